Background: an optimization exercise with open tools, aiming at small area, a short achievable clock period and few clock cycles. Do not read the settings as production practice.
RTL that was checked went through simulation tests only; none was proved equivalent to the original.
Runs are listed by start time; runs that overlapped did not see each other's results, and the first one shown may already differ from the original design.
The series may have gaps, and a smaller design here may also do less where the tests do not look.
The RTL of run 24 was laid out without a check of its function.

<file path="design/flow/run.sh">
#!/bin/bash
# synth_recipe.tcl (not shown) runs the flow's synth.tcl, then flattens the netlist and writes it again
# the make line also repeats each setting of config.mk as NAME=value (left out here)
make -C /OpenROAD-flow-scripts/flow DESIGN_CONFIG=/design/flow/config.mk WORK_HOME=/design/flow/orfs CLKGATE_MAP_FILE= SYNTH_SCRIPT=/design/flow/synth_recipe.tcl finish
</file>
<file path="design/flow/config.mk">
export PLATFORM = sky130hd
export DESIGN_NAME = shell_top
export DESIGN_NICKNAME = shell_top
export VERILOG_FILES = /design/flow/design.v
export SDC_FILE = /design/flow/constraint.sdc
export NUM_CORES = 4
export LEC_CHECK = 0
export CAP_MARGIN = 20
export CORE_MARGIN = 2
export CORE_UTILIZATION = 40
export PLACE_DENSITY = 0.6
export SLEW_MARGIN = 20
</file>
<file path="design/flow/constraint.sdc">
create_clock -name core_clock -period 5.0 [get_ports {aclk}]
set_input_delay 1.0000 -clock core_clock [delete_from_list [all_inputs] [get_ports {aclk}]]
set_output_delay 1.0000 -clock core_clock [all_outputs]
set_load 0.01 [all_outputs]
</file>
<file path="design/flow/design.v">
`default_nettype none
package shell_pkg;
    localparam int ADDR_W     = 20;
    localparam int DATA_W     = 32;
    localparam int STRB_W     = DATA_W / 8;
    localparam int N_IRQ      = 16;
    localparam int MGMT_OFS_W = 16;
    localparam logic [ADDR_W-1:0] REGION0_BASE = 20'h0_0000;
    localparam logic [ADDR_W-1:0] REGION0_MASK = 20'hC_0000;
    localparam logic [ADDR_W-1:0] REGION1_BASE = 20'h4_0000;
    localparam logic [ADDR_W-1:0] REGION1_MASK = 20'hF_0000;
    localparam logic [ADDR_W-1:0] REGION2_BASE = 20'h5_0000;
    localparam logic [ADDR_W-1:0] REGION2_MASK = 20'hF_0000;
    localparam logic [MGMT_OFS_W-1:0] FW_CTRL_OFS    = 16'h0000;
    localparam logic [MGMT_OFS_W-1:0] FW_BLOCKED_OFS = 16'h0004;
    localparam int EMU_NREGS      = 16;
    localparam int EMU_IRQ_IDX    = 0;
    localparam int EMU_FINISH_IDX = 1;
    typedef enum logic [1:0] {
        RESP_OKAY   = 2'd0,
        RESP_SLVERR = 2'd2,
        RESP_DECERR = 2'd3
    } axil_resp_e;
    typedef enum logic [1:0] {
        REG_EMU,
        REG_CLKGEN,
        REG_MGMT,
        REG_NONE
    } region_e;
    typedef enum logic [1:0] {
        ST_IDLE,
        ST_REQ,
        ST_WAIT,
        ST_RESP
    } xact_state_e;
    typedef struct packed {
        logic [ADDR_W-1:0] addr;
        logic              write;
        logic [DATA_W-1:0] wdata;
        logic [STRB_W-1:0] wstrb;
    } axil_req_t;
    typedef struct packed {
        logic [DATA_W-1:0] rdata;
        axil_resp_e        resp;
    } axil_rsp_t;
endpackage
`default_nettype wire
`default_nettype none
module axil_demux (
    input  logic                 aclk,
    input  logic                 aresetn,
    input  logic                 req_valid_i,
    input  shell_pkg::axil_req_t req_i,
    output logic                 req_ready_o,
    output logic                 rsp_valid_o,
    output shell_pkg::axil_rsp_t rsp_o,
    input  logic                 rsp_ready_i,
    output logic                 emu_req_valid_o,
    output shell_pkg::axil_req_t emu_req_o,
    input  logic                 emu_req_ready_i,
    input  logic                 emu_rsp_valid_i,
    input  shell_pkg::axil_rsp_t emu_rsp_i,
    output logic                 emu_rsp_ready_o,
    output logic                 mgmt_req_valid_o,
    output shell_pkg::axil_req_t mgmt_req_o,
    input  logic                 mgmt_req_ready_i,
    input  logic                 mgmt_rsp_valid_i,
    input  shell_pkg::axil_rsp_t mgmt_rsp_i,
    output logic                 mgmt_rsp_ready_o
);
    shell_pkg::xact_state_e state_q;
    shell_pkg::region_e     region_q;
    shell_pkg::region_e     region_d;
    shell_pkg::axil_req_t   req_q;
    shell_pkg::axil_rsp_t   rsp_q;
    logic        req_hs;
    logic        sel_req_ready;
    logic        sel_rsp_valid;
    shell_pkg::axil_rsp_t   sel_rsp;
    always_comb begin
        if ((req_i.addr & shell_pkg::REGION0_MASK) == shell_pkg::REGION0_BASE)
            region_d = shell_pkg::REG_EMU;
        else if ((req_i.addr & shell_pkg::REGION1_MASK) == shell_pkg::REGION1_BASE)
            region_d = shell_pkg::REG_CLKGEN;
        else if ((req_i.addr & shell_pkg::REGION2_MASK) == shell_pkg::REGION2_BASE)
            region_d = shell_pkg::REG_MGMT;
        else
            region_d = shell_pkg::REG_NONE;
    end
    assign req_hs   = req_valid_i && (state_q == shell_pkg::ST_IDLE);
    assign sel_req_ready = (region_q == shell_pkg::REG_MGMT) ? mgmt_req_ready_i : emu_req_ready_i;
    assign sel_rsp_valid = (region_q == shell_pkg::REG_MGMT) ? mgmt_rsp_valid_i : emu_rsp_valid_i;
    assign sel_rsp       = (region_q == shell_pkg::REG_MGMT) ? mgmt_rsp_i : emu_rsp_i;
    assign req_ready_o      = (state_q == shell_pkg::ST_IDLE);
    assign rsp_valid_o      = (state_q == shell_pkg::ST_RESP);
    assign rsp_o            = rsp_q;
    assign emu_req_valid_o  = (state_q == shell_pkg::ST_REQ) && (region_q == shell_pkg::REG_EMU);
    assign emu_req_o        = req_q;
    assign emu_rsp_ready_o  = (state_q == shell_pkg::ST_WAIT) && (region_q == shell_pkg::REG_EMU);
    assign mgmt_req_valid_o = (state_q == shell_pkg::ST_REQ) && (region_q == shell_pkg::REG_MGMT);
    assign mgmt_req_o       = req_q;
    assign mgmt_rsp_ready_o = (state_q == shell_pkg::ST_WAIT) && (region_q == shell_pkg::REG_MGMT);
    always_ff @(posedge aclk or negedge aresetn) begin
        if (!aresetn) begin
            state_q  <= shell_pkg::ST_IDLE;
            region_q <= shell_pkg::REG_NONE;
        end else begin
            case (state_q)
                shell_pkg::ST_IDLE: begin
                    if (req_hs) begin
                        region_q <= region_d;
                        if (region_d == shell_pkg::REG_EMU || region_d == shell_pkg::REG_MGMT)
                            state_q <= shell_pkg::ST_REQ;
                        else
                            state_q <= shell_pkg::ST_RESP;
                    end
                end
                shell_pkg::ST_REQ: begin
                    if (sel_req_ready)
                        state_q <= shell_pkg::ST_WAIT;
                end
                shell_pkg::ST_WAIT: begin
                    if (sel_rsp_valid)
                        state_q <= shell_pkg::ST_RESP;
                end
                default: begin
                    if (rsp_ready_i)
                        state_q <= shell_pkg::ST_IDLE;
                end
            endcase
        end
    end
    always_ff @(posedge aclk) begin
        if (req_hs) begin
            req_q <= req_i;
            rsp_q <= {{shell_pkg::DATA_W{1'b0}}, shell_pkg::RESP_DECERR};
        end else if (state_q == shell_pkg::ST_WAIT && sel_rsp_valid) begin
            rsp_q <= sel_rsp;
        end
    end
endmodule
`default_nettype wire
`default_nettype none
module axil_firewall (
    input  logic                 aclk,
    input  logic                 aresetn,
    input  logic                 s_req_valid_i,
    input  shell_pkg::axil_req_t s_req_i,
    output logic                 s_req_ready_o,
    output logic                 s_rsp_valid_o,
    output shell_pkg::axil_rsp_t s_rsp_o,
    input  logic                 s_rsp_ready_i,
    output logic                 m_req_valid_o,
    output shell_pkg::axil_req_t m_req_o,
    input  logic                 m_req_ready_i,
    input  logic                 m_rsp_valid_i,
    input  shell_pkg::axil_rsp_t m_rsp_i,
    output logic                 m_rsp_ready_o,
    input  logic                 mgmt_req_valid_i,
    input  shell_pkg::axil_req_t mgmt_req_i,
    output logic                 mgmt_req_ready_o,
    output logic                 mgmt_rsp_valid_o,
    output shell_pkg::axil_rsp_t mgmt_rsp_o,
    input  logic                 mgmt_rsp_ready_i
);
    shell_pkg::xact_state_e             state_q;
    shell_pkg::axil_req_t               req_q;
    shell_pkg::axil_rsp_t               rsp_q;
    logic                    s_req_hs;
    logic                    decouple_q;
    logic [shell_pkg::DATA_W-1:0]       blocked_cnt_q;
    logic                    mgmt_hs;
    logic                    mgmt_rsp_valid_q;
    shell_pkg::axil_rsp_t               mgmt_rsp_q;
    shell_pkg::axil_rsp_t               mgmt_rsp_d;
    logic [shell_pkg::MGMT_OFS_W-1:0]   mgmt_ofs;
    assign s_req_hs      = s_req_valid_i && (state_q == shell_pkg::ST_IDLE);
    assign s_req_ready_o = (state_q == shell_pkg::ST_IDLE);
    assign s_rsp_valid_o = (state_q == shell_pkg::ST_RESP);
    assign s_rsp_o       = rsp_q;
    assign m_req_valid_o = (state_q == shell_pkg::ST_REQ);
    assign m_req_o       = req_q;
    assign m_rsp_ready_o = (state_q == shell_pkg::ST_WAIT);
    always_ff @(posedge aclk or negedge aresetn) begin
        if (!aresetn) begin
            state_q       <= shell_pkg::ST_IDLE;
            blocked_cnt_q <= '0;
        end else begin
            case (state_q)
                shell_pkg::ST_IDLE: begin
                    if (s_req_hs) begin
                        if (decouple_q) begin
                            state_q       <= shell_pkg::ST_RESP;
                            blocked_cnt_q <= blocked_cnt_q + 1'b1;
                        end else begin
                            state_q <= shell_pkg::ST_REQ;
                        end
                    end
                end
                shell_pkg::ST_REQ: begin
                    if (m_req_ready_i)
                        state_q <= shell_pkg::ST_WAIT;
                end
                shell_pkg::ST_WAIT: begin
                    if (m_rsp_valid_i)
                        state_q <= shell_pkg::ST_RESP;
                end
                default: begin
                    if (s_rsp_ready_i)
                        state_q <= shell_pkg::ST_IDLE;
                end
            endcase
        end
    end
    always_ff @(posedge aclk) begin
        if (s_req_hs) begin
            req_q <= s_req_i;
            rsp_q <= {{shell_pkg::DATA_W{1'b0}}, shell_pkg::RESP_SLVERR};
        end else if (state_q == shell_pkg::ST_WAIT && m_rsp_valid_i) begin
            rsp_q <= m_rsp_i;
        end
    end
    assign mgmt_ofs         = mgmt_req_i.addr[shell_pkg::MGMT_OFS_W-1:0];
    assign mgmt_hs          = mgmt_req_valid_i && !mgmt_rsp_valid_q;
    assign mgmt_req_ready_o = !mgmt_rsp_valid_q;
    assign mgmt_rsp_valid_o = mgmt_rsp_valid_q;
    assign mgmt_rsp_o       = mgmt_rsp_q;
    always_comb begin
        mgmt_rsp_d = {{shell_pkg::DATA_W{1'b0}}, shell_pkg::RESP_OKAY};
        case (mgmt_ofs)
            shell_pkg::FW_CTRL_OFS:    mgmt_rsp_d.rdata = {{(shell_pkg::DATA_W-1){1'b0}}, decouple_q};
            shell_pkg::FW_BLOCKED_OFS: mgmt_rsp_d.rdata = blocked_cnt_q;
            default:        mgmt_rsp_d.resp  = shell_pkg::RESP_SLVERR;
        endcase
    end
    always_ff @(posedge aclk or negedge aresetn) begin
        if (!aresetn) begin
            mgmt_rsp_valid_q <= 1'b0;
            decouple_q       <= 1'b0;
        end else if (mgmt_hs) begin
            mgmt_rsp_valid_q <= 1'b1;
            if (mgmt_req_i.write && mgmt_ofs == shell_pkg::FW_CTRL_OFS && mgmt_req_i.wstrb[0])
                decouple_q <= mgmt_req_i.wdata[0];
        end else if (mgmt_rsp_ready_i) begin
            mgmt_rsp_valid_q <= 1'b0;
        end
    end
    always_ff @(posedge aclk) begin
        if (mgmt_hs)
            mgmt_rsp_q <= mgmt_rsp_d;
    end
endmodule
`default_nettype wire
`default_nettype none
module emu_regs (
    input  logic                        aclk,
    input  logic                        aresetn,
    input  logic                        req_valid_i,
    input  shell_pkg::axil_req_t        req_i,
    output logic                        req_ready_o,
    output logic                        rsp_valid_o,
    output shell_pkg::axil_rsp_t        rsp_o,
    input  logic                        rsp_ready_i,
    output logic [shell_pkg::N_IRQ-1:0] irq_o,
    output logic                        finish_o
);
    logic [shell_pkg::DATA_W-1:0]            regs_q [shell_pkg::EMU_NREGS];
    logic [$clog2(shell_pkg::EMU_NREGS)-1:0] idx;
    logic                         req_hs;
    logic                         rsp_valid_q;
    shell_pkg::axil_rsp_t                    rsp_q;
    assign idx = req_i.addr[2 +: $clog2(shell_pkg::EMU_NREGS)];
    assign req_hs      = req_valid_i && !rsp_valid_q;
    assign req_ready_o = !rsp_valid_q;
    assign rsp_valid_o = rsp_valid_q;
    assign rsp_o       = rsp_q;
    always_ff @(posedge aclk or negedge aresetn) begin
        if (!aresetn) begin
            for (int i = 0; i < shell_pkg::EMU_NREGS; i++)
                regs_q[i] <= '0;
        end else if (req_hs && req_i.write) begin
            for (int b = 0; b < shell_pkg::STRB_W; b++) begin
                if (req_i.wstrb[b])
                    regs_q[idx][8*b +: 8] <= req_i.wdata[8*b +: 8];
            end
        end
    end
    always_ff @(posedge aclk or negedge aresetn) begin
        if (!aresetn)
            rsp_valid_q <= 1'b0;
        else if (req_hs)
            rsp_valid_q <= 1'b1;
        else if (rsp_ready_i)
            rsp_valid_q <= 1'b0;
    end
    always_ff @(posedge aclk) begin
        if (req_hs)
            rsp_q <= {regs_q[idx], shell_pkg::RESP_OKAY};
    end
    assign irq_o    = regs_q[shell_pkg::EMU_IRQ_IDX][shell_pkg::N_IRQ-1:0];
    assign finish_o = regs_q[shell_pkg::EMU_FINISH_IDX][0];
endmodule
`default_nettype wire
`default_nettype none
module shell_top (
    input  logic                        aclk,
    input  logic                        aresetn,
    input  logic                        req_valid_i,
    input  shell_pkg::axil_req_t        req_i,
    output logic                        req_ready_o,
    output logic                        rsp_valid_o,
    output shell_pkg::axil_rsp_t        rsp_o,
    input  logic                        rsp_ready_i,
    output logic [shell_pkg::N_IRQ-1:0] irq_o,
    output logic                        finish_o
);
    logic      dmx_emu_req_valid;
    shell_pkg::axil_req_t dmx_emu_req;
    logic      dmx_emu_req_ready;
    logic      dmx_emu_rsp_valid;
    shell_pkg::axil_rsp_t dmx_emu_rsp;
    logic      dmx_emu_rsp_ready;
    logic      dmx_mgmt_req_valid;
    shell_pkg::axil_req_t dmx_mgmt_req;
    logic      dmx_mgmt_req_ready;
    logic      dmx_mgmt_rsp_valid;
    shell_pkg::axil_rsp_t dmx_mgmt_rsp;
    logic      dmx_mgmt_rsp_ready;
    logic      fw_req_valid;
    shell_pkg::axil_req_t fw_req;
    logic      fw_req_ready;
    logic      fw_rsp_valid;
    shell_pkg::axil_rsp_t fw_rsp;
    logic      fw_rsp_ready;
    axil_demux u_demux (
        .aclk             (aclk),
        .aresetn          (aresetn),
        .req_valid_i      (req_valid_i),
        .req_i            (req_i),
        .req_ready_o      (req_ready_o),
        .rsp_valid_o      (rsp_valid_o),
        .rsp_o            (rsp_o),
        .rsp_ready_i      (rsp_ready_i),
        .emu_req_valid_o  (dmx_emu_req_valid),
        .emu_req_o        (dmx_emu_req),
        .emu_req_ready_i  (dmx_emu_req_ready),
        .emu_rsp_valid_i  (dmx_emu_rsp_valid),
        .emu_rsp_i        (dmx_emu_rsp),
        .emu_rsp_ready_o  (dmx_emu_rsp_ready),
        .mgmt_req_valid_o (dmx_mgmt_req_valid),
        .mgmt_req_o       (dmx_mgmt_req),
        .mgmt_req_ready_i (dmx_mgmt_req_ready),
        .mgmt_rsp_valid_i (dmx_mgmt_rsp_valid),
        .mgmt_rsp_i       (dmx_mgmt_rsp),
        .mgmt_rsp_ready_o (dmx_mgmt_rsp_ready)
    );
    axil_firewall u_firewall (
        .aclk             (aclk),
        .aresetn          (aresetn),
        .s_req_valid_i    (dmx_emu_req_valid),
        .s_req_i          (dmx_emu_req),
        .s_req_ready_o    (dmx_emu_req_ready),
        .s_rsp_valid_o    (dmx_emu_rsp_valid),
        .s_rsp_o          (dmx_emu_rsp),
        .s_rsp_ready_i    (dmx_emu_rsp_ready),
        .m_req_valid_o    (fw_req_valid),
        .m_req_o          (fw_req),
        .m_req_ready_i    (fw_req_ready),
        .m_rsp_valid_i    (fw_rsp_valid),
        .m_rsp_i          (fw_rsp),
        .m_rsp_ready_o    (fw_rsp_ready),
        .mgmt_req_valid_i (dmx_mgmt_req_valid),
        .mgmt_req_i       (dmx_mgmt_req),
        .mgmt_req_ready_o (dmx_mgmt_req_ready),
        .mgmt_rsp_valid_o (dmx_mgmt_rsp_valid),
        .mgmt_rsp_o       (dmx_mgmt_rsp),
        .mgmt_rsp_ready_i (dmx_mgmt_rsp_ready)
    );
    emu_regs u_emu_regs (
        .aclk        (aclk),
        .aresetn     (aresetn),
        .req_valid_i (fw_req_valid),
        .req_i       (fw_req),
        .req_ready_o (fw_req_ready),
        .rsp_valid_o (fw_rsp_valid),
        .rsp_o       (fw_rsp),
        .rsp_ready_i (fw_rsp_ready),
        .irq_o       (irq_o),
        .finish_o    (finish_o)
    );
endmodule
`default_nettype wire
</file>
==> metrics.yaml, run 1 <==
sta:
  finalSetupViolations: 0
  fmax_mhz: 278.9
  period_share_pct: 71.72
  worstMarginPinSlew_ns: 1.193
  rsz0062_at_grt: "false"
  maxSlewViolCount: 0
  min_period_ns: 3.586
  slew_headroom_pct: 20.19
  tns_ns: 0
  clock_skew_ns: 0.03344
  hold_viol: 0
clocking:
  path_clk_slew_ns: 0.06
  cts-hold-fix-buffers: 0
  clockBufferDepth: 3
  clock_latency_ns: 0.64
  post_cts.repair.setup_buffers: 0
  numCtsBuffers: 87
  cts_tree: "built"
  cts.repair.resized: 0
  cts_root_buf: "clkbuf_16"
  cts_sinks: 779
  htreeDepth: 3
yosys:
  yosysSeqAreaShare_pct: 60.45
  synth_comb_area_leader: "multiplexers"
  synth_adder_area_share_pct: 0.4169
  synth-compound-area-share_pct: 8.683
  synthArstFlopShare_pct: 70.99
  synth-simple-area-share_pct: 6.416
  ys_warn_count: 4
  avgSynthCellArea_um2: 13.38
  synth_cell_type_count: 66
  netlist_instances: 2468
  netlist_area_um2: 33010
  ys.flop_type: "dfrtp_1"
  synth-xor-area-share_pct: 0.8224
  synth-edff-count: 159
  synth_seq_cells: 779
  synth.area.mux_share_pct: 20.98
route:
  first_iter_violations: 2306
  ant_nets: 0
  num_vias: 22200
  avgRoutedWirePerCell_um: 28.63
  wl_um: 106900
  drtPass1Iterations: 6
  via_per_inst: 5.946
  drc: 0
setup_path:
  path_cells: "and2_1 > nand2_1 > nor2_1 > mux2_2"
  path_class: "reg2reg"
  worstPathMaxFanout: 15
  r2r-end: "u_emu_regs.regs_q[11][9]"
  cpPeakStageDelay_ns: 0.93
  required_ns: 5.51
  critPathSlowestCell: "nor2_1"
  reg2reg_from: "u_firewall.req_q[39]"
  rrSetupSlack_ns: 1.41
  worstSetupEndpointType: "flip-flop"
  crit_path_start_kind: "flip-flop"
  r2r_cells: 4
  worstPathArrival_ns: 4.09
cells_and_area:
  area_growth_pct: 16.15
  final_nets: 2663
  drive_gt1_share_pct: 14.87
global_route:
  antenna_found_initial: 3
  grt_max_degree: 91
  grt_pass1_wl_um: 158100
  grt_usage_pct: 25.20
  grt_pass1_vias: 23300
  grt_remaining_overflow: 0
floorplanning:
  rows: 105
  start_util_pct: 40.34
  die_y_um: 291.3
  io_pins: 114
  dieArea_um2: 84850
  die_x_um: 291.3
  core_um2: 81850
placed_design:
  io_buffers: 113
  gp_congestion: 0.9255
  hpwl_um: 70610
hold_path:
  hold_class: "in2async"
run_status:
  status: "finished clean"
run:
  cap_viol_max_count: 0
[cell usage in the layout, fill, tap and decap left out, drive strengths merged, types with 11 or more instances in the layout]
cell,n
and3,13
nor2,131
inv,20
nand2b,14
ha,11
dfxtp,67
a22oi,82
a22o,16
xnor2,24
and2,37
mux2,537
clkbuf,137
a32oi,11
mux2i,79
nor2b,15
clkdlybuf4s50,112
o21ai,24
dfrtp,551
nand2,167
o22ai,26
clkinv,15
buf,79
nor3,26
nand3,25
a211oi,37
a221oi,24
o32a,15
a21oi,88
edfxtp,159
o221ai,13
nor4,11
[cell families (layout without fill, tap and decap cells)]
| family | Yosys count | count (layout) |
|---|---|---|
| buffers and inverters | 172 | 367 |
| AOI/OAI and AO/OA | 400 | 400 |
| xor gates and xnor gates | 31 | 31 |
| muxes | 620 | 620 |
| and+or+nand+nor | 455 | 455 |
| adders and majority gates | 11 | 11 |
| DFF | 779 | 779 |
| other | 0 | 1 |
[worst max path at each step]
stage                                     from                         to  slack (ns)
final                     u_firewall.req_q[39]   u_emu_regs.regs_q[11][9]        1.41
after global routing      u_firewall.req_q[40]       u_emu_regs.rsp_q[17]        1.30
after CTS                 u_firewall.req_q[39]  u_emu_regs.regs_q[11][23]        1.37
after detailed placement  u_firewall.req_q[39]  u_emu_regs.regs_q[11][21]        1.40
after global placement    u_firewall.req_q[39]   u_emu_regs.regs_q[11][5]        1.47
after floorplan                    req_valid_i           u_demux.req_q[0]        1.66
[final cells by class]
class / count / area (um2)
antenna: 1 / 2.502
timing repair buffer: 191 / 1804
clock inverter: 24 / 220.2
sequential: 779 / 19960
fill: 7224 / 43500
multi-input combinational: 1517 / 12380
tap: 1070 / 1339
inverter: 15 / 58.81
clock buffer: 137 / 2590
[registers in the layout (all words and copies together) (netlist names)]
name and count:
u_firewall.rsp_q 33, u_emu_regs.rsp_valid_q 1, u_demux.region_q 2, u_emu_regs.regs_q 512, u_demux.state_q 2, u_firewall.mgmt_rsp_valid_q 1, u_firewall.blocked_cnt_q 32, u_demux.rsp_q 34
u_firewall.mgmt_rsp_q 33, u_firewall.req_q 41, u_firewall.state_q 2, u_emu_regs.rsp_q 32, u_demux.req_q 53, u_firewall.decouple_q 1
[synth_stat cells, types with 67 or more instances]
cell        n  area share [%]
a21oi_1    88             1.3
a22oi_1    82             1.9
clkbuf_1  114             1.3
dfrtp_1   551              42
dfxtp_1    67             4.1
edfxtp_1  159              14
mux2_1    388              13
mux2_2    149             5.1
mux2i_1    79             2.4
nand2_1   167             1.9
nor2_1    126             1.4
[through the flow]
| stage | area, um2 | utilization, % | setup slack [ns] | cells | hold slack (ns) |
|---|---|---|---|---|---|
| finish | 38350 | 46.85 | 1.414 | 3734 | 0.4161 |
| global route | 38340 | 46.85 | 1.300 | 3733 | 0.4225 |
| CTS | 38330 | 46.83 | 1.374 | 3732 | 0.4168 |
| detailed placement | 35520 | 43.39 | 1.404 | 3571 | 0.4045 |
| global placement | 35500 | 43.37 | 1.468 | 3570 | 0.4038 |
| floorplan | 33010 | - | 1.655 | 2468 | 0.4003 |
[layer usage]
metal | GRT usage (%) | part of all wire (%) | vias up
li1 | - | - | 9361
met1 | 32.88 | 41 | 11460
met2 | 39.76 | 46 | 1093
met3 | 6.024 | 8.4 | 290
met4 | 11.61 | 4.5 | 2
met5 | 0 | 0.0094 | -
[worst max-delay path: cells and delay by family, from the launching register on]
kind             cells  cell delay [ns]
and+or+nand+nor      3             2.15
muxes                1             0.42
DFF                  1             0.85
Testbench counts, summed over its fixed seeds: cycles 11,586.
Power of run 1 is not shown: the default activity estimate is doubtful for this run.
==> run 2, diff against run 1 <==
==> design/flow/design.v (replaced) <==
`default_nettype none
package shell_pkg;
    localparam int ADDR_W     = 20;
    localparam int DATA_W     = 32;
    localparam int STRB_W     = DATA_W / 8;
    localparam int N_IRQ      = 16;
    localparam int MGMT_OFS_W = 16;
    localparam logic [ADDR_W-1:0] REGION0_BASE = 20'h0_0000;
    localparam logic [ADDR_W-1:0] REGION0_MASK = 20'hC_0000;
    localparam logic [ADDR_W-1:0] REGION1_BASE = 20'h4_0000;
    localparam logic [ADDR_W-1:0] REGION1_MASK = 20'hF_0000;
    localparam logic [ADDR_W-1:0] REGION2_BASE = 20'h5_0000;
    localparam logic [ADDR_W-1:0] REGION2_MASK = 20'hF_0000;
    localparam logic [MGMT_OFS_W-1:0] FW_CTRL_OFS    = 16'h0000;
    localparam logic [MGMT_OFS_W-1:0] FW_BLOCKED_OFS = 16'h0004;
    localparam int EMU_NREGS      = 16;
    localparam int EMU_IRQ_IDX    = 0;
    localparam int EMU_FINISH_IDX = 1;
    typedef enum logic [1:0] {
        RESP_OKAY   = 2'd0,
        RESP_SLVERR = 2'd2,
        RESP_DECERR = 2'd3
    } axil_resp_e;
    typedef enum logic [1:0] {
        REG_EMU,
        REG_CLKGEN,
        REG_MGMT,
        REG_NONE
    } region_e;
    typedef enum logic [1:0] {
        ST_IDLE,
        ST_REQ,
        ST_WAIT,
        ST_RESP
    } xact_state_e;
    typedef struct packed {
        logic [ADDR_W-1:0] addr;
        logic              write;
        logic [DATA_W-1:0] wdata;
        logic [STRB_W-1:0] wstrb;
    } axil_req_t;
    typedef struct packed {
        logic [DATA_W-1:0] rdata;
        axil_resp_e        resp;
    } axil_rsp_t;
endpackage
`default_nettype wire
`default_nettype none
module shell_top (
    input  logic        aclk,
    input  logic        aresetn,
    input  logic        req_valid_i,
    input  logic [56:0] req_i,
    output logic        req_ready_o,
    output logic        rsp_valid_o,
    output logic [33:0] rsp_o,
    input  logic        rsp_ready_i,
    output logic [15:0] irq_o,
    output logic        finish_o
);
    logic [19:0] addr;
    logic        wr;
    logic [31:0] wdata;
    logic [3:0]  wstrb;
    logic [3:0]  idx;
    assign addr  = req_i[56:37];
    assign wr    = req_i[36];
    assign wdata = req_i[35:4];
    assign wstrb = req_i[3:0];
    assign idx   = addr[5:2];
    logic        rsp_valid_q;
    logic [33:0] rsp_q;
    logic        decouple_q;
    logic [31:0] blocked_cnt_q;
    logic [31:0] regs_q [16];
    logic        accept;
    logic        in_emu, in_mgmt, ofs_ctrl, ofs_blk;
    logic        emu_ok, emu_blk;
    logic [33:0] rsp_d;
    assign in_emu   = (addr[19:18] == 2'b00);
    assign in_mgmt  = (addr[19:16] == 4'h5);
    assign ofs_ctrl = in_mgmt && (addr[15:0] == 16'h0000);
    assign ofs_blk  = in_mgmt && (addr[15:0] == 16'h0004);
    assign emu_ok   = in_emu && !decouple_q;
    assign emu_blk  = in_emu && decouple_q;
    assign req_ready_o = !rsp_valid_q || rsp_ready_i;
    assign accept      = req_valid_i && req_ready_o;
    assign rsp_valid_o = rsp_valid_q;
    assign rsp_o       = rsp_q;
    always_comb begin
        if (emu_ok)
            rsp_d = {regs_q[idx], shell_pkg::RESP_OKAY};
        else if (ofs_ctrl)
            rsp_d = {31'b0, decouple_q, shell_pkg::RESP_OKAY};
        else if (ofs_blk)
            rsp_d = {blocked_cnt_q, shell_pkg::RESP_OKAY};
        else if (emu_blk || in_mgmt)
            rsp_d = {32'b0, shell_pkg::RESP_SLVERR};
        else
            rsp_d = {32'b0, shell_pkg::RESP_DECERR};
    end
    always_ff @(posedge aclk or negedge aresetn) begin
        if (!aresetn)
            rsp_valid_q <= 1'b0;
        else if (req_ready_o)
            rsp_valid_q <= req_valid_i;
    end
    always_ff @(posedge aclk) begin
        if (req_ready_o)
            rsp_q <= rsp_d;
    end
    always_ff @(posedge aclk or negedge aresetn) begin
        if (!aresetn) begin
            decouple_q    <= 1'b0;
            blocked_cnt_q <= '0;
        end else if (accept) begin
            if (ofs_ctrl && wr && wstrb[0])
                decouple_q <= wdata[0];
            if (emu_blk)
                blocked_cnt_q <= blocked_cnt_q + 1'b1;
        end
    end
    always_ff @(posedge aclk or negedge aresetn) begin
        if (!aresetn) begin
            for (int i = 0; i < 16; i++)
                regs_q[i] <= '0;
        end else if (accept && emu_ok && wr) begin
            for (int b = 0; b < 4; b++) begin
                if (wstrb[b])
                    regs_q[idx][8*b +: 8] <= wdata[8*b +: 8];
            end
        end
    end
    assign irq_o    = regs_q[0][15:0];
    assign finish_o = regs_q[1][0];
endmodule
`default_nettype wire
==> run 2 against run 1 <==
Clock-buffer cell count down 41. Cell area down 20%. Clock skew decreased by 0.013 ns. Die area shrank 20%. Sequential cell count fell by 199. Non-clock buffer count shrank 9. Register-to-register slack gained 0.64 ns. Critical path depth is the same. Critical path type is now in2out. Routed wire length shrank 14%. Maximum frequency decreased by 1.0%. Sequential share of layout area is 4.2 points lower. Synthesized cell count fell by 17%.
==> metrics.yaml, run 2 <==
clocking:
  cts_root_buf: "clkbuf_16"
  cts.repair.resized: 0  # unchanged
  clock_latency_ns: 0.64  # about the same
  cts_sinks: 580  # -26%
  path_clk_slew_ns: 0.06  # about the same
  htreeDepth: 2  # -1
  numCtsBuffers: 61  # -30%
  cts_tree: "built"
  cts-hold-fix-buffers: 0  # unchanged
  clockBufferDepth: 3  # unchanged
  post_cts.repair.setup_buffers: 0  # unchanged
global_route:
  grt_max_degree: 108  # +19%
  antenna_found_initial: 1  # -2
  grt_pass1_wl_um: 134000  # -15%
  grt_usage_pct: 26.94  # +1.7 points
  grt_pass1_vias: 19250  # -17%
  grt_remaining_overflow: 0  # unchanged
placed_design:
  hpwl_um: 61210  # -13%
  io_buffers: 113  # unchanged
  gp_congestion: 0.9278  # +0.25%
hold_path:
  hold_class: "in2async"
cells_and_area:
  fillers: 5906  # -18%
  diodes: 0  # -1
  largest_reg_flops: 512  # unchanged
  reg.largest.list: "regs_q: 512 flops, rsp_q: 34 flops, blocked_cnt_q: 32 flops"
  area_growth_pct: 15.94
  layout_common_cells: "546 x dfrtp_1, 539 x mux2_2, 131 x nand2_1"
  drive_gt1_share_pct: 34.21  # +19 points
  final_util_pct: 46.80  # -0.049 points
  final_common_cell: "dfrtp_1"
  final_nets: 2222  # -17%
  top_register: "regs_q"
run_status:
  status: "finished clean"
setup_path:
  critPathSlowestCell: "clkdlybuf4s50_1"
  worstSetupEndpointType: "output pin"
  required_ns: 4.00  # -1.51 ns
  path_class: "in2out"
  critPathTopFamily: "buffers and inverters"
  rrSetupSlack_ns: 2.05  # +0.64 ns
  crit_top_cell: "clkdlybuf4s50_1"
  r2r-end: "regs_q[14][7]"
  crit_path_start_kind: "input port"
  path_cells: "clkdlybuf4s50_1 > nand2b_2 > buf_4 > clkdlybuf4s50_1"
  worstPathMaxFanout: 17  # +2
  path_buf_inv: 3  # +3
  worstPathArrival_ns: 2.62  # -1.47 ns
  cpPeakStageDelay_ns: 0.60  # -0.33 ns
  r2r_cells: 5  # +1
  reg2reg_from: "rsp_valid_q"
yosys:
  ys_top_cells_by_area: "dfrtp_1 52%, mux2_2 23%, edfxtp_1 3.9%"
  synth_seq_cells: 580  # -26%
  yosysSeqAreaShare_pct: 55.43  # -5.0 points
  synth-xor-area-share_pct: 1.025  # +0.20 points
  ys_warn_count: 2  # -2
  synth_area_leader_cell: "dfrtp_1"
  netlist_instances: 2052  # -17%
  synth_comb_area_leader: "multiplexers"
  synthArstFlopShare_pct: 94.14  # +23 points
  yosysMostFrequentCell: "dfrtp_1"
  ys.flop_type: "dfrtp_1"
  synth_adder_area_share_pct: 0.04723  # -0.37 points
  yosys-top-cells-count: "546 x dfrtp_1, 539 x mux2_2, 131 x nand2_1, 98 x a22oi_1, 72 x clkbuf_1"
  synth_cell_type_count: 73  # +11%
  yosysTopAreaCellShare_pct: 51.58  # +9.8 points
  synth-compound-area-share_pct: 9.219  # +0.54 points
  synth-simple-area-share_pct: 6.834  # +0.42 points
  netlist_area_um2: 26490  # -20%
  avgSynthCellArea_um2: 12.91  # -3.5%
  synth-edff-count: 34  # -79%
  synth.area.mux_share_pct: 24.88  # +3.9 points
floorplanning:
  die_x_um: 261.4  # -10%
  rows: 94  # -10%
  core_um2: 65630  # -20%
  die_y_um: 261.4  # -10%
  io_pins: 114  # unchanged
  start_util_pct: 40.37  # about the same
  dieArea_um2: 68300  # -20%
sta:
  timing.hold.ws_ns: 0.4020  # -0.01418 ns
  worstMarginPinSlew_ns: 1.184  # -0.009199 ns
  fmax_mhz: 276.0  # -1.0%
  slew_headroom_pct: 20.49  # +0.30 points
  hold_viol: 0  # unchanged
  min_period_ns: 3.624  # +0.03782 ns
  tns_ns: 0  # unchanged
  period_share_pct: 72.47  # +0.76 points
  clock_skew_ns: 0.02078  # -0.01266 ns
  rsz0062_at_grt: "false"
  maxSlewViolCount: 0  # unchanged
  finalSetupViolations: 0  # unchanged
route:
  ant_nets: 0  # unchanged
  num_vias: 18900  # -15%
  wl_um: 91850  # -14%
  avgRoutedWirePerCell_um: 29.88  # +4.4%
  via_per_inst: 6.150  # +3.4%
  drtPass1Iterations: 6  # unchanged
  first_iter_violations: 2169  # -5.9%
  drc: 0  # unchanged
run:
  cap_viol_max_count: 0  # unchanged
run 2: cell types whose count changed after synthesis, sizes merged, moves of 22 or more:
cell    change
clkbuf     -42
dfxtp      -67
a21oi      -58
mux2i      -46
a211oi     -33
buf        +22
edfxtp    -125
o21ai      +46
nand2      -29
and2       -30
nor2       -63
run 2: logic make-up (layout without fill, tap and decap cells):
| family | Yosys count | in the layout |
|---|---|---|
| muxes | 586 | 586 |
| DFF | 580 | 580 |
| and+or+nand+nor | 359 | 359 |
| AOI/OAI and AO/OA | 347 | 347 |
| buffers and inverters | 148 | 306 |
| xor gates and xnor gates | 31 | 31 |
| adders and majority gates | 1 | 1 |
run 2: metrics by stage:
| step | worst slack, ns | cells | area (um2) |
|---|---|---|---|
| detailed placement | 0.9474 | 2961 | 28690 |
| CTS | 1.373 | 3074 | 30720 |
| global placement | 0.8967 | 2959 | 28660 |
| finish | 1.376 | 3074 | 30720 |
| floorplan | 1.289 | 2052 | 26490 |
| global route | 1.305 | 3074 | 30720 |
run 2: worst register-to-register path, cell delays in order (launching register included):
cell and delay [ns]:
dfrtp_1 0.39, nand2b_2 0.17, nand3_1 0.25, nor2_1 0.81, nand2_1 0.69, mux2_1 0.52
run 2: cell type report:
class	count	area, um2	area share, %
clock inverters	17	120.1	0.3911
repair buffers	182	1692	5.507
flip-flops and latches	580	14680	47.81
clock buffers	96	1911	6.220
inverters	11	41.29	0.1344
multi-input cells	1324	11190	36.42
well taps	864	1081	3.520
run 2: layer usage:
layer  vias up  part of all wire, %  global-route usage, %
li1       7831                    -                      -
met1      9938                   42                  36.32
met2       912                   45                  40.96
met3       223                  9.6                  7.811
met4         0                  4.1                  10.73
met5         -                    0                      0
run 2: worst max path at each step:
stage                           start            end  slack [ns]  cells after the start
final                     rsp_ready_i    req_ready_o        1.38                      4
after global routing      rsp_ready_i    req_ready_o        1.30                      4
after CTS                 rsp_ready_i    req_ready_o        1.37                      4
after detailed placement    req_i[42]      rsp_q[26]        0.95                      8
after global placement    rsp_ready_i  regs_q[2][29]        0.90                      6
after floorplan           rsp_ready_i  regs_q[1][11]        1.29                      7
Testbench counts for the RTL of run 2, summed over its fixed seeds: cycles 2,408.
Power of run 2 is not shown: the default activity estimate is doubtful for this run.
==> run 3, diff against run 2 <==
--- a/design/flow/design.v
+++ b/design/flow/design.v
@@ -72,7 +72,7 @@
     logic [33:0] rsp_q;
     logic        decouple_q;
     logic [31:0] blocked_cnt_q;
-    logic [31:0] regs_q [16];
+    logic [31:0] rd_val;         
     logic        accept;
     logic        in_emu, in_mgmt, ofs_ctrl, ofs_blk;
     logic        emu_ok, emu_blk;
@@ -89,7 +89,7 @@
     assign rsp_o       = rsp_q;
     always_comb begin
         if (emu_ok)
-            rsp_d = {regs_q[idx], shell_pkg::RESP_OKAY};
+            rsp_d = {rd_val, shell_pkg::RESP_OKAY};
         else if (ofs_ctrl)
             rsp_d = {31'b0, decouple_q, shell_pkg::RESP_OKAY};
         else if (ofs_blk)
@@ -120,18 +120,32 @@
                 blocked_cnt_q <= blocked_cnt_q + 1'b1;
         end
     end
+    logic [15:0] vld_q;
+    logic [31:0] dat_q [16];
+    logic [31:0] wmask;
+    logic [31:0] wval;
+    logic        wr_en;
+    for (genvar b = 0; b < 4; b++) begin : g_mask
+        assign wmask[8*b +: 8] = {8{wstrb[b]}};
+    end
+    assign wval  = wdata & wmask;
+    assign wr_en = accept && emu_ok && wr;
     always_ff @(posedge aclk or negedge aresetn) begin
-        if (!aresetn) begin
-            for (int i = 0; i < 16; i++)
-                regs_q[i] <= '0;
-        end else if (accept && emu_ok && wr) begin
-            for (int b = 0; b < 4; b++) begin
-                if (wstrb[b])
-                    regs_q[idx][8*b +: 8] <= wdata[8*b +: 8];
+        if (!aresetn)
+            vld_q <= '0;
+        else if (wr_en)
+            vld_q[idx] <= 1'b1;
+    end
+    for (genvar i = 0; i < 16; i++) begin : g_reg
+        for (genvar b = 0; b < 4; b++) begin : g_byte
+            always_ff @(posedge aclk) begin
+                if (wr_en && idx == i && (wstrb[b] || !vld_q[i]))
+                    dat_q[i][8*b +: 8] <= wval[8*b +: 8];
             end
         end
     end
-    assign irq_o    = regs_q[0][15:0];
-    assign finish_o = regs_q[1][0];
+    assign rd_val   = dat_q[idx] & {32{vld_q[idx]}};
+    assign irq_o    = dat_q[0][15:0] & {16{vld_q[0]}};
+    assign finish_o = dat_q[1][0] & vld_q[1];
 endmodule
 `default_nettype wire
--- a/design/flow/config.mk
+++ b/design/flow/config.mk
@@ -5,8 +5,10 @@
 export SDC_FILE = /design/flow/constraint.sdc
 export NUM_CORES = 4
 export LEC_CHECK = 0
+export ABC_AREA = 1
 export CAP_MARGIN = 20
 export CORE_MARGIN = 2
 export CORE_UTILIZATION = 40
 export PLACE_DENSITY = 0.6
+export SETUP_SLACK_MARGIN = 2.6
 export SLEW_MARGIN = 20
==> run 3 against run 2 <==
Synthesized cell count is 23% higher. Core utilization rose by 4.1 points. Sequential cell count grew 16. Clock-buffer cell count fell by 22. Setup slack better by 0.99 ns. Cell area grew 6.3%. Worst hold slack better by 0.11 ns. Clock skew down 0.00060 ns. Non-clock buffer count up 60. Highest routed layer is now met5.
==> metrics.yaml, run 3 <==
setup_path:
  crit_path_start_kind: "flip-flop"
  worstSetupEndpointType: "output pin"
  crit_top_cell: "buf_12"
  critPathSlowestCell: "dfrtp_4"
  r2r_cells: 11  # +6
  path_buf_inv: 4  # +1
  rrSetupSlack_ns: 2.76  # +0.71 ns
  required_ns: 4.00  # about the same
  worstPathMaxFanout: 8  # -9
  critPathTopFamily: "flip-flops"
  worstPathArrival_ns: 1.63  # -0.99 ns
  reg2reg_from: "rsp_valid_q"
  path_class: "reg2out"
  path_cells: "buf_12 > buf_12 > nand2_2 > inv_1 > buf_2"
  r2r-end: "blocked_cnt_q[19]"
  cpPeakStageDelay_ns: 0.51  # -0.09 ns
  startpoint: "vld_q[0]"
placed_design:
  hpwl_um: 47710  # -22%
  io_buffers: 113  # unchanged
  gp_congestion: 0.8756  # -5.6%
route:
  ant_nets: 0  # unchanged
  route.met3.wl_um: 4606  # -48%
  wl_met1_um: 31200  # -18%
  first_iter_violations: 1524  # -30%
  avgRoutedWirePerCell_um: 20.24  # -32%
  drc: 0  # unchanged
  top_layer: "met5"
  via_per_inst: 5.025  # -18%
  wl_met2_um: 36190  # -12%
  num_vias: 18300  # -3.2%
  drtPass1Iterations: 6  # unchanged
  wl_um: 73730  # -20%
yosys:
  yosysMostFrequentCell: "nand2_1"
  yosysSeqAreaShare_pct: 68.45  # +13 points
  avgSynthCellArea_um2: 10.17  # -21%
  synth_seq_cells: 596  # +2.8%
  synthArstFlopShare_pct: 8.389  # -86 points
  synth.area.mux_share_pct: 0  # -25 points
  netlist_instances: 2534  # +23%
  synth_adder_area_share_pct: 0.2912  # +0.24 points
  synth_comb_area_leader: "simple AND/OR/NAND/NOR gates"
  netlist_area_um2: 25780  # -2.7%
  ys_warn_count: 2  # unchanged
  synth-simple-area-share_pct: 21.68  # +15 points
  yosys-top-cells-count: "687 x nand2_1, 546 x edfxtp_1, 365 x inv_1, 312 x nor2_1, 288 x nand3_1"
  synth-edff-count: 546  # +1500%
  synth_cell_type_count: 24  # -67%
  synth-xor-area-share_pct: 0.8153  # -0.21 points
  ys.flop_type: "edfxtp_1"
  synth_area_leader_cell: "edfxtp_1"
  ys_top_cells_by_area: "edfxtp_1 64%, nand2_1 10%, nand3_1 5.6%"
  yosysTopAreaCellShare_pct: 63.59  # +12 points
  synth-compound-area-share_pct: 1.679  # -7.5 points
floorplanning:
  die_x_um: 257.9  # -1.3%
  start_util_pct: 40.21  # -0.15 points
  io_pins: 114  # unchanged
  die_y_um: 257.9  # -1.3%
  dieArea_um2: 66500  # -2.6%
  rows: 93  # -1.1%
  core_um2: 64120  # -2.3%
cells_and_area:
  drive_gt1_share_pct: 15.32  # -19 points
  largest_reg_flops: 512  # unchanged
  seqCellArea_um2: 17650  # +20%
  diodes: 0  # unchanged
  top_register: "dat_q"
  reg.largest.list: "dat_q: 512 flops, rsp_q: 34 flops, blocked_cnt_q: 32 flops"
  layout_common_cells: "659 x nand2_1, 546 x edfxtp_1, 343 x inv_1"
  final_common_cell: "nand2_1"
  area_growth_pct: 26.60
  final_nets: 2806  # +26%
  multiInputGateArea_um2: 7622  # -32%
  fillers: 5543  # -6.1%
clocking:
  clockBufferDepth: 3  # unchanged
  cts-hold-fix-buffers: 0  # unchanged
  cts_sinks: 596  # +2.8%
  cts_tree: "built"
  clock_latency_ns: 0.63  # about the same
  path_clk_slew_ns: 0.07  # about the same
  cts_root_buf: "clkbuf_16"
  numCtsBuffers: 61  # unchanged
  htreeDepth: 2  # unchanged
global_route:
  grt_remaining_overflow: 0  # unchanged
  antenna_found_initial: 1  # unchanged
  grt_usage_pct: 22.12  # -4.8 points
  grt_pass1_vias: 17900  # -7.1%
  grt_pass1_wl_um: 111100  # -17%
  grt_max_degree: 67  # -38%
sta:
  finalSetupViolations: 0  # unchanged
  maxSlewViolCount: 0  # unchanged
  rsz0062_at_grt: "true"
  tns_ns: 0  # unchanged
  slew_headroom_pct: 51.42  # +31 points
  clock_skew_ns: 0.02018  # -0.0006014 ns
  hold_viol: 0  # unchanged
  fmax_mhz: 379.6  # +38%
  min_period_ns: 2.634  # -0.9894 ns
  worstMarginPinSlew_ns: 0.7279  # -0.4557 ns
  period_share_pct: 52.68  # -20 points
hold_path:
  hold_class: "in2async"
run_status:
  status: "finished clean"
run:
  cap_viol_max_count: 0  # unchanged
[run 3: changes by cell type after synthesis, moves of 29 or more]
cell	previous run	this run
mux2_2	539	0
a21oi_1	30	65
nand2_1	131	687
nor2_1	56	312
o22ai_1	31	0
a22oi_1	98	0
nand3_1	26	288
mux2i_1	33	0
dfrtp_1	546	50
clkbuf_1	72	36
inv_1	11	365
edfxtp_1	34	546
nand4_1	9	38
o21ai_0	69	18
[run 3: cells by family after synthesis]
group	after synthesis
buffers and inverters	470
adder cells (fa/ha/maj)	6
XOR/XNOR	24
AO/OA/AOI/OAI	85
AND/OR/NAND/NOR	1353
flip-flops	596
[run 3: how the worst max path moves through the flow]
stage / endpoint / depth (start not counted) / slack, ns
floorplan: dat_q[7][0] / 7 / 2.40
global placement: rsp_q[23] / 9 / 0.65
detailed placement: rsp_q[24] / 11 / 0.70
CTS: irq_o[10] / 5 / 2.34
global route: irq_o[4] / 5 / 2.32
finish: irq_o[12] / 5 / 2.37
[run 3: per-layer routing]
metal  vias to the layer above  track usage [%]
met2                       607            37.51
met4                         2            5.941
li1                       8675                -
met3                        99            3.494
met5                         -                0
met1                      8917            29.64
[run 3: layout make-up]
type,count,share of cell area (%)
timing repair buffer,242,8.843
clock inverter,37,1.081
tap,855,3.278
multi-input combinational,1470,23.35
inverter,368,4.404
clock buffer,74,4.956
sequential,596,54.08
[run 3: metrics by stage]
| step | instance area (um2) | hold slack, ns | setup slack [ns] | util, % | instances |
|---|---|---|---|---|---|
| after floorplan | 26860 | 0.4665 | 2.399 | - | 2534 |
| after global placement | 28790 | 0.5158 | 0.6497 | 44.90 | 3435 |
| after detailed placement | 28790 | 0.5146 | 0.6951 | 44.91 | 3435 |
| after CTS | 32260 | 0.5058 | 2.340 | 50.32 | 3627 |
| after global routing | 32640 | 0.5444 | 2.324 | 50.91 | 3642 |
| final | 32640 | 0.5082 | 2.366 | 50.91 | 3642 |
[run 3: timing repair]
action | CTS | global route
gates resized for setup | 235 | 58
setup buffers | 79 | 15
setup endpoints to repair | 625 | 397
pin swaps | 5 | 5
gates cloned | 2 | 0
Testbench counts for the RTL of run 3, summed over its fixed seeds: cycles 2,408.
Power of run 3 is not shown: the default activity estimate is doubtful for this run.
==> run 4, diff against run 3 <==
--- a/design/flow/config.mk
+++ b/design/flow/config.mk
@@ -5,7 +5,6 @@
 export SDC_FILE = /design/flow/constraint.sdc
 export NUM_CORES = 4
 export LEC_CHECK = 0
-export ABC_AREA = 1
 export CAP_MARGIN = 20
 export CORE_MARGIN = 2
 export CORE_UTILIZATION = 40
==> run 4 against run 3 <==
Synthesized cell count shrank 37%. Worst hold slack lost 0.038 ns. Core utilization grew 3.1 points. Cell area shrank 0.16%. Sequential cell count is the same. Synthesized area shrank 5.2%. Global-route usage grew 3.3 points. Die area shrank 5.1%. Sequential share of layout area grew 0.089 points. Highest routed layer is now met4.
==> metrics.yaml, run 4 <==
run_status:
  status: "finished clean"
cells_and_area:
  largest_reg_flops: 512  # unchanged
  fillers: 4670  # -16%
  layout_common_cells: "546 x edfxtp_1, 100 x buf_4, 86 x a22oi_1"
  reg.largest.list: "dat_q: 512 flops, rsp_q: 34 flops, blocked_cnt_q: 32 flops"
  area_growth_pct: 33.31
  final_common_cell: "edfxtp_1"
  final_nets: 1944  # -31%
  seqCellArea_um2: 17650  # unchanged
  top_register: "dat_q"
  multiInputGateArea_um2: 7672  # +0.66%
  instances_no_fill: 2709  # -26%
  drive_gt1_share_pct: 31.78  # +16 points
placed_design:
  place_inst: 2423  # -29%
  gp_congestion: 0.9244  # +5.6%
  dp_slack_ns: 0.5852  # -0.1099 ns
  io_buffers: 113  # unchanged
  hpwl_um: 48150  # +0.92%
clocking:
  clock_latency_ns: 0.65  # +0.02 ns
  numCtsBuffers: 59  # -3.3%
  clockBufferDepth: 3  # unchanged
  path_clk_slew_ns: 0.06  # about the same
  cts_tree: "built"
  cts_root_buf: "clkbuf_16"
  htreeDepth: 2  # unchanged
  cts_sinks: 596  # unchanged
yosys:
  synth_cell_type_count: 76  # +220%
  yosys-top-cells-count: "546 x edfxtp_1, 102 x a21oi_1, 102 x a22oi_1, 82 x nand2_1, 57 x nor2_1"
  synth-edff-count: 546  # unchanged
  avgSynthCellArea_um2: 15.33  # +51%
  ys.flop_type: "edfxtp_1"
  ys_top_cells_by_area: "edfxtp_1 67%, dfrtp_1 5.1%, a22oi_1 3.1%"
  synth_seq_cells: 596  # unchanged
  synthArstFlopShare_pct: 8.389  # unchanged
  synth_area_leader_cell: "edfxtp_1"
  netlist_area_um2: 24440  # -5.2%
  netlist_instances: 1595  # -37%
  yosysTopAreaCellShare_pct: 67.07  # +3.5 points
  yosysMostFrequentCell: "edfxtp_1"
  yosysSeqAreaShare_pct: 72.19  # +3.7 points
  ys_warn_count: 2  # unchanged
setup_path:
  worstPathMaxFanout: 8  # unchanged
  worstSetupEndpointType: "output pin"
  required_ns: 4.00  # about the same
  path_class: "reg2out"
  crit_path_start_kind: "flip-flop"
  worstPathArrival_ns: 1.68  # +0.05 ns
global_route:
  grt_max_degree: 51  # -24%
  grt_usage_pct: 25.46  # +3.3 points
  grt_pass1_vias: 16070  # -10%
  antenna_found_initial: 1  # unchanged
  grt_remaining_overflow: 0  # unchanged
  grt_pass1_wl_um: 116300  # +4.7%
floorplanning:
  dieArea_um2: 63100  # -5.1%
  die_x_um: 251.2  # -2.6%
  core_um2: 60360  # -5.9%
  rows: 90  # -3.2%
  io_pins: 114  # unchanged
  die_y_um: 251.2  # -2.6%
  start_util_pct: 40.50  # +0.29 points
route:
  drc: 0  # unchanged
  avgRoutedWirePerCell_um: 30.88  # +53%
  first_iter_violations: 1956  # +28%
  drtPass1Iterations: 5  # -1
  via_per_inst: 6.149  # +22%
  num_vias: 16660  # -9.0%
  ant_nets: 0  # unchanged
  wl_um: 83640  # +13%
sta:
  maxSlewViolCount: 0  # unchanged
  period_share_pct: 53.65  # +0.97 points
  worst_slack_ns: 2.317  # -0.04854 ns
  tns_ns: 0  # unchanged
  finalSetupViolations: 0  # unchanged
  slew_headroom_pct: 48.71  # -2.7 points
  fmax_mhz: 372.8  # -1.8%
  min_period_ns: 2.683  # +0.04854 ns
  rsz0062_at_grt: "true"
  worstMarginPinSlew_ns: 0.7694  # +0.04150 ns
  hold_viol: 0  # unchanged
  clock_skew_ns: 0.04125  # +0.02107 ns
hold_path:
  hold_class: "reg2reg"
run:
  cap_viol_max_count: 0  # unchanged
-- run 4: worst paths after layout --
kind                                        start           endpoint  slack [ns]  cells past startpoint
min in group asynchronous                 aresetn  blocked_cnt_q[16]        0.48                      2
max in group asynchronous                 aresetn           vld_q[0]        3.90                      2
worst max register to register        rsp_valid_q      dat_q[12][13]        2.65                     10
worst min register to register  blocked_cnt_q[31]  blocked_cnt_q[31]        0.47                      1
worst min-delay path            blocked_cnt_q[31]  blocked_cnt_q[31]        0.47                      1
worst max-delay path                     vld_q[0]           irq_o[8]        2.32                      4
-- run 4: timing repair --
action                                  4_1_cts  5_1_grt
setup buffers                               121       37
pin swaps                                    20       48
gates cloned                                  8        9
hold buffers                                  0        0
endpoints found under the setup margin      639      489
resized for setup                           235      105
-- run 4: through the flow --
step / area [um2] / utilization, % / hold slack [ns]
after floorplan: 25660 / - / 0.4415
after global placement: 27310 / 45.25 / 0.4642
after detailed placement: 27310 / 45.25 / 0.4569
after CTS: 31520 / 52.22 / 0.4722
after global routing: 32580 / 53.98 / 0.4911
final: 32590 / 53.99 / 0.4703
-- run 4: cell families (layout without fill, tap and decap cells) --
group | after synthesis | in the layout | synth area share [%]
AO/OA/AOI/OAI | 450 | 450 | 13.23
XOR/XNOR | 32 | 32 | 1.147
AND/OR/NAND/NOR | 337 | 339 | 7.755
buffers and inverters | 125 | 454 | 2.872
other | 0 | 1 | 0
multiplexers | 49 | 49 | 2.503
adder cells (fa/ha/maj) | 6 | 6 | 0.3071
flip-flops | 596 | 596 | 72.19
-- run 4: critical path, stage by stage, from the launching register on --
cell	delay, ns
dfrtp_4	0.53
buf_12	0.16
buf_12	0.13
and2_4	0.13
buf_6	0.11
-- run 4: layout make-up --
| class | instances | share of cell area [%] |
|---|---|---|
| clock inverters | 40 | 1.597 |
| clock buffers | 70 | 4.658 |
| inverters | 16 | 0.3033 |
| flip-flops and latches | 596 | 54.17 |
| multi-input cells | 876 | 23.54 |
| well taps | 782 | 3.003 |
| repair buffers | 328 | 12.71 |
| diodes | 1 | 0.007679 |
-- run 4: metal layers --
metal / global-route usage [%] / up-vias / wire (um)
met5: 0 / - / 0
met4: 9.847 / 0 / 3397
met3: 4.421 / 193 / 8182
met2: 40.51 / 1028 / 39220
met1: 35.00 / 8510 / 32850
li1: - / 6927 / -
Power of run 4 is not shown: the default activity estimate is doubtful for this run.
==> run 5, diff against run 4 <==
--- a/design/flow/design.v
+++ b/design/flow/design.v
@@ -120,6 +120,8 @@
                 blocked_cnt_q <= blocked_cnt_q + 1'b1;
         end
     end
+    localparam logic [31:0] HARD0 = 32'h0000_FFFF;   
+    localparam logic [31:0] HARD1 = 32'h0000_0001;   
     logic [15:0] vld_q;
     logic [31:0] dat_q [16];
     logic [31:0] wmask;
@@ -137,15 +139,27 @@
             vld_q[idx] <= 1'b1;
     end
     for (genvar i = 0; i < 16; i++) begin : g_reg
-        for (genvar b = 0; b < 4; b++) begin : g_byte
-            always_ff @(posedge aclk) begin
-                if (wr_en && idx == i && (wstrb[b] || !vld_q[i]))
-                    dat_q[i][8*b +: 8] <= wval[8*b +: 8];
+        for (genvar k = 0; k < 32; k++) begin : g_bit
+            if ((i == 0 && HARD0[k]) || (i == 1 && HARD1[k])) begin : g_hard
+                always_ff @(posedge aclk or negedge aresetn) begin
+                    if (!aresetn)
+                        dat_q[i][k] <= 1'b0;
+                    else if (wr_en && idx == i && wstrb[k/8])
+                        dat_q[i][k] <= wdata[k];
+                end
+            end else begin : g_soft
+                always_ff @(posedge aclk) begin
+                    if (wr_en && idx == i && (wstrb[k/8] || !vld_q[i]))
+                        dat_q[i][k] <= wval[k];
+                end
             end
         end
     end
-    assign rd_val   = dat_q[idx] & {32{vld_q[idx]}};
-    assign irq_o    = dat_q[0][15:0] & {16{vld_q[0]}};
-    assign finish_o = dat_q[1][0] & vld_q[1];
+    logic [15:0] vld_b0, vld_lo;
+    assign vld_b0 = vld_q | 16'h0003;
+    assign vld_lo = vld_q | 16'h0001;
+    assign rd_val = dat_q[idx] & {{16{vld_q[idx]}}, {15{vld_lo[idx]}}, vld_b0[idx]};
+    assign irq_o    = dat_q[0][15:0];
+    assign finish_o = dat_q[1][0];
 endmodule
 `default_nettype wire
--- a/design/flow/config.mk
+++ b/design/flow/config.mk
@@ -9,5 +9,5 @@
 export CORE_MARGIN = 2
 export CORE_UTILIZATION = 40
 export PLACE_DENSITY = 0.6
-export SETUP_SLACK_MARGIN = 2.6
+export SETUP_SLACK_MARGIN = 2.7
 export SLEW_MARGIN = 20
==> run 5 against run 4 <==
Still clean on timing, DRC and antenna. Worst hold slack worse by 0.12 ns. Synthesized area is 0.98% lower. Cell area is 0.36% higher.
==> metrics.yaml, run 5 <==
run_status:
  status: "finished clean"
setup_path:
  rrSetupSlack_ns: 2.69  # +0.04 ns
  worstPathMaxFanout: 2  # -6
  required_ns: 4.00  # about the same
  crit_path_start_kind: "input port"
  worstSetupEndpointType: "output pin"
  path_class: "in2out"
  worstPathArrival_ns: 1.62  # -0.06 ns
cells_and_area:
  final_common_cell: "edfxtp_1"
  layout_common_cells: "529 x edfxtp_1, 116 x nand2_1, 112 x buf_4"
  reg.largest.list: "dat_q: 512 flops, rsp_q: 34 flops, blocked_cnt_q: 32 flops"
  area_growth_pct: 35.12
  drive_gt1_share_pct: 33.04  # +1.3 points
  top_register: "dat_q"
  final_nets: 1952  # +0.41%
  largest_reg_flops: 512  # unchanged
  diodes: 0  # -1
yosys:
  netlist_area_um2: 24200  # -0.98%
  ys.flop_type: "edfxtp_1"
  ys_warn_count: 2  # unchanged
  synth-edff-count: 529  # -3.1%
  synth_area_leader_cell: "edfxtp_1"
  netlist_instances: 1596  # +0.063%
  synth_cell_type_count: 62  # -18%
  yosysMostFrequentCell: "edfxtp_1"
  yosysTopAreaCellShare_pct: 65.63  # -1.4 points
  synth_seq_cells: 596  # unchanged
  synthArstFlopShare_pct: 11.24  # +2.9 points
  avgSynthCellArea_um2: 15.17  # -1.0%
  ys_top_cells_by_area: "edfxtp_1 66%, dfrtp_1 6.9%, mux2_2 2.6%"
  yosysSeqAreaShare_pct: 72.56  # +0.36 points
  yosys-top-cells-count: "529 x edfxtp_1, 121 x a21oi_1, 121 x nand2_1, 77 x a22oi_1, 67 x dfrtp_1"
clocking:
  cts_root_buf: "clkbuf_16"
  numCtsBuffers: 60  # +1.7%
  htreeDepth: 2  # unchanged
  cts_tree: "built"
  clock_latency_ns: 0.64  # about the same
  path_clk_slew_ns: 0.06  # about the same
  cts-hold-fix-buffers: 0  # unchanged
  clockBufferDepth: 3  # unchanged
  cts_sinks: 596  # unchanged
route:
  avgRoutedWirePerCell_um: 29.69  # -3.8%
  drc: 0  # unchanged
  first_iter_violations: 1757  # -10%
  via_per_inst: 6.107  # -0.68%
  num_vias: 16610  # -0.31%
  wl_um: 80720  # -3.5%
  drtPass1Iterations: 6  # +1
  ant_nets: 0  # unchanged
global_route:
  grt_pass1_wl_um: 112700  # -3.2%
  antenna_found_initial: 1  # unchanged
  grt_pass1_vias: 16310  # +1.5%
  grt_remaining_overflow: 0  # unchanged
  grt_max_degree: 45  # -12%
  grt_usage_pct: 24.79  # -0.67 points
run:
  cap_viol_max_count: 0  # unchanged
sta:
  slew_headroom_pct: 50.97  # +2.3 points
  hold_viol: 0  # unchanged
  period_share_pct: 52.42  # -1.2 points
  tns_ns: 0  # unchanged
  min_period_ns: 2.621  # -0.06191 ns
  clock_skew_ns: 0.01610  # -0.02515 ns
  maxSlewViolCount: 0  # unchanged
  rsz0062_at_grt: "true"
  finalSetupViolations: 0  # unchanged
  fmax_mhz: 381.6  # +2.4%
  worstMarginPinSlew_ns: 0.7354  # -0.03396 ns
placed_design:
  hpwl_um: 43640  # -9.4%
  gp_congestion: 0.8996  # -2.7%
  io_buffers: 113  # unchanged
hold_path:
  hold_class: "in2async"
floorplanning:
  core_um2: 60130  # -0.37%
  rows: 90  # unchanged
  start_util_pct: 40.25  # -0.25 points
  die_x_um: 250.0  # -0.48%
  die_y_um: 250.0  # -0.48%
  dieArea_um2: 62500  # -0.97%
  io_pins: 114  # unchanged
## run 5: final timing paths
path,from,endpoint,cells past startpoint
setup / recovery,rsp_ready_i,req_ready_o,5
hold / removal,aresetn,dat_q[0][12],1
setup reg to reg,vld_q[3],rsp_q[3],6
hold reg to reg,blocked_cnt_q[31],blocked_cnt_q[31],1
max in group asynchronous,aresetn,dat_q[0][7],2
min in group core_clock,blocked_cnt_q[31],blocked_cnt_q[31],1
## run 5: what timing repair did
action | CTS | global route
setup buffers | 137 | 40
resized for setup | 293 | 137
endpoints found under the setup margin | 634 | 300
cloned | 12 | 3
pin swaps | 29 | 64
## run 5: metal layers
layer	share of wire [%]	GRT usage, %	vias up
met1	39	33.07	8443
met2	45	39.04	991
met4	5.7	11.91	4
li1	-	-	6895
met5	0.14	0	-
met3	9.7	4.923	273
## run 5: kinds of logic (layout without fill, tap and decap cells)
family / after synthesis / in the layout / synth area share (%)
XOR/XNOR: 33 / 33 / 1.194
adder cells (fa/ha/maj): 6 / 6 / 0.3101
buffers and inverters: 139 / 478 / 2.734
AO/OA/AOI/OAI: 406 / 406 / 12.39
flip-flops: 596 / 596 / 72.56
multiplexers: 92 / 92 / 4.141
AND/OR/NAND/NOR: 324 / 326 / 6.674
## run 5: per-stage QoR
step           setup WS [ns]  cell area [um2]  instances  hold slack, ns  util [%]
3_5_place_dp          0.5751            26990       2413          0.4683     44.88
5_1_grt                2.341            32700       2719          0.3821     54.39
3_3_place_gp          0.6503            26990       2413          0.4650     44.88
6_report               2.379            32700       2719          0.3487     54.39
4_1_cts                2.368            31640       2676          0.3494     52.62
2_1_floorplan          1.966            25360       1596          0.4422         -
## run 5: final cells by class
type / count / area, um2
clock inverters: 21 / 215.2
repair buffers: 348 / 4338
inverters: 16 / 88.84
well taps: 782 / 978.4
multi-input cells: 863 / 7734
clock buffers: 93 / 1777
flip-flops and latches: 596 / 17570
fillers: 4724 / 27430
## run 5: worst max-delay path: stages
cell and delay [ns]:
buf_6 0.10, nor2b_4 0.13, clkinvlp_4 0.12, buf_12 0.16, buf_6 0.12
Testbench counts for the RTL of run 5, summed over its fixed seeds: cycles 2,408.
Power of run 5 is not shown: the default activity estimate is doubtful for this run.
==> run 6, diff against run 5 <==
--- a/design/flow/design.v
+++ b/design/flow/design.v
@@ -69,9 +69,13 @@
     assign wstrb = req_i[3:0];
     assign idx   = addr[5:2];
     logic        rsp_valid_q;
+    logic        rsp_idle_q;     
+    logic        rsp_free;       
     logic [33:0] rsp_q;
     logic        decouple_q;
     logic [31:0] blocked_cnt_q;
+    logic        blocked_inc_q;
+    logic [31:0] blocked_cnt;    
     logic [31:0] rd_val;         
     logic        accept;
     logic        in_emu, in_mgmt, ofs_ctrl, ofs_blk;
@@ -83,8 +87,9 @@
     assign ofs_blk  = in_mgmt && (addr[15:0] == 16'h0004);
     assign emu_ok   = in_emu && !decouple_q;
     assign emu_blk  = in_emu && decouple_q;
-    assign req_ready_o = !rsp_valid_q || rsp_ready_i;
-    assign accept      = req_valid_i && req_ready_o;
+    assign req_ready_o = rsp_idle_q || rsp_ready_i;
+    assign rsp_free    = !rsp_valid_q || rsp_ready_i;
+    assign accept      = req_valid_i && rsp_free;
     assign rsp_valid_o = rsp_valid_q;
     assign rsp_o       = rsp_q;
     always_comb begin
@@ -93,31 +98,36 @@
         else if (ofs_ctrl)
             rsp_d = {31'b0, decouple_q, shell_pkg::RESP_OKAY};
         else if (ofs_blk)
-            rsp_d = {blocked_cnt_q, shell_pkg::RESP_OKAY};
+            rsp_d = {blocked_cnt, shell_pkg::RESP_OKAY};
         else if (emu_blk || in_mgmt)
             rsp_d = {32'b0, shell_pkg::RESP_SLVERR};
         else
             rsp_d = {32'b0, shell_pkg::RESP_DECERR};
     end
     always_ff @(posedge aclk or negedge aresetn) begin
-        if (!aresetn)
+        if (!aresetn) begin
             rsp_valid_q <= 1'b0;
-        else if (req_ready_o)
+            rsp_idle_q  <= 1'b1;
+        end else if (rsp_free) begin
             rsp_valid_q <= req_valid_i;
+            rsp_idle_q  <= !req_valid_i;
+        end
     end
     always_ff @(posedge aclk) begin
-        if (req_ready_o)
+        if (rsp_free)
             rsp_q <= rsp_d;
     end
+    assign blocked_cnt = blocked_cnt_q + {31'b0, blocked_inc_q};
     always_ff @(posedge aclk or negedge aresetn) begin
         if (!aresetn) begin
             decouple_q    <= 1'b0;
+            blocked_inc_q <= 1'b0;
             blocked_cnt_q <= '0;
-        end else if (accept) begin
-            if (ofs_ctrl && wr && wstrb[0])
+        end else begin
+            if (accept && ofs_ctrl && wr && wstrb[0])
                 decouple_q <= wdata[0];
-            if (emu_blk)
-                blocked_cnt_q <= blocked_cnt_q + 1'b1;
+            blocked_inc_q <= accept && emu_blk;
+            blocked_cnt_q <= blocked_cnt;
         end
     end
     localparam logic [31:0] HARD0 = 32'h0000_FFFF;   
--- a/design/flow/config.mk
+++ b/design/flow/config.mk
@@ -9,5 +9,5 @@
 export CORE_MARGIN = 2
 export CORE_UTILIZATION = 40
 export PLACE_DENSITY = 0.6
-export SETUP_SLACK_MARGIN = 2.7
+export SETUP_SLACK_MARGIN = 2.75
 export SLEW_MARGIN = 20
==> run 6 against run 5 <==
Worst hold slack better by 0.043 ns. Critical path depth is 5 higher. Highest routed layer is now met4. Die area is 0.77% higher. Clock skew is 0.022 ns higher.
==> metrics.yaml, run 6 <==
cells_and_area:
  largest_reg_flops: 512  # unchanged
  final_common_cell: "edfxtp_1"
  top_register: "dat_q"
  seqCellArea_um2: 17620  # +0.27%
  final_nets: 1963  # +0.56%
  fillers: 4645  # -1.7%
  diodes: 0  # unchanged
  area_growth_pct: 35.36
  reg.largest.list: "dat_q: 512 flops, rsp_q: 34 flops, blocked_cnt_q: 32 flops"
  drive_gt1_share_pct: 37.57  # +4.5 points
  multiInputGateArea_um2: 8049  # +4.1%
  layout_common_cells: "529 x edfxtp_1, 127 x buf_4, 80 x buf_12"
global_route:
  grt_pass1_vias: 16800  # +3.0%
  grt_max_degree: 70  # +56%
  grt_remaining_overflow: 0  # unchanged
  antenna_found_initial: 0  # -1
  grt_pass1_wl_um: 121000  # +7.4%
  grt_usage_pct: 26.85  # +2.1 points
setup_path:
  worstSetupEndpointType: "flip-flop"
  reg2reg_from: "vld_q[15]"
  critPathSlowestCell: "o32ai_4"
  critPathTopFamily: "compound AO/OA/AOI/OAI gates"
  crit_path_start_kind: "input port"
  worstPathMaxFanout: 17  # +15
  path_cells: "buf_12 > inv_8 > ha_4 > buf_12 > buf_16 > a22o_1 > a22oi_2 > nand3_1 > o32ai_4 > o2bb2ai_2"
  worstPathArrival_ns: 2.86  # +1.24 ns
  crit_top_cell: "buf_12"
  path_buf_inv: 4  # unchanged
  r2r-end: "rsp_q[14]"
  rrSetupSlack_ns: 2.75  # +0.06 ns
  r2r_cells: 6  # unchanged
  required_ns: 5.38  # +1.38 ns
  path_class: "in2reg"
  cpPeakStageDelay_ns: 0.42  # +0.26 ns
sta:
  min_period_ns: 2.480  # -0.1410 ns
  slew_headroom_pct: 49.60  # -1.4 points
  fmax_mhz: 403.3  # +5.7%
  rsz0062_at_grt: "true"
  tns_ns: 0  # unchanged
  worstMarginPinSlew_ns: 0.7560  # +0.02058 ns
  finalSetupViolations: 0  # unchanged
  hold_viol: 0  # unchanged
  clock_skew_ns: 0.03844  # +0.02234 ns
  period_share_pct: 49.60  # -2.8 points
  timing.hold.ws_ns: 0.3913  # +0.04269 ns
  maxSlewViolCount: 0  # unchanged
route:
  wl_um: 86490  # +7.1%
  num_vias: 16900  # +1.8%
  drc: 0  # unchanged
  first_iter_violations: 2382  # +36%
  avgRoutedWirePerCell_um: 31.74  # +6.9%
  ant_nets: 0  # unchanged
  drtPass1Iterations: 6  # unchanged
  via_per_inst: 6.201  # +1.5%
yosys:
  yosys-top-cells-count: "529 x edfxtp_1, 86 x a21oi_1, 82 x nand2_1, 74 x a22oi_1, 68 x dfrtp_1"
  synth_seq_cells: 598  # +0.34%
  ys.flop_type: "edfxtp_1"
  synthArstFlopShare_pct: 11.54  # +0.30 points
  netlist_instances: 1572  # -1.5%
  yosysTopAreaCellShare_pct: 65.12  # -0.51 points
  yosysMostFrequentCell: "edfxtp_1"
  yosysSeqAreaShare_pct: 72.20  # -0.35 points
  ys_warn_count: 2  # unchanged
  netlist_area_um2: 24390  # +0.78%
  synth_area_leader_cell: "edfxtp_1"
  ys_top_cells_by_area: "edfxtp_1 65%, dfrtp_1 7.0%, mux2_2 2.4%"
  synth-edff-count: 529  # unchanged
  synth_cell_type_count: 73  # +18%
  avgSynthCellArea_um2: 15.52  # +2.3%
clocking:
  numCtsBuffers: 59  # -1.7%
  path_clk_slew_ns: 0.06  # about the same
  htreeDepth: 2  # unchanged
  clockBufferDepth: 3  # unchanged
  cts_tree: "built"
  cts_root_buf: "clkbuf_16"
  cts_sinks: 598  # +0.34%
  clock_latency_ns: 0.65  # about the same
floorplanning:
  io_pins: 114  # unchanged
  die_y_um: 251.0  # +0.38%
  dieArea_um2: 62980  # +0.77%
  die_x_um: 251.0  # +0.38%
  rows: 90  # unchanged
  core_um2: 60360  # +0.37%
  start_util_pct: 40.41  # +0.16 points
run_status:
  status: "finished clean"
placed_design:
  io_buffers: 113  # unchanged
  gp_congestion: 0.9323  # +3.6%
  hpwl_um: 49960  # +14%
hold_path:
  hold_class: "in2async"
run:
  cap_viol_max_count: 0  # unchanged
==> run 6: cell count changes after synthesis, sizes merged, moves of 20 or more <==
cell     change
a221oi      +22
nor3        -20
a21oi       -35
nand2       -39
o2bb2ai     -24
a32o        -23
o21ai       +23
==> run 6: worst max-delay path by stage <==
stage | end | depth (start not counted) | from
after floorplan | dat_q[2][0] | 7 | rsp_ready_i
after global placement | rsp_q[16] | 9 | req_i[40]
after detailed placement | rsp_q[16] | 9 | req_i[39]
after CTS | req_ready_o | 3 | rsp_ready_i
after global routing | rsp_q[24] | 10 | req_i[39]
final | rsp_q[24] | 10 | req_i[40]
==> run 6: logic make-up (layout without fill, tap and decap cells) <==
family	Yosys count	in the layout	synth area share, %
AND/OR/NAND/NOR	291	295	6.422
multiplexers	87	87	3.991
buffers and inverters	134	501	3.072
AO/OA/AOI/OAI	423	423	12.79
adder cells (fa/ha/maj)	8	8	0.4104
flip-flops	598	598	72.20
XOR/XNOR	31	31	1.113
==> run 6: per-layer routing <==
layer  vias to the layer above  track usage (%)  part of all wire (%)
met2                      1162            42.57                    46
met3                       280            6.989                    12
met1                      8490            34.93                    37
met5                         -                0                     0
met4                         0            11.92                   5.2
li1                       6965                -                     -
==> run 6: area by class of cell <==
cell class / instances / area share [%]
timing repair buffer: 376 / 13.57
inverter: 15 / 0.2615
multi-input combinational: 844 / 24.38
sequential: 598 / 53.37
clock inverter: 22 / 0.4472
tap: 782 / 2.963
clock buffer: 88 / 5.017
==> run 6: timing repair <==
item                                    in CTS  in global routing
pin swaps                                   60                 65
setup buffers                              155                 38
endpoints found under the setup margin     615                206
cloned                                      15                  2
hold buffers                                 0                  0
resized for setup                          394                111
==> run 6: stage by stage <==
stage	worst slack (ns)	area (um2)	instances	util, %
floorplan	2.266	25770	1572	-
global placement	0.5716	27310	2404	45.26
detailed placement	0.5359	27340	2405	45.30
CTS	2.570	32250	2685	53.43
global route	2.533	33020	2725	54.70
finish	2.520	33020	2725	54.70
Testbench counts for the RTL of run 6, summed over its fixed seeds: cycles 2,408.
Power of run 6 is not shown: the default activity estimate is doubtful for this run.
==> run 7, diff against run 6 <==
==> design/flow/flow/run.sh (new file) <==
#!/bin/bash
# The standard layout, with plain buffers (not delay cells) on the ports.
set -euo pipefail
export BUFFER_PORTS_ARGS="-buffer_cell sky130_fd_sc_hd__buf_2"
bash standard.sh > standard.log 2>&1
==> design/flow/standard.sh (new file) <==
#!/bin/bash
# synth_recipe.tcl (not shown) runs the flow's synth.tcl, then flattens the netlist and writes it again
# the make line also repeats each setting of config.mk as NAME=value (left out here)
make -C /OpenROAD-flow-scripts/flow DESIGN_CONFIG=/design/flow/config.mk WORK_HOME=/design/flow/orfs CLKGATE_MAP_FILE= SYNTH_SCRIPT=/design/flow/synth_recipe.tcl "${@:-finish}"
removed: design/flow/run.sh
==> run 7 against run 6 <==
Still clean. Clock-buffer cell count down 14. Die area stayed put. Worst hold slack improved by 0.0087 ns. Cell area is 2.9% lower. Routed wire length about the same. Non-clock buffer count down 45. Sequential cell count is the same. Via count down 0.66%. Core utilization shrank 1.6 points. Highest routed layer is now met5.
==> metrics.yaml, run 7 <==
run_status:
  status: "finished clean"
floorplanning:
  die_x_um: 251.0  # unchanged
  rows: 90  # unchanged
  io_pins: 114  # unchanged
  dieArea_um2: 62980  # unchanged
  core_um2: 60360  # unchanged
  die_y_um: 251.0  # unchanged
  start_util_pct: 40.41  # unchanged
yosys:
  yosysTopAreaCellShare_pct: 65.12  # unchanged
  synth_seq_cells: 598  # unchanged
  synth-edff-count: 529  # unchanged
  ys_warn_count: 2  # unchanged
  netlist_area_um2: 24390  # unchanged
  ys_top_cells_by_area: "edfxtp_1 65%, dfrtp_1 7.0%, mux2_2 2.4%"
  synthArstFlopShare_pct: 11.54  # unchanged
  yosys-top-cells-count: "529 x edfxtp_1, 86 x a21oi_1, 82 x nand2_1, 74 x a22oi_1, 68 x dfrtp_1"
  yosysSeqAreaShare_pct: 72.20  # unchanged
  ys.flop_type: "edfxtp_1"
  avgSynthCellArea_um2: 15.52  # unchanged
  yosysMostFrequentCell: "edfxtp_1"
  netlist_instances: 1572  # unchanged
  synth_cell_type_count: 73  # unchanged
  synth_area_leader_cell: "edfxtp_1"
placed_design:
  gp_congestion: 0.9573  # +2.7%
  hpwl_um: 49920  # about the same
  io_buffers: 113  # unchanged
sta:
  worstMarginPinSlew_ns: 0.7611  # +0.005098 ns
  min_period_ns: 2.465  # -0.01450 ns
  timing.hold.ws_ns: 0.4001  # +0.008730 ns
  tns_ns: 0  # unchanged
  rsz0062_at_grt: "true"
  period_share_pct: 49.31  # -0.29 points
  clock_skew_ns: 0.01835  # -0.02009 ns
  slew_headroom_pct: 49.26  # -0.34 points
  hold_viol: 0  # unchanged
  fmax_mhz: 405.6  # +0.59%
  finalSetupViolations: 0  # unchanged
  maxSlewViolCount: 0  # unchanged
route:
  wl_um: 86520  # about the same
  via_per_inst: 6.256  # +0.89%
  drtPass1Iterations: 6  # unchanged
  ant_nets: 0  # unchanged
  first_iter_violations: 2360  # -0.92%
  drc: 0  # unchanged
  num_vias: 16790  # -0.66%
  avgRoutedWirePerCell_um: 32.25  # +1.6%
setup_path:
  path_class: "in2reg"
  worstPathMaxFanout: 8  # -9
  worstPathArrival_ns: 2.84  # -0.02 ns
  required_ns: 5.38  # about the same
  worstSetupEndpointType: "flip-flop"
  crit_path_start_kind: "input port"
clocking:
  clockBufferDepth: 3  # unchanged
  cts_root_buf: "clkbuf_16"
  cts_tree: "built"
  cts_sinks: 598  # unchanged
  htreeDepth: 2  # unchanged
  path_clk_slew_ns: 0.06  # about the same
  clock_latency_ns: 0.63  # -0.02 ns
  numCtsBuffers: 59  # unchanged
global_route:
  grt_max_degree: 49  # -30%
  antenna_found_initial: 5  # +5
  grt_pass1_wl_um: 119500  # -1.2%
  grt_usage_pct: 26.78  # -0.076 points
  grt_pass1_vias: 16220  # -3.4%
  grt_remaining_overflow: 0  # unchanged
cells_and_area:
  seqCellArea_um2: 17620  # about the same
  layout_common_cells: "529 x edfxtp_1, 117 x buf_4, 101 x buf_2"
  final_nets: 1920  # -2.2%
  top_register: "dat_q"
  multiInputGateArea_um2: 7940  # -1.4%
  reg.largest.list: "dat_q: 512 flops, rsp_q: 34 flops, blocked_cnt_q: 32 flops"
  area_growth_pct: 31.46
  largest_reg_flops: 512  # unchanged
  drive_gt1_share_pct: 38.05  # +0.48 points
  final_common_cell: "edfxtp_1"
  fillers: 4730  # +1.8%
run:
  cap_viol_max_count: 0  # unchanged
hold_path:
  hold_class: "in2async"
## run 7: area by class of cell
class,count,area share (%)
clock inverters,36,1.416
flip-flops and latches,598,54.95
well taps,782,3.051
diodes,1,0.007804
inverters,15,0.2575
repair buffers,331,10.64
clock buffers,74,4.912
multi-input cells,846,24.76
## run 7: metal layers
layer / routed length (um) / GRT usage, % / vias to the layer above
li1: - / - / 6863
met1: 32550 / 36.28 / 8489
met2: 38680 / 40.80 / 1162
met3: 10550 / 6.585 / 265
met4: 4701 / 12.52 / 6
met5: 37 / 0 / -
## run 7: what timing repair did
item / 4_1_cts / 5_1_grt
setup buffers: 135 / 35
gates resized for setup: 147 / 95
cloned: 10 / 3
hold buffers: 0 / 0
pin swaps: 40 / 59
endpoints found under the setup margin: 582 / 371
## run 7: kinds of logic (layout without fill, tap and decap cells)
group | count (synthesis) | count (layout) | share of synthesized area [%]
other | 0 | 1 | 0
buffers and inverters | 134 | 456 | 3.072
DFF | 598 | 598 | 72.20
AOI/OAI and AO/OA | 423 | 424 | 12.79
and+or+nand+nor | 291 | 296 | 6.422
muxes | 87 | 87 | 3.991
adders and majority gates | 8 | 8 | 0.4104
xor gates and xnor gates | 31 | 31 | 1.113
## run 7: final timing paths
| kind | depth (start not counted) | slack (ns) | start | end |
|---|---|---|---|---|
| max | 9 | 2.53 | req_i[39] | rsp_q[24] |
| min reg2reg | 1 | 0.47 | blocked_cnt_q[31] | blocked_cnt_q[31] |
| max reg2reg | 6 | 2.68 | vld_q[7] | rsp_q[7] |
| min in group core_clock | 1 | 0.47 | blocked_cnt_q[31] | blocked_cnt_q[31] |
| max in group asynchronous | 2 | 3.70 | aresetn | dat_q[0][13] |
| min | 1 | 0.40 | aresetn | blocked_cnt_q[18] |
## run 7: through the flow
step / area (um2) / util (%) / instances / setup slack [ns]
finish: 32070 / 53.13 / 2683 / 2.535
CTS: 31070 / 51.48 / 2644 / 2.572
floorplan: 25770 / - / 1572 / 2.266
global placement: 26650 / 44.15 / 2389 / 0.9052
global route: 32060 / 53.12 / 2682 / 2.462
detailed placement: 26650 / 44.15 / 2389 / 0.8519
## run 7: critical path: stages
cell and delay [ns]:
buf_12 0.11, inv_8 0.04, ha_4 0.23, buf_8 0.15, and3b_2 0.27, a222oi_1 0.27
nand3_1 0.21, o32ai_4 0.45, o2bb2ai_1 0.09
Power of run 7 is not shown: the default activity estimate is doubtful for this run.
==> run 8, diff against run 7 <==
--- a/design/flow/design.v
+++ b/design/flow/design.v
@@ -68,6 +68,8 @@
     assign wdata = req_i[35:4];
     assign wstrb = req_i[3:0];
     assign idx   = addr[5:2];
+    localparam logic [31:0] HARD0 = 32'h0000_FFFF;   
+    localparam logic [31:0] HARD1 = 32'h0000_0001;   
     logic        rsp_valid_q;
     logic        rsp_idle_q;     
     logic        rsp_free;       
@@ -76,34 +78,41 @@
     logic [31:0] blocked_cnt_q;
     logic        blocked_inc_q;
     logic [31:0] blocked_cnt;    
-    logic [31:0] rd_val;         
+    logic [15:0] vld_q;
+    logic [31:0] dat_q [16];
     logic        accept;
     logic        in_emu, in_mgmt, ofs_ctrl, ofs_blk;
     logic        emu_ok, emu_blk;
-    logic [33:0] rsp_d;
+    logic [15:0] row;            
+    logic [31:0] rdata;
+    logic [1:0]  resp;
     assign in_emu   = (addr[19:18] == 2'b00);
     assign in_mgmt  = (addr[19:16] == 4'h5);
     assign ofs_ctrl = in_mgmt && (addr[15:0] == 16'h0000);
     assign ofs_blk  = in_mgmt && (addr[15:0] == 16'h0004);
     assign emu_ok   = in_emu && !decouple_q;
     assign emu_blk  = in_emu && decouple_q;
+    for (genvar i = 0; i < 16; i++) begin : g_row
+        assign row[i] = emu_ok && (idx == i);
+    end
     assign req_ready_o = rsp_idle_q || rsp_ready_i;
     assign rsp_free    = !rsp_valid_q || rsp_ready_i;
     assign accept      = req_valid_i && rsp_free;
     assign rsp_valid_o = rsp_valid_q;
     assign rsp_o       = rsp_q;
     always_comb begin
-        if (emu_ok)
-            rsp_d = {rd_val, shell_pkg::RESP_OKAY};
-        else if (ofs_ctrl)
-            rsp_d = {31'b0, decouple_q, shell_pkg::RESP_OKAY};
-        else if (ofs_blk)
-            rsp_d = {blocked_cnt, shell_pkg::RESP_OKAY};
-        else if (emu_blk || in_mgmt)
-            rsp_d = {32'b0, shell_pkg::RESP_SLVERR};
-        else
-            rsp_d = {32'b0, shell_pkg::RESP_DECERR};
+        rdata = {31'b0, ofs_ctrl && decouple_q} | ({32{ofs_blk}} & blocked_cnt);
+        for (int i = 0; i < 16; i++) begin
+            for (int k = 0; k < 32; k++) begin
+                if ((i == 0 && HARD0[k]) || (i == 1 && HARD1[k]))
+                    rdata[k] = rdata[k] | (row[i] && dat_q[i][k]);
+                else
+                    rdata[k] = rdata[k] | (row[i] && vld_q[i] && dat_q[i][k]);
+            end
+        end
     end
+    assign resp[1] = !(emu_ok || ofs_ctrl || ofs_blk);
+    assign resp[0] = !(in_emu || in_mgmt);
     always_ff @(posedge aclk or negedge aresetn) begin
         if (!aresetn) begin
             rsp_valid_q <= 1'b0;
@@ -115,7 +124,7 @@
     end
     always_ff @(posedge aclk) begin
         if (rsp_free)
-            rsp_q <= rsp_d;
+            rsp_q <= {rdata, resp};
     end
     assign blocked_cnt = blocked_cnt_q + {31'b0, blocked_inc_q};
     always_ff @(posedge aclk or negedge aresetn) begin
@@ -130,23 +139,19 @@
             blocked_cnt_q <= blocked_cnt;
         end
     end
-    localparam logic [31:0] HARD0 = 32'h0000_FFFF;   
-    localparam logic [31:0] HARD1 = 32'h0000_0001;   
-    logic [15:0] vld_q;
-    logic [31:0] dat_q [16];
     logic [31:0] wmask;
     logic [31:0] wval;
-    logic        wr_en;
+    logic [15:0] wrow;
     for (genvar b = 0; b < 4; b++) begin : g_mask
         assign wmask[8*b +: 8] = {8{wstrb[b]}};
     end
-    assign wval  = wdata & wmask;
-    assign wr_en = accept && emu_ok && wr;
+    assign wval = wdata & wmask;
+    assign wrow = row & {16{accept && wr}};
     always_ff @(posedge aclk or negedge aresetn) begin
         if (!aresetn)
             vld_q <= '0;
-        else if (wr_en)
-            vld_q[idx] <= 1'b1;
+        else
+            vld_q <= vld_q | wrow;
     end
     for (genvar i = 0; i < 16; i++) begin : g_reg
         for (genvar k = 0; k < 32; k++) begin : g_bit
@@ -154,21 +159,17 @@
                 always_ff @(posedge aclk or negedge aresetn) begin
                     if (!aresetn)
                         dat_q[i][k] <= 1'b0;
-                    else if (wr_en && idx == i && wstrb[k/8])
+                    else if (wrow[i] && wstrb[k/8])
                         dat_q[i][k] <= wdata[k];
                 end
             end else begin : g_soft
                 always_ff @(posedge aclk) begin
-                    if (wr_en && idx == i && (wstrb[k/8] || !vld_q[i]))
+                    if (wrow[i] && (wstrb[k/8] || !vld_q[i]))
                         dat_q[i][k] <= wval[k];
                 end
             end
         end
     end
-    logic [15:0] vld_b0, vld_lo;
-    assign vld_b0 = vld_q | 16'h0003;
-    assign vld_lo = vld_q | 16'h0001;
-    assign rd_val = dat_q[idx] & {{16{vld_q[idx]}}, {15{vld_lo[idx]}}, vld_b0[idx]};
     assign irq_o    = dat_q[0][15:0];
     assign finish_o = dat_q[1][0];
 endmodule
==> design/flow/run.sh (new file) <==
#!/bin/bash
# synth_recipe.tcl (not shown) runs the flow's synth.tcl, then flattens the netlist and writes it again
# the make line also repeats each setting of config.mk as NAME=value (left out here)
make -C /OpenROAD-flow-scripts/flow DESIGN_CONFIG=/design/flow/config.mk WORK_HOME=/design/flow/orfs CLKGATE_MAP_FILE= SYNTH_SCRIPT=/design/flow/synth_recipe.tcl finish
removed: design/flow/flow/run.sh
removed: design/flow/standard.sh
==> run 8 against run 7 <==
Via count increased by 8.3%. Critical path depth decreased by 6. Maximum frequency increased by 1.6%. First-iteration DRC count increased by 17%. Final cell count increased by 5.6%. Routed wire length increased by 12%. Cell area increased by 5.6%. Largest cell class unchanged. Setup slack improved by 0.038 ns. Core utilization increased by 3.3 points. Synthesized cell count increased by 3.3%.
==> metrics.yaml, run 8 <==
run_status:
  status: "finished clean"
cells_and_area:
  top_register: "dat_q"
  fillers: 4520  # -4.4%
  final_common_cell: "edfxtp_1"
  final_nets: 2060  # +7.3%
  drive_gt1_share_pct: 39.56  # +1.5 points
  diodes: 0  # -1
  area_growth_pct: 40.05
  layout_common_cells: "529 x edfxtp_1, 180 x buf_4, 74 x buf_12"
  reg.largest.list: "dat_q: 512 flops, rsp_q: 34 flops, blocked_cnt_q: 32 flops"
  largest_reg_flops: 512  # unchanged
sta:
  hold_viol: 0  # unchanged
  worst_slack_ns: 2.572  # +0.03780 ns
  finalSetupViolations: 0  # unchanged
  period_share_pct: 48.55  # -0.76 points
  worstMarginPinSlew_ns: 0.8653  # +0.1042 ns
  fmax_mhz: 411.9  # +1.6%
  maxSlewViolCount: 0  # unchanged
  min_period_ns: 2.428  # -0.03780 ns
  tns_ns: 0  # unchanged
  rsz0062_at_grt: "true"
  slew_headroom_pct: 42.31  # -6.9 points
  clock_skew_ns: 0.04313  # +0.02478 ns
global_route:
  grt_pass1_wl_um: 130600  # +9.3%
  grt_remaining_overflow: 0  # unchanged
  grt_pass1_vias: 17360  # +7.0%
  grt_usage_pct: 29.60  # +2.8 points
  grt_max_degree: 70  # +43%
  antenna_found_initial: 0  # -5
yosys:
  netlist_area_um2: 24180  # -0.89%
  yosys-top-cells-count: "529 x edfxtp_1, 142 x a21oi_1, 105 x a22oi_1, 75 x nand2_1"
  yosysSeqAreaShare_pct: 72.85  # +0.65 points
  ys.flop_type: "edfxtp_1"
  synthArstFlopShare_pct: 11.54  # unchanged
  synth_area_leader_cell: "edfxtp_1"
  synth-edff-count: 529  # unchanged
  netlist_instances: 1624  # +3.3%
  ys_warn_count: 2  # unchanged
  synth_cell_type_count: 83  # +14%
  yosysTopAreaCellShare_pct: 65.71  # +0.59 points
  synth_seq_cells: 598  # unchanged
  avgSynthCellArea_um2: 14.89  # -4.1%
  ys_top_cells_by_area: "edfxtp_1 66%, dfrtp_1 7.0%, a22oi_1 3.3%"
  yosysMostFrequentCell: "edfxtp_1"
route:
  via_per_inst: 6.420  # +2.6%
  first_iter_violations: 2764  # +17%
  avgRoutedWirePerCell_um: 34.08  # +5.7%
  drtPass1Iterations: 7  # +1
  drc: 0  # unchanged
  wl_um: 96510  # +12%
  num_vias: 18180  # +8.3%
  ant_nets: 0  # unchanged
clocking:
  numCtsBuffers: 61  # +3.4%
  path_clk_slew_ns: 0.06  # about the same
  cts_root_buf: "clkbuf_16"
  clock_latency_ns: 0.66  # +0.03 ns
  cts-hold-fix-buffers: 0  # unchanged
  cts_sinks: 598  # unchanged
  cts_tree: "built"
  htreeDepth: 2  # unchanged
  clockBufferDepth: 3  # unchanged
floorplanning:
  start_util_pct: 40.28  # -0.14 points
  dieArea_um2: 62420  # -0.88%
  die_x_um: 249.8  # -0.44%
  core_um2: 60020  # -0.56%
  io_pins: 114  # unchanged
  rows: 90  # unchanged
  die_y_um: 249.8  # -0.44%
setup_path:
  r2r_cells: 7  # +1
  worstSetupEndpointType: "output pin"
  crit_path_start_kind: "input port"
  startpoint: "rsp_ready_i"
  path_class: "in2out"
  worstPathMaxFanout: 2  # -6
  worstPathArrival_ns: 1.43  # -1.41 ns
  crit_end: "req_ready_o"
  required_ns: 4.00  # -1.38 ns
  reg2reg_from: "decouple_q"
  r2r-end: "dat_q[0][11]"
  rrSetupSlack_ns: 2.60  # -0.08 ns
run:
  cap_viol_max_count: 0  # unchanged
placed_design:
  io_buffers: 113  # unchanged
  dp_slack_ns: 0.6142  # -0.2377 ns
  gp_congestion: 0.9546  # -0.28%
  hpwl_um: 57520  # +15%
hold_path:
  hold_class: "in2async"
-- run 8: cell types whose count changed in the layout (fill, tap and decap cells not counted), moves of 19 or more --
cell             delta
mux2_2             -41
a32oi_1            +19
buf_4              +63
o2bb2ai_1          -21
and3_1             +19
a21oi_1            +40
buf_2              -51
clkdlybuf4s50_1    +36
a22o_1             -22
mux2i_1            -32
a22oi_1            +21
nand3_1            +20
-- run 8: logic make-up (layout without fill, tap and decap cells) --
| group | Yosys count | after routing | share of synthesized area (%) |
|---|---|---|---|
| flip-flops | 598 | 598 | 72.85 |
| AO/OA/AOI/OAI | 448 | 448 | 12.77 |
| AND/OR/NAND/NOR | 377 | 382 | 9.523 |
| buffers and inverters | 157 | 578 | 2.997 |
| XOR/XNOR | 30 | 30 | 1.149 |
| multiplexers | 12 | 12 | 0.6055 |
| adder cells (fa/ha/maj) | 2 | 2 | 0.1035 |
-- run 8: worst min path at each step --
| stage | cells after the start | slack (ns) | from | to |
|---|---|---|---|---|
| global placement | 2 | 0.45 | rsp_idle_q | rsp_idle_q |
| finish | 1 | 0.39 | aresetn | blocked_cnt_q[13] |
| CTS | 2 | 0.47 | rsp_idle_q | rsp_idle_q |
| floorplan | 2 | 0.44 | rsp_idle_q | rsp_idle_q |
| global route | 1 | 0.44 | aresetn | blocked_cnt_q[13] |
| detailed placement | 2 | 0.45 | rsp_idle_q | rsp_idle_q |
-- run 8: metrics by stage --
stage	std cells	utilization (%)	hold WS [ns]	instance area, um2
floorplan	1624	-	0.4391	25480
global placement	2448	45.23	0.4507	27150
detailed placement	2448	45.23	0.4547	27150
CTS	2769	54.18	0.4664	32520
global route	2832	56.41	0.4442	33860
finish	2832	56.41	0.3852	33860
-- run 8: final cells by class --
cell class	count	area, um2	area share [%]
Sequential cell	598	17650	52.13
Clock inverter	44	473.0	1.397
Timing Repair Buffer	436	4862	14.36
Tap cell	782	978.4	2.890
Clock buffer	72	1660	4.904
Inverter	26	121.4	0.3585
Multi-Input combinational cell	874	8112	23.96
-- run 8: timing repair --
item	CTS	global route
gates cloned	14	3
setup endpoints to repair	620	478
gates resized for setup	518	169
pin swaps	70	67
setup buffers	191	60
-- run 8: worst max-delay path, stage by stage --
cell   delay, ns
buf_8       0.09
or2_4       0.22
buf_6       0.12
-- run 8: layer usage --
| metal | up-vias | wire length, um | global-route usage [%] |
|---|---|---|---|
| li1 | 7267 | - | - |
| met1 | 9148 | 35260 | 38.86 |
| met2 | 1463 | 43180 | 45.74 |
| met3 | 304 | 12770 | 9.564 |
| met4 | 0 | 5307 | 11.50 |
| met5 | - | 0 | 0 |
Testbench counts for the RTL of run 8, summed over its fixed seeds: cycles 2,408.
Power of run 8 is not shown: the default activity estimate is doubtful for this run.
==> run 9, diff against run 8 <==
==> design/flow/flow/run.sh (new file) <==
#!/bin/bash
# The standard layout, with plain buffers (not delay cells) on the ports
# and no dummy loads in the clock tree.
set -euo pipefail
export BUFFER_PORTS_ARGS="-buffer_cell sky130_fd_sc_hd__buf_2"
export CTS_ARGS="-sink_clustering_enable -repair_clock_nets -dont_use_dummy_load"
bash standard.sh > standard.log 2>&1
==> design/flow/standard.sh (new file) <==
#!/bin/bash
# synth_recipe.tcl (not shown) runs the flow's synth.tcl, then flattens the netlist and writes it again
# the make line also repeats each setting of config.mk as NAME=value (left out here)
make -C /OpenROAD-flow-scripts/flow DESIGN_CONFIG=/design/flow/config.mk WORK_HOME=/design/flow/orfs CLKGATE_MAP_FILE= SYNTH_SCRIPT=/design/flow/synth_recipe.tcl "${@:-finish}"
removed: design/flow/run.sh
==> run 9 against run 8 <==
Global-route usage fell by 0.83 points. Register-to-register slack improved by 0.03 ns. Die area did not move.
==> metrics.yaml, run 9 <==
global_route:
  grt_usage_pct: 28.77  # -0.83 points
  grt_pass1_wl_um: 127300  # -2.6%
  antenna_found_initial: 1  # +1
  grt_max_degree: 44  # -37%
  grt_remaining_overflow: 0  # unchanged
  grt_pass1_vias: 17270  # -0.50%
yosys:
  netlist_instances: 1624  # unchanged
  synth_area_leader_cell: "edfxtp_1"
  synth-edff-count: 529  # unchanged
  ys.flop_type: "edfxtp_1"
  synth_cell_type_count: 83  # unchanged
  yosysMostFrequentCell: "edfxtp_1"
  avgSynthCellArea_um2: 14.89  # unchanged
  synth_seq_cells: 598  # unchanged
  yosysSeqAreaShare_pct: 72.85  # unchanged
  ys_warn_count: 2  # unchanged
  yosys-top-cells-count: "529 x edfxtp_1, 142 x a21oi_1, 105 x a22oi_1, 75 x nand2_1"
  synthArstFlopShare_pct: 11.54  # unchanged
  yosysTopAreaCellShare_pct: 65.71  # unchanged
  netlist_area_um2: 24180  # unchanged
  ys_top_cells_by_area: "edfxtp_1 66%, dfrtp_1 7.0%, a22oi_1 3.3%"
sta:
  maxSlewViolCount: 0  # unchanged
  min_period_ns: 2.434  # +0.006100 ns
  slew_headroom_pct: 35.52  # -6.8 points
  period_share_pct: 48.67  # +0.12 points
  rsz0062_at_grt: "true"
  hold_viol: 0  # unchanged
  worstMarginPinSlew_ns: 0.9653  # +0.1000 ns
  finalSetupViolations: 0  # unchanged
  fmax_mhz: 410.9  # -0.25%
  clock_skew_ns: 0.04586  # +0.002730 ns
  timing.hold.ws_ns: 0.3958  # +0.01064 ns
  worst_slack_ns: 2.566  # -0.006100 ns
  tns_ns: 0  # unchanged
clocking:
  cts_root_buf: "clkbuf_16"
  cts_sinks: 598  # unchanged
  numCtsBuffers: 61  # unchanged
  htreeDepth: 2  # unchanged
  cts-hold-fix-buffers: 0  # unchanged
  clock_latency_ns: 0.64  # -0.02 ns
  clockBufferDepth: 3  # unchanged
  cts_tree: "built"
  path_clk_slew_ns: 0.06  # about the same
route:
  num_vias: 17610  # -3.2%
  avgRoutedWirePerCell_um: 33.63  # -1.3%
  drc: 0  # unchanged
  drtPass1Iterations: 8  # +1
  first_iter_violations: 2862  # +3.5%
  ant_nets: 0  # unchanged
  wl_um: 91810  # -4.9%
  via_per_inst: 6.449  # +0.44%
run_status:
  status: "finished clean"
setup_path:
  crit_path_start_kind: "input port"
  cpPeakStageDelay_ns: 0.22  # about the same
  startpoint: "rsp_ready_i"
  worstPathMaxFanout: 2  # unchanged
  worstPathArrival_ns: 1.43  # about the same
  critPathSlowestCell: "or2_4"
  critPathTopFamily: "simple AND/OR/NAND/NOR gates"
  path_class: "in2out"
  worstSetupEndpointType: "output pin"
  r2r_cells: 7  # unchanged
  reg2reg_from: "vld_q[6]"
  path_buf_inv: 2  # unchanged
  cp.depth: 3  # unchanged
  path_cells: "buf_8 > or2_4 > buf_6"
  required_ns: 4.00  # about the same
cells_and_area:
  top_register: "dat_q"
  layout_common_cells: "529 x edfxtp_1, 156 x buf_4, 105 x buf_2"
  area_growth_pct: 33.03
  final_common_cell: "edfxtp_1"
  drive_gt1_share_pct: 37.49  # -2.1 points
  final_nets: 2012  # -2.3%
  largest_reg_flops: 512  # unchanged
  reg.largest.list: "dat_q: 512 flops, rsp_q: 34 flops, blocked_cnt_q: 32 flops"
  fillers: 4677  # +3.5%
placed_design:
  hpwl_um: 54930  # -4.5%
  dp_slack_ns: 0.6418  # +0.02765 ns
  gp_congestion: 0.9279  # -2.8%
  io_buffers: 113  # unchanged
hold_path:
  hold_class: "in2async"
floorplanning:
  core_um2: 60020  # unchanged
  io_pins: 114  # unchanged
  start_util_pct: 40.28  # unchanged
  die_x_um: 249.8  # unchanged
  die_y_um: 249.8  # unchanged
  rows: 90  # unchanged
  dieArea_um2: 62420  # unchanged
run:
  cap_viol_max_count: 0  # unchanged
## run 9: cell counts after synthesis
No cell type changed its count.
## run 9: through the flow
stage                     cell area (um2)  utilization [%]  cells
final                               32160            53.58   2730
after global routing                32160            53.58   2729
after CTS                           31320            52.18   2682
after detailed placement            26590            44.30   2446
after global placement              26590            44.30   2446
after floorplan                     25480                -   1624
## run 9: kinds of logic after synthesis
family,count (synthesis),share of synthesized area [%]
mux,12,0.6055
simple gates,377,9.523
fa+ha+maj,2,0.1035
xor+xnor,30,1.149
flops,598,72.85
compound gates,448,12.77
buf+inv,157,2.997
## run 9: final timing paths
kind / end / slack [ns]
setup / recovery: req_ready_o / 2.57
hold / removal: dat_q[0][9] / 0.40
setup reg to reg: rsp_q[21] / 2.63
hold reg to reg: rsp_idle_q / 0.46
max in group asynchronous: vld_q[13] / 3.67
min in group core_clock: rsp_idle_q / 0.46
## run 9: layout make-up
type	instances	area [um2]	area share [%]
flip-flops and latches	598	17630	54.83
multi-input cells	875	7812	24.29
repair buffers	387	4095	12.73
clock buffers	61	1526	4.746
well taps	782	978.4	3.042
inverters	26	111.4	0.3463
diodes	1	2.502	0.007781
## run 9: what timing repair did
action / CTS / global route
endpoints found under the setup margin: 573 / 284
cloned: 17 / 4
resized for setup: 228 / 70
setup buffers: 158 / 43
pin swaps: 70 / 64
hold endpoints to repair: 0 / 0
## run 9: routing by layer
metal | GRT usage [%] | vias up | share of wire (%)
met3 | 9.345 | 254 | 14
met4 | 13.48 | 2 | 5.5
li1 | - | 7116 | -
met5 | 0.6950 | - | 0.069
met2 | 44.27 | 1449 | 45
met1 | 36.91 | 8784 | 36
Power of run 9 is not shown: the default activity estimate is doubtful for this run.
==> run 10, diff against run 9 <==
--- a/design/flow/config.mk
+++ b/design/flow/config.mk
@@ -9,5 +9,5 @@
 export CORE_MARGIN = 2
 export CORE_UTILIZATION = 40
 export PLACE_DENSITY = 0.6
-export SETUP_SLACK_MARGIN = 2.75
+export SETUP_SLACK_MARGIN = 2.5
 export SLEW_MARGIN = 20
==> run 10 against run 9 <==
Sequential share of layout area grew 5.0 points. Critical endpoint is now rsp_q[6]. Highest routed layer is now met4. Via count is 6.3% lower. Synthesized area unchanged. Critical path depth up 5. Cell area decreased by 8.5%.
==> metrics.yaml, run 10 <==
run_status:
  status: "finished clean"
sta:
  tns_ns: 0  # unchanged
  clock_skew_ns: 0.05147  # +0.005613 ns
  finalSetupViolations: 0  # unchanged
  maxSlewViolCount: 0  # unchanged
  worstMarginPinSlew_ns: 0.9322  # -0.03312 ns
  hold_viol: 0  # unchanged
  rsz0062_at_grt: "true"
  min_period_ns: 2.531  # +0.09760 ns
  period_share_pct: 50.62  # +2.0 points
  slew_headroom_pct: 37.86  # +2.3 points
  fmax_mhz: 395.1  # -3.9%
setup_path:
  path_class: "in2reg"
  worstPathArrival_ns: 2.85  # +1.42 ns
  worstPathMaxFanout: 18  # +16
  reg2reg_from: "vld_q[11]"
  r2r_cells: 5  # -2
  r2r-end: "rsp_q[6]"
  rrSetupSlack_ns: 2.48  # -0.15 ns
  worstSetupEndpointType: "flip-flop"
  crit_path_start_kind: "input port"
  required_ns: 5.32  # +1.32 ns
yosys:
  yosys-top-cells-count: "529 x edfxtp_1, 142 x a21oi_1, 105 x a22oi_1, 75 x nand2_1"
  synth-edff-count: 529  # unchanged
  synth_cell_type_count: 83  # unchanged
  synth_area_leader_cell: "edfxtp_1"
  netlist_area_um2: 24180  # unchanged
  yosysTopAreaCellShare_pct: 65.71  # unchanged
  synthArstFlopShare_pct: 11.54  # unchanged
  yosysMostFrequentCell: "edfxtp_1"
  synth_seq_cells: 598  # unchanged
  yosysSeqAreaShare_pct: 72.85  # unchanged
  ys_warn_count: 2  # unchanged
  ys.flop_type: "edfxtp_1"
  netlist_instances: 1624  # unchanged
  ys_top_cells_by_area: "edfxtp_1 66%, dfrtp_1 7.0%, a22oi_1 3.3%"
  avgSynthCellArea_um2: 14.89  # unchanged
clocking:
  htreeDepth: 3  # +1
  cts_tree: "built"
  cts_sinks: 598  # unchanged
  clock_latency_ns: 0.61  # -0.03 ns
  clockBufferDepth: 3  # unchanged
  cts-hold-fix-buffers: 0  # unchanged
  numCtsBuffers: 66  # +8.2%
  cts_root_buf: "clkbuf_16"
  path_clk_slew_ns: 0.06  # about the same
global_route:
  grt_pass1_vias: 16090  # -6.9%
  grt_usage_pct: 26.76  # -2.0 points
  antenna_found_initial: 0  # -1
  grt_pass1_wl_um: 118700  # -6.7%
  grt_max_degree: 46  # +4.5%
  grt_remaining_overflow: 0  # unchanged
route:
  num_vias: 16500  # -6.3%
  first_iter_violations: 2325  # -19%
  ant_nets: 0  # unchanged
  wl_um: 84970  # -7.5%
  avgRoutedWirePerCell_um: 33.11  # -1.5%
  drc: 0  # unchanged
  drtPass1Iterations: 8  # unchanged
  via_per_inst: 6.429  # -0.30%
cells_and_area:
  diodes: 0  # -1
  drive_gt1_share_pct: 28.20  # -9.3 points
  largest_reg_flops: 512  # unchanged
  layout_common_cells: "529 x edfxtp_1, 107 x buf_2, 87 x a22oi_1"
  top_register: "dat_q"
  final_nets: 1849  # -8.1%
  area_growth_pct: 21.77
  reg.largest.list: "dat_q: 512 flops, rsp_q: 34 flops, blocked_cnt_q: 32 flops"
  final_common_cell: "edfxtp_1"
placed_design:
  io_buffers: 113  # unchanged
  gp_congestion: 0.9519  # +2.6%
  hpwl_um: 56520  # +2.9%
floorplanning:
  io_pins: 114  # unchanged
  rows: 90  # unchanged
  start_util_pct: 40.28  # unchanged
  dieArea_um2: 62420  # unchanged
  core_um2: 60020  # unchanged
  die_x_um: 249.8  # unchanged
  die_y_um: 249.8  # unchanged
run:
  cap_viol_max_count: 0  # unchanged
hold_path:
  hold_class: "in2async"
[run 10: cell count changes in the layout (fill, tap and decap cells not counted), moves of 9 or more]
cell and delta:
buf_4 -76, buf_12 -60, buf_6 -16, a22oi_1 +12, a22oi_2 -12, a21oi_1 +10, a21oi_2 -9
[run 10: routing by layer]
metal | vias to the layer above | track usage (%) | routed length, um | part of all wire (%)
li1 | 6768 | - | - | -
met1 | 8369 | 35.60 | 32360 | 38
met3 | 197 | 6.915 | 10180 | 12
met4 | 0 | 11.39 | 3728 | 4.4
met2 | 1163 | 41.66 | 38700 | 46
met5 | - | 0 | 0 | 0
[run 10: cells by family (layout without fill, tap and decap cells)]
kind of cell    after synthesis  after routing  share of synthesized area (%)
buf+inv                     157            317                          2.997
fa+ha+maj                     2              2                         0.1035
compound gates              448            448                          12.77
xor+xnor                     30             30                          1.149
flops                       598            598                          72.85
simple gates                377            377                          9.523
mux                          12             12                         0.6055
[run 10: cell type report]
class	instances	area (um2)
inverter	26	110.1
tap	782	978.4
fill	5017	30580
sequential	598	17620
clock buffer	66	1652
timing repair buffer	225	1846
multi-input combinational	869	7229
[run 10: how the worst max path moves through the flow]
stage                          start           to
finish                     req_i[40]     rsp_q[6]
global route        blocked_cnt_q[0]    rsp_q[28]
CTS                        req_i[40]    rsp_q[30]
detailed placement         req_i[40]    rsp_q[26]
global placement           req_i[40]    rsp_q[26]
floorplan                  req_i[56]  dat_q[9][0]
[run 10: repair_timing]
action,in CTS,in global routing
cloned,1,4
endpoints found under the setup margin,551,96
pin swaps,15,9
setup buffers,42,13
gates resized for setup,103,34
[run 10: through the flow]
stage          std cells  utilization (%)  hold WS [ns]  cell area (um2)  setup slack (ns)
3_3_place_gp        2439            44.19        0.4464            26520            0.6896
6_report            2566            49.05        0.3838            29440             2.469
5_1_grt             2566            49.05        0.4335            29440             2.455
3_5_place_dp        2440            44.22        0.4493            26540            0.7173
2_1_floorplan       1624                -        0.4355            25470             2.175
4_1_cts             2549            48.42        0.3930            29060             2.457
[run 10: critical path, stage by stage]
cell and delay, ns:
buf_16 0.16, buf_12 0.17, clkinv_4 0.16, buf_6 0.22, a21oi_1 0.21, o21ai_0 0.16, a222oi_1 0.55, o2111ai_1 0.20
Power of run 10 is not shown: the default activity estimate is doubtful for this run.
==> run 11, diff against run 10 <==
--- a/design/flow/config.mk
+++ b/design/flow/config.mk
@@ -9,5 +9,6 @@
 export CORE_MARGIN = 2
 export CORE_UTILIZATION = 40
 export PLACE_DENSITY = 0.6
-export SETUP_SLACK_MARGIN = 2.5
+export SETUP_SLACK_MARGIN = 2.75
 export SLEW_MARGIN = 20
+export TNS_END_PERCENT = 10
==> run 11 against run 10 <==
Critical path depth fell by 5. Via count rose by 9.8%. Clock-buffer cell count fell by 7. Non-clock buffer count rose by 174. Synthesized area did not move. Final cell count rose by 6.9%. First-iteration DRC count rose by 37%. Sequential cell count did not move. Worst hold slack improved by 0.036 ns. Critical path type is now in2out.
==> metrics.yaml, run 11 <==
run_status:
  status: "finished clean"
cells_and_area:
  largest_reg_flops: 512  # unchanged
  fillers: 4666  # -7.0%
  final_util_pct: 53.23  # +4.2 points
  reg.largest.list: "dat_q: 512 flops, rsp_q: 34 flops, blocked_cnt_q: 32 flops"
  area_growth_pct: 32.14
  seqCellArea_um2: 17650  # +0.13%
  final_nets: 2021  # +9.3%
  top_register: "dat_q"
  drive_gt1_share_pct: 36.30  # +8.1 points
  multiInputGateArea_um2: 7660  # +6.0%
  layout_common_cells: "529 x edfxtp_1, 172 x buf_4, 104 x buf_2"
  final_common_cell: "edfxtp_1"
setup_path:
  reg2reg_from: "decouple_q"
  path_class: "in2out"
  worstPathMaxFanout: 2  # -16
  path_cells: "buf_8 > or2_4 > buf_6"
  r2r-end: "dat_q[14][11]"
  critPathTopFamily: "simple AND/OR/NAND/NOR gates"
  critPathSlowestCell: "or2_4"
  crit_path_start_kind: "input port"
  cpPeakStageDelay_ns: 0.22  # -0.33 ns
  path_buf_inv: 2  # -2
  worstSetupEndpointType: "output pin"
  worstPathArrival_ns: 1.44  # -1.41 ns
  rrSetupSlack_ns: 2.60  # +0.12 ns
  required_ns: 4.00  # -1.32 ns
  r2r_cells: 5  # unchanged
yosys:
  avgSynthCellArea_um2: 14.89  # unchanged
  ys.flop_type: "edfxtp_1"
  synthArstFlopShare_pct: 11.54  # unchanged
  synth-edff-count: 529  # unchanged
  netlist_instances: 1624  # unchanged
  yosys-top-cells-count: "529 x edfxtp_1, 142 x a21oi_1, 105 x a22oi_1, 75 x nand2_1"
  ys_warn_count: 2  # unchanged
  netlist_area_um2: 24180  # unchanged
  synth_cell_type_count: 83  # unchanged
  synth_seq_cells: 598  # unchanged
  yosysSeqAreaShare_pct: 72.85  # unchanged
  ys_top_cells_by_area: "edfxtp_1 66%, dfrtp_1 7.0%, a22oi_1 3.3%"
  synth_area_leader_cell: "edfxtp_1"
  yosysTopAreaCellShare_pct: 65.71  # unchanged
  yosysMostFrequentCell: "edfxtp_1"
clocking:
  htreeDepth: 2  # -1
  clock_latency_ns: 0.64  # +0.03 ns
  cts_tree: "built"
  clockBufferDepth: 3  # unchanged
  cts_sinks: 598  # unchanged
  cts_root_buf: "clkbuf_16"
  path_clk_slew_ns: 0.06  # about the same
  cts-hold-fix-buffers: 0  # unchanged
  numCtsBuffers: 59  # -11%
sta:
  tns_ns: 0  # unchanged
  maxSlewViolCount: 0  # unchanged
  min_period_ns: 2.438  # -0.09337 ns
  timing.hold.ws_ns: 0.4197  # +0.03590 ns
  finalSetupViolations: 0  # unchanged
  rsz0062_at_grt: "true"
  clock_skew_ns: 0.04562  # -0.005845 ns
  hold_viol: 0  # unchanged
  period_share_pct: 48.76  # -1.9 points
  slew_headroom_pct: 41.13  # +3.3 points
  worstMarginPinSlew_ns: 0.8831  # -0.04910 ns
  fmax_mhz: 410.2  # +3.8%
placed_design:
  hpwl_um: 56760  # +0.42%
  io_buffers: 113  # unchanged
  gp_congestion: 0.9349  # -1.8%
floorplanning:
  rows: 90  # unchanged
  io_pins: 114  # unchanged
  dieArea_um2: 62420  # unchanged
  die_x_um: 249.8  # unchanged
  core_um2: 60020  # unchanged
  die_y_um: 249.8  # unchanged
  start_util_pct: 40.28  # unchanged
hold_path:
  hold_class: "in2async"
global_route:
  grt_pass1_vias: 16870  # +4.8%
  grt_pass1_wl_um: 126000  # +6.2%
  grt_usage_pct: 28.40  # +1.6 points
  grt_max_degree: 70  # +52%
  grt_remaining_overflow: 0  # unchanged
  antenna_found_initial: 10  # +10
route:
  drtPass1Iterations: 6  # -2
  wl_um: 93620  # +10%
  ant_nets: 0  # unchanged
  first_iter_violations: 3192  # +37%
  drc: 0  # unchanged
  via_per_inst: 6.603  # +2.7%
  avgRoutedWirePerCell_um: 34.13  # +3.1%
  num_vias: 18110  # +9.8%
run:
  cap_viol_max_count: 0  # unchanged
run 11: logic make-up after synthesis:
family / share of synthesized area [%]
compound gates: 12.77
xor+xnor: 1.149
fa+ha+maj: 0.1035
buf+inv: 2.997
flops: 72.85
mux: 0.6055
simple gates: 9.523
run 11: per-stage QoR:
step | std cells | setup WS (ns) | area, um2
after floorplan | 1624 | 2.143 | 25080
after global placement | 2438 | 0.3034 | 26370
after detailed placement | 2438 | 0.3629 | 26380
after CTS | 2648 | 2.572 | 30440
after global routing | 2739 | 2.550 | 31940
final | 2743 | 2.562 | 31950
run 11: final cells by class:
cell class	instances	area share [%]
timing repair buffer	399	12.69
clock buffer	59	4.621
inverter	26	0.3447
tap	782	3.063
timing repair inverter	1	0.02350
antenna	5	0.03916
multi-input combinational	873	23.98
sequential	598	55.24
run 11: worst max-delay path by stage:
stage                start      endpoint  slack, ns  cells past startpoint
6_report       rsp_ready_i   req_ready_o       2.56                      3
5_1_grt        rsp_ready_i   req_ready_o       2.55                      3
4_1_cts        rsp_ready_i   req_ready_o       2.57                      3
3_5_place_dp     req_i[41]     rsp_q[28]       0.36                      7
3_3_place_gp     req_i[39]     rsp_q[18]       0.30                      7
2_1_floorplan    req_i[55]  dat_q[4][16]       2.14                      7
run 11: repair_timing:
| action | 4_1_cts | 5_1_grt |
|---|---|---|
| gates resized for setup | 188 | 119 |
| cloned | 11 | 12 |
| setup buffers | 140 | 78 |
| pin swaps | 39 | 34 |
| setup endpoints to repair | 581 | 549 |
run 11: routing by layer:
| layer | GRT usage, % | vias up | routed length (um) |
|---|---|---|---|
| met5 | 0 | - | 34 |
| met4 | 12.41 | 4 | 5467 |
| met3 | 8.855 | 367 | 14290 |
| met2 | 42.88 | 1662 | 40460 |
| met1 | 37.82 | 8955 | 33360 |
| li1 | - | 7123 | - |
run 11: worst register-to-register path: stages (launching register included):
cell     delay [ns]
dfrtp_2        0.46
or4b_4         0.63
nor2_4         0.27
buf_4          0.20
nand2_4        0.11
a21oi_4        0.40
Power of run 11 is not shown: the default activity estimate is doubtful for this run.
==> run 12, diff against run 11 <==
--- a/design/flow/config.mk
+++ b/design/flow/config.mk
@@ -9,6 +9,5 @@
 export CORE_MARGIN = 2
 export CORE_UTILIZATION = 40
 export PLACE_DENSITY = 0.6
-export SETUP_SLACK_MARGIN = 2.75
+export SETUP_SLACK_MARGIN = 2.3
 export SLEW_MARGIN = 20
-export TNS_END_PERCENT = 10
==> run 12 against run 11 <==
Sequential share of layout area increased by 6.6 points. Worst hold slack worse by 0.0089 ns. Register-to-register slack got worse by 0.31 ns. Setup slack worse by 0.35 ns. Die area unchanged.
==> metrics.yaml, run 12 <==
run_status:
  status: "finished clean"
yosys:
  ys_top_cells_by_area: "edfxtp_1 66%, dfrtp_1 7.0%, a22oi_1 3.3%"
  yosysTopAreaCellShare_pct: 65.71  # unchanged
  synth_adder_area_share_pct: 0.1035  # unchanged
  yosys-top-cells-count: "529 x edfxtp_1, 142 x a21oi_1, 105 x a22oi_1, 75 x nand2_1"
  netlist_instances: 1624  # unchanged
  synthArstFlopShare_pct: 11.54  # unchanged
  synth_cell_type_count: 83  # unchanged
  yosysMostFrequentCell: "edfxtp_1"
  synth-xor-area-share_pct: 1.149  # unchanged
  synth-edff-count: 529  # unchanged
  synth_comb_area_leader: "compound AO/OA/AOI/OAI gates"
  synth_seq_cells: 598  # unchanged
  ys.flop_type: "edfxtp_1"
  synth_area_leader_cell: "edfxtp_1"
  synth-compound-area-share_pct: 12.77  # unchanged
  synth-simple-area-share_pct: 9.523  # unchanged
  yosysSeqAreaShare_pct: 72.85  # unchanged
  ys_warn_count: 2  # unchanged
  synth.area.mux_share_pct: 0.6055  # unchanged
  netlist_area_um2: 24180  # unchanged
  avgSynthCellArea_um2: 14.89  # unchanged
route:
  num_vias: 16190  # -11%
  ant_nets: 0  # unchanged
  avgRoutedWirePerCell_um: 32.95  # -3.5%
  drc: 0  # unchanged
  drtPass1Iterations: 6  # unchanged
  first_iter_violations: 2538  # -20%
  via_per_inst: 6.410  # -2.9%
  wl_um: 83230  # -11%
global_route:
  grt_remaining_overflow: 0  # unchanged
  grt_max_degree: 54  # -23%
  grt_pass1_vias: 15850  # -6.0%
  antenna_found_initial: 4  # -6
  grt_usage_pct: 26.32  # -2.1 points
  grt_pass1_wl_um: 117100  # -7.1%
sta:
  period_share_pct: 55.86  # +7.1 points
  tns_ns: 0  # unchanged
  clock_skew_ns: 0.03451  # -0.01112 ns
  slew_headroom_pct: 29.21  # -12 points
  rsz0062_at_grt: "true"
  worstMarginPinSlew_ns: 1.057  # +0.1741 ns
  maxSlewViolCount: 0  # unchanged
  finalSetupViolations: 0  # unchanged
  min_period_ns: 2.793  # +0.3549 ns
  hold_viol: 0  # unchanged
  worst_slack_ns: 2.207  # -0.3549 ns
  fmax_mhz: 358.1  # -13%
clocking:
  numCtsBuffers: 61  # +3.4%
  cts-hold-fix-buffers: 0  # unchanged
  clockBufferDepth: 3  # unchanged
  cts_root_buf: "clkbuf_16"
  cts_tree: "built"
  path_clk_slew_ns: 0.06  # about the same
  clock_latency_ns: 0.64  # about the same
  htreeDepth: 2  # unchanged
  cts_sinks: 598  # unchanged
floorplanning:
  rows: 90  # unchanged
  io_pins: 114  # unchanged
  start_util_pct: 40.28  # unchanged
  die_y_um: 249.8  # unchanged
  die_x_um: 249.8  # unchanged
  dieArea_um2: 62420  # unchanged
  core_um2: 60020  # unchanged
placed_design:
  hpwl_um: 55520  # -2.2%
  gp_congestion: 0.9659  # +3.3%
  dp_slack_ns: 0.6799  # +0.3170 ns
  io_buffers: 113  # unchanged
setup_path:
  worstPathArrival_ns: 3.19  # +1.75 ns
  critPathSlowestCell: "or4_1"
  worstPathMaxFanout: 53  # +51
  crit_top_cell: "buf_4"
  worstSetupEndpointType: "flip-flop"
  crit_path_start_kind: "input port"
  path_cells: "buf_12 > buf_4 > nor2b_1 > buf_4 > a32oi_1 > a21oi_1 > or4_1 > a31o_1"
  path_buf_inv: 3  # +1
  critPathTopFamily: "simple AND/OR/NAND/NOR gates"
  required_ns: 5.39  # +1.39 ns
  cpPeakStageDelay_ns: 0.67  # +0.45 ns
  path_class: "in2reg"
cells_and_area:
  final_nets: 1809  # -10%
  top_register: "dat_q"
  largest_reg_flops: 512  # unchanged
  layout_common_cells: "529 x edfxtp_1, 110 x buf_2, 97 x a22oi_1"
  drive_gt1_share_pct: 24.20  # -12 points
  reg.largest.list: "dat_q: 512 flops, rsp_q: 34 flops, blocked_cnt_q: 32 flops"
  diodes: 0  # -5
  area_growth_pct: 17.79
  fillers: 5111  # +9.5%
  final_common_cell: "edfxtp_1"
  final_util_pct: 47.45  # -5.8 points
hold_path:
  hold_class: "in2async"
run:
  cap_viol_max_count: 0  # unchanged
run 12: cell counts after synthesis:
Identical to the previous run, type by type.
run 12: cell families after synthesis:
group / after synthesis
AND/OR/NAND/NOR: 377
AO/OA/AOI/OAI: 448
XOR/XNOR: 30
multiplexers: 12
buffers and inverters: 157
adder cells (fa/ha/maj): 2
flip-flops: 598
run 12: per-stage QoR:
step	hold slack [ns]	cell area, um2	instances
3_3_place_gp	0.4493	26510	2445
3_5_place_dp	0.4507	26510	2445
2_1_floorplan	0.4355	25260	1624
5_1_grt	0.4557	28480	2526
4_1_cts	0.4325	28380	2523
6_report	0.4107	28480	2526
run 12: worst register-to-register path, cell delays in order, from the launching register on:
cell and delay (ns):
dfrtp_4 0.63, nor3b_2 0.23, buf_4 0.24, a222oi_1 0.63
a311o_1 0.46, o211ai_1 0.24
run 12: final timing paths:
check / start / endpoint / slack [ns] / depth (start not counted)
min: aresetn / dat_q[0][9] / 0.41 / 1
max: req_i[40] / rsp_q[21] / 2.21 / 8
max in group asynchronous: aresetn / vld_q[11] / 3.57 / 2
min in group core_clock: rsp_idle_q / rsp_idle_q / 0.45 / 2
max reg2reg: vld_q[8] / rsp_q[18] / 2.29 / 5
min reg2reg: rsp_idle_q / rsp_idle_q / 0.45 / 2
run 12: area by class of cell:
type	count	area [um2]	area share [%]
multi-input cells	869	6965	24.46
repair buffers	190	1279	4.490
clock buffers	61	1526	5.360
well taps	782	978.4	3.436
inverters	26	107.6	0.3779
flip-flops and latches	598	17620	61.88
run 12: repair_timing:
item | CTS | global route
pin swaps | 4 | 2
cloned | 1 | 0
setup buffers | 16 | 3
setup endpoints to repair | 520 | 38
resized for setup | 43 | 17
run 12: metal layers:
| layer | routed length, um | global-route usage (%) | vias to the layer above |
|---|---|---|---|
| met5 | 127 | 1.004 | - |
| met4 | 3674 | 11.43 | 8 |
| met3 | 9441 | 7.989 | 176 |
| met2 | 37090 | 39.36 | 1058 |
| met1 | 32900 | 35.46 | 8274 |
| li1 | - | - | 6675 |
Power of run 12 is not shown: the default activity estimate is doubtful for this run.
==> run 13, diff against run 12 <==
--- a/design/flow/config.mk
+++ b/design/flow/config.mk
@@ -9,5 +9,5 @@
 export CORE_MARGIN = 2
 export CORE_UTILIZATION = 40
 export PLACE_DENSITY = 0.6
-export SETUP_SLACK_MARGIN = 2.3
+export SETUP_SLACK_MARGIN = 2.1
 export SLEW_MARGIN = 20
==> run 13 against run 12 <==
Still clean. Final cell count is 0.28% higher. Critical path depth down 2. Maximum frequency fell by 7.0%. Global-route usage fell by 0.15 points. Sequential cell count did not move. First-iteration DRC count increased by 5.1%. Die area unchanged. Clock skew down 0.0035 ns. Setup slack got worse by 0.21 ns. Sequential share of layout area rose by 1.5 points. Worst hold slack gained 0.0060 ns. Routed wire length shrank 0.49%. Critical endpoint is now rsp_q[30].
==> metrics.yaml, run 13 <==
route:
  drtPass1Iterations: 10  # +4
  first_iter_violations: 2668  # +5.1%
  via_per_inst: 6.493  # +1.3%
  drc: 0  # unchanged
  wl_um: 82820  # -0.49%
  avgRoutedWirePerCell_um: 32.70  # -0.77%
  num_vias: 16450  # +1.6%
  ant_nets: 0  # unchanged
clocking:
  path_clk_slew_ns: 0.06  # about the same
  cts_tree: "built"
  cts-hold-fix-buffers: 0  # unchanged
  clockBufferDepth: 3  # unchanged
  cts_sinks: 598  # unchanged
  clock_latency_ns: 0.63  # about the same
  htreeDepth: 2  # unchanged
  cts_root_buf: "clkbuf_16"
  numCtsBuffers: 59  # -3.3%
yosys:
  yosys-top-cells-count: "529 x edfxtp_1, 142 x a21oi_1, 105 x a22oi_1, 75 x nand2_1"
  synth_area_leader_cell: "edfxtp_1"
  ys_warn_count: 2  # unchanged
  yosysSeqAreaShare_pct: 72.85  # unchanged
  netlist_instances: 1624  # unchanged
  ys_top_cells_by_area: "edfxtp_1 66%, dfrtp_1 7.0%, a22oi_1 3.3%"
  avgSynthCellArea_um2: 14.89  # unchanged
  yosysTopAreaCellShare_pct: 65.71  # unchanged
  synth_seq_cells: 598  # unchanged
  synth-edff-count: 529  # unchanged
  synthArstFlopShare_pct: 11.54  # unchanged
  yosysMostFrequentCell: "edfxtp_1"
  synth_cell_type_count: 83  # unchanged
  ys.flop_type: "edfxtp_1"
  netlist_area_um2: 24180  # unchanged
cells_and_area:
  final_util_pct: 46.28  # -1.2 points
  fillers: 5212  # +2.0%
  diodes: 0  # unchanged
  final_nets: 1816  # +0.39%
  seqCellArea_um2: 17620  # about the same
  instances_no_fill: 2533  # +0.28%
  layout_common_cells: "529 x edfxtp_1, 110 x buf_2, 105 x a22oi_1"
  reg.largest.list: "dat_q: 512 flops, rsp_q: 34 flops, blocked_cnt_q: 32 flops"
  area_growth_pct: 14.90
  largest_reg_flops: 512  # unchanged
  drive_gt1_share_pct: 20.90  # -3.3 points
  multiInputGateArea_um2: 6319  # -9.3%
  top_register: "dat_q"
  final_common_cell: "edfxtp_1"
sta:
  clock_skew_ns: 0.03100  # -0.003510 ns
  min_period_ns: 3.002  # +0.2097 ns
  timing.hold.ws_ns: 0.4167  # +0.005996 ns
  worstMarginPinSlew_ns: 1.195  # +0.1381 ns
  finalSetupViolations: 0  # unchanged
  hold_viol: 0  # unchanged
  tns_ns: 0  # unchanged
  period_share_pct: 60.05  # +4.2 points
  slew_headroom_pct: 20.23  # -9.0 points
  maxSlewViolCount: 0  # unchanged
  rsz0062_at_grt: "true"
  fmax_mhz: 333.1  # -7.0%
floorplanning:
  rows: 90  # unchanged
  die_y_um: 249.8  # unchanged
  io_pins: 114  # unchanged
  core_um2: 60020  # unchanged
  dieArea_um2: 62420  # unchanged
  die_x_um: 249.8  # unchanged
  start_util_pct: 40.28  # unchanged
placed_design:
  io_buffers: 113  # unchanged
  gp_congestion: 0.9708  # +0.51%
  hpwl_um: 56190  # +1.2%
  place_inst: 2469  # +0.98%
setup_path:
  path_class: "in2reg"
  required_ns: 5.50  # +0.11 ns
  worstPathMaxFanout: 9  # -83%
  crit_path_start_kind: "input port"
  worstPathArrival_ns: 3.51  # +0.32 ns
  worstSetupEndpointType: "flip-flop"
global_route:
  grt_remaining_overflow: 0  # unchanged
  grt-busiest-layer: "met2"
  grt_pass1_vias: 15980  # +0.81%
  grt_pass1_wl_um: 117200  # +0.14%
  use_met2_pct: 39.47  # +0.11 points
  grt_usage_pct: 26.17  # -0.15 points
  grt_max_degree: 62  # +15%
  grtUsageMet1_pct: 36.63  # +1.2 points
  grt_use_met3_pct: 5.945  # -2.0 points
  antenna_found_initial: 6  # +2
run_status:
  status: "finished clean"
run:
  cap_viol_max_count: 0  # unchanged
hold_path:
  hold_class: "in2async"
## run 13: cell counts after synthesis
Identical to the previous run, type by type.
## run 13: cell families (layout without fill, tap and decap cells)
logic type	after synthesis	in the layout	share of synthesized area [%]
multiplexers	12	12	0.6055
adder cells (fa/ha/maj)	2	2	0.1035
AND/OR/NAND/NOR	377	377	9.523
buffers and inverters	157	284	2.997
flip-flops	598	598	72.85
XOR/XNOR	30	30	1.149
AO/OA/AOI/OAI	448	448	12.77
## run 13: metal layers
metal / up-vias / routed length, um
li1: 6691 / -
met2: 1211 / 36940
met5: - / 25
met3: 204 / 9464
met1: 8336 / 33040
met4: 4 / 3353
## run 13: final timing paths
path | endpoint | depth (start not counted) | from | slack [ns]
max in group asynchronous | blocked_cnt_q[23] | 2 | aresetn | 3.56
setup reg to reg | dat_q[4][8] | 4 | decouple_q | 2.14
hold / removal | vld_q[4] | 1 | aresetn | 0.42
setup / recovery | rsp_q[30] | 6 | req_i[42] | 2.00
hold reg to reg | rsp_idle_q | 2 | rsp_idle_q | 0.46
min in group core_clock | rsp_idle_q | 2 | rsp_idle_q | 0.46
## run 13: critical path, stage by stage
cell and delay, ns:
buf_2 0.34, nor4b_4 0.64, nand3_1 0.48, o22ai_1 0.51, or4_1 0.36, a31o_2 0.15
## run 13: cell type report
cell class | instances | area share (%)
flip-flops and latches | 598 | 63.42
multi-input cells | 869 | 22.75
clock buffers | 59 | 5.315
repair buffers | 199 | 4.621
well taps | 782 | 3.522
inverters | 26 | 0.3784
## run 13: stage by stage
step | instance area [um2] | worst slack, ns
2_1_floorplan | 24420 | 1.925
3_3_place_gp | 25990 | 0.9988
3_5_place_dp | 25990 | 0.9369
4_1_cts | 27640 | 1.997
5_1_grt | 27780 | 2.074
6_report | 27780 | 1.998
## run 13: what timing repair did
action | CTS | global route
setup endpoints to repair | 303 | 220
setup buffers | 3 | 1
endpoints found under the hold margin | 0 | 0
pin swaps | 1 | 0
resized for setup | 36 | 24
Power of run 13 is not shown: the default activity estimate is doubtful for this run.
==> run 14, diff against run 13 <==
==> design/flow/flow/run.sh (replaced) <==
#!/bin/bash
# The standard layout, with plain buffers (not delay cells) on the ports
# and a clock tree of smaller buffers without dummy loads.
set -euo pipefail
export BUFFER_PORTS_ARGS="-buffer_cell sky130_fd_sc_hd__buf_2"
export CTS_ARGS="-sink_clustering_enable -repair_clock_nets -dont_use_dummy_load -buf_list {sky130_fd_sc_hd__clkbuf_4 sky130_fd_sc_hd__clkbuf_8}"
bash standard.sh > standard.log 2>&1
--- a/design/flow/config.mk
+++ b/design/flow/config.mk
@@ -9,5 +9,5 @@
 export CORE_MARGIN = 2
 export CORE_UTILIZATION = 40
 export PLACE_DENSITY = 0.6
-export SETUP_SLACK_MARGIN = 2.1
+export SETUP_SLACK_MARGIN = 2.5
 export SLEW_MARGIN = 20
==> run 14 against run 13 <==
Core utilization is 2.1 points higher. Non-clock buffer count increased by 23. Maximum frequency grew 16%. Clock-buffer cell count grew 38. Cell area is 4.5% higher. Synthesized area unchanged. Via count rose by 1.3%. Register-to-register slack gained 0.27 ns. Worst hold slack got worse by 0.13 ns. Setup slack improved by 0.41 ns. Clock skew is 0.028 ns higher. Sequential cell count is the same. Highest routed layer is now met4.
==> metrics.yaml, run 14 <==
setup_path:
  path_class: "reg2reg"
  worstPathArrival_ns: 3.01  # -0.50 ns
  rrSetupSlack_ns: 2.41  # +0.27 ns
  crit_path_start_kind: "flip-flop"
  worstSetupEndpointType: "flip-flop"
  worstPathMaxFanout: 12  # +3
  required_ns: 5.42  # -0.08 ns
sta:
  worstMarginPinSlew_ns: 0.9433  # -0.2519 ns
  worst_slack_ns: 2.410  # +0.4122 ns
  tns_ns: 0  # unchanged
  maxSlewViolCount: 0  # unchanged
  rsz0062_at_grt: "true"
  fmax_mhz: 386.1  # +16%
  clock_skew_ns: 0.05937  # +0.02837 ns
  finalSetupViolations: 0  # unchanged
  timing.hold.ws_ns: 0.2854  # -0.1313 ns
  hold_viol: 0  # unchanged
  period_share_pct: 51.81  # -8.2 points
  slew_headroom_pct: 37.11  # +17 points
  min_period_ns: 2.590  # -0.4122 ns
global_route:
  grt_pass1_vias: 16310  # +2.0%
  grt_pass1_wl_um: 119000  # +1.5%
  grt_max_degree: 46  # -26%
  grt_usage_pct: 26.86  # +0.70 points
  grt_remaining_overflow: 0  # unchanged
  antenna_found_initial: 0  # -6
route:
  ant_nets: 0  # unchanged
  route.met3.wl_um: 9360  # -1.1%
  drc: 0  # unchanged
  via_per_inst: 6.421  # -1.1%
  top_layer: "met4"
  num_vias: 16660  # +1.3%
  wl_met2_um: 38760  # +4.9%
  wl_um: 84710  # +2.3%
  first_iter_violations: 2385  # -11%
  avgRoutedWirePerCell_um: 32.64  # -0.17%
  drtPass1Iterations: 8  # -2
  wl_met1_um: 32820  # -0.68%
yosys:
  netlist_instances: 1624  # unchanged
  netlist_area_um2: 24180  # unchanged
  avgSynthCellArea_um2: 14.89  # unchanged
  synth_seq_cells: 598  # unchanged
  yosys-top-cells-count: "529 x edfxtp_1, 142 x a21oi_1, 105 x a22oi_1, 75 x nand2_1"
  yosysSeqAreaShare_pct: 72.85  # unchanged
  ys.flop_type: "edfxtp_1"
  yosysTopAreaCellShare_pct: 65.71  # unchanged
  synthArstFlopShare_pct: 11.54  # unchanged
  ys_warn_count: 2  # unchanged
  ys_top_cells_by_area: "edfxtp_1 66%, dfrtp_1 7.0%, a22oi_1 3.3%"
  synth_cell_type_count: 83  # unchanged
  synth-edff-count: 529  # unchanged
  yosysMostFrequentCell: "edfxtp_1"
  synth_area_leader_cell: "edfxtp_1"
clocking:
  cts_tree: "built"
  path_clk_slew_ns: 0.06  # about the same
  cts_root_buf: "clkbuf_8"
  cts_sinks: 598  # unchanged
  htreeDepth: 3  # +1
  clockBufferDepth: 3  # unchanged
  cts-hold-fix-buffers: 0  # unchanged
  clock_latency_ns: 0.72  # +0.09 ns
  numCtsBuffers: 97  # +64%
placed_design:
  hpwl_um: 56520  # +0.60%
  io_buffers: 113  # unchanged
  place_inst: 2440  # -1.2%
  gp_congestion: 0.9519  # -1.9%
  dp_slack_ns: 0.7173  # -0.2196 ns
floorplanning:
  die_y_um: 249.8  # unchanged
  dieArea_um2: 62420  # unchanged
  core_um2: 60020  # unchanged
  start_util_pct: 40.28  # unchanged
  rows: 90  # unchanged
  die_x_um: 249.8  # unchanged
  io_pins: 114  # unchanged
run:
  cap_viol_max_count: 0  # unchanged
cells_and_area:
  final_common_cell: "edfxtp_1"
  drive_gt1_share_pct: 28.92  # +8.0 points
  layout_common_cells: "529 x edfxtp_1, 108 x buf_2, 97 x clkbuf_8"
  instances_no_fill: 2595  # +2.4%
  area_growth_pct: 20.05
  reg.largest.list: "dat_q: 512 flops, rsp_q: 34 flops, blocked_cnt_q: 32 flops"
  final_nets: 1877  # +3.4%
  largest_reg_flops: 512  # unchanged
  top_register: "dat_q"
run_status:
  status: "finished clean"
hold_path:
  hold_class: "in2async"
run 14: final timing paths:
check | depth (start not counted) | end | start
setup / recovery | 5 | rsp_q[27] | vld_q[9]
hold reg to reg | 2 | rsp_idle_q | rsp_idle_q
min in group core_clock | 2 | rsp_idle_q | rsp_idle_q
max in group asynchronous | 2 | decouple_q | aresetn
setup reg to reg | 5 | rsp_q[27] | vld_q[9]
hold / removal | 1 | blocked_cnt_q[21] | aresetn
run 14: cell families (layout without fill, tap and decap cells):
group | after synthesis | after routing | synth area share, %
compound gates | 448 | 448 | 12.77
xor+xnor | 30 | 30 | 1.149
fa+ha+maj | 2 | 2 | 0.1035
buf+inv | 157 | 345 | 2.997
flops | 598 | 598 | 72.85
mux | 12 | 12 | 0.6055
other cells | 0 | 1 | 0
simple gates | 377 | 377 | 9.523
run 14: what timing repair did:
action                                 CTS  global route
endpoints found under the hold margin    0             0
setup buffers                           39            17
gates resized for setup                 82            43
setup endpoints to repair              551           114
pin swaps                               15             7
cloned                                   1             0
run 14: area by class of cell:
cell class | instances | area, um2
Antenna cell | 1 | 2.502
Clock buffer | 97 | 1335
Fill cell | 5069 | 31000
Inverter | 26 | 112.6
Multi-Input combinational cell | 869 | 7207
Sequential cell | 598 | 17630
Tap cell | 782 | 978.4
Timing Repair Buffer | 222 | 1760
run 14: stage by stage:
step | util (%) | area [um2]
after floorplan | - | 25470
after global placement | 44.19 | 26520
after detailed placement | 44.22 | 26540
after CTS | 47.71 | 28630
after global routing | 48.35 | 29020
final | 48.36 | 29020
run 14: routing by layer:
| metal | track usage, % | up-vias |
|---|---|---|
| met5 | 0 | - |
| met3 | 7.520 | 226 |
| met1 | 35.34 | 8473 |
| met4 | 12.05 | 0 |
| li1 | - | 6807 |
| met2 | 41.56 | 1156 |
run 14: critical path: stages, from the launching register on:
cell,delay [ns]
dfrtp_2,0.58
and3b_4,0.33
buf_4,0.22
and3_2,0.36
a21oi_1,0.57
o211ai_1,0.22
Power of run 14 is not shown: the default activity estimate is doubtful for this run.
==> run 15, diff against run 14 <==
==> design/flow/flow/run.sh (replaced) <==
#!/bin/bash
# The standard layout, with plain buffers (not delay cells) on the ports
# and a clock tree of smaller buffers without dummy loads.
set -euo pipefail
export BUFFER_PORTS_ARGS="-buffer_cell sky130_fd_sc_hd__buf_2"
export CTS_ARGS="-sink_clustering_enable -repair_clock_nets -dont_use_dummy_load -buf_list {sky130_fd_sc_hd__clkbuf_8} -sink_clustering_size 16 -sink_clustering_max_diameter 60"
bash standard.sh > standard.log 2>&1
==> run 15 against run 14 <==
Clock-buffer cell count fell by 50. Global-route usage fell by 0.34 points. Register-to-register slack improved by 0.05 ns. Synthesized area did not move. Setup slack improved by 0.053 ns. Cell area fell by 3.0%. Routed wire length fell by 1.6%. Highest routed layer is now met5.
==> metrics.yaml, run 15 <==
run_status:
  status: "finished clean"
yosys:
  synth_area_leader_cell: "edfxtp_1"
  yosysMostFrequentCell: "edfxtp_1"
  synth-edff-count: 529  # unchanged
  yosys-top-cells-count: "529 x edfxtp_1, 142 x a21oi_1, 105 x a22oi_1, 75 x nand2_1"
  synth-simple-area-share_pct: 9.523  # unchanged
  synth-compound-area-share_pct: 12.77  # unchanged
  synth.area.mux_share_pct: 0.6055  # unchanged
  synth_seq_cells: 598  # unchanged
  netlist_instances: 1624  # unchanged
  synth_comb_area_leader: "compound AO/OA/AOI/OAI gates"
  avgSynthCellArea_um2: 14.89  # unchanged
  ys_top_cells_by_area: "edfxtp_1 66%, dfrtp_1 7.0%, a22oi_1 3.3%"
  yosysTopAreaCellShare_pct: 65.71  # unchanged
  synth_adder_area_share_pct: 0.1035  # unchanged
  ys_warn_count: 2  # unchanged
  netlist_area_um2: 24180  # unchanged
  synthArstFlopShare_pct: 11.54  # unchanged
  synth_cell_type_count: 83  # unchanged
  ys.flop_type: "edfxtp_1"
  yosysSeqAreaShare_pct: 72.85  # unchanged
  synth-xor-area-share_pct: 1.149  # unchanged
clocking:
  numCtsBuffers: 47  # -52%
  cts_sinks: 598  # unchanged
  clock_latency_ns: 0.70  # -0.02 ns
  path_clk_slew_ns: 0.10  # +0.04 ns
  cts_tree: "built"
  cts_root_buf: "clkbuf_8"
  clockBufferDepth: 3  # unchanged
  htreeDepth: 2  # -1
floorplanning:
  rows: 90  # unchanged
  die_x_um: 249.8  # unchanged
  start_util_pct: 40.28  # unchanged
  dieArea_um2: 62420  # unchanged
  die_y_um: 249.8  # unchanged
  core_um2: 60020  # unchanged
  io_pins: 114  # unchanged
cells_and_area:
  drive_gt1_share_pct: 26.44  # -2.5 points
  top_register: "dat_q"
  area_growth_pct: 16.42
  largest_reg_flops: 512  # unchanged
  final_nets: 1816  # -3.2%
  layout_common_cells: "529 x edfxtp_1, 108 x buf_2, 91 x a22oi_1"
  final_util_pct: 46.89  # -1.5 points
  final_common_cell: "edfxtp_1"
  diodes: 0  # -1
  reg.largest.list: "dat_q: 512 flops, rsp_q: 34 flops, blocked_cnt_q: 32 flops"
setup_path:
  critPathTopFamily: "simple AND/OR/NAND/NOR gates"
  crit_top_cell: "buf_4"
  worstPathArrival_ns: 2.96  # -0.05 ns
  worstPathMaxFanout: 9  # -3
  cpPeakStageDelay_ns: 0.54  # -0.04 ns
  worstSetupEndpointType: "flip-flop"
  path_cells: "or4b_4 > nor2_4 > buf_4 > buf_4 > a32o_1 > or4_4 > a31o_1"
  crit_path_start_kind: "flip-flop"
  path_buf_inv: 2  # +1
  critPathSlowestCell: "dfrtp_2"
  path_class: "reg2reg"
  required_ns: 5.43  # about the same
global_route:
  grt_pass1_vias: 15790  # -3.1%
  grt_usage_pct: 26.52  # -0.34 points
  antenna_found_initial: 2  # +2
  grt_remaining_overflow: 0  # unchanged
  grt_max_degree: 46  # unchanged
  grt_pass1_wl_um: 117600  # -1.1%
placed_design:
  gp_congestion: 0.9519  # unchanged
  dp_slack_ns: 0.7173  # unchanged
  io_buffers: 113  # unchanged
  hpwl_um: 56520  # unchanged
sta:
  clock_skew_ns: 0.08109  # +0.02172 ns
  tns_ns: 0  # unchanged
  maxSlewViolCount: 0  # unchanged
  min_period_ns: 2.537  # -0.05339 ns
  rsz0062_at_grt: "true"
  finalSetupViolations: 0  # unchanged
  slew_headroom_pct: 39.58  # +2.5 points
  fmax_mhz: 394.2  # +2.1%
  period_share_pct: 50.74  # -1.1 points
  hold_viol: 0  # unchanged
  timing.hold.ws_ns: 0.2959  # +0.01048 ns
  worstMarginPinSlew_ns: 0.9063  # -0.03699 ns
  worst_slack_ns: 2.463  # +0.05339 ns
route:
  avgRoutedWirePerCell_um: 32.91  # +0.82%
  drc: 0  # unchanged
  num_vias: 16190  # -2.9%
  ant_nets: 0  # unchanged
  first_iter_violations: 2456  # +3.0%
  via_per_inst: 6.390  # -0.48%
  wl_um: 83360  # -1.6%
  drtPass1Iterations: 7  # -1
run:
  cap_viol_max_count: 0  # unchanged
hold_path:
  hold_class: "in2async"
## run 15: cell counts after synthesis
No cell type changed its count.
## run 15: cell families (layout without fill, tap and decap cells)
kind of cell             after synthesis  in the layout
adder cells (fa/ha/maj)                2              2
AND/OR/NAND/NOR                      377            377
multiplexers                          12             12
flip-flops                           598            598
XOR/XNOR                              30             30
AO/OA/AOI/OAI                        448            448
buffers and inverters                157            284
## run 15: layout make-up
| class | instances | area [um2] |
|---|---|---|
| clock buffer | 47 | 646.9 |
| fill | 5137 | 31870 |
| inverter | 26 | 112.6 |
| multi-input combinational | 869 | 7176 |
| sequential | 598 | 17630 |
| tap | 782 | 978.4 |
| timing repair buffer | 211 | 1605 |
## run 15: metrics by stage
step           instance area (um2)  cells
2_1_floorplan                25470   1624
6_report                     28150   2533
4_1_cts                      27850   2521
3_3_place_gp                 26520   2439
3_5_place_dp                 26540   2440
5_1_grt                      28150   2533
## run 15: worst paths after layout
path,start,endpoint,slack (ns),depth (start not counted)
hold reg to reg,rsp_idle_q,rsp_idle_q,0.46,2
setup / recovery,decouple_q,rsp_q[21],2.46,7
min in group core_clock,rsp_idle_q,rsp_idle_q,0.46,2
max in group asynchronous,aresetn,vld_q[12],3.66,2
setup reg to reg,decouple_q,rsp_q[21],2.46,7
hold / removal,aresetn,blocked_cnt_q[26],0.30,1
## run 15: repair_timing
action                                  4_1_cts  5_1_grt
resized for setup                            84       35
gates cloned                                  1        0
hold buffers                                  0        0
pin swaps                                    16        5
endpoints found under the setup margin      555       47
hold endpoints to repair                      0        0
setup buffers                                33       12
## run 15: routing by layer
layer  vias up  GRT usage, %  wire, um
met1      8185         35.60     32020
met5         -             0        23
met3       218         7.322      9641
li1       6672             -         -
met4         4         10.28      3755
met2      1107         41.05     37920
Power of run 15 is not shown: the default activity estimate is doubtful for this run.
==> run 16, diff against run 15 <==
==> design/flow/flow/run.sh (replaced) <==
#!/bin/bash
# The standard layout, with plain buffers (not delay cells) on the ports
# and a clock tree of smaller buffers without dummy loads.
set -euo pipefail
export BUFFER_PORTS_ARGS="-buffer_cell sky130_fd_sc_hd__buf_2"
export CTS_ARGS="-sink_clustering_enable -repair_clock_nets -dont_use_dummy_load -buf_list {sky130_fd_sc_hd__clkbuf_8} -sink_clustering_size 12 -sink_clustering_max_diameter 50"
bash standard.sh > standard.log 2>&1
--- a/design/flow/config.mk
+++ b/design/flow/config.mk
@@ -9,5 +9,5 @@
 export CORE_MARGIN = 2
 export CORE_UTILIZATION = 40
 export PLACE_DENSITY = 0.6
-export SETUP_SLACK_MARGIN = 2.5
+export SETUP_SLACK_MARGIN = 2.6
 export SLEW_MARGIN = 20
==> run 16 against run 15 <==
Setup slack improved by 0.062 ns. Clock skew down 0.014 ns. Cell area rose by 3.4%. Non-clock buffer count grew 38. Global-route usage increased by 0.66 points. Sequential cell count unchanged. Clock-buffer cell count increased by 14. Routed wire length grew 3.7%. Sequential share of layout area shrank 2.0 points. Synthesized area unchanged.
==> metrics.yaml, run 16 <==
run_status:
  status: "finished clean"
floorplanning:
  die_x_um: 249.8  # unchanged
  start_util_pct: 40.28  # unchanged
  die_y_um: 249.8  # unchanged
  io_pins: 114  # unchanged
  core_um2: 60020  # unchanged
  rows: 90  # unchanged
  dieArea_um2: 62420  # unchanged
setup_path:
  crit_path_start_kind: "input port"
  worstPathMaxFanout: 26  # +17
  worstSetupEndpointType: "flip-flop"
  path_cells: "buf_16 > buf_6 > clkinv_2 > buf_6 > nand3_1 > o22ai_1 > or4_4 > a31o_2"
  critPathTopFamily: "simple AND/OR/NAND/NOR gates"
  crit_top_cell: "buf_6"
  worstPathArrival_ns: 2.90  # -0.06 ns
  critPathSlowestCell: "or4_4"
  path_buf_inv: 4  # +2
  required_ns: 5.42  # about the same
  cpPeakStageDelay_ns: 0.59  # +0.05 ns
  path_class: "in2reg"
cells_and_area:
  final_util_pct: 48.49  # +1.6 points
  fillers: 5038  # -1.9%
  top_register: "dat_q"
  layout_common_cells: "529 x edfxtp_1, 105 x buf_2, 88 x a22oi_1"
  seqCellArea_um2: 17640  # about the same
  instances_no_fill: 2590  # +2.3%
  final_cell_area_um2: 29100  # +3.4%
  drive_gt1_share_pct: 29.66  # +3.2 points
  reg.largest.list: "dat_q: 512 flops, rsp_q: 34 flops, blocked_cnt_q: 32 flops"
  final_common_cell: "edfxtp_1"
  largest_reg_flops: 512  # unchanged
  final_nets: 1872  # +3.1%
  multiInputGateArea_um2: 7305  # +1.8%
  area_growth_pct: 20.38
route:
  ant_nets: 0  # unchanged
  via_per_inst: 6.505  # +1.8%
  drc: 0  # unchanged
  num_vias: 16850  # +4.1%
  avgRoutedWirePerCell_um: 33.37  # +1.4%
  wl_um: 86430  # +3.7%
  drtPass1Iterations: 5  # -2
  first_iter_violations: 2485  # +1.2%
sta:
  worstMarginPinSlew_ns: 0.9554  # +0.04911 ns
  slew_headroom_pct: 36.03  # -3.6 points
  maxSlewViolCount: 0  # unchanged
  hold_viol: 0  # unchanged
  rsz0062_at_grt: "true"
  finalSetupViolations: 0  # unchanged
  period_share_pct: 49.50  # -1.2 points
  fmax_mhz: 404.1  # +2.5%
  min_period_ns: 2.475  # -0.06199 ns
  clock_skew_ns: 0.06724  # -0.01385 ns
  tns_ns: 0  # unchanged
yosys:
  ys.flop_type: "edfxtp_1"
  synth-edff-count: 529  # unchanged
  synth_seq_cells: 598  # unchanged
  yosysMostFrequentCell: "edfxtp_1"
  netlist_instances: 1624  # unchanged
  yosys-top-cells-count: "529 x edfxtp_1, 142 x a21oi_1, 105 x a22oi_1, 75 x nand2_1"
  synth_cell_type_count: 83  # unchanged
  ys_warn_count: 2  # unchanged
  synth_area_leader_cell: "edfxtp_1"
  synthArstFlopShare_pct: 11.54  # unchanged
  netlist_area_um2: 24180  # unchanged
  yosysSeqAreaShare_pct: 72.85  # unchanged
  ys_top_cells_by_area: "edfxtp_1 66%, dfrtp_1 7.0%, a22oi_1 3.3%"
  yosysTopAreaCellShare_pct: 65.71  # unchanged
  avgSynthCellArea_um2: 14.89  # unchanged
global_route:
  grt_max_degree: 70  # +52%
  grt_remaining_overflow: 0  # unchanged
  grt_pass1_vias: 16250  # +2.9%
  antenna_found_initial: 2  # unchanged
  grt_pass1_wl_um: 120800  # +2.7%
  grt_usage_pct: 27.18  # +0.66 points
clocking:
  numCtsBuffers: 61  # +30%
  path_clk_slew_ns: 0.08  # -0.02 ns
  cts-hold-fix-buffers: 0  # unchanged
  cts_tree: "built"
  clock_latency_ns: 0.71  # about the same
  cts_root_buf: "clkbuf_8"
  cts_sinks: 598  # unchanged
  htreeDepth: 2  # unchanged
  clockBufferDepth: 3  # unchanged
placed_design:
  place_inst: 2436  # -0.16%
  dpl-instance-area_um2: 26520  # about the same
  gp_congestion: 0.9326  # -2.0%
  io_buffers: 113  # unchanged
  hpwl_um: 55710  # -1.4%
run:
  cap_viol_max_count: 0  # unchanged
hold_path:
  hold_class: "in2async"
[run 16: changes by cell type in the layout (fill, tap and decap cells not counted), sizes merged]
cell / previous run / this run
clkinv: 0 / 1
clkinvlp: 2 / 3
buf: 210 / 246
and3b: 21 / 22
nor3b: 4 / 5
clkbuf: 47 / 62
inv: 24 / 22
and3: 38 / 40
diode: 0 / 1
bufbuf: 1 / 2
[run 16: what timing repair did]
item / CTS / global route
setup buffers: 62 / 23
setup endpoints to repair: 563 / 227
gates cloned: 4 / 3
resized for setup: 106 / 44
pin swaps: 13 / 14
[run 16: metrics by stage]
| stage | hold slack [ns] | setup slack, ns |
|---|---|---|
| final | 0.3068 | 2.525 |
| after global routing | 0.3452 | 2.548 |
| after CTS | 0.4727 | 2.548 |
| after detailed placement | 0.4643 | 1.043 |
| after global placement | 0.4458 | 0.7691 |
| after floorplan | 0.4355 | 2.175 |
[run 16: routing by layer]
metal / routed length [um] / up-vias / global-route usage [%]
li1: - / 6808 / -
met1: 32960 / 8549 / 36.42
met2: 39200 / 1237 / 42.39
met3: 9981 / 251 / 6.800
met4: 4269 / 2 / 11.17
met5: 13 / - / 0
[run 16: cell families (layout without fill, tap and decap cells)]
group	Yosys count	in the layout	share of synthesized area [%]
AOI/OAI and AO/OA	448	448	12.77
xor gates and xnor gates	30	30	1.149
adders and majority gates	2	2	0.1035
buffers and inverters	157	336	2.997
DFF	598	598	72.85
muxes	12	12	0.6055
other	0	1	0
and+or+nand+nor	377	381	9.523
[run 16: worst paths after layout]
| path | slack [ns] | to | start | cells past startpoint |
|---|---|---|---|---|
| setup / recovery | 2.53 | rsp_q[30] | req_i[40] | 8 |
| setup reg to reg | 2.57 | rsp_q[18] | vld_q[8] | 6 |
| hold reg to reg | 0.47 | rsp_idle_q | rsp_idle_q | 2 |
| hold / removal | 0.31 | dat_q[0][9] | aresetn | 1 |
| max in group asynchronous | 4.06 | vld_q[9] | aresetn | 1 |
| min in group core_clock | 0.47 | rsp_idle_q | rsp_idle_q | 2 |
[run 16: layout make-up]
class / count / area share (%)
antenna: 1 / 0.008598
clock buffer: 61 / 2.885
inverter: 26 / 0.3783
multi-input combinational: 873 / 25.10
sequential: 598 / 60.61
tap: 782 / 3.362
timing repair buffer: 249 / 7.661
Power of run 16 is not shown: the default activity estimate is doubtful for this run.
==> run 17, diff against run 16 <==
==> design/flow/flow/run.sh (replaced) <==
#!/bin/bash
# The standard layout, with plain buffers (not delay cells) on the ports
# and a clock tree of smaller buffers without dummy loads.
set -euo pipefail
export BUFFER_PORTS_ARGS="-buffer_cell sky130_fd_sc_hd__buf_2"
export CTS_ARGS="-sink_clustering_enable -repair_clock_nets -dont_use_dummy_load -buf_list {sky130_fd_sc_hd__clkbuf_8} -sink_clustering_size 16 -sink_clustering_max_diameter 60"
bash standard.sh > standard.log 2>&1
--- a/design/flow/config.mk
+++ b/design/flow/config.mk
@@ -7,7 +7,7 @@
 export LEC_CHECK = 0
 export CAP_MARGIN = 20
 export CORE_MARGIN = 2
-export CORE_UTILIZATION = 40
-export PLACE_DENSITY = 0.6
-export SETUP_SLACK_MARGIN = 2.6
+export CORE_UTILIZATION = 55
+export PLACE_DENSITY = 0.75
+export SETUP_SLACK_MARGIN = 2.5
 export SLEW_MARGIN = 20
==> run 17 against run 16 <==
Sequential cell count did not move. Routed wire length fell by 8.0%. Final cell count fell by 9.9%. Core utilization rose by 16 points. Worst hold slack improved by 0.070 ns. Synthesized area did not move. First-iteration DRC count rose by 18%. Setup slack got worse by 0.085 ns. Register-to-register slack got worse by 0.13 ns. Cell area fell by 4.2%. Highest routed layer unchanged.
==> metrics.yaml, run 17 <==
global_route:
  grt-busiest-layer: "met2"
  grtUsageMet1_pct: 46.17  # +9.7 points
  antenna_found_initial: 5  # +3
  use_met2_pct: 50.73  # +8.3 points
  grt_remaining_overflow: 0  # unchanged
  grt_pass1_vias: 16200  # -0.30%
  grt_pass1_wl_um: 110700  # -8.3%
  grt_use_met3_pct: 12.70  # +5.9 points
  grt_usage_pct: 34.68  # +7.5 points
  grt_max_degree: 48  # -31%
clocking:
  cts_sinks: 598  # unchanged
  cts_root_buf: "clkbuf_8"
  numCtsBuffers: 46  # -25%
  clock_latency_ns: 0.66  # -0.05 ns
  cts_tree: "built"
  path_clk_slew_ns: 0.10  # +0.02 ns
  clockBufferDepth: 3  # unchanged
  htreeDepth: 2  # unchanged
yosys:
  ys_warn_count: 2  # unchanged
  synth-edff-count: 529  # unchanged
  synth_seq_cells: 598  # unchanged
  synth_cell_type_count: 83  # unchanged
  avgSynthCellArea_um2: 14.89  # unchanged
  synth_area_leader_cell: "edfxtp_1"
  yosysSeqAreaShare_pct: 72.85  # unchanged
  yosysTopAreaCellShare_pct: 65.71  # unchanged
  ys.flop_type: "edfxtp_1"
  netlist_instances: 1624  # unchanged
  synthArstFlopShare_pct: 11.54  # unchanged
  netlist_area_um2: 24180  # unchanged
  ys_top_cells_by_area: "edfxtp_1 66%, dfrtp_1 7.0%, a22oi_1 3.3%"
  yosysMostFrequentCell: "edfxtp_1"
  yosys-top-cells-count: "529 x edfxtp_1, 142 x a21oi_1, 105 x a22oi_1, 75 x nand2_1"
cells_and_area:
  layout_common_cells: "529 x edfxtp_1, 107 x buf_2, 89 x a22oi_1"
  final_nets: 1809  # -3.4%
  area_growth_pct: 15.30
  fillers: 2962  # -41%
  final_common_cell: "edfxtp_1"
  top_register: "dat_q"
  reg.largest.list: "dat_q: 512 flops, rsp_q: 34 flops, blocked_cnt_q: 32 flops"
  drive_gt1_share_pct: 25.40  # -4.3 points
  largest_reg_flops: 512  # unchanged
  final_util_pct: 64.43  # +16 points
route:
  first_iter_violations: 2924  # +18%
  drtPass1Iterations: 6  # +1
  avgRoutedWirePerCell_um: 34.09  # +2.1%
  ant_nets: 0  # unchanged
  wl_um: 79520  # -8.0%
  via_per_inst: 7.172  # +10%
  drc: 0  # unchanged
  num_vias: 16730  # -0.68%
placed_design:
  gp_congestion: 0.9384  # +0.62%
  io_buffers: 113  # unchanged
  hpwl_um: 50020  # -10%
setup_path:
  worstPathMaxFanout: 22  # -15%
  required_ns: 5.38  # -0.04 ns
  crit_path_start_kind: "flip-flop"
  path_class: "reg2reg"
  reg2reg_from: "vld_q[11]"
  r2r-end: "rsp_q[3]"
  worstSetupEndpointType: "flip-flop"
  worstPathArrival_ns: 2.94  # +0.04 ns
  r2r_cells: 5  # -1
  rrSetupSlack_ns: 2.44  # -0.13 ns
floorplanning:
  rows: 76  # -16%
  core_um2: 43270  # -28%
  die_y_um: 213.7  # -14%
  start_util_pct: 55.88  # +16 points
  die_x_um: 213.7  # -14%
  dieArea_um2: 45650  # -27%
  io_pins: 114  # unchanged
sta:
  finalSetupViolations: 0  # unchanged
  tns_ns: 0  # unchanged
  min_period_ns: 2.560  # +0.08466 ns
  worstMarginPinSlew_ns: 1.105  # +0.1497 ns
  maxSlewViolCount: 0  # unchanged
  period_share_pct: 51.19  # +1.7 points
  rsz0062_at_grt: "true"
  hold_viol: 0  # unchanged
  fmax_mhz: 390.7  # -3.3%
  slew_headroom_pct: 26.25  # -9.8 points
  clock_skew_ns: 0.05855  # -0.008693 ns
run:
  cap_viol_max_count: 0  # unchanged
hold_path:
  hold_class: "in2async"
run_status:
  status: "finished clean"
==> run 17: repair_timing <==
item                       in CTS  in global routing
gates resized for setup        61                 32
setup endpoints to repair     545                168
setup buffers                  25                 18
pin swaps                       7                  6
cloned                          2                  3
hold buffers                    0                  0
==> run 17: critical path, cell delays in order (launching register included) <==
cell	delay (ns)
dfrtp_4	0.67
and3_4	0.41
a221oi_1	0.49
o2bb2ai_1	0.16
a211oi_2	0.34
o211ai_1	0.19
==> run 17: how the worst max path moves through the flow <==
stage,startpoint,to,slack (ns)
global route,vld_q[11],rsp_q[3],2.47
global placement,req_i[40],rsp_q[26],0.59
finish,vld_q[11],rsp_q[3],2.44
detailed placement,req_i[40],rsp_q[26],0.86
CTS,req_i[40],rsp_q[21],2.37
floorplan,req_i[56],dat_q[9][0],2.18
==> run 17: kinds of logic (layout without fill, tap and decap cells) <==
kind of cell               Yosys count  after routing  share of synthesized area, %
other                                0              4                             0
muxes                               12             12                        0.6055
and+or+nand+nor                    377            380                         9.523
adders and majority gates            2              2                        0.1035
buffers and inverters              157            274                         2.997
xor gates and xnor gates            30             30                         1.149
AOI/OAI and AO/OA                  448            448                         12.77
DFF                                598            598                         72.85
==> run 17: per-layer routing <==
layer / up-vias / wire [um]
met5: - / 27
met2: 1527 / 34700
met3: 335 / 12560
met4: 4 / 4692
met1: 8197 / 27540
li1: 6669 / -
==> run 17: per-stage QoR <==
stage               setup slack [ns]  instance area (um2)  hold WS [ns]  cells
floorplan                      2.175                25470        0.4355   1624
global placement              0.5947                26230        0.4467   2235
detailed placement            0.8573                26230        0.4509   2235
CTS                            2.375                27390        0.3588   2308
global route                   2.471                27870        0.3979   2330
finish                         2.440                27880        0.3767   2333
==> run 17: layout make-up <==
cell class / count / area, um2 / share of cell area, %
Timing Repair Buffer: 202 / 1619 / 5.808
Multi-Input combinational cell: 872 / 7154 / 25.67
Sequential cell: 598 / 17620 / 63.23
Antenna cell: 4 / 10.01 / 0.03591
Tap cell: 585 / 732.0 / 2.626
Clock buffer: 46 / 633.1 / 2.271
Inverter: 26 / 102.6 / 0.3681
Power of run 17 is not shown: the default activity estimate is doubtful for this run.
==> run 18, diff against run 17 <==
--- a/design/flow/design.v
+++ b/design/flow/design.v
@@ -73,7 +73,8 @@
     logic        rsp_valid_q;
     logic        rsp_idle_q;     
     logic        rsp_free;       
-    logic [33:0] rsp_q;
+    logic [33:0] rsp_q;          
+    logic        rsp_blk_q;      
     logic        decouple_q;
     logic [31:0] blocked_cnt_q;
     logic        blocked_inc_q;
@@ -99,9 +100,9 @@
     assign rsp_free    = !rsp_valid_q || rsp_ready_i;
     assign accept      = req_valid_i && rsp_free;
     assign rsp_valid_o = rsp_valid_q;
-    assign rsp_o       = rsp_q;
+    assign rsp_o       = {rsp_q[33:2] | ({32{rsp_blk_q}} & blocked_cnt_q), rsp_q[1:0]};
     always_comb begin
-        rdata = {31'b0, ofs_ctrl && decouple_q} | ({32{ofs_blk}} & blocked_cnt);
+        rdata = {31'b0, ofs_ctrl && decouple_q};
         for (int i = 0; i < 16; i++) begin
             for (int k = 0; k < 32; k++) begin
                 if ((i == 0 && HARD0[k]) || (i == 1 && HARD1[k]))
@@ -123,8 +124,10 @@
         end
     end
     always_ff @(posedge aclk) begin
-        if (rsp_free)
-            rsp_q <= {rdata, resp};
+        if (rsp_free) begin
+            rsp_q     <= {rdata, resp};
+            rsp_blk_q <= ofs_blk;
+        end
     end
     assign blocked_cnt = blocked_cnt_q + {31'b0, blocked_inc_q};
     always_ff @(posedge aclk or negedge aresetn) begin
--- a/design/flow/config.mk
+++ b/design/flow/config.mk
@@ -7,7 +7,7 @@
 export LEC_CHECK = 0
 export CAP_MARGIN = 20
 export CORE_MARGIN = 2
-export CORE_UTILIZATION = 55
-export PLACE_DENSITY = 0.75
+export CORE_UTILIZATION = 40
+export PLACE_DENSITY = 0.6
 export SETUP_SLACK_MARGIN = 2.5
 export SLEW_MARGIN = 20
==> run 18 against run 17 <==
Global-route usage down 9.2 points. Sequential share of layout area is essentially flat. Maximum frequency down 4.6%. Worst hold slack better by 0.010 ns. Clock skew decreased by 0.015 ns. Via count down 4.9%. Routed wire length increased by 1.0%. Final cell count increased by 8.5%. Cell area is 0.14% higher. Die area grew 36%. Critical path type is now reg2out.
==> metrics.yaml, run 18 <==
route:
  avgRoutedWirePerCell_um: 31.74  # -6.9%
  first_iter_violations: 2216  # -24%
  drc: 0  # unchanged
  wl_um: 80330  # +1.0%
  drtPass1Iterations: 6  # unchanged
  ant_nets: 0  # unchanged
  via_per_inst: 6.285  # -12%
  num_vias: 15910  # -4.9%
cells_and_area:
  reg.largest.list: "dat_q: 512 flops, rsp_q: 34 flops, blocked_cnt_q: 32 flops"
  top_register: "dat_q"
  drive_gt1_share_pct: 23.23  # -2.2 points
  instances_no_fill: 2531  # +8.5%
  layout_common_cells: "530 x edfxtp_1, 106 x buf_2, 95 x nand3_1"
  final_nets: 1821  # +0.66%
  final_common_cell: "edfxtp_1"
  largest_reg_flops: 512  # unchanged
  area_growth_pct: 16.16
sta:
  period_share_pct: 53.67  # +2.5 points
  slew_headroom_pct: 36.87  # +11 points
  fmax_mhz: 372.6  # -4.6%
  finalSetupViolations: 0  # unchanged
  tns_ns: 0  # unchanged
  clock_skew_ns: 0.04390  # -0.01465 ns
  min_period_ns: 2.684  # +0.1241 ns
  rsz0062_at_grt: "true"
  maxSlewViolCount: 0  # unchanged
  hold_viol: 0  # unchanged
  worstMarginPinSlew_ns: 0.9391  # -0.1660 ns
setup_path:
  worstPathMaxFanout: 10  # -55%
  worstSetupEndpointType: "output pin"
  path_class: "reg2out"
  startpoint: "rsp_blk_q"
  worstPathArrival_ns: 1.68  # -1.26 ns
  reg2reg_from: "vld_q[15]"
  crit_path_start_kind: "flip-flop"
  required_ns: 4.00  # -1.38 ns
placed_design:
  hpwl_um: 53230  # +6.4%
  place_inst: 2431  # +8.8%
  io_buffers: 113  # unchanged
  gp_congestion: 0.9082  # -3.2%
floorplanning:
  start_util_pct: 40.57  # -15 points
  io_pins: 114  # unchanged
  die_y_um: 249.1  # +17%
  dieArea_um2: 62060  # +36%
  rows: 89  # +17%
  die_x_um: 249.1  # +17%
  core_um2: 59240  # +37%
yosys:
  netlist_instances: 1629  # +0.31%
  synth_cell_type_count: 66  # -20%
  yosysMostFrequentCell: "edfxtp_1"
  ys_top_cells_by_area: "edfxtp_1 66%, dfrtp_1 7.1%, a21oi_1 3.1%"
  ys.flop_type: "edfxtp_1"
  yosys-top-cells-count: "530 x edfxtp_1, 149 x a21oi_1, 104 x nand2_1, 97 x nand3_1, 75 x a32oi_1"
  synth-edff-count: 530  # +0.19%
  yosysTopAreaCellShare_pct: 66.23  # +0.52 points
  netlist_area_um2: 24030  # -0.60%
  synth_area_leader_cell: "edfxtp_1"
  synth_seq_cells: 599  # +0.17%
  avgSynthCellArea_um2: 14.75  # -0.90%
  yosysSeqAreaShare_pct: 73.42  # +0.56 points
  ys_warn_count: 2  # unchanged
  synthArstFlopShare_pct: 11.52  # -0.019 points
run:
  cap_viol_max_count: 0  # unchanged
global_route:
  grt_pass1_wl_um: 113700  # +2.7%
  grt_pass1_vias: 15460  # -4.6%
  grt_remaining_overflow: 0  # unchanged
  grt_usage_pct: 25.50  # -9.2 points
  grt_max_degree: 56  # +17%
  antenna_found_initial: 3  # -2
clocking:
  cts_tree: "built"
  numCtsBuffers: 45  # -2.2%
  htreeDepth: 2  # unchanged
  path_clk_slew_ns: 0.10  # about the same
  clock_latency_ns: 0.66  # about the same
  clockBufferDepth: 3  # unchanged
  cts_root_buf: "clkbuf_8"
  cts_sinks: 599  # +0.17%
  cts-hold-fix-buffers: 0  # unchanged
hold_path:
  hold_class: "in2async"
run_status:
  status: "finished clean"
## run 18: cell count changes after synthesis, sizes merged, moves of 10 or more
cell | before | now
nor2b | 13 | 25
and3b | 21 | 4
o21ai | 38 | 15
nand3 | 58 | 99
a22oi | 105 | 29
a221oi | 17 | 30
a32oi | 35 | 75
nor4 | 18 | 5
and3 | 38 | 15
inv | 25 | 8
nand2 | 76 | 104
a21o | 1 | 32
or4 | 11 | 1
## run 18: path summary, 6_finish.rpt
path	slack, ns	to	depth (start not counted)
worst max-delay path	2.32	rsp_o[25]	4
worst min-delay path	0.39	dat_q[0][7]	1
worst max register to register	2.47	rsp_q[33]	4
worst min register to register	0.47	rsp_idle_q	2
max in group asynchronous	3.72	vld_q[1]	2
min in group core_clock	0.47	rsp_idle_q	2
## run 18: through the flow
step	area, um2	hold WS (ns)	utilization [%]	setup slack, ns
6_report	27910	0.3869	47.12	2.316
5_1_grt	27910	0.4125	47.12	2.267
4_1_cts	27420	0.3731	46.29	2.266
3_5_place_dp	26210	0.4606	44.23	1.291
3_3_place_gp	26200	0.4469	44.22	1.056
2_1_floorplan	25000	0.4355	-	2.337
## run 18: repair_timing
action / in CTS / in global routing
cloned: 1 / 0
endpoints found under the hold margin: 0 / 0
pin swaps: 16 / 16
setup buffers: 31 / 21
resized for setup: 45 / 23
setup endpoints to repair: 563 / 248
## run 18: logic make-up (layout without fill, tap and decap cells)
group / count (synthesis) / count (layout) / share of synthesized area (%)
AOI/OAI and AO/OA: 434 / 434 / 12.71
xor gates and xnor gates: 30 / 30 / 1.093
adders and majority gates: 2 / 2 / 0.1041
buffers and inverters: 139 / 266 / 2.718
DFF: 599 / 599 / 73.42
muxes: 10 / 10 / 0.4686
other: 0 / 2 / 0
and+or+nand+nor: 415 / 415 / 9.486
## run 18: critical path: stages (launching register included)
cell and delay (ns):
edfxtp_1 0.40, buf_6 0.16, buf_12 0.14, a21o_1 0.18, buf_2 0.13
## run 18: layer usage
layer / global-route usage, % / share of wire [%] / up-vias
li1: - / - / 6643
met1: 34.31 / 40 / 8137
met2: 40.66 / 47 / 950
met3: 5.340 / 9.3 / 176
met4: 10.03 / 4.3 / 2
met5: 0 / 0.015 / -
## run 18: final cells by class
type | count | area (um2)
Multi-Input combinational cell | 891 | 6740
Antenna cell | 2 | 5.005
Fill cell | 5077 | 31330
Tap cell | 773 | 967.2
Clock buffer | 45 | 619.3
Timing Repair Buffer | 213 | 1903
Sequential cell | 599 | 17650
Inverter | 8 | 33.78
Testbench counts for the RTL of run 18, summed over its fixed seeds: cycles 2,408.
Power of run 18 is not shown: the default activity estimate is doubtful for this run.
==> run 19, diff against run 18 <==
--- a/design/flow/design.v
+++ b/design/flow/design.v
@@ -73,8 +73,7 @@
     logic        rsp_valid_q;
     logic        rsp_idle_q;     
     logic        rsp_free;       
-    logic [33:0] rsp_q;          
-    logic        rsp_blk_q;      
+    logic [33:0] rsp_q;
     logic        decouple_q;
     logic [31:0] blocked_cnt_q;
     logic        blocked_inc_q;
@@ -100,9 +99,9 @@
     assign rsp_free    = !rsp_valid_q || rsp_ready_i;
     assign accept      = req_valid_i && rsp_free;
     assign rsp_valid_o = rsp_valid_q;
-    assign rsp_o       = {rsp_q[33:2] | ({32{rsp_blk_q}} & blocked_cnt_q), rsp_q[1:0]};
+    assign rsp_o       = rsp_q;
     always_comb begin
-        rdata = {31'b0, ofs_ctrl && decouple_q};
+        rdata = {31'b0, ofs_ctrl && decouple_q} | ({32{ofs_blk}} & blocked_cnt);
         for (int i = 0; i < 16; i++) begin
             for (int k = 0; k < 32; k++) begin
                 if ((i == 0 && HARD0[k]) || (i == 1 && HARD1[k]))
@@ -124,10 +123,8 @@
         end
     end
     always_ff @(posedge aclk) begin
-        if (rsp_free) begin
-            rsp_q     <= {rdata, resp};
-            rsp_blk_q <= ofs_blk;
-        end
+        if (rsp_free)
+            rsp_q <= {rdata, resp};
     end
     assign blocked_cnt = blocked_cnt_q + {31'b0, blocked_inc_q};
     always_ff @(posedge aclk or negedge aresetn) begin
--- a/design/flow/flow/run.sh
+++ b/design/flow/flow/run.sh
@@ -4,4 +4,5 @@
 set -euo pipefail
 export BUFFER_PORTS_ARGS="-buffer_cell sky130_fd_sc_hd__buf_2"
 export CTS_ARGS="-sink_clustering_enable -repair_clock_nets -dont_use_dummy_load -buf_list {sky130_fd_sc_hd__clkbuf_8} -sink_clustering_size 16 -sink_clustering_max_diameter 60"
+export REMOVE_ABC_BUFFERS=1
 bash standard.sh > standard.log 2>&1
==> run 19 against run 18 <==
Still clean on timing, DRC and antenna. Non-clock buffer count rose by 24. Cell area fell by 1.9%. Critical path type is now in2reg. Via count rose by 3.4%. Final cell count rose by 1.1%. Clock-buffer cell count did not move.
==> metrics.yaml, run 19 <==
route:
  via_per_inst: 6.427  # +2.3%
  drc: 0  # unchanged
  avgRoutedWirePerCell_um: 32.87  # +3.6%
  drtPass1Iterations: 5  # -1
  wl_um: 84080  # +4.7%
  first_iter_violations: 2357  # +6.4%
  ant_nets: 0  # unchanged
  num_vias: 16440  # +3.4%
yosys:
  synth_adder_area_share_pct: 0.1035  # -0.00062 points
  yosysMostFrequentCell: "edfxtp_1"
  netlist_instances: 1624  # -0.31%
  yosysTopAreaCellShare_pct: 65.71  # -0.52 points
  synth-compound-area-share_pct: 12.77  # +0.054 points
  synth_cell_type_count: 83  # +26%
  ys.flop_type: "edfxtp_1"
  synth.area.mux_share_pct: 0.6055  # +0.14 points
  avgSynthCellArea_um2: 14.89  # +0.91%
  netlist_area_um2: 24180  # +0.60%
  synth_area_leader_cell: "edfxtp_1"
  synth_seq_cells: 598  # -0.17%
  ys_top_cells_by_area: "edfxtp_1 66%, dfrtp_1 7.0%, a22oi_1 3.3%"
  synth-simple-area-share_pct: 9.523  # +0.037 points
  synth_comb_area_leader: "compound AO/OA/AOI/OAI gates"
  ys_warn_count: 2  # unchanged
  synth-edff-count: 529  # -0.19%
  synthArstFlopShare_pct: 11.54  # +0.019 points
  synth-xor-area-share_pct: 1.149  # +0.056 points
  yosys-top-cells-count: "529 x edfxtp_1, 142 x a21oi_1, 105 x a22oi_1, 75 x nand2_1"
  yosysSeqAreaShare_pct: 72.85  # -0.56 points
sta:
  period_share_pct: 51.78  # -1.9 points
  finalSetupViolations: 0  # unchanged
  fmax_mhz: 386.2  # +3.7%
  rsz0062_at_grt: "true"
  worstMarginPinSlew_ns: 1.133  # +0.1942 ns
  slew_headroom_pct: 24.36  # -13 points
  hold_viol: 0  # unchanged
  clock_skew_ns: 0.1018  # +0.05787 ns
  tns_ns: 0  # unchanged
  min_period_ns: 2.589  # -0.09458 ns
  maxSlewViolCount: 0  # unchanged
cells_and_area:
  fillers: 5274  # +3.9%
  area_growth_pct: 13.27
  drive_gt1_share_pct: 22.92  # -0.32 points
  layout_common_cells: "529 x edfxtp_1, 126 x a21oi_1, 112 x buf_4"
  final_nets: 1841  # +1.1%
  multiInputGateArea_um2: 6390  # -5.2%
  top_register: "dat_q"
  largest_reg_flops: 512  # unchanged
  seqCellArea_um2: 17620  # -0.12%
  instances_no_fill: 2558  # +1.1%
  diodes: 0  # -2
  reg.largest.list: "dat_q: 512 flops, rsp_q: 34 flops, blocked_cnt_q: 32 flops"
  final_common_cell: "edfxtp_1"
clocking:
  cts_tree: "built"
  numCtsBuffers: 45  # unchanged
  path_clk_slew_ns: 0.10  # about the same
  cts_root_buf: "clkbuf_8"
  cts_sinks: 598  # -0.17%
  clock_latency_ns: 0.68  # +0.02 ns
  htreeDepth: 2  # unchanged
  clockBufferDepth: 3  # unchanged
global_route:
  grt_remaining_overflow: 0  # unchanged
  antenna_found_initial: 1  # -2
  grt_usage_pct: 26.64  # +1.1 points
  grt_pass1_vias: 16030  # +3.7%
  grt_pass1_wl_um: 118500  # +4.2%
  grt_max_degree: 70  # +25%
setup_path:
  cpPeakStageDelay_ns: 0.64  # +0.24 ns
  required_ns: 5.38  # +1.38 ns
  r2r_cells: 6  # +2
  cp.depth: 7  # +3
  path_buf_inv: 3  # unchanged
  worstPathArrival_ns: 2.97  # +1.29 ns
  r2r-end: "dat_q[2][15]"
  crit_top_cell: "buf_4"
  reg2reg_from: "decouple_q"
  worstSetupEndpointType: "flip-flop"
  rrSetupSlack_ns: 2.47  # about the same
  critPathSlowestCell: "or4_4"
  worstPathMaxFanout: 9  # -1
  path_cells: "buf_2 > or4_4 > nor2_4 > buf_4 > nand2_2 > a21oi_1 > buf_4"
  critPathTopFamily: "simple AND/OR/NAND/NOR gates"
  path_class: "in2reg"
  crit_path_start_kind: "input port"
floorplanning:
  die_x_um: 249.8  # +0.30%
  io_pins: 114  # unchanged
  core_um2: 60020  # +1.3%
  dieArea_um2: 62420  # +0.59%
  start_util_pct: 40.28  # -0.29 points
  rows: 90  # +1.1%
  die_y_um: 249.8  # +0.30%
placed_design:
  gp_congestion: 0.9296  # +2.4%
  place_inst: 2494  # +2.6%
  hpwl_um: 56090  # +5.4%
  io_buffers: 113  # unchanged
run:
  cap_viol_max_count: 0  # unchanged
hold_path:
  hold_class: "in2async"
run_status:
  status: "finished clean"
## run 19: cell types whose count changed after synthesis, moves of 10 or more
| cell | delta |
|---|---|
| inv_1 | +17 |
| and3b_1 | +17 |
| nor2b_1 | -12 |
| nor2_1 | -10 |
| a32oi_1 | -40 |
| nand2_1 | -29 |
| a21o_1 | -31 |
| nor4_1 | +10 |
| nand3_1 | -40 |
| and3_1 | +23 |
| a221oi_1 | -13 |
| a22oi_1 | +76 |
| o21ai_0 | +21 |
## run 19: cells by family (layout without fill, tap and decap cells)
family / after synthesis / in the layout
mux: 12 / 12
buf+inv: 157 / 308
xor+xnor: 30 / 30
compound gates: 448 / 448
simple gates: 377 / 378
fa+ha+maj: 2 / 2
flops: 598 / 598
## run 19: layout make-up
type / instances / area share, %
multi-input cells: 870 / 23.33
clock buffers: 45 / 2.262
well taps: 782 / 3.573
inverters: 26 / 0.3701
flip-flops and latches: 598 / 64.36
repair buffers: 237 / 6.100
## run 19: what timing repair did
| action | 4_1_cts | 5_1_grt |
|---|---|---|
| setup buffers | 8 | 8 |
| cloned | 3 | 0 |
| hold buffers | 0 | 0 |
| endpoints found under the setup margin | 505 | 410 |
| hold endpoints to repair | 0 | 0 |
| pin swaps | 3 | 3 |
| gates resized for setup | 104 | 46 |
## run 19: worst max path at each step
stage | startpoint | to | slack (ns)
2_1_floorplan | req_i[42] | rsp_q[6] | 0.90
3_3_place_gp | req_i[40] | rsp_q[21] | 0.98
3_5_place_dp | req_i[40] | dat_q[15][14] | 1.03
4_1_cts | rsp_valid_q | dat_q[1][30] | 2.47
5_1_grt | req_i[55] | dat_q[2][13] | 2.42
6_report | req_i[55] | dat_q[2][15] | 2.41
## run 19: worst register-to-register path: stages (launching register included)
cell and delay [ns]:
dfrtp_2 0.47, or4_4 0.59, nor2_4 0.25, buf_4 0.15, nand2_2 0.16, a21oi_1 0.33
buf_4 0.26
## run 19: through the flow
step | area [um2] | setup WS, ns | util [%] | hold WS (ns)
after floorplan | 23550 | 0.9049 | - | 0.4355
after global placement | 25920 | 0.9769 | 43.18 | 0.4479
after detailed placement | 25930 | 1.028 | 43.20 | 0.4722
after CTS | 27140 | 2.474 | 45.21 | 0.4895
after global routing | 27380 | 2.415 | 45.62 | 0.4156
final | 27380 | 2.411 | 45.62 | 0.3576
## run 19: metal layers
| metal | part of all wire [%] | global-route usage, % | up-vias | wire, um |
|---|---|---|---|---|
| met2 | 46 | 41.80 | 1102 | 38620 |
| li1 | - | - | 6725 | - |
| met5 | 0 | 0 | - | 0 |
| met1 | 39 | 36.42 | 8410 | 32880 |
| met4 | 4.2 | 10.67 | 0 | 3535 |
| met3 | 11 | 5.455 | 204 | 9048 |
Testbench counts for the RTL of run 19, summed over its fixed seeds: cycles 2,408.
Power of run 19 is not shown: the default activity estimate is doubtful for this run.
==> run 20, diff against run 19 <==
==> design/flow/flow/run.sh (replaced) <==
#!/bin/bash
# The standard layout, with plain buffers (not delay cells) on the ports
# and a clock tree of smaller buffers without dummy loads.
set -euo pipefail
export BUFFER_PORTS_ARGS="-buffer_cell sky130_fd_sc_hd__buf_1"
export CTS_ARGS="-sink_clustering_enable -repair_clock_nets -dont_use_dummy_load -buf_list {sky130_fd_sc_hd__clkbuf_8} -sink_clustering_size 16 -sink_clustering_max_diameter 60"
bash standard.sh > standard.log 2>&1
==> run 20 against run 19 <==
Still clean. Synthesized cell count unchanged. Worst hold slack improved by 0.054 ns. Die area stayed put. Non-clock buffer count fell by 9. Clock skew is 0.048 ns lower. Routed wire length is 3.6% higher. Sequential share of layout area is 2.2 points lower. Maximum frequency increased by 0.41%. Clock-buffer cell count rose by 2.
==> metrics.yaml, run 20 <==
setup_path:
  r2r_cells: 7  # +1
  worstPathArrival_ns: 2.99  # +0.02 ns
  path_buf_inv: 3  # unchanged
  path_cells: "buf_8 > buf_16 > clkinv_8 > nand3_1 > o22ai_1 > or4_4 > a31o_2"
  critPathTopFamily: "simple AND/OR/NAND/NOR gates"
  required_ns: 5.41  # +0.03 ns
  path_class: "in2reg"
  rrSetupSlack_ns: 2.44  # -0.03 ns
  r2r-end: "rsp_q[30]"
  crit_path_start_kind: "input port"
  cpPeakStageDelay_ns: 0.61  # -0.03 ns
  worstSetupEndpointType: "flip-flop"
  critPathSlowestCell: "or4_4"
  reg2reg_from: "vld_q[1]"
  worstPathMaxFanout: 39  # +30
floorplanning:
  start_util_pct: 40.28  # unchanged
  rows: 90  # unchanged
  die_x_um: 249.8  # unchanged
  dieArea_um2: 62420  # unchanged
  io_pins: 114  # unchanged
  die_y_um: 249.8  # unchanged
  core_um2: 60020  # unchanged
placed_design:
  dp_slack_ns: 0.8830  # -0.1452 ns
  io_buffers: 113  # unchanged
  hpwl_um: 57790  # +3.0%
  gp_congestion: 0.9399  # +1.1%
cells_and_area:
  fillers: 5183  # -1.7%
  final_util_pct: 47.21  # +1.6 points
  top_register: "dat_q"
  diodes: 0  # unchanged
  largest_reg_flops: 512  # unchanged
  drive_gt1_share_pct: 20.41  # -2.5 points
  final_nets: 1834  # -0.38%
  area_growth_pct: 17.20
  final_common_cell: "edfxtp_1"
  seqCellArea_um2: 17620  # about the same
  multiInputGateArea_um2: 7203  # +13%
  layout_common_cells: "529 x edfxtp_1, 107 x buf_1, 91 x a22oi_1"
  reg.largest.list: "dat_q: 512 flops, rsp_q: 34 flops, blocked_cnt_q: 32 flops"
global_route:
  grt_max_degree: 47  # -33%
  grt_pass1_wl_um: 121700  # +2.7%
  grt_pass1_vias: 15990  # -0.27%
  antenna_found_initial: 2  # +1
  grt_usage_pct: 27.45  # +0.81 points
  grt_remaining_overflow: 0  # unchanged
route:
  drc: 0  # unchanged
  first_iter_violations: 2795  # +19%
  ant_nets: 0  # unchanged
  via_per_inst: 6.465  # +0.58%
  num_vias: 16490  # +0.30%
  wl_um: 87080  # +3.6%
  drtPass1Iterations: 6  # +1
  avgRoutedWirePerCell_um: 34.14  # +3.9%
clocking:
  cts_tree: "built"
  clockBufferDepth: 3  # unchanged
  clock_latency_ns: 0.69  # about the same
  numCtsBuffers: 47  # +4.4%
  cts_root_buf: "clkbuf_8"
  cts_sinks: 598  # unchanged
  htreeDepth: 2  # unchanged
  path_clk_slew_ns: 0.10  # about the same
sta:
  min_period_ns: 2.579  # -0.01049 ns
  maxSlewViolCount: 0  # unchanged
  tns_ns: 0  # unchanged
  finalSetupViolations: 0  # unchanged
  period_share_pct: 51.57  # -0.21 points
  slew_headroom_pct: 28.63  # +4.3 points
  clock_skew_ns: 0.05339  # -0.04838 ns
  timing.hold.ws_ns: 0.4118  # +0.05416 ns
  rsz0062_at_grt: "true"
  worstMarginPinSlew_ns: 1.069  # -0.06394 ns
  hold_viol: 0  # unchanged
  fmax_mhz: 387.8  # +0.41%
  worst_slack_ns: 2.421  # +0.01049 ns
yosys:
  synth_area_leader_cell: "edfxtp_1"
  synth-edff-count: 529  # unchanged
  synth_seq_cells: 598  # unchanged
  ys.flop_type: "edfxtp_1"
  netlist_instances: 1624  # unchanged
  ys_top_cells_by_area: "edfxtp_1 66%, dfrtp_1 7.0%, a22oi_1 3.3%"
  yosysMostFrequentCell: "edfxtp_1"
  yosysTopAreaCellShare_pct: 65.71  # unchanged
  synth_cell_type_count: 83  # unchanged
  ys_warn_count: 2  # unchanged
  synthArstFlopShare_pct: 11.54  # unchanged
  avgSynthCellArea_um2: 14.89  # unchanged
  netlist_area_um2: 24180  # unchanged
  yosys-top-cells-count: "529 x edfxtp_1, 142 x a21oi_1, 105 x a22oi_1, 75 x nand2_1"
  yosysSeqAreaShare_pct: 72.85  # unchanged
hold_path:
  hold_class: "in2async"
run:
  cap_viol_max_count: 0  # unchanged
run_status:
  status: "finished clean"
-- run 20: timing repair --
item | CTS | global route
hold buffers | 0 | 0
endpoints found under the setup margin | 563 | 201
setup buffers | 40 | 15
pin swaps | 7 | 7
gates cloned | 1 | 1
gates resized for setup | 74 | 35
-- run 20: cell type report --
cell class                      instances  area share (%)
Multi-Input combinational cell        870           25.42
Tap cell                              782           3.453
Clock buffer                           47           2.283
Sequential cell                       598           62.18
Timing Repair Buffer                  228           6.235
Inverter                               26          0.4283
-- run 20: how the worst max path moves through the flow --
stage	from	end	slack [ns]	depth (start not counted)
2_1_floorplan	req_i[56]	dat_q[9][0]	2.18	6
3_3_place_gp	req_i[40]	rsp_q[30]	0.89	7
3_5_place_dp	req_i[40]	rsp_q[30]	0.88	7
4_1_cts	req_i[40]	rsp_q[14]	2.41	9
5_1_grt	req_i[56]	rsp_q[30]	2.43	9
6_report	req_i[40]	rsp_q[30]	2.42	7
-- run 20: metal layers --
metal  GRT usage [%]  share of wire, %  up-vias
li1                -                 -     6719
met1           37.91                39     8403
met2           42.28                45     1148
met3           5.955                11      221
met4           11.12               4.9        0
met5               0                 0        -
-- run 20: stage by stage --
step                area, um2  std cells
floorplan               25470       1624
global placement        26440       2447
detailed placement      26460       2447
CTS                     27910       2535
global route            28330       2551
finish                  28330       2551
-- run 20: worst register-to-register path, cell delays in order (launching register included) --
cell,delay (ns)
dfrtp_1,0.37
buf_4,0.22
and3b_1,0.22
buf_6,0.21
a22oi_2,0.30
a21oi_1,0.12
or4_4,0.59
a31o_2,0.25
-- run 20: cell families after synthesis --
kind of cell	count (synthesis)	synth area share, %
adders and majority gates	2	0.1035
buffers and inverters	157	2.997
muxes	12	0.6055
xor gates and xnor gates	30	1.149
AOI/OAI and AO/OA	448	12.77
DFF	598	72.85
and+or+nand+nor	377	9.523
Power of run 20 is not shown: the default activity estimate is doubtful for this run.
==> run 21, diff against run 20 <==
--- a/design/flow/design.v
+++ b/design/flow/design.v
@@ -46,6 +46,66 @@
 endpackage
 `default_nettype wire
 `default_nettype none
+module shell_decode (
+    input  logic [19:0] addr,
+    input  logic        decouple,
+    input  logic [15:0] vld,
+    output logic        in_emu,
+    output logic        in_mgmt,
+    output logic        ofs_ctrl,
+    output logic        ofs_blk,
+    output logic        emu_ok,
+    output logic        emu_blk,
+    output logic [15:0] row,        
+    output logic [15:0] sel_soft,   
+    output logic [15:0] sel_lo,     
+    output logic [15:0] sel_b0      
+);
+    assign in_emu   = (addr[19:18] == 2'b00);
+    assign in_mgmt  = (addr[19:16] == 4'h5);
+    assign ofs_ctrl = in_mgmt && (addr[15:0] == 16'h0000);
+    assign ofs_blk  = in_mgmt && (addr[15:0] == 16'h0004);
+    assign emu_ok   = in_emu && !decouple;
+    assign emu_blk  = in_emu && decouple;
+    for (genvar i = 0; i < 16; i++) begin : g_row
+        assign row[i] = emu_ok && (addr[5:2] == i);
+    end
+    assign sel_soft = row & vld;
+    assign sel_lo   = row & (vld | 16'h0001);
+    assign sel_b0   = row & (vld | 16'h0003);
+endmodule
+`default_nettype wire
+`default_nettype none
+module shell_read (
+    input  logic [15:0]  sel_soft,
+    input  logic [15:0]  sel_lo,
+    input  logic [15:0]  sel_b0,
+    input  logic [511:0] regs,       
+    input  logic         sel_cnt,
+    input  logic [31:0]  cnt,
+    input  logic         ctrl_bit,   
+    output logic [31:0]  rdata
+);
+    for (genvar k = 0; k < 32; k++) begin : g_bit
+        logic [15:0] col;
+        logic [15:0] sel;
+        for (genvar i = 0; i < 16; i++) begin : g_col
+            assign col[i] = regs[32*i + k];
+        end
+        if (k == 0)
+            assign sel = sel_b0;
+        else if (k < 16)
+            assign sel = sel_lo;
+        else
+            assign sel = sel_soft;
+        if (k == 0)
+            assign rdata[k] = (|(col & sel)) | (sel_cnt & cnt[k]) | ctrl_bit;
+        else
+            assign rdata[k] = (|(col & sel)) | (sel_cnt & cnt[k]);
+    end
+endmodule
+`default_nettype wire
+`default_nettype none
 module shell_top (
     input  logic        aclk,
     input  logic        aresetn,
@@ -84,33 +144,43 @@
     logic        in_emu, in_mgmt, ofs_ctrl, ofs_blk;
     logic        emu_ok, emu_blk;
     logic [15:0] row;            
+    logic [15:0] sel_soft, sel_lo, sel_b0;
+    logic [511:0] regs_flat;
     logic [31:0] rdata;
     logic [1:0]  resp;
-    assign in_emu   = (addr[19:18] == 2'b00);
-    assign in_mgmt  = (addr[19:16] == 4'h5);
-    assign ofs_ctrl = in_mgmt && (addr[15:0] == 16'h0000);
-    assign ofs_blk  = in_mgmt && (addr[15:0] == 16'h0004);
-    assign emu_ok   = in_emu && !decouple_q;
-    assign emu_blk  = in_emu && decouple_q;
-    for (genvar i = 0; i < 16; i++) begin : g_row
-        assign row[i] = emu_ok && (idx == i);
-    end
+    shell_decode u_decode (
+        .addr     (addr),
+        .decouple (decouple_q),
+        .vld      (vld_q),
+        .in_emu   (in_emu),
+        .in_mgmt  (in_mgmt),
+        .ofs_ctrl (ofs_ctrl),
+        .ofs_blk  (ofs_blk),
+        .emu_ok   (emu_ok),
+        .emu_blk  (emu_blk),
+        .row      (row),
+        .sel_soft (sel_soft),
+        .sel_lo   (sel_lo),
+        .sel_b0   (sel_b0)
+    );
     assign req_ready_o = rsp_idle_q || rsp_ready_i;
     assign rsp_free    = !rsp_valid_q || rsp_ready_i;
     assign accept      = req_valid_i && rsp_free;
     assign rsp_valid_o = rsp_valid_q;
     assign rsp_o       = rsp_q;
-    always_comb begin
-        rdata = {31'b0, ofs_ctrl && decouple_q} | ({32{ofs_blk}} & blocked_cnt);
-        for (int i = 0; i < 16; i++) begin
-            for (int k = 0; k < 32; k++) begin
-                if ((i == 0 && HARD0[k]) || (i == 1 && HARD1[k]))
-                    rdata[k] = rdata[k] | (row[i] && dat_q[i][k]);
-                else
-                    rdata[k] = rdata[k] | (row[i] && vld_q[i] && dat_q[i][k]);
-            end
-        end
-    end
+    for (genvar i = 0; i < 16; i++) begin : g_flat
+        assign regs_flat[32*i +: 32] = dat_q[i];
+    end
+    shell_read u_read (
+        .sel_soft (sel_soft),
+        .sel_lo   (sel_lo),
+        .sel_b0   (sel_b0),
+        .regs     (regs_flat),
+        .sel_cnt  (ofs_blk),
+        .cnt      (blocked_cnt),
+        .ctrl_bit (ofs_ctrl && decouple_q),
+        .rdata    (rdata)
+    );
     assign resp[1] = !(emu_ok || ofs_ctrl || ofs_blk);
     assign resp[0] = !(in_emu || in_mgmt);
     always_ff @(posedge aclk or negedge aresetn) begin
==> design/flow/flow/run.sh (replaced) <==
#!/bin/bash
# The standard layout, with plain buffers (not delay cells) on the ports
# and a clock tree of smaller buffers without dummy loads.
set -euo pipefail
export BUFFER_PORTS_ARGS="-buffer_cell sky130_fd_sc_hd__buf_2"
export CTS_ARGS="-sink_clustering_enable -repair_clock_nets -dont_use_dummy_load -buf_list {sky130_fd_sc_hd__clkbuf_8} -sink_clustering_size 16 -sink_clustering_max_diameter 60"
bash standard.sh > standard.log 2>&1
--- a/design/flow/config.mk
+++ b/design/flow/config.mk
@@ -11,3 +11,5 @@
 export PLACE_DENSITY = 0.6
 export SETUP_SLACK_MARGIN = 2.5
 export SLEW_MARGIN = 20
+export SYNTH_HIERARCHICAL = 1
+export SYNTH_MINIMUM_KEEP_SIZE = 0
==> run 21 against run 20 <==
Still clean. Final cell count down 11%. Clock skew increased by 0.011 ns. Sequential cell count unchanged. Clock-buffer cell count is 1 higher. Non-clock buffer count is 37 lower. Core utilization is 0.21 points lower. Critical path depth increased by 2. Worst hold slack better by 0.091 ns. Routed wire length is 24% lower. Global-route usage decreased by 5.6 points. Via count decreased by 18%. Die area fell by 4.8%. Critical path type unchanged. Critical endpoint is now rsp_q[25]. Largest cell class unchanged. Highest routed layer unchanged.
==> metrics.yaml, run 21 <==
run_status:
  status: "finished clean"
sta:
  fmax_mhz: 386.7  # -0.28%
  period_share_pct: 51.72  # +0.15 points
  clock_skew_ns: 0.06399  # +0.01060 ns
  tns_ns: 0  # unchanged
  worstMarginPinSlew_ns: 1.188  # +0.1191 ns
  min_period_ns: 2.586  # +0.007290 ns
  maxSlewViolCount: 0  # unchanged
  hold_viol: 0  # unchanged
  rsz0062_at_grt: "true"
  finalSetupViolations: 0  # unchanged
  slew_headroom_pct: 20.68  # -7.9 points
clocking:
  cts_root_buf: "clkbuf_8"
  numCtsBuffers: 48  # +2.1%
  htreeDepth: 2  # unchanged
  clockBufferDepth: 3  # unchanged
  cts_sinks: 598  # unchanged
  cts_tree: "built"
  cts-hold-fix-buffers: 0  # unchanged
  clock_latency_ns: 0.66  # -0.03 ns
  path_clk_slew_ns: 0.07  # -0.03 ns
floorplanning:
  rows: 87  # -3.3%
  die_x_um: 243.8  # -2.4%
  io_pins: 114  # unchanged
  dieArea_um2: 59440  # -4.8%
  core_um2: 56600  # -5.7%
  die_y_um: 243.8  # -2.4%
  start_util_pct: 40.64  # +0.36 points
route:
  num_vias: 13530  # -18%
  first_iter_violations: 1561  # -44%
  via_per_inst: 5.972  # -7.6%
  ant_nets: 0  # unchanged
  drtPass1Iterations: 5  # -1
  avgRoutedWirePerCell_um: 29.28  # -14%
  drc: 0  # unchanged
  wl_um: 66360  # -24%
global_route:
  grt_max_degree: 70  # +49%
  antenna_found_initial: 1  # -1
  grt_remaining_overflow: 0  # unchanged
  grt_usage_pct: 21.85  # -5.6 points
  grt_pass1_vias: 13200  # -17%
  grt_pass1_wl_um: 93710  # -23%
yosys:
  ys_top_cells_by_area: "edfxtp_1 69%, dfrtp_1 7.4%, a22oi_1 4.1%"
  netlist_instances: 1374  # -15%
  synth_cell_type_count: 43  # -48%
  avgSynthCellArea_um2: 16.74  # +12%
  yosysSeqAreaShare_pct: 76.57  # +3.7 points
  yosysTopAreaCellShare_pct: 69.06  # +3.3 points
  netlist_area_um2: 23000  # -4.8%
  synth-edff-count: 529  # unchanged
  synthArstFlopShare_pct: 11.54  # unchanged
  synth_seq_cells: 598  # unchanged
  ys.flop_type: "edfxtp_1"
  yosys-top-cells-count: "529 x edfxtp_1, 126 x a22oi_1, 68 x dfrtp_1, 63 x a21oi_1, 58 x nand2_1"
  synth_area_leader_cell: "edfxtp_1"
  yosysMostFrequentCell: "edfxtp_1"
  ys_warn_count: 8  # +6
placed_design:
  gp_congestion: 0.8918  # -5.1%
  hpwl_um: 39220  # -32%
  io_buffers: 113  # unchanged
cells_and_area:
  drive_gt1_share_pct: 29.40  # +9.0 points
  area_growth_pct: 15.65
  final_common_cell: "edfxtp_1"
  top_register: "dat_q"
  final_nets: 1575  # -14%
  seqCellArea_um2: 17620  # unchanged
  diodes: 0  # unchanged
  fillers: 4800  # -7.4%
  layout_common_cells: "529 x edfxtp_1, 111 x buf_2, 109 x a22oi_1"
  reg.largest.list: "dat_q: 512 flops, rsp_q: 34 flops, blocked_cnt_q: 32 flops"
  multiInputGateArea_um2: 5879  # -18%
  largest_reg_flops: 512  # unchanged
hold_path:
  hold_class: "in2async"
setup_path:
  required_ns: 5.43  # +0.02 ns
  path_class: "in2reg"
  path_cells: "buf_2 > or3_4 > inv_2 > and3_4 > and3_4 > a22o_1 > a221oi_2 > and3_1 > nand3_1"
  worstSetupEndpointType: "flip-flop"
  critPathSlowestCell: "and3_4"
  cpPeakStageDelay_ns: 0.51  # -0.10 ns
  crit_path_start_kind: "input port"
  worstPathMaxFanout: 16  # -59%
  crit_top_cell: "and3_4"
  worstPathArrival_ns: 3.01  # +0.02 ns
run:
  cap_viol_max_count: 0  # unchanged
## run 21: final timing paths
check                           slack (ns)              start                 to  depth (start not counted)
worst min register to register        0.51  blocked_cnt_q[13]  blocked_cnt_q[13]                          1
worst min-delay path                  0.50            aresetn        dat_q[0][8]                          1
worst max-delay path                  2.41          req_i[56]          rsp_q[25]                          9
min in group core_clock               0.51  blocked_cnt_q[13]  blocked_cnt_q[13]                          1
worst max register to register        2.51         decouple_q          rsp_q[25]                          8
max in group asynchronous             3.80            aresetn   blocked_cnt_q[9]                          1
## run 21: modules after synthesis, one instance, submodules excluded
| module | flip-flops and latches | cells inside | copies in the design | cell area, um2 |
|---|---|---|---|---|
| shell_decode | 0 | 94 | 1 | 591.8 |
| shell_read | 0 | 402 | 1 | 3014 |
| shell_top | 598 | 878 | 1 | 19400 |
## run 21: timing repair
action | 4_1_cts | 5_1_grt
setup buffers | 28 | 26
pin swaps | 12 | 23
gates resized for setup | 43 | 52
endpoints found under the setup margin | 184 | 108
gates cloned | 5 | 1
## run 21: area by class of cell
class	count	share of cell area (%)
flip-flops and latches	598	66.23
multi-input cells	662	22.10
repair buffers	191	5.479
well taps	756	3.556
clock buffers	48	2.483
inverters	11	0.1552
## run 21: kinds of logic (layout without fill, tap and decap cells)
group           count (synthesis)  count (layout)  synth area share (%)
compound gates                320             320                 11.09
mux                            18              18                0.8811
fa+ha+maj                       2               2                0.1088
buf+inv                       120             250                 3.242
simple gates                  286             292                 6.973
xor+xnor                       30              30                 1.142
flops                         598             598                 76.57
## run 21: layer usage
layer,track usage [%],share of wire (%)
met1,30.80,42
met2,35.34,48
met3,3.514,7.5
met4,5.829,2.5
met5,0,0
## run 21: metrics by stage
step / cells / setup WS, ns / cell area [um2] / utilization [%] / hold slack (ns)
final: 2266 / 2.414 / 26600 / 47.00 / 0.5023
after global routing: 2266 / 2.317 / 26600 / 47.00 / 0.5127
after CTS: 2238 / 2.297 / 26000 / 45.93 / 0.4920
after detailed placement: 2157 / 1.396 / 24740 / 43.70 / 0.4710
after global placement: 2157 / 1.467 / 24740 / 43.70 / 0.4745
after floorplan: 1374 / 2.290 / 23910 / - / 0.4436
## run 21: critical path: cells and delay by family
kind                   cells  cell delay [ns]
AO/OA/AOI/OAI              2             0.26
buffers and inverters      2             0.21
AND/OR/NAND/NOR            5             1.54
Testbench counts for the RTL of run 21, summed over its fixed seeds: cycles 2,408.
Power of run 21 is not shown: the default activity estimate is doubtful for this run.
==> run 22, diff against run 21 <==
--- a/design/flow/flow/run.sh
+++ b/design/flow/flow/run.sh
@@ -4,4 +4,5 @@
 set -euo pipefail
 export BUFFER_PORTS_ARGS="-buffer_cell sky130_fd_sc_hd__buf_2"
 export CTS_ARGS="-sink_clustering_enable -repair_clock_nets -dont_use_dummy_load -buf_list {sky130_fd_sc_hd__clkbuf_8} -sink_clustering_size 16 -sink_clustering_max_diameter 60"
+export REMOVE_ABC_BUFFERS=1
 bash standard.sh > standard.log 2>&1
==> run 22 against run 21 <==
Via count is 1.0% higher. Synthesized area stayed put. Sequential cell count stayed put. Critical path depth is 2 lower. Non-clock buffer count is 20 higher. Die area stayed put. Setup slack worse by 0.061 ns. Final cell count is 0.53% higher. Highest routed layer unchanged. Maximum frequency is 2.3% lower. First-iteration DRC count is 14% higher.
==> metrics.yaml, run 22 <==
yosys:
  avgSynthCellArea_um2: 16.74  # unchanged
  yosysSeqAreaShare_pct: 76.57  # unchanged
  yosysMostFrequentCell: "edfxtp_1"
  ys_warn_count: 8  # unchanged
  netlist_instances: 1374  # unchanged
  yosys-top-cells-count: "529 x edfxtp_1, 126 x a22oi_1, 68 x dfrtp_1, 63 x a21oi_1, 58 x nand2_1"
  synth_area_leader_cell: "edfxtp_1"
  synth_seq_cells: 598  # unchanged
  ys_top_cells_by_area: "edfxtp_1 69%, dfrtp_1 7.4%, a22oi_1 4.1%"
  synth-edff-count: 529  # unchanged
  yosysTopAreaCellShare_pct: 69.06  # unchanged
  synth_cell_type_count: 43  # unchanged
  ys.flop_type: "edfxtp_1"
  synthArstFlopShare_pct: 11.54  # unchanged
  netlist_area_um2: 23000  # unchanged
cells_and_area:
  multiInputGateArea_um2: 5289  # -10%
  fillers: 4865  # +1.4%
  seqCellArea_um2: 17620  # about the same
  top_register: "dat_q"
  area_growth_pct: 13.11
  final_nets: 1587  # +0.76%
  layout_common_cells: "529 x edfxtp_1, 124 x a22oi_1, 111 x buf_2"
  diodes: 0  # unchanged
  reg.largest.list: "dat_q: 512 flops, rsp_q: 34 flops, blocked_cnt_q: 32 flops"
  drive_gt1_share_pct: 25.62  # -3.8 points
  final_common_cell: "edfxtp_1"
  largest_reg_flops: 512  # unchanged
clocking:
  cts_root_buf: "clkbuf_8"
  cts_sinks: 598  # unchanged
  clock_latency_ns: 0.65  # about the same
  clockBufferDepth: 3  # unchanged
  cts_tree: "built"
  cts-hold-fix-buffers: 0  # unchanged
  htreeDepth: 2  # unchanged
  path_clk_slew_ns: 0.10  # +0.03 ns
  numCtsBuffers: 44  # -8.3%
route:
  avgRoutedWirePerCell_um: 28.22  # -3.6%
  drc: 0  # unchanged
  drtPass1Iterations: 5  # unchanged
  first_iter_violations: 1774  # +14%
  wl_um: 64290  # -3.1%
  num_vias: 13670  # +1.0%
  ant_nets: 0  # unchanged
  via_per_inst: 6.000  # +0.47%
floorplanning:
  die_x_um: 243.8  # unchanged
  rows: 87  # unchanged
  start_util_pct: 40.64  # unchanged
  io_pins: 114  # unchanged
  dieArea_um2: 59440  # unchanged
  die_y_um: 243.8  # unchanged
  core_um2: 56600  # unchanged
setup_path:
  reg2reg_from: "decouple_q"
  worstPathMaxFanout: 8  # -8
  worstSetupEndpointType: "flip-flop"
  critPathSlowestCell: "a21oi_2"
  path_buf_inv: 2  # unchanged
  path_cells: "buf_2 > or3_4 > inv_1 > nand3b_1 > nor2_1 > nand2_1 > a21oi_2"
  rrSetupSlack_ns: 2.46  # -0.05 ns
  startpoint: "req_i[56]"
  r2r_cells: 6  # -2
  cpPeakStageDelay_ns: 0.59  # +0.08 ns
  critPathTopFamily: "simple AND/OR/NAND/NOR gates"
  cp.depth: 7  # -2
  path_class: "in2reg"
  worstPathArrival_ns: 2.92  # -0.09 ns
  r2r-end: "dat_q[14][9]"
  required_ns: 5.28  # -0.15 ns
  crit_end: "dat_q[14][9]"
  crit_path_start_kind: "input port"
sta:
  clock_skew_ns: 0.04620  # -0.01779 ns
  finalSetupViolations: 0  # unchanged
  tns_ns: 0  # unchanged
  maxSlewViolCount: 0  # unchanged
  worstMarginPinSlew_ns: 1.184  # -0.004006 ns
  period_share_pct: 52.95  # +1.2 points
  slew_headroom_pct: 20.95  # +0.27 points
  min_period_ns: 2.647  # +0.06140 ns
  rsz0062_at_grt: "true"
  timing.hold.ws_ns: 0.1990  # -0.3033 ns
  hold_viol: 0  # unchanged
  fmax_mhz: 377.7  # -2.3%
global_route:
  grt_pass1_wl_um: 91250  # -2.6%
  grt_remaining_overflow: 0  # unchanged
  antenna_found_initial: 0  # -1
  grt_max_degree: 59  # -16%
  grt_pass1_vias: 13440  # +1.8%
  grt_usage_pct: 21.03  # -0.82 points
placed_design:
  gp_congestion: 0.9634  # +8.0%
  hpwl_um: 39250  # about the same
  io_buffers: 113  # unchanged
run_status:
  status: "finished clean"
hold_path:
  hold_class: "in2async"
run:
  cap_viol_max_count: 0  # unchanged
run 22: cell count changes in the layout (fill, tap and decap cells not counted), moves of 6 or more:
cell / change
buf_12: -9
buf_6: +6
nand2_1: +14
and3_4: -8
nand2_2: -13
a21oi_2: +9
a22oi_2: -15
a22oi_1: +15
a21oi_1: +29
buf_4: +22
a21oi_4: -38
run 22: stage by stage:
step	setup WS [ns]	utilization [%]	instance area (um2)	cells
6_report	2.353	45.97	26020	2278
5_1_grt	2.347	45.97	26020	2278
4_1_cts	2.238	44.73	25320	2253
3_5_place_dp	1.254	43.03	24360	2199
3_3_place_gp	1.347	43.00	24340	2198
2_1_floorplan	1.291	-	22300	1265
run 22: what timing repair did:
item / CTS / global route
setup buffers: 9 / 23
pin swaps: 5 / 25
gates resized for setup: 65 / 76
hold endpoints to repair: 0 / 0
endpoints found under the setup margin: 250 / 277
cloned: 1 / 2
run 22: worst reg2reg max path, stage by stage (launching register included):
cell      delay (ns)
dfrtp_1         0.41
or3_4           0.41
inv_1           0.15
nand3b_1        0.20
nor2_1          0.18
nand2_1         0.23
a21oi_2         0.59
run 22: worst min-delay path by stage:
stage	start	to	slack, ns	cells after the start
after floorplan	blocked_cnt_q[31]	blocked_cnt_q[31]	0.44	1
after global placement	rsp_idle_q	rsp_idle_q	0.48	2
after detailed placement	blocked_cnt_q[31]	blocked_cnt_q[31]	0.48	1
after CTS	aresetn	blocked_cnt_q[0]	0.17	1
after global routing	aresetn	blocked_cnt_q[0]	0.20	1
final	aresetn	blocked_cnt_q[0]	0.20	1
run 22: kinds of logic (layout without fill, tap and decap cells):
logic type	after synthesis	count (layout)	synth area share, %
flops	598	598	76.57
compound gates	320	320	11.09
simple gates	286	288	6.973
buf+inv	120	266	3.242
xor+xnor	30	30	1.142
mux	18	18	0.8811
fa+ha+maj	2	2	0.1088
run 22: per-module statistics from Yosys (local to each module, per instance):
module	cells	flip-flops and latches	copies in the design
shell_decode	94	0	1
shell_read	402	0	1
shell_top	878	598	1
run 22: cell type report:
type / count / area share [%]
Timing Repair Buffer: 211 / 5.852
Tap cell: 756 / 3.635
Clock buffer: 44 / 2.327
Multi-Input combinational cell: 658 / 20.33
Inverter: 11 / 0.1587
Sequential cell: 598 / 67.70
run 22: per-layer routing:
layer	vias to the layer above	wire (um)	GRT usage, %	part of all wire [%]
li1	5763	-	-	-
met2	678	30540	34.17	48
met5	-	0	0	0
met1	7096	26630	29.38	41
met3	131	5503	3.492	8.6
met4	0	1622	5.685	2.5
Power of run 22 is not shown: the default activity estimate is doubtful for this run.
==> run 23, diff against run 22 <==
--- a/design/flow/flow/run.sh
+++ b/design/flow/flow/run.sh
@@ -4,5 +4,4 @@
 set -euo pipefail
 export BUFFER_PORTS_ARGS="-buffer_cell sky130_fd_sc_hd__buf_2"
 export CTS_ARGS="-sink_clustering_enable -repair_clock_nets -dont_use_dummy_load -buf_list {sky130_fd_sc_hd__clkbuf_8} -sink_clustering_size 16 -sink_clustering_max_diameter 60"
-export REMOVE_ABC_BUFFERS=1
 bash standard.sh > standard.log 2>&1
--- a/design/flow/config.mk
+++ b/design/flow/config.mk
@@ -9,7 +9,7 @@
 export CORE_MARGIN = 2
 export CORE_UTILIZATION = 40
 export PLACE_DENSITY = 0.6
-export SETUP_SLACK_MARGIN = 2.5
+export SETUP_SLACK_MARGIN = 2.65
 export SLEW_MARGIN = 20
 export SYNTH_HIERARCHICAL = 1
 export SYNTH_MINIMUM_KEEP_SIZE = 0
==> run 23 against run 22 <==
Sequential share of layout area is 4.7 points lower. Largest cell class unchanged. Highest routed layer unchanged. Synthesized area stayed put. Register-to-register slack hardly changed.
==> metrics.yaml, run 23 <==
route:
  avgRoutedWirePerCell_um: 29.52  # +4.6%
  drtPass1Iterations: 6  # +1
  num_vias: 14050  # +2.8%
  drc: 0  # unchanged
  via_per_inst: 6.007  # +0.12%
  wl_um: 69010  # +7.3%
  first_iter_violations: 1573  # -11%
  ant_nets: 0  # unchanged
global_route:
  grt_max_degree: 70  # +19%
  grt_pass1_vias: 13800  # +2.7%
  antenna_found_initial: 1  # +1
  grt_usage_pct: 22.65  # +1.6 points
  grtUsageMet1_pct: 30.56  # +1.2 points
  grt_use_met3_pct: 4.120  # +0.63 points
  grt-busiest-layer: "met2"
  grt_pass1_wl_um: 97360  # +6.7%
  grt_remaining_overflow: 0  # unchanged
  use_met2_pct: 37.17  # +3.0 points
yosys:
  netlist_area_um2: 23000  # unchanged
  synthArstFlopShare_pct: 11.54  # unchanged
  yosysSeqAreaShare_pct: 76.57  # unchanged
  ys_warn_count: 8  # unchanged
  synth_cell_type_count: 43  # unchanged
  netlist_instances: 1374  # unchanged
  synth_seq_cells: 598  # unchanged
  yosysMostFrequentCell: "edfxtp_1"
  synth-edff-count: 529  # unchanged
  yosys-top-cells-count: "529 x edfxtp_1, 126 x a22oi_1, 68 x dfrtp_1, 63 x a21oi_1, 58 x nand2_1"
  avgSynthCellArea_um2: 16.74  # unchanged
  ys.flop_type: "edfxtp_1"
  ys_top_cells_by_area: "edfxtp_1 69%, dfrtp_1 7.4%, a22oi_1 4.1%"
  synth_area_leader_cell: "edfxtp_1"
  yosysTopAreaCellShare_pct: 69.06  # unchanged
sta:
  fmax_mhz: 385.4  # +2.0%
  finalSetupViolations: 0  # unchanged
  period_share_pct: 51.90  # -1.1 points
  rsz0062_at_grt: "true"
  worstMarginPinSlew_ns: 1.006  # -0.1780 ns
  hold_viol: 0  # unchanged
  clock_skew_ns: 0.09105  # +0.04486 ns
  min_period_ns: 2.595  # -0.05254 ns
  worst_slack_ns: 2.405  # +0.05254 ns
  maxSlewViolCount: 0  # unchanged
  tns_ns: 0  # unchanged
  slew_headroom_pct: 32.91  # +12 points
clocking:
  cts-hold-fix-buffers: 0  # unchanged
  numCtsBuffers: 47  # +6.8%
  cts_tree: "built"
  cts_root_buf: "clkbuf_8"
  clock_latency_ns: 0.68  # +0.03 ns
  path_clk_slew_ns: 0.09  # about the same
  htreeDepth: 2  # unchanged
  cts_sinks: 598  # unchanged
  clockBufferDepth: 3  # unchanged
cells_and_area:
  final_common_cell: "edfxtp_1"
  diodes: 0  # unchanged
  largest_reg_flops: 512  # unchanged
  area_growth_pct: 21.56
  reg.largest.list: "dat_q: 512 flops, rsp_q: 34 flops, blocked_cnt_q: 32 flops"
  drive_gt1_share_pct: 34.39  # +8.8 points
  top_register: "dat_q"
  layout_common_cells: "529 x edfxtp_1, 107 x buf_2, 103 x a22oi_1"
  fillers: 4689  # -3.6%
  final_nets: 1647  # +3.8%
floorplanning:
  rows: 87  # unchanged
  core_um2: 56600  # unchanged
  die_y_um: 243.8  # unchanged
  io_pins: 114  # unchanged
  dieArea_um2: 59440  # unchanged
  die_x_um: 243.8  # unchanged
  start_util_pct: 40.64  # unchanged
placed_design:
  hpwl_um: 40490  # +3.1%
  dp_slack_ns: 1.252  # -0.002270 ns
  io_buffers: 113  # unchanged
  gp_congestion: 0.8296  # -14%
hold_path:
  hold_class: "in2async"
run:
  cap_viol_max_count: 0  # unchanged
run_status:
  status: "finished clean"
setup_path:
  crit_path_start_kind: "input port"
  worstPathArrival_ns: 3.14  # +0.22 ns
  required_ns: 5.55  # +0.27 ns
  worstPathMaxFanout: 12  # +4
  path_class: "in2reg"
  worstSetupEndpointType: "flip-flop"
## run 23: kinds of logic after synthesis
logic type	after synthesis	synth area share (%)
compound gates	320	11.09
xor+xnor	30	1.142
fa+ha+maj	2	0.1088
buf+inv	120	3.242
flops	598	76.57
mux	18	0.8811
simple gates	286	6.973
## run 23: worst max-delay path, cell delays in order
cell and delay, ns:
buf_6 0.09, or3_4 0.43, buf_6 0.14, nor3b_4 0.34
buf_4 0.19, and3_4 0.26, buf_8 0.19, a22o_1 0.17
a221oi_1 0.05, and3_1 0.17, nand3_1 0.09
## run 23: final cells by class
class | instances | area [um2] | area share (%)
timing repair buffer | 263 | 2618 | 9.361
sequential | 598 | 17620 | 63.01
inverter | 11 | 41.29 | 0.1477
tap | 756 | 945.9 | 3.383
clock buffer | 47 | 646.9 | 2.313
multi-input combinational | 663 | 6092 | 21.79
## run 23: per-module statistics from Yosys (local to each module, per instance)
module,cells inside,copies in the design
shell_top,878,1
shell_read,402,1
shell_decode,94,1
## run 23: worst paths after layout
path,depth (start not counted),end,start,slack (ns)
setup / recovery,11,rsp_q[3],req_i[56],2.41
hold / removal,1,blocked_cnt_q[10],aresetn,0.50
setup reg to reg,10,rsp_q[3],decouple_q,2.47
hold reg to reg,2,rsp_idle_q,rsp_idle_q,0.50
max in group asynchronous,1,dat_q[0][1],aresetn,3.79
min in group core_clock,2,rsp_idle_q,rsp_idle_q,0.50
## run 23: routing by layer
layer	vias to the layer above	part of all wire, %	wire [um]
met5	-	0	0
met4	0	3.8	2656
met3	148	7.6	5221
met2	626	49	33730
met1	7371	40	27400
li1	5900	-	-
## run 23: through the flow
stage	cell area, um2	hold slack [ns]	util [%]	instances
final	27960	0.4972	49.40	2338
after global routing	27960	0.5062	49.40	2338
after CTS	27070	0.4908	47.82	2299
after detailed placement	24900	0.4896	43.99	2158
after global placement	24900	0.4741	43.99	2158
after floorplan	24000	0.4436	-	1374
## run 23: timing repair
action	CTS	global route
setup endpoints to repair	217	280
resized for setup	92	52
setup buffers	87	38
gates cloned	7	1
pin swaps	32	23
Power of run 23 is not shown: the default activity estimate is doubtful for this run.
==> run 24, diff against run 23 <==
--- a/design/flow/design.v
+++ b/design/flow/design.v
@@ -102,6 +102,27 @@
             assign rdata[k] = (|(col & sel)) | (sel_cnt & cnt[k]) | ctrl_bit;
         else
             assign rdata[k] = (|(col & sel)) | (sel_cnt & cnt[k]);
+    end
+endmodule
+`default_nettype wire
+`default_nettype none
+module shell_wen (
+    input  logic [15:0] row,
+    input  logic        go,          
+    input  logic [3:0]  wstrb,
+    input  logic [15:0] vld,
+    output logic [15:0] wrow,        
+    output logic [63:0] en_soft,     
+    output logic [7:0]  en_hard      
+);
+    assign wrow = row & {16{go}};
+    for (genvar i = 0; i < 16; i++) begin : g_reg
+        for (genvar b = 0; b < 4; b++) begin : g_byte
+            assign en_soft[4*i + b] = wrow[i] && (wstrb[b] || !vld[i]);
+            if (i < 2) begin : g_hard
+                assign en_hard[4*i + b] = wrow[i] && wstrb[b];
+            end
+        end
     end
 endmodule
 `default_nettype wire
@@ -216,7 +237,17 @@
         assign wmask[8*b +: 8] = {8{wstrb[b]}};
     end
     assign wval = wdata & wmask;
-    assign wrow = row & {16{accept && wr}};
+    logic [63:0] en_soft;
+    logic [7:0]  en_hard;
+    shell_wen u_wen (
+        .row     (row),
+        .go      (accept && wr),
+        .wstrb   (wstrb),
+        .vld     (vld_q),
+        .wrow    (wrow),
+        .en_soft (en_soft),
+        .en_hard (en_hard)
+    );
     always_ff @(posedge aclk or negedge aresetn) begin
         if (!aresetn)
             vld_q <= '0;
@@ -229,12 +260,12 @@
                 always_ff @(posedge aclk or negedge aresetn) begin
                     if (!aresetn)
                         dat_q[i][k] <= 1'b0;
-                    else if (wrow[i] && wstrb[k/8])
+                    else if (en_hard[4*i + k/8])
                         dat_q[i][k] <= wdata[k];
                 end
             end else begin : g_soft
                 always_ff @(posedge aclk) begin
-                    if (wrow[i] && (wstrb[k/8] || !vld_q[i]))
+                    if (en_soft[4*i + k/8])
                         dat_q[i][k] <= wval[k];
                 end
             end
--- a/design/flow/config.mk
+++ b/design/flow/config.mk
@@ -9,7 +9,7 @@
 export CORE_MARGIN = 2
 export CORE_UTILIZATION = 40
 export PLACE_DENSITY = 0.6
-export SETUP_SLACK_MARGIN = 2.65
+export SETUP_SLACK_MARGIN = 2.5
 export SLEW_MARGIN = 20
 export SYNTH_HIERARCHICAL = 1
 export SYNTH_MINIMUM_KEEP_SIZE = 0
==> run 24 against run 23 <==
Still clean on timing, DRC and antenna. Register-to-register slack is essentially flat. Global-route usage shrank 0.97 points. Via count shrank 2.5%. Sequential cell count is the same. Setup slack lost 0.021 ns. Core utilization shrank 3.4 points.
==> metrics.yaml, run 24 <==
route:
  drtPass1Iterations: 6  # unchanged
  num_vias: 13690  # -2.5%
  drc: 0  # unchanged
  wl_um: 65650  # -4.9%
  via_per_inst: 5.953  # -0.90%
  first_iter_violations: 1945  # +24%
  ant_nets: 0  # unchanged
  avgRoutedWirePerCell_um: 28.54  # -3.3%
clocking:
  numCtsBuffers: 46  # -2.1%
  htreeDepth: 2  # unchanged
  clockBufferDepth: 3  # unchanged
  path_clk_slew_ns: 0.09  # about the same
  clock_latency_ns: 0.66  # -0.02 ns
  cts_root_buf: "clkbuf_8"
  cts_sinks: 598  # unchanged
  cts_tree: "built"
cells_and_area:
  fillers: 4866  # +3.8%
  layout_common_cells: "529 x edfxtp_1, 126 x a22oi_1, 109 x buf_2"
  top_register: "dat_q"
  reg.largest.list: "dat_q: 512 flops, rsp_q: 34 flops, blocked_cnt_q: 32 flops"
  final_common_cell: "edfxtp_1"
  drive_gt1_share_pct: 26.29  # -8.1 points
  largest_reg_flops: 512  # unchanged
  final_nets: 1598  # -3.0%
  area_growth_pct: 14.34
run_status:
  status: "finished clean"
yosys:
  avgSynthCellArea_um2: 16.62  # -0.75%
  netlist_area_um2: 23060  # +0.26%
  netlist_instances: 1388  # +1.0%
  ys_warn_count: 8  # unchanged
global_route:
  grt_usage_pct: 21.68  # -0.97 points
  grt_pass1_wl_um: 93270  # -4.2%
  grt_pass1_vias: 13310  # -3.6%
  grt_remaining_overflow: 0  # unchanged
  antenna_found_initial: 0  # -1
  grt_max_degree: 70  # unchanged
run:
  cap_viol_max_count: 0  # unchanged
setup_path:
  worstPathMaxFanout: 16  # +4
  reg2reg_from: "decouple_q"
  worstSetupEndpointType: "flip-flop"
  r2r-end: "dat_q[12][24]"
  worstPathArrival_ns: 2.88  # -0.26 ns
  path_buf_inv: 2  # -2
  critPathTopFamily: "buffers and inverters"
  critPathSlowestCell: "a21oi_2"
  rrSetupSlack_ns: 2.46  # about the same
  crit_path_start_kind: "input port"
  cpPeakStageDelay_ns: 0.88  # +0.45 ns
  path_class: "in2reg"
  required_ns: 5.27  # -0.28 ns
  path_cells: "buf_2 > clkinv_1 > a21oi_2"
  r2r_cells: 5  # -5
sta:
  clock_skew_ns: 0.08892  # -0.002136 ns
  hold_viol: 0  # unchanged
  rsz0062_at_grt: "true"
  min_period_ns: 2.616  # +0.02124 ns
  period_share_pct: 52.32  # +0.42 points
  fmax_mhz: 382.3  # -0.81%
  slew_headroom_pct: 32.05  # -0.85 points
  worstMarginPinSlew_ns: 1.013  # +0.006532 ns
  tns_ns: 0  # unchanged
  finalSetupViolations: 0  # unchanged
  maxSlewViolCount: 0  # unchanged
floorplanning:
  start_util_pct: 40.20  # -0.43 points
  core_um2: 57370  # +1.3%
  dieArea_um2: 59590  # +0.25%
  die_x_um: 244.1  # +0.13%
  io_pins: 114  # unchanged
  rows: 88  # +1.1%
  die_y_um: 244.1  # +0.13%
placed_design:
  hpwl_um: 39580  # -2.2%
  io_buffers: 113  # unchanged
  gp_congestion: 0.9403  # +13%
hold_path:
  hold_class: "in2async"
[run 24: area by class of cell]
cell class,instances,area (um2),area share [%]
Inverter,25,98.84,0.3748
Antenna cell,2,5.005,0.01898
Tap cell,765,957.2,3.630
Multi-Input combinational cell,659,5375,20.38
Clock buffer,46,633.1,2.401
Sequential cell,598,17610,66.80
Timing Repair Buffer,205,1687,6.396
[run 24: layer usage]
| layer | GRT usage [%] | share of wire (%) | vias up | wire, um |
|---|---|---|---|---|
| met3 | 3.622 | 8.1 | 156 | 5304 |
| met1 | 30.07 | 41 | 7082 | 26790 |
| met5 | 0 | 0 | - | 0 |
| met2 | 34.82 | 48 | 675 | 31350 |
| li1 | - | - | 5780 | - |
| met4 | 7.353 | 3.4 | 0 | 2204 |
[run 24: what timing repair did]
item | in CTS | in global routing
hold buffers | 0 | 0
cloned | 3 | 1
hold endpoints to repair | 0 | 0
gates resized for setup | 45 | 52
setup buffers | 17 | 24
setup endpoints to repair | 329 | 208
pin swaps | 5 | 7
[run 24: worst max-delay path by stage]
stage          startpoint            end  slack, ns  cells after the start
2_1_floorplan   req_i[55]    dat_q[0][0]       2.26                      7
3_3_place_gp    req_i[55]    dat_q[0][6]       1.21                      8
3_5_place_dp    req_i[55]    dat_q[0][7]       1.10                      8
4_1_cts          req_i[0]   dat_q[10][1]       2.29                      3
5_1_grt          req_i[2]  dat_q[14][20]       2.27                      3
6_report         req_i[2]  dat_q[14][20]       2.38                      3
[run 24: through the flow]
stage | utilization (%) | setup WS, ns | hold WS, ns | cell area (um2) | cells
floorplan | - | 2.257 | 0.4437 | 23440 | 1388
global placement | 42.88 | 1.214 | 0.4770 | 24600 | 2207
detailed placement | 42.89 | 1.098 | 0.4847 | 24610 | 2207
CTS | 44.89 | 2.290 | 0.5039 | 25750 | 2273
global route | 45.96 | 2.268 | 0.4062 | 26370 | 2298
finish | 45.97 | 2.384 | 0.3341 | 26370 | 2300
Power of run 24 is not shown: the default activity estimate is doubtful for this run.
==> run 25, diff against run 24 <==
--- a/design/flow/design.v
+++ b/design/flow/design.v
@@ -102,27 +102,6 @@
             assign rdata[k] = (|(col & sel)) | (sel_cnt & cnt[k]) | ctrl_bit;
         else
             assign rdata[k] = (|(col & sel)) | (sel_cnt & cnt[k]);
-    end
-endmodule
-`default_nettype wire
-`default_nettype none
-module shell_wen (
-    input  logic [15:0] row,
-    input  logic        go,          
-    input  logic [3:0]  wstrb,
-    input  logic [15:0] vld,
-    output logic [15:0] wrow,        
-    output logic [63:0] en_soft,     
-    output logic [7:0]  en_hard      
-);
-    assign wrow = row & {16{go}};
-    for (genvar i = 0; i < 16; i++) begin : g_reg
-        for (genvar b = 0; b < 4; b++) begin : g_byte
-            assign en_soft[4*i + b] = wrow[i] && (wstrb[b] || !vld[i]);
-            if (i < 2) begin : g_hard
-                assign en_hard[4*i + b] = wrow[i] && wstrb[b];
-            end
-        end
     end
 endmodule
 `default_nettype wire
@@ -237,17 +216,7 @@
         assign wmask[8*b +: 8] = {8{wstrb[b]}};
     end
     assign wval = wdata & wmask;
-    logic [63:0] en_soft;
-    logic [7:0]  en_hard;
-    shell_wen u_wen (
-        .row     (row),
-        .go      (accept && wr),
-        .wstrb   (wstrb),
-        .vld     (vld_q),
-        .wrow    (wrow),
-        .en_soft (en_soft),
-        .en_hard (en_hard)
-    );
+    assign wrow = row & {16{accept && wr}};
     always_ff @(posedge aclk or negedge aresetn) begin
         if (!aresetn)
             vld_q <= '0;
@@ -260,12 +229,12 @@
                 always_ff @(posedge aclk or negedge aresetn) begin
                     if (!aresetn)
                         dat_q[i][k] <= 1'b0;
-                    else if (en_hard[4*i + k/8])
+                    else if (wrow[i] && wstrb[k/8])
                         dat_q[i][k] <= wdata[k];
                 end
             end else begin : g_soft
                 always_ff @(posedge aclk) begin
-                    if (en_soft[4*i + k/8])
+                    if (wrow[i] && (wstrb[k/8] || !vld_q[i]))
                         dat_q[i][k] <= wval[k];
                 end
             end
--- a/design/flow/config.mk
+++ b/design/flow/config.mk
@@ -9,7 +9,7 @@
 export CORE_MARGIN = 2
 export CORE_UTILIZATION = 40
 export PLACE_DENSITY = 0.6
-export SETUP_SLACK_MARGIN = 2.5
+export SETUP_SLACK_MARGIN = 2.4
 export SLEW_MARGIN = 20
 export SYNTH_HIERARCHICAL = 1
 export SYNTH_MINIMUM_KEEP_SIZE = 0
==> run 25 against run 24 <==
Worst hold slack better by 0.14 ns. Critical endpoint is now dat_q[8][22]. Setup slack worse by 0.098 ns. Still clean on timing, DRC and antenna. Routed wire length down 0.52%. Clock-buffer cell count down 1. Highest routed layer unchanged. Maximum frequency down 3.6%. First-iteration DRC count down 20%. Critical path type unchanged. Synthesized area down 0.26%.
==> metrics.yaml, run 25 <==
yosys:
  synth-edff-count: 529
  ys.flop_type: "edfxtp_1"
  netlist_area_um2: 23000  # -0.26%
  avgSynthCellArea_um2: 16.74  # +0.76%
  synth_seq_cells: 598
  yosysSeqAreaShare_pct: 76.57
  yosysTopAreaCellShare_pct: 69.06
  ys_warn_count: 8  # unchanged
  synth_cell_type_count: 43
  synthArstFlopShare_pct: 11.54
  ys_top_cells_by_area: "edfxtp_1 69%, dfrtp_1 7.4%, a22oi_1 4.1%"
  yosys-top-cells-count: "529 x edfxtp_1, 126 x a22oi_1, 68 x dfrtp_1, 63 x a21oi_1, 58 x nand2_1"
  yosysMostFrequentCell: "edfxtp_1"
  netlist_instances: 1374  # -1.0%
  synth_area_leader_cell: "edfxtp_1"
clocking:
  cts_tree: "built"
  clock_latency_ns: 0.70  # +0.04 ns
  path_clk_slew_ns: 0.11  # +0.02 ns
  numCtsBuffers: 45  # -2.2%
  htreeDepth: 2  # unchanged
  cts_root_buf: "clkbuf_8"
  clockBufferDepth: 3  # unchanged
  cts-hold-fix-buffers: 0  # unchanged
  cts_sinks: 598  # unchanged
sta:
  clock_skew_ns: 0.08773  # -0.001192 ns
  period_share_pct: 54.27  # +2.0 points
  fmax_mhz: 368.5  # -3.6%
  tns_ns: 0  # unchanged
  min_period_ns: 2.714  # +0.09765 ns
  rsz0062_at_grt: "true"
  worstMarginPinSlew_ns: 1.076  # +0.06257 ns
  finalSetupViolations: 0  # unchanged
  hold_viol: 0  # unchanged
  slew_headroom_pct: 28.22  # -3.8 points
  maxSlewViolCount: 0  # unchanged
route:
  first_iter_violations: 1563  # -20%
  num_vias: 13480  # -1.6%
  avgRoutedWirePerCell_um: 29.13  # +2.1%
  via_per_inst: 6.011  # +0.97%
  wl_um: 65310  # -0.52%
  drtPass1Iterations: 6  # unchanged
  drc: 0  # unchanged
  ant_nets: 0  # unchanged
setup_path:
  path_buf_inv: 1  # -1
  required_ns: 5.27  # about the same
  worstPathArrival_ns: 2.98  # +0.10 ns
  cpPeakStageDelay_ns: 0.61  # -0.27 ns
  critPathTopFamily: "simple AND/OR/NAND/NOR gates"
  crit_path_start_kind: "input port"
  critPathSlowestCell: "a21oi_2"
  worstSetupEndpointType: "flip-flop"
  worstPathMaxFanout: 8  # -8
  crit_top_cell: "or3_4"
  path_cells: "buf_2 > or3_4 > or3_4 > nor2_1 > nand2_1 > a21oi_2"
  path_class: "in2reg"
global_route:
  grt_pass1_vias: 13390  # +0.58%
  grt_pass1_wl_um: 93260  # about the same
  grt_max_degree: 70  # unchanged
  grt_usage_pct: 21.67  # about the same
  grt_remaining_overflow: 0  # unchanged
  antenna_found_initial: 1  # +1
floorplanning:
  start_util_pct: 40.64  # +0.43 points
  core_um2: 56600  # -1.3%
  rows: 87  # -1.1%
  dieArea_um2: 59440  # -0.25%
  die_x_um: 243.8  # -0.13%
  io_pins: 114  # unchanged
  die_y_um: 243.8  # -0.13%
cells_and_area:
  diodes: 0  # -2
  final_common_cell: "edfxtp_1"
  largest_reg_flops: 512  # unchanged
  area_growth_pct: 11.53
  reg.largest.list: "dat_q: 512 flops, rsp_q: 34 flops, blocked_cnt_q: 32 flops"
  seqCellArea_um2: 17620  # about the same
  top_register: "dat_q"
  drive_gt1_share_pct: 23.96  # -2.3 points
  final_nets: 1551  # -2.9%
  fillers: 4933  # +1.4%
  layout_common_cells: "529 x edfxtp_1, 125 x a22oi_1, 112 x buf_2"
  multiInputGateArea_um2: 5288  # -1.6%
placed_design:
  hpwl_um: 39780  # +0.51%
  gp_congestion: 0.9300  # -1.1%
  io_buffers: 113  # unchanged
run_status:
  status: "finished clean"
hold_path:
  hold_class: "in2async"
run:
  cap_viol_max_count: 0  # unchanged
[run 25: final timing paths]
| path | startpoint | to | slack [ns] | depth (start not counted) |
|---|---|---|---|---|
| hold reg to reg | rsp_idle_q | rsp_idle_q | 0.48 | 2 |
| setup reg to reg | decouple_q | dat_q[8][22] | 2.33 | 5 |
| max in group asynchronous | aresetn | blocked_cnt_q[9] | 3.79 | 1 |
| min in group core_clock | rsp_idle_q | rsp_idle_q | 0.48 | 2 |
| setup / recovery | req_i[55] | dat_q[8][22] | 2.29 | 6 |
| hold / removal | aresetn | vld_q[1] | 0.48 | 1 |
[run 25: cells by family (layout without fill, tap and decap cells)]
kind of cell / Yosys count / in the layout / share of synthesized area, %
flip-flops: 598 / 598 / 76.57
AO/OA/AOI/OAI: 320 / 320 / 11.09
AND/OR/NAND/NOR: 286 / 289 / 6.973
buffers and inverters: 120 / 229 / 3.242
XOR/XNOR: 30 / 30 / 1.142
multiplexers: 18 / 18 / 0.8811
adder cells (fa/ha/maj): 2 / 2 / 0.1088
[run 25: metrics by stage]
step           setup slack (ns)  hold slack, ns  instance area (um2)  utilization [%]  instances
4_1_cts                   2.354          0.4806                25310            44.71       2230
3_5_place_dp              1.483          0.4752                24380            43.08       2172
2_1_floorplan             2.213          0.4436                23310                -       1374
3_3_place_gp              1.525          0.4711                24380            43.08       2172
5_1_grt                   2.269          0.5100                25660            45.32       2242
6_report                  2.286          0.4760                25660            45.32       2242
[run 25: Yosys stat by module, one instance, submodules excluded]
module,copies in the design,flip-flops and latches,area (um2)
shell_decode,1,0,591.8
shell_read,1,0,3014
shell_top,1,598,19400
[run 25: layer usage]
layer  global-route usage, %  part of all wire [%]
met5                       0                     0
met1                   29.65                    41
met3                   3.668                   7.5
met4                   8.070                   3.6
met2                   34.84                    48
[run 25: area by class of cell]
class                   instances  share of cell area (%)
flip-flops and latches        598                   68.67
multi-input cells             659                   20.61
repair buffers                173                   4.462
well taps                     756                   3.687
clock buffers                  45                   2.414
inverters                      11                  0.1609
[run 25: worst reg2reg max path, cell delays in order (launching register included)]
cell and delay [ns]:
dfrtp_1 0.42, or3_4 0.40, or3_4 0.38, nor2_1 0.14, nand2_1 0.30, a21oi_2 0.61
[run 25: repair_timing]
action | 4_1_cts | 5_1_grt
pin swaps | 4 | 6
gates resized for setup | 30 | 45
setup endpoints to repair | 118 | 218
setup buffers | 11 | 11
gates cloned | 2 | 1
Testbench counts for the RTL of run 25, summed over its fixed seeds: cycles 2,408.
Power of run 25 is not shown: the default activity estimate is doubtful for this run.
==> run 26, diff against run 25 <==
--- a/design/flow/design.v
+++ b/design/flow/design.v
@@ -67,12 +67,30 @@
     assign ofs_blk  = in_mgmt && (addr[15:0] == 16'h0004);
     assign emu_ok   = in_emu && !decouple;
     assign emu_blk  = in_emu && decouple;
+    logic [3:0] lo, hi;
+    shell_predecode u_pre (
+        .addr     (addr),
+        .decouple (decouple),
+        .lo       (lo),
+        .hi       (hi)
+    );
     for (genvar i = 0; i < 16; i++) begin : g_row
-        assign row[i] = emu_ok && (addr[5:2] == i);
-    end
-    assign sel_soft = row & vld;
-    assign sel_lo   = row & (vld | 16'h0001);
-    assign sel_b0   = row & (vld | 16'h0003);
+        assign row[i]      = lo[i % 4] && hi[i / 4];
+        assign sel_soft[i] = row[i] && vld[i];
+        assign sel_lo[i]   = row[i] && (vld[i] || i == 0);
+        assign sel_b0[i]   = row[i] && (vld[i] || i < 2);
+    end
+endmodule
+module shell_predecode (
+    input  logic [19:0] addr,
+    input  logic        decouple,
+    output logic [3:0]  lo,
+    output logic [3:0]  hi
+);
+    for (genvar j = 0; j < 4; j++) begin : g_pre
+        assign lo[j] = (addr[3:2] == j);
+        assign hi[j] = (addr[5:4] == j) && (addr[19:18] == 2'b00) && !decouple;
+    end
 endmodule
 `default_nettype wire
 `default_nettype none
--- a/design/flow/config.mk
+++ b/design/flow/config.mk
@@ -9,7 +9,7 @@
 export CORE_MARGIN = 2
 export CORE_UTILIZATION = 40
 export PLACE_DENSITY = 0.6
-export SETUP_SLACK_MARGIN = 2.4
+export SETUP_SLACK_MARGIN = 2.5
 export SLEW_MARGIN = 20
 export SYNTH_HIERARCHICAL = 1
 export SYNTH_MINIMUM_KEEP_SIZE = 0
==> run 26 against run 25 <==
Routed wire length up 0.83%. Global-route usage down 0.35 points. Critical path depth up 2. First-iteration DRC count up 9.2%. Maximum frequency up 6.5%. Largest cell class unchanged.
==> metrics.yaml, run 26 <==
run_status:
  status: "finished clean"
global_route:
  grt_usage_pct: 21.32  # -0.35 points
  antenna_found_initial: 2  # +1
  grt_max_degree: 70  # unchanged
  grt_pass1_vias: 13420  # +0.22%
  grt_remaining_overflow: 0  # unchanged
  grt_pass1_wl_um: 92370  # -0.95%
clocking:
  numCtsBuffers: 47  # +4.4%
  cts_sinks: 598  # unchanged
  htreeDepth: 2  # unchanged
  cts_root_buf: "clkbuf_8"
  clock_latency_ns: 0.66  # -0.04 ns
  path_clk_slew_ns: 0.08  # -0.03 ns
  clockBufferDepth: 3  # unchanged
  cts_tree: "built"
route:
  ant_nets: 0  # unchanged
  drc: 0  # unchanged
  avgRoutedWirePerCell_um: 29.14  # about the same
  via_per_inst: 6.015  # about the same
  first_iter_violations: 1707  # +9.2%
  num_vias: 13590  # +0.86%
  wl_um: 65850  # +0.83%
  drtPass1Iterations: 5  # -1
cells_and_area:
  layout_common_cells: "529 x edfxtp_1, 116 x a22oi_1, 110 x buf_2"
  fillers: 4815  # -2.4%
  drive_gt1_share_pct: 29.16  # +5.2 points
  reg.largest.list: "dat_q: 512 flops, rsp_q: 34 flops, blocked_cnt_q: 32 flops"
  final_cell_area_um2: 26640  # +3.8%
  area_growth_pct: 15.26
  final_nets: 1560  # +0.58%
  final_common_cell: "edfxtp_1"
  diodes: 0  # unchanged
  largest_reg_flops: 512  # unchanged
  top_register: "dat_q"
floorplanning:
  start_util_pct: 40.29  # -0.34 points
  die_x_um: 244.4  # +0.24%
  core_um2: 57370  # +1.3%
  rows: 88  # +1.1%
  dieArea_um2: 59730  # +0.48%
  io_pins: 114  # unchanged
  die_y_um: 244.4  # +0.24%
yosys:
  synth_seq_cells: 598  # unchanged
  synth_adder_area_share_pct: 0.1083  # -0.00052 points
  synth.area.mux_share_pct: 1.007  # +0.13 points
  synth_area_leader_cell: "edfxtp_1"
  synth-edff-count: 529  # unchanged
  netlist_area_um2: 23110  # +0.48%
  synthArstFlopShare_pct: 11.54  # unchanged
  synth_comb_area_leader: "compound AO/OA/AOI/OAI gates"
  ys_top_cells_by_area: "edfxtp_1 69%, dfrtp_1 7.4%, a22oi_1 4.1%"
  yosysTopAreaCellShare_pct: 68.72  # -0.33 points
  synth-simple-area-share_pct: 7.275  # +0.30 points
  synth-xor-area-share_pct: 1.137  # -0.0055 points
  netlist_instances: 1369  # -0.36%
  avgSynthCellArea_um2: 16.88  # +0.85%
  ys_warn_count: 8  # unchanged
  yosysMostFrequentCell: "edfxtp_1"
  yosys-top-cells-count: "529 x edfxtp_1, 126 x a22oi_1, 68 x dfrtp_1, 63 x a21oi_1, 56 x nand2_1"
  yosysSeqAreaShare_pct: 76.20  # -0.37 points
  ys.flop_type: "edfxtp_1"
  synth_cell_type_count: 48  # +12%
  synth-compound-area-share_pct: 11.03  # -0.053 points
sta:
  clock_skew_ns: 0.05600  # -0.03173 ns
  period_share_pct: 50.98  # -3.3 points
  rsz0062_at_grt: "true"
  finalSetupViolations: 0  # unchanged
  min_period_ns: 2.549  # -0.1646 ns
  worstMarginPinSlew_ns: 1.244  # +0.1688 ns
  hold_viol: 0  # unchanged
  tns_ns: 0  # unchanged
  fmax_mhz: 392.3  # +6.5%
  maxSlewViolCount: 0  # unchanged
  slew_headroom_pct: 16.96  # -11 points
hold_path:
  hold_class: "in2async"
setup_path:
  required_ns: 5.48  # +0.21 ns
  path_class: "in2reg"
  worstPathArrival_ns: 3.03  # +0.05 ns
  path_cells: "buf_2 > or3_4 > nor2_4 > and3_2 > buf_4 > a22oi_1 > and3_1 > nand3_1"
  cpPeakStageDelay_ns: 0.51  # -0.10 ns
  worstPathMaxFanout: 13  # +5
  critPathTopFamily: "simple AND/OR/NAND/NOR gates"
  crit_path_start_kind: "input port"
  critPathSlowestCell: "and3_2"
  worstSetupEndpointType: "flip-flop"
  path_buf_inv: 2  # +1
placed_design:
  dpl-instance-area_um2: 24510  # +0.50%
  gp_congestion: 0.8542  # -8.2%
  io_buffers: 113  # unchanged
  hpwl_um: 38890  # -2.3%
run:
  cap_viol_max_count: 0  # unchanged
## run 26: changes by cell type in the layout (fill, tap and decap cells not counted), moves of 11 or more
cell,before,now
a21oi_4,29,58
nor2_1,20,8
a221oi_1,40,29
and2_1,36,52
a21oi_2,23,4
a221oi_2,25,36
buf_12,8,25
## run 26: path summary, 6_finish.rpt
path / startpoint / to / slack, ns / cells after the start
worst max-delay path: req_i[42] / rsp_q[9] / 2.45 / 8
worst min-delay path: aresetn / rsp_valid_q / 0.49 / 1
worst max register to register: blocked_cnt_q[0] / rsp_q[12] / 2.47 / 12
worst min register to register: blocked_cnt_q[31] / blocked_cnt_q[31] / 0.49 / 1
max in group asynchronous: aresetn / blocked_cnt_q[7] / 3.77 / 1
min in group core_clock: blocked_cnt_q[31] / blocked_cnt_q[31] / 0.49 / 1
## run 26: final cells by class
class | instances | area, um2 | share of cell area (%)
clock buffers | 47 | 646.9 | 2.428
multi-input cells | 663 | 5977 | 22.43
flip-flops and latches | 598 | 17620 | 66.12
inverters | 7 | 26.28 | 0.09862
repair buffers | 180 | 1419 | 5.326
well taps | 765 | 957.2 | 3.593
## run 26: worst register-to-register path, stage by stage (launching register included)
cell and delay (ns):
dfrtp_1 0.39, ha_4 0.16, ha_4 0.15, nand2_4 0.06, nor3_4 0.25, buf_6 0.19
buf_4 0.12, nand4_1 0.10, xnor2_1 0.19, a22oi_1 0.16, nand2_1 0.11, a221oi_2 0.29
nand3_1 0.12
## run 26: what timing repair did
action | CTS | global route
gates resized for setup | 92 | 32
gates cloned | 4 | 4
pin swaps | 25 | 20
hold buffers | 0 | 0
setup buffers | 26 | 30
endpoints found under the setup margin | 487 | 196
## run 26: logic make-up after synthesis
| kind of cell | count (synthesis) |
|---|---|
| AND/OR/NAND/NOR | 285 |
| XOR/XNOR | 30 |
| AO/OA/AOI/OAI | 320 |
| multiplexers | 18 |
| buffers and inverters | 116 |
| flip-flops | 598 |
| adder cells (fa/ha/maj) | 2 |
## run 26: per-stage QoR
step	hold WS, ns	worst slack [ns]	cells	util (%)
2_1_floorplan	0.4436	2.339	1369	-
3_3_place_gp	0.4771	1.331	2148	42.71
3_5_place_dp	0.4795	1.229	2149	42.72
4_1_cts	0.4940	2.349	2226	45.40
5_1_grt	0.5151	2.326	2260	46.44
6_report	0.4923	2.451	2260	46.44
## run 26: routing by layer
layer	vias up	track usage [%]	share of wire (%)
met5	-	0	0
met4	0	7.478	3.8
met3	140	3.611	7.8
met2	654	34.37	48
met1	7078	29.30	41
li1	5721	-	-
## run 26: modules after synthesis (local to each module, per instance)
module | flops+latches | cell area (um2) | cells inside
shell_top | 598 | 19490 | 880
shell_predecode | 0 | 76.32 | 11
shell_decode | 0 | 536.8 | 76
shell_read | 0 | 3014 | 402
Testbench counts for the RTL of run 26, summed over its fixed seeds: cycles 2,408.
Power of run 26 is not shown: the default activity estimate is doubtful for this run.
==> run 27, diff against run 26 <==
==> design/flow/flow/run.sh (replaced) <==
#!/bin/bash
# The standard layout, with plain buffers (not delay cells) on the ports,
# a clock tree of smaller buffers without dummy loads, and a setup margin for
# timing repair that is larger at global routing than before it.
set -euo pipefail
export BUFFER_PORTS_ARGS="-buffer_cell sky130_fd_sc_hd__buf_2"
export CTS_ARGS="-sink_clustering_enable -repair_clock_nets -dont_use_dummy_load -buf_list {sky130_fd_sc_hd__clkbuf_8} -sink_clustering_size 16 -sink_clustering_max_diameter 60"
SETUP_SLACK_MARGIN=2.5 bash standard.sh synth floorplan place cts > standard_1.log 2>&1
SETUP_SLACK_MARGIN=2.65 bash standard.sh grt > standard_2.log 2>&1
bash standard.sh finish > standard_3.log 2>&1
--- a/design/flow/config.mk
+++ b/design/flow/config.mk
@@ -9,7 +9,6 @@
 export CORE_MARGIN = 2
 export CORE_UTILIZATION = 40
 export PLACE_DENSITY = 0.6
-export SETUP_SLACK_MARGIN = 2.5
 export SLEW_MARGIN = 20
 export SYNTH_HIERARCHICAL = 1
 export SYNTH_MINIMUM_KEEP_SIZE = 0
==> run 27 against run 26 <==
Setup slack lost 0.10 ns. Clock skew grew 0.00080 ns. Core utilization grew 0.87 points. Sequential share of layout area shrank 1.2 points. Register-to-register slack lost 0.03 ns. Sequential cell count is the same. Critical endpoint is now rsp_q[18]. Die area is the same. Maximum frequency shrank 3.8%. Largest cell class unchanged. Synthesized area is the same. Worst hold slack is essentially flat.
==> metrics.yaml, run 27 <==
run_status:
  status: "finished clean"
route:
  wl_um: 67760  # +2.9%
  via_per_inst: 6.116  # +1.7%
  ant_nets: 0  # unchanged
  drtPass1Iterations: 8  # +3
  drc: 0  # unchanged
  num_vias: 13980  # +2.8%
  avgRoutedWirePerCell_um: 29.66  # +1.8%
  first_iter_violations: 1648  # -3.5%
yosys:
  synthArstFlopShare_pct: 11.54  # unchanged
  synth_seq_cells: 598  # unchanged
  synth-edff-count: 529  # unchanged
  synth_area_leader_cell: "edfxtp_1"
  avgSynthCellArea_um2: 16.88  # unchanged
  yosysTopAreaCellShare_pct: 68.72  # unchanged
  ys.flop_type: "edfxtp_1"
  ys_warn_count: 8  # unchanged
  ys_top_cells_by_area: "edfxtp_1 69%, dfrtp_1 7.4%, a22oi_1 4.1%"
  yosysSeqAreaShare_pct: 76.20  # unchanged
  synth_cell_type_count: 48  # unchanged
  yosys-top-cells-count: "529 x edfxtp_1, 126 x a22oi_1, 68 x dfrtp_1, 63 x a21oi_1, 56 x nand2_1"
  netlist_area_um2: 23110  # unchanged
  netlist_instances: 1369  # unchanged
  yosysMostFrequentCell: "edfxtp_1"
floorplanning:
  dieArea_um2: 59730  # unchanged
  start_util_pct: 40.29  # unchanged
  io_pins: 114  # unchanged
  die_x_um: 244.4  # unchanged
  rows: 88  # unchanged
  die_y_um: 244.4  # unchanged
  core_um2: 57370  # unchanged
sta:
  fmax_mhz: 377.4  # -3.8%
  min_period_ns: 2.650  # +0.1008 ns
  hold_viol: 0  # unchanged
  maxSlewViolCount: 0  # unchanged
  period_share_pct: 53.00  # +2.0 points
  finalSetupViolations: 0  # unchanged
  slew_headroom_pct: 10.86  # -6.1 points
  tns_ns: 0  # unchanged
  rsz0062_at_grt: "true"
  clock_skew_ns: 0.05680  # +0.0008010 ns
  worstMarginPinSlew_ns: 1.336  # +0.09140 ns
setup_path:
  r2r_cells: 12  # unchanged
  required_ns: 5.50  # +0.02 ns
  startpoint: "req_i[55]"
  worstPathMaxFanout: 23  # +10
  reg2reg_from: "blocked_cnt_q[0]"
  path_class: "in2reg"
  rrSetupSlack_ns: 2.44  # -0.03 ns
  worstPathArrival_ns: 3.15  # +0.12 ns
  worstSetupEndpointType: "flip-flop"
  crit_end: "rsp_q[18]"
  crit_path_start_kind: "input port"
  r2r-end: "rsp_q[12]"
placed_design:
  hpwl_um: 38890  # unchanged
  io_buffers: 113  # unchanged
  gp_congestion: 0.8542  # unchanged
global_route:
  antenna_found_initial: 3  # +1
  grt_remaining_overflow: 0  # unchanged
  grt_max_degree: 70  # unchanged
  grt_usage_pct: 21.32  # unchanged
  grt_pass1_vias: 13420  # unchanged
  grt_pass1_wl_um: 92370  # unchanged
clocking:
  path_clk_slew_ns: 0.09  # about the same
  clock_latency_ns: 0.66  # about the same
  numCtsBuffers: 47  # unchanged
  cts_tree: "built"
  cts_root_buf: "clkbuf_8"
  htreeDepth: 2  # unchanged
  cts-hold-fix-buffers: 0  # unchanged
  cts_sinks: 598  # unchanged
  clockBufferDepth: 3  # unchanged
cells_and_area:
  diodes: 0  # unchanged
  largest_reg_flops: 512  # unchanged
  drive_gt1_share_pct: 30.79  # +1.6 points
  top_register: "dat_q"
  layout_common_cells: "529 x edfxtp_1, 116 x a22oi_1, 110 x buf_2"
  final_common_cell: "edfxtp_1"
  fillers: 4749  # -1.4%
  area_growth_pct: 17.41
  reg.largest.list: "dat_q: 512 flops, rsp_q: 34 flops, blocked_cnt_q: 32 flops"
  final_nets: 1585  # +1.6%
  multiInputGateArea_um2: 6058  # +1.4%
  seqCellArea_um2: 17620  # about the same
hold_path:
  hold_class: "in2async"
run:
  cap_viol_max_count: 0  # unchanged
==> run 27: kinds of logic (layout without fill, tap and decap cells) <==
family / after synthesis / after routing / synth area share, %
buffers and inverters: 116 / 256 / 3.242
XOR/XNOR: 30 / 30 / 1.137
AND/OR/NAND/NOR: 285 / 296 / 7.275
flip-flops: 598 / 598 / 76.20
AO/OA/AOI/OAI: 320 / 320 / 11.03
adder cells (fa/ha/maj): 2 / 2 / 0.1082
multiplexers: 18 / 18 / 1.007
==> run 27: critical path, stage by stage <==
cell and delay [ns]:
buf_2 0.13, or3b_4 0.44, nor2_4 0.32, and3_2 0.49, buf_6 0.34, a22oi_1 0.11
and3_1 0.21, nand3_1 0.09
==> run 27: worst min-delay path by stage <==
stage                            from                 to  slack [ns]  cells after the start
CTS                 blocked_cnt_q[31]  blocked_cnt_q[31]        0.49                      1
detailed placement  blocked_cnt_q[31]  blocked_cnt_q[31]        0.48                      1
floorplan           blocked_cnt_q[31]  blocked_cnt_q[31]        0.44                      1
global route        blocked_cnt_q[31]  blocked_cnt_q[31]        0.52                      1
global placement           rsp_idle_q         rsp_idle_q        0.48                      2
finish                        aresetn        rsp_valid_q        0.49                      1
==> run 27: area by class of cell <==
| type | count | area share (%) |
|---|---|---|
| tap | 765 | 3.527 |
| inverter | 7 | 0.09681 |
| timing repair buffer | 202 | 6.754 |
| sequential | 598 | 64.92 |
| clock buffer | 47 | 2.383 |
| multi-input combinational | 666 | 22.32 |
==> run 27: repair_timing <==
action	CTS	global route
setup buffers	26	52
cloned	4	7
resized for setup	92	49
setup endpoints to repair	487	363
pin swaps	25	22
==> run 27: per-stage QoR <==
stage | instance area (um2) | util, % | worst slack [ns] | hold slack, ns | std cells
after detailed placement | 24510 | 42.72 | 1.229 | 0.4795 | 2149
after CTS | 26040 | 45.40 | 2.349 | 0.4940 | 2226
final | 27140 | 47.31 | 2.350 | 0.4923 | 2285
after global placement | 24500 | 42.71 | 1.331 | 0.4771 | 2148
after floorplan | 23800 | - | 2.339 | 0.4436 | 1369
after global routing | 27140 | 47.31 | 2.325 | 0.5151 | 2285
==> run 27: Yosys stat by module (local to each module, per instance) <==
module | flops+latches | times used | cells inside
shell_top | 598 | 1 | 880
shell_read | 0 | 1 | 402
shell_decode | 0 | 1 | 76
shell_predecode | 0 | 1 | 11
==> run 27: per-layer routing <==
metal	up-vias	part of all wire, %	global-route usage (%)
li1	5761	-	-
met1	7330	41	29.30
met2	718	47	34.37
met3	167	7.5	3.611
met4	0	4.2	7.478
met5	-	0	0
Power of run 27 is not shown: the default activity estimate is doubtful for this run.

afterwards: timing with drivers on the ports:
Ports are ideal in the flow. The routed layouts listed here were re-timed in OpenROAD.
Step 1: set_driving_cell puts a clkbuf_16 on aclk and a buf_2 on each other input, an assumption about the parent block.
Step 2 also shifts input and output timing later by t, the mid clock arrival at the registers, as if the neighbouring blocks saw the same clock.
Three values: no drivers, after step 1, after step 2; two values: the first two.
run	t, ns	slack for setup (ns)	worst setup path after step 2
run 1	0.693	1.414 / 1.414 / 1.414	register to register
run 2	0.696	1.376 / 1.348 / 0.834	input to register
run 3	0.685	2.366 / 2.300 / 1.937	input to register
run 4	0.688	2.317 / 2.254 / 1.709	input to register
run 5	0.692	2.379 / 2.343 / 1.783	input to register
run 6	0.693	2.520 / 2.518 / 1.825	input to register
run 7	0.691	2.535 / 2.445 / 1.754	input to register
run 8	0.698	2.572 / 2.376 / 1.678	input to register
run 9	0.683	2.566 / 2.273 / 1.590	input to register
run 10	0.649	2.469 / 2.293 / 1.644	input to register
run 11	0.685	2.562 / 2.285 / 1.599	input to register
run 12	0.684	2.207 / 2.194 / 1.509	input to register
run 13	0.677	1.998 / 2.041 / 1.364	input to register
run 14	0.746	2.410 / 2.410 / 1.738	input to register
run 15	0.717	2.463 / 2.463 / 1.749	input to register
run 16	0.742	2.525 / 2.391 / 1.649	input to register
run 17	0.683	2.440 / 2.373 / 1.690	input to register
run 18	0.695	2.316 / 2.258 / 1.815	input to register
run 19	0.689	2.411 / 2.309 / 1.621	input to register
run 20	0.724	2.421 / 2.429 / 1.705	input to register
run 21	0.686	2.414 / 2.449 / 1.763	input to register
run 22	0.684	2.353 / 2.383 / 1.699	input to register
run 23	0.690	2.405 / 2.426 / 1.737	input to register
run 24	0.665	2.384 / 2.411 / 1.745	input to register
run 25	0.709	2.286 / 2.323 / 1.614	input to register
run 26	0.688	2.451 / 2.466 / 1.796	input to register
run 27	0.686	2.350 / 2.381 / 1.694	input to register
After both steps setup and hold are still met in every run listed. For run 9, which loses most, drivers alone change the setup slack by -0.293 ns; drivers and shift together by -0.976 ns.
